What follows belongs to an exercise in optimizing a design on an open flow for small area, a short achievable clock period and few clock cycles per item; a production flow would make more cautious choices.
RTL that was checked went through simulation tests only; none was proved equivalent to the original.
Runs are listed by start time; runs that overlapped did not see each other's results, and the first one shown may already differ from the original design.
The series may have gaps, and a smaller design here may also do less where the tests do not look.
Function not checked in runs 2 to 6, 10, 11 and 14 to 16: the RTL went through the layout flow alone.
Power and IR drop assume default switching activity.

--- design/flow/config.mk ---
export PLATFORM = sky130hd
export DESIGN_NAME = partition_engine
export DESIGN_NICKNAME = partition_engine
export VERILOG_FILES = /design/flow/design.v
export SDC_FILE = /design/flow/constraint.sdc
export NUM_CORES = 4
export LEC_CHECK = 0
export CAP_MARGIN = 20
export CELL_PAD_IN_SITES_DETAIL_PLACEMENT = 2
export CELL_PAD_IN_SITES_GLOBAL_PLACEMENT = 4
export CORE_MARGIN = 2
export CORE_UTILIZATION = 30
export PLACE_DENSITY = 0.4
export SLEW_MARGIN = 20
--- design/flow/constraint.sdc ---
create_clock -name core_clock -period 10.0 [get_ports {clk}]
set_input_delay 2.0000 -clock core_clock [delete_from_list [all_inputs] [get_ports {clk}]]
set_output_delay 2.0000 -clock core_clock [all_outputs]
set_load 0.01 [all_outputs]
--- design/flow/design.v ---
module partition_engine #(
    parameter int unsigned MAX_MODULES  = 16,
    parameter int unsigned REGION_WIDTH = 32,
    parameter int unsigned MU_WIDTH     = 12,
    parameter int unsigned POP_CHUNK    = 16,
    parameter int unsigned ID_WIDTH     = $clog2(MAX_MODULES)
) (
    input  logic                                 clk,
    input  logic                                 rst,
    input  logic                                 cmd_valid,
    output logic                                 cmd_ready,
    input  logic [7:0]                           cmd_op,
    input  logic [REGION_WIDTH-1:0]              cmd_region,
    input  logic [REGION_WIDTH-1:0]              cmd_mask,
    input  logic [ID_WIDTH-1:0]                  cmd_m1,
    input  logic [ID_WIDTH-1:0]                  cmd_m2,
    output logic                                 rsp_valid,
    input  logic                                 rsp_ready,
    output logic [2:0]                           rsp_status,
    output logic [ID_WIDTH-1:0]                  rsp_module_id,
    output logic [ID_WIDTH:0]                    live_count,
    output logic [MAX_MODULES-1:0]               slot_valid,
    output logic                                 is_structured,
    output logic [MU_WIDTH-1:0]                  mu_discovery,
    output logic [MU_WIDTH-1:0]                  mu_execution,
    output logic [MU_WIDTH-1:0]                  mu_cost,
    output logic                                 mu_saturated,
    input  logic [ID_WIDTH-1:0]                  rd_id,
    output logic [REGION_WIDTH-1:0]              rd_region
);
    logic [MAX_MODULES*REGION_WIDTH-1:0] partitions;
    assign rd_region = partitions[rd_id*REGION_WIDTH +: REGION_WIDTH];
    localparam int unsigned N_CHUNKS = REGION_WIDTH / POP_CHUNK;
    localparam int unsigned POP_W    = $clog2(REGION_WIDTH + 1);
    localparam int unsigned CIDX_W   = (N_CHUNKS > 1) ? $clog2(N_CHUNKS) : 1;
    localparam int unsigned LIVE_W   = ID_WIDTH + 1;
    localparam logic [7:0] OP_PNEW   = 8'h00;
    localparam logic [7:0] OP_PSPLIT = 8'h01;
    localparam logic [7:0] OP_PMERGE = 8'h02;
    localparam logic [7:0] OP_MDLACC = 8'h05;
    localparam logic [2:0] ST_OK      = 3'd0;
    localparam logic [2:0] ST_FULL    = 3'd1;
    localparam logic [2:0] ST_BAD_ID  = 3'd2;
    localparam logic [2:0] ST_OVERLAP = 3'd3;
    localparam logic [2:0] ST_EMPTY   = 3'd4;
    localparam logic [2:0] ST_ILLEGAL = 3'd5;
    typedef enum logic [2:0] {S_IDLE, S_EXEC, S_COUNT, S_COMMIT, S_RESP} state_t;
    state_t state, state_n;
    logic [7:0]              op_q, op_n;
    logic [REGION_WIDTH-1:0] region_q, region_n;
    logic [REGION_WIDTH-1:0] mask_q, mask_n;
    logic [ID_WIDTH-1:0]     m1_q, m1_n, m2_q, m2_n;
    logic [2:0]              err_q, err_n;
    logic [ID_WIDTH-1:0]     free_q, free_n;
    logic [POP_W-1:0]        pop_q, pop_n;
    logic [CIDX_W-1:0]       cidx_q, cidx_n;
    logic                                cmd_ready_n, rsp_valid_n, is_structured_n, mu_saturated_n;
    logic [2:0]                          rsp_status_n;
    logic [ID_WIDTH-1:0]                 rsp_module_id_n;
    logic [ID_WIDTH:0]                   live_count_n;
    logic [MAX_MODULES-1:0]              slot_valid_n;
    logic [MU_WIDTH-1:0]                 mu_discovery_n, mu_execution_n, mu_cost_n;
    logic [MAX_MODULES*REGION_WIDTH-1:0] partitions_n;
    logic [ID_WIDTH-1:0]     free_slot;
    logic                    any_free, overlap, m1_live, m2_live, last_chunk;
    logic [REGION_WIDTH-1:0] p1, p2;
    logic [POP_CHUNK-1:0]    chunk;
    logic [POP_W-1:0]        chunk_pop;
    logic [2:0]              exec_err;
    logic [MU_WIDTH-1:0] inc_disc, inc_exec;
    logic [MU_WIDTH:0]   disc_sum, exec_sum, cost_sum;
    function automatic logic [MU_WIDTH:0] sat_add(input logic [MU_WIDTH-1:0] a,
                                                   input logic [MU_WIDTH-1:0] b);
        logic [MU_WIDTH:0] s;
        s = {1'b0, a} + {1'b0, b};
        if (s[MU_WIDTH]) s = {1'b1, {MU_WIDTH{1'b1}}};
        sat_add = s;
    endfunction
    always_comb begin
        free_slot = '0;
        any_free  = 1'b0;
        overlap   = 1'b0;
        m1_live   = 1'b0;
        m2_live   = 1'b0;
        p1        = '0;
        p2        = '0;
        for (int k = MAX_MODULES - 1; k >= 0; k--) begin
            if (!slot_valid[k]) begin
                free_slot = ID_WIDTH'(k);
                any_free  = 1'b1;
            end
        end
        for (int k = 0; k < MAX_MODULES; k++) begin
            if (slot_valid[k] && ((partitions[k*REGION_WIDTH +: REGION_WIDTH] & region_q) != '0))
                overlap = 1'b1;
            if (ID_WIDTH'(k) == m1_q) begin
                m1_live = slot_valid[k];
                p1      = partitions[k*REGION_WIDTH +: REGION_WIDTH];
            end
            if (ID_WIDTH'(k) == m2_q) begin
                m2_live = slot_valid[k];
                p2      = partitions[k*REGION_WIDTH +: REGION_WIDTH];
            end
        end
        chunk     = POP_CHUNK'(region_q >> (POP_CHUNK * 32'(cidx_q)));
        chunk_pop = '0;
        for (int i = 0; i < POP_CHUNK; i++) chunk_pop = chunk_pop + POP_W'(chunk[i]);
        last_chunk = (cidx_q == CIDX_W'(N_CHUNKS - 1));
        exec_err = ST_OK;
        case (op_q)
            OP_PNEW: begin
                if (region_q == '0)  exec_err = ST_EMPTY;
                else if (overlap)    exec_err = ST_OVERLAP;
                else if (!any_free)  exec_err = ST_FULL;
            end
            OP_PSPLIT: begin
                if (!m1_live)        exec_err = ST_BAD_ID;
                else if (!any_free)  exec_err = ST_FULL;
                else if (((p1 & mask_q) == '0) || ((p1 & ~mask_q) == '0)) exec_err = ST_EMPTY;
            end
            OP_PMERGE: begin
                if (!m1_live || !m2_live || (m1_q == m2_q)) exec_err = ST_BAD_ID;
            end
            OP_MDLACC: exec_err = ST_OK;
            default:   exec_err = ST_ILLEGAL;
        endcase
    end
    always_ff @(posedge clk or posedge rst) begin
        if (rst) state <= S_IDLE;
        else     state <= state_n;
    end
    always_comb begin
        state_n = state;
        case (state)
            S_IDLE:   if (cmd_valid && cmd_ready) state_n = S_EXEC;
            S_EXEC:   state_n = ((exec_err == ST_OK) && (op_q == OP_PNEW)) ? S_COUNT : S_COMMIT;
            S_COUNT:  if (last_chunk) state_n = S_COMMIT;
            S_COMMIT: state_n = S_RESP;
            S_RESP:   if (rsp_valid && rsp_ready) state_n = S_IDLE;
            default:  state_n = S_IDLE;
        endcase
    end
    always_comb begin
        op_n            = op_q;
        region_n        = region_q;
        mask_n          = mask_q;
        m1_n            = m1_q;
        m2_n            = m2_q;
        err_n           = err_q;
        free_n          = free_q;
        pop_n           = pop_q;
        cidx_n          = cidx_q;
        cmd_ready_n     = cmd_ready;
        rsp_valid_n     = rsp_valid;
        rsp_status_n    = rsp_status;
        rsp_module_id_n = rsp_module_id;
        live_count_n    = live_count;
        slot_valid_n    = slot_valid;
        is_structured_n = is_structured;
        mu_discovery_n  = mu_discovery;
        mu_execution_n  = mu_execution;
        mu_cost_n       = mu_cost;
        mu_saturated_n  = mu_saturated;
        partitions_n    = partitions;
        inc_disc        = '0;
        inc_exec        = '0;
        disc_sum        = '0;
        exec_sum        = '0;
        cost_sum        = '0;
        case (state)
            S_IDLE: begin
                if (cmd_valid && cmd_ready) begin
                    op_n        = cmd_op;
                    region_n    = cmd_region;
                    mask_n      = cmd_mask;
                    m1_n        = cmd_m1;
                    m2_n        = cmd_m2;
                    pop_n       = '0;
                    cidx_n      = '0;
                    cmd_ready_n = 1'b0;
                end
            end
            S_EXEC: begin
                err_n  = exec_err;
                free_n = free_slot;
            end
            S_COUNT: begin
                pop_n  = pop_q + chunk_pop;
                cidx_n = cidx_q + CIDX_W'(1);
            end
            S_COMMIT: begin
                rsp_valid_n     = 1'b1;
                rsp_status_n    = err_q;
                rsp_module_id_n = '0;
                if (err_q == ST_OK) begin
                    case (op_q)
                        OP_PNEW: begin
                            for (int k = 0; k < MAX_MODULES; k++) begin
                                if (ID_WIDTH'(k) == free_q) begin
                                    partitions_n[k*REGION_WIDTH +: REGION_WIDTH] = region_q;
                                    slot_valid_n[k] = 1'b1;
                                end
                            end
                            live_count_n    = live_count + LIVE_W'(1);
                            rsp_module_id_n = free_q;
                            inc_disc        = MU_WIDTH'(pop_q);
                        end
                        OP_PSPLIT: begin
                            for (int k = 0; k < MAX_MODULES; k++) begin
                                if (ID_WIDTH'(k) == free_q) begin
                                    partitions_n[k*REGION_WIDTH +: REGION_WIDTH] = p1 & mask_q;
                                    slot_valid_n[k] = 1'b1;
                                end
                                if (ID_WIDTH'(k) == m1_q)
                                    partitions_n[k*REGION_WIDTH +: REGION_WIDTH] = p1 & ~mask_q;
                            end
                            live_count_n    = live_count + LIVE_W'(1);
                            rsp_module_id_n = free_q;
                            inc_exec        = MU_WIDTH'(REGION_WIDTH);
                        end
                        OP_PMERGE: begin
                            for (int k = 0; k < MAX_MODULES; k++) begin
                                if (ID_WIDTH'(k) == m1_q)
                                    partitions_n[k*REGION_WIDTH +: REGION_WIDTH] = p1 | p2;
                                if (ID_WIDTH'(k) == m2_q) begin
                                    partitions_n[k*REGION_WIDTH +: REGION_WIDTH] = '0;
                                    slot_valid_n[k] = 1'b0;
                                end
                            end
                            live_count_n    = live_count - LIVE_W'(1);
                            rsp_module_id_n = m1_q;
                            inc_exec        = MU_WIDTH'(4);
                        end
                        OP_MDLACC: begin
                            is_structured_n = (live_count >= LIVE_W'(2));
                            inc_exec        = MU_WIDTH'({live_count, 3'b000});
                        end
                        default: ;
                    endcase
                end
                disc_sum       = sat_add(mu_discovery, inc_disc);
                exec_sum       = sat_add(mu_execution, inc_exec);
                cost_sum       = sat_add(disc_sum[MU_WIDTH-1:0], exec_sum[MU_WIDTH-1:0]);
                mu_discovery_n = disc_sum[MU_WIDTH-1:0];
                mu_execution_n = exec_sum[MU_WIDTH-1:0];
                mu_cost_n      = cost_sum[MU_WIDTH-1:0];
                mu_saturated_n = mu_saturated | disc_sum[MU_WIDTH] | exec_sum[MU_WIDTH] |
                                 cost_sum[MU_WIDTH];
            end
            S_RESP: begin
                if (rsp_valid && rsp_ready) begin
                    rsp_valid_n = 1'b0;
                    cmd_ready_n = 1'b1;
                end
            end
            default: ;
        endcase
    end
    always_ff @(posedge clk or posedge rst) begin
        if (rst) begin
            op_q          <= '0;
            region_q      <= '0;
            mask_q        <= '0;
            m1_q          <= '0;
            m2_q          <= '0;
            err_q         <= '0;
            free_q        <= '0;
            pop_q         <= '0;
            cidx_q        <= '0;
            cmd_ready     <= 1'b1;
            rsp_valid     <= 1'b0;
            rsp_status    <= '0;
            rsp_module_id <= '0;
            live_count    <= '0;
            slot_valid    <= '0;
            is_structured <= 1'b0;
            mu_discovery  <= '0;
            mu_execution  <= '0;
            mu_cost       <= '0;
            mu_saturated  <= 1'b0;
            partitions    <= '0;
        end else begin
            op_q          <= op_n;
            region_q      <= region_n;
            mask_q        <= mask_n;
            m1_q          <= m1_n;
            m2_q          <= m2_n;
            err_q         <= err_n;
            free_q        <= free_n;
            pop_q         <= pop_n;
            cidx_q        <= cidx_n;
            cmd_ready     <= cmd_ready_n;
            rsp_valid     <= rsp_valid_n;
            rsp_status    <= rsp_status_n;
            rsp_module_id <= rsp_module_id_n;
            live_count    <= live_count_n;
            slot_valid    <= slot_valid_n;
            is_structured <= is_structured_n;
            mu_discovery  <= mu_discovery_n;
            mu_execution  <= mu_execution_n;
            mu_cost       <= mu_cost_n;
            mu_saturated  <= mu_saturated_n;
            partitions    <= partitions_n;
        end
    end
endmodule
--- design/flow/run.sh ---
#!/bin/bash
# synth_recipe.tcl (not shown) runs the flow's synth.tcl, then flattens the netlist and writes it again
# the make line also repeats each setting of config.mk as NAME=value (left out here)
make -C /OpenROAD-flow-scripts/flow DESIGN_CONFIG=/design/flow/config.mk WORK_HOME=/design/flow/orfs CLKGATE_MAP_FILE= SYNTH_SCRIPT=/design/flow/synth_recipe.tcl finish
==> impl_metrics.json, run 1 <==
{
  "clock_sinks": 677,
  "syn_area_sq_um": 56250,
  "synth-seq-cells": 677,
  "die-area_sq_um": 191000,
  "worstMarginPinSlew_ns": 1.383,
  "cts_buffer_depth": 3,
  "cts_buffers": 85,
  "synth_ff_type": "dfrtp_1",
  "skew_ns": 0.02848,
  "dr.pass1.iters": 7,
  "fin_crit_ns": 7.759,
  "die_w_um": 437.0,
  "post_cts_buffers": 0,
  "worstSetupPathType": "flop to flop",
  "synth_seq_area_share_pct": 30.12,
  "vias": 67450,
  "min_period_over_period_pct": 77.59,
  "critPathArrivalTime_ns": 8.38,
  "coreArea_sq_um": 185800,
  "grt_pass1_wl_um": 650300,
  "fin_util_pct": 34.72,
  "antenna_left": 0,
  "portBuffers": 187,
  "relSlewSlack_pct": 7.065,
  "htree_levels": 3,
  "hold_class": "flop to flop",
  "cp_max_fo": 18,
  "area_growth_pct": 14.72,
  "grt_max_degree": 130,
  "cp.required_ns": 10.62,
  "ys_async_sr_fraction_pct": 100.0,
  "drc_errors": 0,
  "reg2reg_slack_ns": 2.24,
  "max_freq_mhz": 128.9,
  "synth_edf_count": 0,
  "nets": 6373,
  "cts_root_buffer": "clkbuf_16",
  "cts_hold_buf": 0,
  "overflow": 0,
  "final_max_slew_viol_count": 0,
  "drt-wirelength-per-cell_um": 56.52,
  "drv_cap": 0,
  "drive_gt1_share_pct": 19.62,
  "core.rowCount": 158,
  "dp_slack_ns": 1.939,
  "startpoint_type": "flop",
  "finalHoldViolations": 0,
  "dp_hpwl_um": 357400,
  "seqCellArea_sq_um": 16980,
  "wirelength_um": 500500,
  "clock_latency_ns": 0.78,
  "io_pins": 188,
  "clk_pin_slew_ns": 0.06,
  "grt_usage_pct": 50.95,
  "synth_cell_type_count": 98,
  "grt_pass1_vias": 64980,
  "multiInputGateArea_sq_um": 36730,
  "mostFrequentLayoutCell": "a21oi_1",
  "syn_area_per_cell_sq_um": 8.855,
  "rsz0062_at_grt": "no",
  "fp.dieH_um": 437.0,
  "final_cell_mix": "a21oi_1 (739), dfrtp_1 (663), nor2_1 (654)",
  "cts_resized": 0,
  "viasPerCell": 7.617,
  "yosys_warnings": 1,
  "start_util_pct": 30.27,
  "fillCellCount": 20420,
  "gp_congestion": 1.172,
  "status": "finished clean",
  "syn-instance-count": 6352,
  "setup_viol": 0,
  "antenna_found_initial": 124,
  "cts_tree": "done",
  "drt_iter0_drc": 10980,
  "endpoint_kind": "flop",
  "setup_ws_ns": 2.241
}
## flip-flops by register name (all words and copies together) (netlist names), 5 cells and up
register / count
partitions: 512
mask_q: 32
region_q: 32
slot_valid: 16
mu_cost: 12
mu_discovery: 12
mu_execution: 12
op_q: 8
pop_q: 6
live_count: 5
## cell usage after synthesis (all sizes together), types with 12 or more instances
cell / n / area share (%)
a21oi: 743 / 6.6
nor2: 691 / 4.6
dfrtp: 676 / 30
xnor2: 492 / 7.7
clkbuf: 465 / 3.1
o21ai: 400 / 3.6
nand2: 308 / 2.1
o221a: 289 / 5.8
buf: 241 / 2.1
mux4: 188 / 7.5
mux2: 149 / 3.0
a221oi: 139 / 2.2
a22oi: 131 / 1.7
a22o: 118 / 1.8
mux2i: 112 / 2.0
a211oi: 92 / 1.2
inv: 82 / 0.55
o211ai: 67 / 0.89
a31oi: 63 / 0.70
o21a: 62 / 0.83
nand3: 52 / 0.46
nand2b: 51 / 0.57
nand4: 49 / 0.55
nor2b: 48 / 0.53
xor2: 46 / 0.72
o22ai: 45 / 0.50
nor3: 40 / 0.36
ha: 35 / 0.78
o221ai: 35 / 0.55
and3: 33 / 0.37
a222oi: 30 / 0.53
a21o: 25 / 0.33
and2: 23 / 0.26
nand3b: 23 / 0.31
a221o: 22 / 0.39
a2bb2oi: 18 / 0.28
o2bb2ai: 18 / 0.28
a21boi: 16 / 0.21
fa: 16 / 0.57
nor4: 16 / 0.18
or2: 15 / 0.17
o31ai: 13 / 0.17
nor3b: 12 / 0.17
## critical path, stage by stage, from the launching register on
cell and delay (ns):
dfrtp_1 0.37, or4_1 0.61, or4_1 0.58, nor2_2 0.68, and3_1 0.26, ha_1 0.17, inv_1 0.06, fa_1 0.44
nor2b_1 0.14, o21ai_0 0.12, a21boi_0 0.29, o21ai_0 0.18, a21boi_0 0.42, and3_1 0.28, nand2b_1 0.32, nand2_1 0.16
ha_1 0.27, a21o_1 0.17, a21oi_1 0.21, nor2b_1 0.08, o21a_1 0.18, o41a_1 0.36, a31o_2 0.30, a31oi_2 0.56
and3b_1 0.28, o21bai_1 0.09
## worst paths after layout
kind | start | to | cells past startpoint
worst max register to register | op_q[4] | mu_saturated | 25
max in group asynchronous | rst | m1_q[1] | 4
worst min register to register | rsp_status[0] | rsp_status[0] | 2
worst max-delay path | op_q[4] | mu_saturated | 25
worst min-delay path | rsp_status[0] | rsp_status[0] | 2
min in group asynchronous | rst | mask_q[16] | 2
## per-layer routing
| metal | track usage (%) | wire, um |
|---|---|---|
| met4 | 39.86 | 48970 |
| met1 | 62.04 | 188800 |
| met5 | 0.3276 | 420 |
| met2 | 70.78 | 201500 |
| met3 | 20.61 | 60840 |
## cell type report
type | instances | area share, %
multi-input combinational | 4887 | 56.92
sequential | 677 | 26.31
timing repair buffer | 501 | 6.783
tap | 2480 | 4.809
clock buffer | 128 | 3.938
inverter | 82 | 0.4828
clock inverter | 24 | 0.4673
antenna | 76 | 0.2947
## metrics by stage
stage | hold WS, ns | TNS, ns | instances | cell area [sq um]
2_1_floorplan | 0.4471 | -851.39 | 6352 | 56250
3_3_place_gp | 0.4667 | 0 | 8623 | 61380
3_5_place_dp | 0.4865 | 0 | 8623 | 61410
4_1_cts | 0.5007 | 0 | 8775 | 64250
5_1_grt | 0.5244 | 0 | 8787 | 64360
6_report | 0.4967 | 0 | 8855 | 64530
## cell families (layout without fill, tap and decap cells)
family / after synthesis / after routing / share of synthesized area [%]
fa+ha+maj: 51 / 51 / 1.348
simple gates: 1417 / 1417 / 11.48
other cells: 0 / 76 / 0
compound gates: 2432 / 2432 / 30.38
mux: 449 / 449 / 12.50
buf+inv: 788 / 735 / 5.795
flops: 677 / 677 / 30.12
xor+xnor: 538 / 538 / 8.378
Testbench counts, summed over its fixed seeds: cycles 19,874, items 4,800.
Power of run 1 is not shown: the default activity estimate is doubtful for this run.
==> inputs of run 2 (changes only) <==
==> design/flow/design.v (replaced) <==
module partition_engine (
    input  logic        clk,
    input  logic        rst,
    input  logic        cmd_valid,
    output logic        cmd_ready,
    input  logic [7:0]  cmd_op,
    input  logic [31:0] cmd_region,
    input  logic [31:0] cmd_mask,
    input  logic [3:0]  cmd_m1,
    input  logic [3:0]  cmd_m2,
    output logic        rsp_valid,
    input  logic        rsp_ready,
    output logic [2:0]  rsp_status,
    output logic [3:0]  rsp_module_id,
    output logic [4:0]  live_count,
    output logic [15:0] slot_valid,
    output logic        is_structured,
    output logic [11:0] mu_discovery,
    output logic [11:0] mu_execution,
    output logic [11:0] mu_cost,
    output logic        mu_saturated,
    input  logic [3:0]  rd_id,
    output logic [31:0] rd_region
);
    localparam logic [2:0] ST_OK      = 3'd0;
    localparam logic [2:0] ST_FULL    = 3'd1;
    localparam logic [2:0] ST_BAD_ID  = 3'd2;
    localparam logic [2:0] ST_OVERLAP = 3'd3;
    localparam logic [2:0] ST_EMPTY   = 3'd4;
    localparam logic [2:0] ST_ILLEGAL = 3'd5;
    logic [31:0]      own_v;
    logic [3:0]       own_id [32];
    logic             sat_q;
    always_comb begin
        for (int b = 0; b < 32; b++) rd_region[b] = own_v[b] && (own_id[b] == rd_id);
    end
    logic [12:0] cost_sum;
    assign cost_sum     = {1'b0, mu_discovery} + {1'b0, mu_execution};
    assign mu_cost      = cost_sum[12] ? 12'hfff : cost_sum[11:0];
    assign mu_saturated = sat_q | cost_sum[12];
    logic accept;
    assign cmd_ready = !rsp_valid || rsp_ready;
    assign accept    = cmd_valid && cmd_ready;
    logic op_new, op_split, op_merge, op_acc;
    assign op_new   = (cmd_op == 8'h00);
    assign op_split = (cmd_op == 8'h01);
    assign op_merge = (cmd_op == 8'h02);
    assign op_acc   = (cmd_op == 8'h05);
    logic [3:0] free_id;
    logic       any_free;
    always_comb begin
        free_id  = '0;
        any_free = 1'b0;
        for (int k = 15; k >= 0; k--) begin
            if (!slot_valid[k]) begin
                free_id  = 4'(k);
                any_free = 1'b1;
            end
        end
    end
    logic [31:0] p1, p2;
    logic        overlap, region_zero, split_lo, split_hi, m1_live, m2_live;
    always_comb begin
        for (int b = 0; b < 32; b++) begin
            p1[b] = own_v[b] && (own_id[b] == cmd_m1);
            p2[b] = own_v[b] && (own_id[b] == cmd_m2);
        end
    end
    assign overlap     = |(cmd_region & own_v);
    assign region_zero = (cmd_region == '0);
    assign split_lo    = |(p1 & cmd_mask);
    assign split_hi    = |(p1 & ~cmd_mask);
    assign m1_live     = slot_valid[cmd_m1];
    assign m2_live     = slot_valid[cmd_m2];
    logic new_ok, split_ok, merge_ok;
    logic [2:0] status;
    always_comb begin
        status = ST_OK;
        if (op_new) begin
            if (region_zero)    status = ST_EMPTY;
            else if (overlap)   status = ST_OVERLAP;
            else if (!any_free) status = ST_FULL;
        end else if (op_split) begin
            if (!m1_live)                  status = ST_BAD_ID;
            else if (!any_free)            status = ST_FULL;
            else if (!split_lo || !split_hi) status = ST_EMPTY;
        end else if (op_merge) begin
            if (!m1_live || !m2_live || (cmd_m1 == cmd_m2)) status = ST_BAD_ID;
        end else if (!op_acc) begin
            status = ST_ILLEGAL;
        end
    end
    assign new_ok   = op_new && !region_zero && !overlap && any_free;
    assign split_ok = op_split && m1_live && any_free && split_lo && split_hi;
    assign merge_ok = op_merge && m1_live && m2_live && (cmd_m1 != cmd_m2);
    logic [5:0]  pop;
    logic [7:0]  inc_exec;
    logic [12:0] disc_sum, exec_sum;
    always_comb begin
        pop = '0;
        for (int b = 0; b < 32; b++) pop = pop + 6'(cmd_region[b]);
    end
    always_comb begin
        inc_exec = '0;
        if (split_ok)      inc_exec = 8'd32;
        else if (merge_ok) inc_exec = 8'd4;
        else if (op_acc)   inc_exec = {live_count, 3'b000};
    end
    assign disc_sum = {1'b0, mu_discovery} + {7'b0, pop};
    assign exec_sum = {1'b0, mu_execution} + {5'b0, inc_exec};
    always_ff @(posedge clk or posedge rst) begin
        if (rst) begin
            rsp_valid     <= 1'b0;
            rsp_status    <= '0;
            rsp_module_id <= '0;
            live_count    <= '0;
            slot_valid    <= '0;
            is_structured <= 1'b0;
            mu_discovery  <= '0;
            mu_execution  <= '0;
            sat_q         <= 1'b0;
            own_v         <= '0;
        end else begin
            if (cmd_ready) rsp_valid <= cmd_valid;
            if (accept) begin
                rsp_status    <= status;
                rsp_module_id <= merge_ok ? cmd_m1 : ((new_ok || split_ok) ? free_id : 4'd0);
                if (new_ok || split_ok) begin
                    live_count          <= live_count + 5'd1;
                    slot_valid[free_id] <= 1'b1;
                end
                if (merge_ok) begin
                    live_count          <= live_count - 5'd1;
                    slot_valid[cmd_m2]  <= 1'b0;
                end
                if (op_acc) is_structured <= (live_count >= 5'd2);
                if (new_ok) begin
                    mu_discovery <= disc_sum[12] ? 12'hfff : disc_sum[11:0];
                    own_v        <= own_v | cmd_region;
                end
                mu_execution <= exec_sum[12] ? 12'hfff : exec_sum[11:0];
                sat_q        <= sat_q | (new_ok && disc_sum[12]) | exec_sum[12];
            end
        end
    end
    always_ff @(posedge clk) begin
        if (accept) begin
            for (int b = 0; b < 32; b++) begin
                if ((new_ok && cmd_region[b]) || (split_ok && p1[b] && cmd_mask[b]))
                    own_id[b] <= free_id;
                else if (merge_ok && p2[b])
                    own_id[b] <= cmd_m1;
            end
        end
    end
endmodule
==> impl_metrics.json, run 2 <==
{
  "status": "finished clean",
  "synth_seq_area_share_pct": 33.81,
  "rr_startpoint": "mu_discovery[0]",
  "stdcell_count": 2702,
  "whs_path_depth": 1,
  "post-synth-top-count-cell": "xor2_1",
  "die-area_sq_um": 61070,
  "ys_async_sr_fraction_pct": 40.19,
  "clock_latency_ns": 0.59,
  "dp_hpwl_um": 57210,
  "fp.dieH_um": 247.1,
  "clock_sinks": 214,
  "core.rowCount": 89,
  "overflow": 0,
  "synth_ff_type": "edfxtp_1",
  "p_per_area_nw_per_um2": 141.1,
  "clk_pin_slew_ns": 0.06,
  "start_util_pct": 30.22,
  "coreArea_sq_um": 58690,
  "reg_top3": "own_id (128), own_v (32), slot_valid (16)",
  "drt_iter0_drc": 713,
  "grt_usage_pct": 25.99,
  "antenna_found_initial": 3,
  "synth-seq-cells": 214,
  "ir_drop_v": 0.0001805,
  "synth_compound_area_share_pct": 12.36,
  "synth_comb_area_leader": "XOR/XNOR gates",
  "mostFrequentLayoutCell": "xor2_1",
  "post_cts_buffers": 0,
  "vias": 14500,
  "die_w_um": 247.1,
  "nets": 2063,
  "min_period_over_period_pct": 79.79,
  "synth_top_cell_by_area": "edfxtp_1",
  "antenna_left": 0,
  "synth-simple-area-share_pct": 12.97,
  "reg2reg_to": "mu_discovery[9]",
  "cts_tree": "done",
  "wirelength_um": 79180,
  "io_pins": 188,
  "worstSetupPathType": "input pin to flop",
  "portBuffers": 187,
  "dr.pass1.iters": 5,
  "worstMarginPinSlew_ns": 1.027,
  "cp_max_fo": 10,
  "skew_ns": 0.02368,
  "ff2ff_path_depth": 18,
  "drt-wirelength-per-cell_um": 29.30,
  "min_to": "sat_q",
  "yosysTopAreaCellShare_pct": 21.68,
  "syn_area_sq_um": 17730,
  "synth_cell_type_count": 67,
  "cts_hold_buf": 0,
  "relSlewSlack_pct": 31.51,
  "hold_start": "sat_q",
  "endpoint_kind": "flop",
  "final_cell_mix": "xor2_1 (294), clkdlybuf4s50_1 (175), mux2_2 (134)",
  "yosys_warnings": 2,
  "grt_pass1_vias": 16150,
  "synthTopCellsByCount": "xor2_1 (294), mux2_2 (134), edfxtp_1 (128)",
  "viasPerCell": 5.367,
  "largest_reg_flops": 128,
  "final_max_slew_viol_count": 0,
  "gp_congestion": 0.8384,
  "synth_fa_ha_area_share_pct": 6.238,
  "largest-register": "own_id",
  "cts_root_buffer": "clkbuf_16",
  "rsz0062_at_grt": "no",
  "hold_class": "flop to flop",
  "syn_area_per_cell_sq_um": 10.06,
  "startpoint_type": "input pin",
  "setup_viol": 0,
  "grt_pass1_wl_um": 115200,
  "dp_cells": 2644,
  "cts_buffer_depth": 3,
  "synth_area_leaders": "edfxtp_1 (22%), xor2_1 (15%), dfrtp_1 (12%), mux2_2 (8.5%), xnor2_1 (5.8%)",
  "area_growth_pct": 20.07,
  "finalSetupTns_ns": 0,
  "syn-instance-count": 1763,
  "drv_cap": 0,
  "fin_crit_ns": 7.979,
  "cp.required_ns": 10.47,
  "cts_buffers": 31,
  "synth_edf_count": 128,
  "cts_resized": 0,
  "holdWs_ns": 0.4994,
  "p_leak_nw": 8.018,
  "synth_xor_area_share_pct": 20.30,
  "synth_mux_area_share_pct": 9.766,
  "reg2reg_slack_ns": 4.23,
  "max_freq_mhz": 125.3,
  "finalHoldViolations": 0,
  "drive_gt1_share_pct": 14.52,
  "grt_max_degree": 58,
  "htree_levels": 1,
  "critPathArrivalTime_ns": 8.45,
  "total_power_mw": 3.003,
  "drc_errors": 0
}
==> run 2: worst max-delay path, cell delays in order <==
cell and delay, ns:
clkdlybuf4s50_1 0.54, inv_1 0.12, fa_1 0.52, fa_1 0.55, inv_1 0.06, fa_1 0.47
inv_1 0.05, fa_1 0.53, fa_1 0.43, fa_1 0.49, inv_1 0.05, fa_1 0.42
fa_1 0.48, a21o_1 0.19, a21oi_1 0.22, o21bai_1 0.11, a21oi_1 0.24, inv_1 0.06
a21oi_1 0.29, nor3_2 0.19, nand2b_1 0.17, mux2_2 0.26
==> run 2: final cells by class <==
type	count	area (sq um)
antenna	1	2.502
clock buffer	39	815.8
clock inverter	18	142.6
fill	6303	37390
inverter	83	314.1
multi-input combinational	1357	10990
sequential	214	5996
tap	773	967.2
timing repair buffer	217	2059
==> run 2: worst max-delay path by stage <==
| stage | from | to | slack [ns] |
|---|---|---|---|
| after floorplan | cmd_region[23] | mu_discovery[9] | 2.42 |
| after global placement | cmd_region[23] | mu_discovery[9] | 1.37 |
| after detailed placement | cmd_region[23] | mu_discovery[9] | 1.30 |
| after CTS | cmd_region[23] | mu_discovery[9] | 1.93 |
| after global routing | cmd_region[23] | mu_discovery[9] | 1.62 |
| final | cmd_region[23] | mu_discovery[9] | 2.02 |
==> run 2: where the power goes <==
group	internal [mW]	switching, mW	leakage [nW]
sequential	0.957	0.0392	2.22
clock	0.623	0.449	0.459
combinational	0.399	0.535	5.33
==> run 2: logic make-up (layout without fill, tap and decap cells) <==
family / after synthesis / after routing
other: 0 / 1
buffers and inverters: 192 / 357
muxes: 145 / 145
xor gates and xnor gates: 411 / 411
adders and majority gates: 71 / 71
DFF: 214 / 214
AOI/OAI and AO/OA: 278 / 278
and+or+nand+nor: 452 / 452
==> run 2: through the flow <==
stage / setup slack [ns] / util (%) / instance area, sq um
finish: 2.021 / 36.28 / 21290
floorplan: 2.422 / - / 17730
CTS: 1.933 / 36.25 / 21270
global route: 1.621 / 36.27 / 21290
global placement: 1.374 / 34.61 / 20310
detailed placement: 1.296 / 34.61 / 20310
==> run 2: layer usage <==
layer / global-route usage, % / vias to the layer above / routed length (um)
met4: 6.219 / 4 / 1886
met5: 0 / - / 23
li1: - / 6569 / -
met2: 48.06 / 250 / 41080
met3: 2.474 / 91 / 2478
met1: 32.22 / 7587 / 33710
==> inputs of run 3 (changes only) <==
==> design/flow/design.v (replaced) <==
module partition_engine (
    input  logic        clk,
    input  logic        rst,
    input  logic        cmd_valid,
    output logic        cmd_ready,
    input  logic [7:0]  cmd_op,
    input  logic [31:0] cmd_region,
    input  logic [31:0] cmd_mask,
    input  logic [3:0]  cmd_m1,
    input  logic [3:0]  cmd_m2,
    output logic        rsp_valid,
    input  logic        rsp_ready,
    output logic [2:0]  rsp_status,
    output logic [3:0]  rsp_module_id,
    output logic [4:0]  live_count,
    output logic [15:0] slot_valid,
    output logic        is_structured,
    output logic [11:0] mu_discovery,
    output logic [11:0] mu_execution,
    output logic [11:0] mu_cost,
    output logic        mu_saturated,
    input  logic [3:0]  rd_id,
    output logic [31:0] rd_region
);
    localparam logic [2:0] ST_OK      = 3'd0;
    localparam logic [2:0] ST_FULL    = 3'd1;
    localparam logic [2:0] ST_BAD_ID  = 3'd2;
    localparam logic [2:0] ST_OVERLAP = 3'd3;
    localparam logic [2:0] ST_EMPTY   = 3'd4;
    localparam logic [2:0] ST_ILLEGAL = 3'd5;
    logic [31:0] own_v;
    logic [3:0]  own_id [32];
    logic [11:0] disc_q, exec_q;
    logic [5:0]  inc_disc_q;
    logic [7:0]  inc_exec_q;
    logic        sat_q;
    always_comb begin
        for (int b = 0; b < 32; b++) rd_region[b] = own_v[b] && (own_id[b] == rd_id);
    end
    logic [12:0] disc_sum, exec_sum;
    logic [13:0] cost_sum;
    assign disc_sum     = {1'b0, disc_q} + {7'b0, inc_disc_q};
    assign exec_sum     = {1'b0, exec_q} + {5'b0, inc_exec_q};
    assign cost_sum     = {2'b0, disc_q} + {2'b0, exec_q} + {8'b0, inc_disc_q} + {6'b0, inc_exec_q};
    assign mu_discovery = disc_sum[12] ? 12'hfff : disc_sum[11:0];
    assign mu_execution = exec_sum[12] ? 12'hfff : exec_sum[11:0];
    assign mu_cost      = (cost_sum[13:12] != 2'b00) ? 12'hfff : cost_sum[11:0];
    assign mu_saturated = sat_q | (cost_sum[13:12] != 2'b00);
    logic accept;
    assign cmd_ready = !rsp_valid || rsp_ready;
    assign accept    = cmd_valid && cmd_ready;
    logic op_new, op_split, op_merge, op_acc;
    assign op_new   = (cmd_op == 8'h00);
    assign op_split = (cmd_op == 8'h01);
    assign op_merge = (cmd_op == 8'h02);
    assign op_acc   = (cmd_op == 8'h05);
    logic [3:0] free_id;
    logic       any_free;
    always_comb begin
        free_id  = '0;
        any_free = 1'b0;
        for (int k = 15; k >= 0; k--) begin
            if (!slot_valid[k]) begin
                free_id  = 4'(k);
                any_free = 1'b1;
            end
        end
    end
    logic [3:0]  sel_id;
    logic [31:0] psel;
    assign sel_id = op_merge ? cmd_m2 : cmd_m1;
    always_comb begin
        for (int b = 0; b < 32; b++) psel[b] = own_v[b] && (own_id[b] == sel_id);
    end
    logic overlap, region_zero, split_lo, split_hi, m1_live, m2_live;
    assign overlap     = |(cmd_region & own_v);
    assign region_zero = (cmd_region == '0);
    assign split_lo    = |(psel & cmd_mask);
    assign split_hi    = |(psel & ~cmd_mask);
    assign m1_live     = slot_valid[cmd_m1];
    assign m2_live     = slot_valid[cmd_m2];
    logic new_ok, split_ok, merge_ok;
    logic [2:0] status;
    always_comb begin
        status = ST_OK;
        if (op_new) begin
            if (region_zero)    status = ST_EMPTY;
            else if (overlap)   status = ST_OVERLAP;
            else if (!any_free) status = ST_FULL;
        end else if (op_split) begin
            if (!m1_live)                    status = ST_BAD_ID;
            else if (!any_free)              status = ST_FULL;
            else if (!split_lo || !split_hi) status = ST_EMPTY;
        end else if (op_merge) begin
            if (!m1_live || !m2_live || (cmd_m1 == cmd_m2)) status = ST_BAD_ID;
        end else if (!op_acc) begin
            status = ST_ILLEGAL;
        end
    end
    assign new_ok   = op_new && !region_zero && !overlap && any_free;
    assign split_ok = op_split && m1_live && any_free && split_lo && split_hi;
    assign merge_ok = op_merge && m1_live && m2_live && (cmd_m1 != cmd_m2);
    logic [5:0] pop;
    logic [7:0] inc_exec;
    always_comb begin
        pop = '0;
        for (int b = 0; b < 32; b++) pop = pop + 6'(cmd_region[b]);
    end
    always_comb begin
        inc_exec = '0;
        if (split_ok)      inc_exec = 8'd32;
        else if (merge_ok) inc_exec = 8'd4;
        else if (op_acc)   inc_exec = {live_count, 3'b000};
    end
    always_ff @(posedge clk or posedge rst) begin
        if (rst) begin
            rsp_valid     <= 1'b0;
            live_count    <= '0;
            slot_valid    <= '0;
            is_structured <= 1'b0;
            disc_q        <= '0;
            exec_q        <= '0;
            inc_disc_q    <= '0;
            inc_exec_q    <= '0;
            sat_q         <= 1'b0;
            own_v         <= '0;
        end else begin
            if (cmd_ready) rsp_valid <= cmd_valid;
            if (accept) begin
                if (new_ok || split_ok) begin
                    live_count          <= live_count + 5'd1;
                    slot_valid[free_id] <= 1'b1;
                end
                if (merge_ok) begin
                    live_count          <= live_count - 5'd1;
                    slot_valid[cmd_m2]  <= 1'b0;
                end
                if (op_acc) is_structured <= (live_count >= 5'd2);
                if (new_ok) own_v <= own_v | cmd_region;
                disc_q     <= mu_discovery;
                exec_q     <= mu_execution;
                sat_q      <= mu_saturated;
                inc_disc_q <= new_ok ? pop : 6'd0;
                inc_exec_q <= inc_exec;
            end
        end
    end
    always_ff @(posedge clk) begin
        if (accept) begin
            rsp_status    <= status;
            rsp_module_id <= merge_ok ? cmd_m1 : ((new_ok || split_ok) ? free_id : 4'd0);
            for (int b = 0; b < 32; b++) begin
                if ((new_ok && cmd_region[b]) || (split_ok && psel[b] && cmd_mask[b]))
                    own_id[b] <= free_id;
                else if (merge_ok && psel[b])
                    own_id[b] <= cmd_m1;
            end
        end
    end
endmodule
--- a/design/flow/config.mk
+++ b/design/flow/config.mk
@@ -11,4 +11,5 @@
 export CORE_MARGIN = 2
 export CORE_UTILIZATION = 30
 export PLACE_DENSITY = 0.4
+export SETUP_SLACK_MARGIN = 5
 export SLEW_MARGIN = 20
==> impl_metrics.json, run 3 <==
{
  "status": "finished clean",
  "cp_num_buf_inv": 4,
  "cp_max_fo": 5,
  "synth_ff_type": "edfxtp_1",
  "path_cells": "fa_1 -> fa_1 -> ha_2 -> inv_2 -> fa_2 -> nor2b_4 -> o21ai_2 -> a21boi_2 -> o21ai_2 -> a21boi_2 -> o21ai_2 -> a21boi_2 -> o21ai_2 -> or4b_4 -> o21ai_4 -> buf_12 -> buf_12 -> nand2b_1 -> buf_2",
  "path_common_cell": "o21ai_2",
  "diodes": 0,
  "reg_top3": "own_id (128), own_v (32), slot_valid (16)",
  "crit_slowest_cell": "fa_1",
  "ir_drop_v": 0.0001235,
  "area_growth_pct": 51.71,
  "post-synth-top-count-cell": "nand2_1",
  "grt_usage_pct": 29.92,
  "drt-wirelength-per-cell_um": 30.91,
  "worstSetupPathType": "flop to output port",
  "clock_latency_ns": 0.56,
  "portBuffers": 187,
  "fillCellCount": 6245,
  "slowest_delay_ns": 0.52,
  "dp_hpwl_um": 60500,
  "cts_hold_buf": 0,
  "syn-instance-count": 1964,
  "fin_crit_ns": 6.744,
  "antenna_left": 0,
  "die_w_um": 254.5,
  "cts_root_buffer": "clkbuf_16",
  "synthTopCellsByCount": "nand2_1 (197), xnor2_1 (195), xor2_1 (176)",
  "synth_area_leaders": "edfxtp_1 (22%), dfrtp_1 (12%), xnor2_1 (9.1%), xor2_1 (8.2%), mux2_2 (5.0%)",
  "largest-register": "own_id",
  "yosysTopAreaCellShare_pct": 21.54,
  "synth_seq_area_share_pct": 33.78,
  "syn_area_per_cell_sq_um": 9.581,
  "grt_pass1_vias": 19000,
  "p_per_area_nw_per_um2": 131.5,
  "dr.pass1.iters": 5,
  "worstMarginPinSlew_ns": 0.9628,
  "fp.dieH_um": 254.5,
  "synth_edf_count": 135,
  "cts_tree": "done",
  "stdcell_count": 3164,
  "drive_gt1_share_pct": 39.92,
  "vias": 17450,
  "die-area_sq_um": 64750,
  "htree_levels": 2,
  "finalHoldViolations": 0,
  "grt_max_degree": 61,
  "viasPerCell": 5.516,
  "setup_ws_ns": 3.256,
  "hold_class": "flop to flop",
  "grt_pass1_wl_um": 138300,
  "min_period_over_period_pct": 67.44,
  "final_cell_mix": "xnor2_1 (174), xor2_1 (173), nand2_1 (146)",
  "setup_viol": 0,
  "path_delay_family": "adder cells",
  "clk_pin_slew_ns": 0.06,
  "nets": 2480,
  "wirelength_um": 97810,
  "p_leak_nw": 11.53,
  "syn_area_sq_um": 18820,
  "final_max_slew_viol_count": 0,
  "cts_buffers": 34,
  "max_freq_mhz": 148.3,
  "antenna_found_initial": 2,
  "finalSetupTns_ns": 0,
  "clock_sinks": 227,
  "synth-seq-cells": 227,
  "drt_iter0_drc": 952,
  "dp_slack_ns": 1.888,
  "mostFrequentLayoutCell": "xnor2_1",
  "overflow": 0,
  "cts_buffer_depth": 3,
  "yosys_warnings": 2,
  "ys_async_sr_fraction_pct": 40.53,
  "coreArea_sq_um": 61830,
  "core.rowCount": 91,
  "start_util_pct": 30.44,
  "rsz0062_at_grt": "yes",
  "drv_cap": 0,
  "skew_ns": 0.03143,
  "relSlewSlack_pct": 35.81,
  "cp.required_ns": 8.00,
  "synth_cell_type_count": 78,
  "startpoint_type": "flop",
  "dp_cells": 2907,
  "gp_congestion": 0.8297,
  "critPathArrivalTime_ns": 4.74,
  "largest_reg_flops": 128,
  "synth_top_cell_by_area": "edfxtp_1",
  "io_pins": 188,
  "drc_errors": 0,
  "endpoint_kind": "output port"
}
-- run 3: cell types whose count changed in the layout (fill, tap and decap cells not counted), moves of 67 or more --
cell             delta
buf_6              +96
mux2_4            +101
nand2_1            +67
mux2_2            -128
clkdlybuf4s50_1   -107
xor2_1            -121
buf_4              +82
-- run 3: cells by family (layout without fill, tap and decap cells) --
group / after synthesis / count (layout) / share of synthesized area, %
compound gates: 397 / 397 / 15.04
xor+xnor: 371 / 371 / 17.27
fa+ha+maj: 91 / 91 / 7.686
buf+inv: 219 / 580 / 4.641
flops: 227 / 227 / 33.78
mux: 122 / 122 / 7.932
simple gates: 537 / 539 / 13.66
-- run 3: what timing repair did --
| item | in CTS | in global routing |
|---|---|---|
| gates resized for setup | 857 | 161 |
| endpoints found under the setup margin | 359 | 352 |
| setup buffers | 125 | 49 |
| pin swaps | 184 | 114 |
| cloned | 20 | 1 |
-- run 3: stage by stage --
| step | util, % | hold slack, ns | area, sq um | total power [mW] |
|---|---|---|---|---|
| 2_1_floorplan | - | 0.4337 | 20510 | 1.852 |
| 3_3_place_gp | 37.31 | 0.4524 | 23070 | 2.309 |
| 3_5_place_dp | 37.31 | 0.4531 | 23070 | 2.337 |
| 4_1_cts | 44.44 | 0.4690 | 27480 | 3.716 |
| 5_1_grt | 46.18 | 0.5074 | 28550 | 3.937 |
| 6_report | 46.18 | 0.4823 | 28550 | 3.753 |
-- run 3: cell type report --
class	count	area, sq um	area share (%)
Tap cell	837	1047	3.668
Inverter	97	369.1	1.293
Timing Repair Buffer	421	4642	16.26
Multi-Input combinational cell	1520	15020	52.61
Sequential cell	227	6360	22.28
Clock buffer	49	991.0	3.471
Clock inverter	13	121.4	0.4251
-- run 3: metal layers --
metal | track usage [%] | up-vias | share of wire [%]
met4 | 8.790 | 0 | 3.3
li1 | - | 7684 | -
met2 | 50.81 | 383 | 49
met1 | 39.93 | 9245 | 44
met5 | 0 | - | 0
met3 | 3.501 | 140 | 3.5
-- run 3: worst register-to-register path: stages, from the launching register on --
cell and delay, ns:
dfrtp_1 0.42, fa_1 0.51, fa_1 0.52, ha_2 0.20, inv_2 0.04, fa_2 0.36, nor2b_4 0.14, o21ai_2 0.07
a21boi_2 0.17, o21ai_2 0.08, a21boi_2 0.17, o21ai_2 0.10, a21boi_2 0.17, o21ai_2 0.08, or4b_4 0.50, o21ai_4 0.23
buf_12 0.15, buf_12 0.11, o21bai_1 0.05
-- run 3: path summary, 6_finish.rpt --
path / start / to / slack (ns) / cells after the start
max: disc_q[2] / mu_cost[2] / 3.26 / 19
max in group asynchronous: rst / exec_q[2] / 6.79 / 3
min in group asynchronous: rst / slot_valid[13] / 1.85 / 2
min: sat_q / sat_q / 0.48 / 1
max reg2reg: disc_q[2] / sat_q / 5.78 / 18
min reg2reg: sat_q / sat_q / 0.48 / 1
-- run 3: power breakdown --
part / internal (mW) / switching, mW / total [mW]
Combinational: 0.694 / 0.764 / 1.46
Clock: 0.742 / 0.490 / 1.23
Sequential: 1.02 / 0.0414 / 1.06
==> inputs of run 4 (changes only) <==
--- a/design/flow/config.mk
+++ b/design/flow/config.mk
@@ -11,5 +11,4 @@
 export CORE_MARGIN = 2
 export CORE_UTILIZATION = 30
 export PLACE_DENSITY = 0.4
-export SETUP_SLACK_MARGIN = 5
 export SLEW_MARGIN = 20
==> impl_metrics.json, run 4 <==
{
  "cts_hold_buf": 0,
  "grt_pass1_wl_um": 123800,
  "wirelength_um": 85010,
  "antenna_left": 0,
  "cts_buffers": 31,
  "pwr-share-clk_pct": 32.8,
  "synth_ff_type": "edfxtp_1",
  "syn_area_per_cell_sq_um": 9.581,
  "setup_viol": 0,
  "final_cell_mix": "nand2_1 (196), xnor2_1 (195), xor2_1 (176)",
  "die_w_um": 254.5,
  "syn-instance-count": 1964,
  "coreArea_sq_um": 61830,
  "overflow": 0,
  "hold_start": "sat_q",
  "fp.dieH_um": 254.5,
  "post-synth-top-count-cell": "nand2_1",
  "cts_resized": 0,
  "drc_errors": 0,
  "die-area_sq_um": 64750,
  "core.rowCount": 91,
  "final_max_slew_viol_count": 0,
  "htree_levels": 1,
  "endpoint_kind": "output port",
  "wl_met3_um": 2832,
  "reg2reg_slack_ns": 5.13,
  "p_leak_nw": 8.613,
  "mostFrequentLayoutCell": "nand2_1",
  "rr_startpoint": "disc_q[2]",
  "ys_async_sr_fraction_pct": 40.53,
  "antenna_found_initial": 5,
  "relSlewSlack_pct": 32.50,
  "dr.pass1.iters": 5,
  "worstMarginPinSlew_ns": 1.003,
  "critPathArrivalTime_ns": 5.89,
  "ir_drop_v": 0.0001338,
  "drt-wirelength-per-cell_um": 28.72,
  "vias": 16180,
  "clock_latency_ns": 0.60,
  "min_period_over_period_pct": 78.92,
  "synth_seq_area_share_pct": 33.78,
  "cp_max_fo": 13,
  "area_growth_pct": 19.26,
  "dp_slack_ns": 1.810,
  "switchingPower_mw": 1.104,
  "post_cts_buffers": 0,
  "setup_ws_ns": 2.108,
  "finalHoldViolations": 0,
  "start_util_pct": 30.44,
  "p_per_area_nw_per_um2": 144.2,
  "drive_gt1_share_pct": 10.47,
  "clock_sinks": 227,
  "clk_pin_slew_ns": 0.06,
  "slowest_delay_ns": 0.62,
  "cts_root_buffer": "clkbuf_16",
  "drv_cap": 0,
  "switching_share_pct": 34.13,
  "synthTopCellsByCount": "nand2_1 (197), xnor2_1 (195), xor2_1 (176)",
  "grt_pass1_vias": 17670,
  "fin_crit_ns": 7.892,
  "synth_cell_type_count": 78,
  "fin_util_pct": 36.30,
  "path_delay_family": "compound AO/OA/AOI/OAI gates",
  "status": "finished clean",
  "hold_class": "flop to flop",
  "nets": 2275,
  "holdWs_ns": 0.4706,
  "io_pins": 188,
  "yosysTopAreaCellShare_pct": 21.54,
  "total_power_mw": 3.236,
  "combPwrFrac_pct": 34.5,
  "crit_slowest_cell": "or4b_2",
  "finalSetupTns_ns": 0,
  "grt_max_degree": 55,
  "cts_buffer_depth": 3,
  "gp_congestion": 0.8335,
  "startpoint": "disc_q[2]",
  "max_freq_mhz": 126.7,
  "reg_top3": "own_id (128), own_v (32), slot_valid (16)",
  "worstSetupPathType": "flop to output port",
  "cp-endpoint": "mu_cost[6]",
  "synth_top_cell_by_area": "edfxtp_1",
  "path_common_cell": "o21ai_0",
  "synth_edf_count": 135,
  "power_frac_seq_pct": 32.7,
  "reg2reg_to": "sat_q",
  "routed-wl-met2_um": 40530,
  "wl_met1_um": 38850,
  "largest_reg_flops": 128,
  "routed.top_layer": "met4",
  "crit_cells": 18,
  "cp_num_buf_inv": 3,
  "synth_area_leaders": "edfxtp_1 (22%), dfrtp_1 (12%), xnor2_1 (9.1%), xor2_1 (8.2%), mux2_2 (5.0%)",
  "ff2ff_path_depth": 17,
  "skew_ns": 0.02547,
  "cp.required_ns": 8.00,
  "largest-register": "own_id",
  "cts_tree": "done",
  "grt_usage_pct": 26.38,
  "synth-seq-cells": 227,
  "startpoint_type": "flop",
  "drt_iter0_drc": 860,
  "path_cells": "fa_1 -> fa_1 -> ha_1 -> inv_1 -> fa_1 -> nor2b_1 -> o21ai_0 -> a21boi_0 -> o21ai_0 -> a21boi_0 -> o21ai_0 -> a21boi_0 -> o21ai_0 -> or4b_2 -> o21ai_0 -> buf_4 -> o21ai_0 -> clkdlybuf4s50_1",
  "syn_area_sq_um": 18820,
  "rsz0062_at_grt": "no",
  "viasPerCell": 5.465,
  "portBuffers": 187,
  "yosys_warnings": 2,
  "p_int_mw": 2.131,
  "dp_hpwl_um": 60000
}
run 4: power groups by stage:
stage | registers, mW | logic, mW | clock network (mW)
finish | 1.06 | 1.12 | 1.06
global route | 1.06 | 1.25 | 1.12
CTS | 1.06 | 1.15 | 1.09
detailed placement | 1.08 | 1.14 | 0
global placement | 1.08 | 1.12 | 0
floorplan | 1.07 | 0.678 | 0
run 4: logic make-up (layout without fill, tap and decap cells):
logic type      after synthesis  after routing  share of synthesized area, %
buf+inv                     219            376                         4.641
xor+xnor                    371            371                         17.27
simple gates                537            537                         13.66
other cells                   0              2                             0
flops                       227            227                         33.78
mux                         122            122                         7.932
compound gates              397            397                         15.04
fa+ha+maj                    91             91                         7.686
run 4: cell type report:
class / count / area, sq um
Antenna cell: 2 / 5.005
Clock buffer: 47 / 845.8
Clock inverter: 11 / 81.33
Fill cell: 6691 / 39380
Inverter: 97 / 367.9
Multi-Input combinational cell: 1518 / 11640
Sequential cell: 227 / 6356
Tap cell: 837 / 1047
Timing Repair Buffer: 221 / 2095
run 4: metrics by stage:
step | cells | cell area, sq um
global route | 2959 | 22440
detailed placement | 2900 | 21510
finish | 2960 | 22440
CTS | 2958 | 22440
global placement | 2900 | 21510
floorplan | 1964 | 18820
run 4: layer usage:
metal | vias up | GRT usage [%]
li1 | 7245 | -
met1 | 8486 | 35.53
met2 | 327 | 44.44
met3 | 118 | 2.756
met4 | 0 | 8.168
met5 | - | 0
run 4: how the worst min path moves through the flow:
stage          endpoint  slack (ns)  cells after the start
2_1_floorplan     sat_q        0.43                      1
3_3_place_gp      sat_q        0.46                      1
3_5_place_dp      sat_q        0.46                      1
4_1_cts           sat_q        0.48                      1
5_1_grt           sat_q        0.51                      1
6_report          sat_q        0.47                      1
==> inputs of run 5 (changes only) <==
--- a/design/flow/design.v
+++ b/design/flow/design.v
@@ -30,19 +30,20 @@
     localparam logic [2:0] ST_ILLEGAL = 3'd5;
     logic [31:0] own_v;
     logic [3:0]  own_id [32];
-    logic [11:0] disc_q, exec_q;
-    logic [5:0]  inc_disc_q;
+    logic [5:0]  disc_q, inc_disc_q;
+    logic [11:0] exec_q;
     logic [7:0]  inc_exec_q;
     logic        sat_q;
     always_comb begin
         for (int b = 0; b < 32; b++) rd_region[b] = own_v[b] && (own_id[b] == rd_id);
     end
-    logic [12:0] disc_sum, exec_sum;
+    logic [5:0]  disc_sum;
+    logic [12:0] exec_sum;
     logic [13:0] cost_sum;
-    assign disc_sum     = {1'b0, disc_q} + {7'b0, inc_disc_q};
+    assign disc_sum     = disc_q + inc_disc_q;
     assign exec_sum     = {1'b0, exec_q} + {5'b0, inc_exec_q};
-    assign cost_sum     = {2'b0, disc_q} + {2'b0, exec_q} + {8'b0, inc_disc_q} + {6'b0, inc_exec_q};
-    assign mu_discovery = disc_sum[12] ? 12'hfff : disc_sum[11:0];
+    assign cost_sum     = {8'b0, disc_q} + {2'b0, exec_q} + {8'b0, inc_disc_q} + {6'b0, inc_exec_q};
+    assign mu_discovery = {6'b0, disc_sum};
     assign mu_execution = exec_sum[12] ? 12'hfff : exec_sum[11:0];
     assign mu_cost      = (cost_sum[13:12] != 2'b00) ? 12'hfff : cost_sum[11:0];
     assign mu_saturated = sat_q | (cost_sum[13:12] != 2'b00);
@@ -137,7 +138,7 @@
                 end
                 if (op_acc) is_structured <= (live_count >= 5'd2);
                 if (new_ok) own_v <= own_v | cmd_region;
-                disc_q     <= mu_discovery;
+                disc_q     <= disc_sum;
                 exec_q     <= mu_execution;
                 sat_q      <= mu_saturated;
                 inc_disc_q <= new_ok ? pop : 6'd0;
==> impl_metrics.json, run 5 <==
{
  "vias": 17100,
  "worstSetupPathType": "input pin to flop",
  "synth-seq-cells": 221,
  "start_util_pct": 30.19,
  "drc_errors": 0,
  "fin_crit_ns": 7.577,
  "cp.required_ns": 10.18,
  "diodes": 0,
  "finalSetupTns_ns": 0,
  "largest-register": "own_id",
  "grt_pass1_vias": 18700,
  "antenna_found_initial": 4,
  "synth_mux_area_share_pct": 9.153,
  "ys_async_sr_fraction_pct": 38.91,
  "design_area_sq_um": 22800,
  "clock_latency_ns": 0.56,
  "grt_pass1_wl_um": 133200,
  "gp_congestion": 0.8142,
  "drt-wirelength-per-cell_um": 30.53,
  "cp_max_fo": 32,
  "drt_iter0_drc": 1048,
  "min_period_over_period_pct": 75.77,
  "dr.pass1.iters": 6,
  "syn_area_sq_um": 18970,
  "synth-simple-area-share_pct": 16.69,
  "rr_startpoint": "slot_valid[3]",
  "rsz0062_at_grt": "no",
  "clk_pin_slew_ns": 0.06,
  "mostFrequentLayoutCell": "xor2_1",
  "critPathArrivalTime_ns": 7.76,
  "dp_hpwl_um": 63330,
  "synth_area_leaders": "edfxtp_1 (21%), dfrtp_1 (11%), xor2_1 (11%), mux2_2 (5.8%), xnor2_1 (4.9%)",
  "p_leak_nw": 8.515,
  "synth_cell_type_count": 74,
  "post_cts_buffers": 0,
  "nets": 2302,
  "cts_tree": "done",
  "hold_start": "sat_q",
  "synth_ff_type": "edfxtp_1",
  "synth_top_cell_by_area": "edfxtp_1",
  "wirelength_um": 91810,
  "synth_seq_area_share_pct": 32.71,
  "cts_resized": 0,
  "grt_usage_pct": 27.71,
  "coreArea_sq_um": 62850,
  "grt_max_degree": 51,
  "fin_util_pct": 36.28,
  "startpoint": "cmd_op[1]",
  "syn-instance-count": 2014,
  "viasPerCell": 5.688,
  "htree_levels": 2,
  "clock_sinks": 221,
  "largest_reg_flops": 128,
  "cts_buffer_depth": 3,
  "cts_buffers": 34,
  "endpoint_kind": "flop",
  "syn_area_per_cell_sq_um": 9.421,
  "setup_viol": 0,
  "cts_root_buffer": "clkbuf_16",
  "portBuffers": 181,
  "max_freq_mhz": 132.0,
  "synthTopCellsByCount": "xor2_1 (229), nand2_1 (172), edfxtp_1 (135)",
  "dp_cells": 2945,
  "stdcell_count": 3007,
  "yosys_warnings": 2,
  "finalHoldViolations": 0,
  "die-area_sq_um": 65270,
  "overflow": 0,
  "synth_xor_area_share_pct": 15.51,
  "placed_area_sq_um": 21670,
  "synth_compound_area_share_pct": 13.65,
  "area_growth_pct": 20.17,
  "yosysTopAreaCellShare_pct": 21.37,
  "startpoint_type": "input pin",
  "final_max_slew_viol_count": 0,
  "synth_fa_ha_area_share_pct": 6.753,
  "hold_class": "flop to flop",
  "ir_drop_v": 0.0001070,
  "drv_cap": 0,
  "core.rowCount": 92,
  "synth_edf_count": 135,
  "post-synth-top-count-cell": "xor2_1",
  "die_w_um": 255.5,
  "drive_gt1_share_pct": 11.61,
  "synth_comb_area_leader": "simple AND/OR/NAND/NOR gates",
  "p_per_area_nw_per_um2": 134.4,
  "io_pins": 188,
  "status": "finished clean",
  "skew_ns": 0.01687,
  "fp.dieH_um": 255.5,
  "final_cell_mix": "xor2_1 (229), nand2_1 (171), clkdlybuf4s50_1 (169)",
  "reg_top3": "own_id (128), own_v (32), slot_valid (16)",
  "worstMarginPinSlew_ns": 1.113,
  "cts_hold_buf": 0,
  "antenna_left": 0,
  "relSlewSlack_pct": 25.59
}
==> run 5: cell types whose count changed after synthesis, sizes merged, moves of 26 or more <==
cell	change
xnor2	-88
a2bb2oi	-26
nand4	+40
o22ai	+34
a21o	-30
nor2b	+51
nor2	-50
mux2i	+29
a32o	+26
xor2	+53
==> run 5: stage by stage <==
stage / setup slack, ns / total power, mW / hold slack (ns)
6_report: 2.423 / 3.064 / 0.4867
2_1_floorplan: 3.636 / 1.533 / 0.4337
4_1_cts: 2.485 / 3.104 / 0.4907
5_1_grt: 2.128 / 3.209 / 0.5071
3_3_place_gp: 2.137 / 1.829 / 0.4551
3_5_place_dp: 1.970 / 1.850 / 0.4742
==> run 5: cell type report <==
cell class,instances,area (sq um)
inverters,106,400.4
repair buffers,233,2190
well taps,846,1059
fillers,6903,40050
multi-input cells,1539,11820
flip-flops and latches,221,6206
clock buffers,50,1015
clock inverters,12,111.4
==> run 5: final timing paths <==
kind                                 end  slack [ns]  cells after the start
min in group asynchronous  slot_valid[6]        1.90                      2
hold / removal                     sat_q        0.49                      1
setup / recovery           own_id[20][0]        2.42                     12
setup reg to reg           own_id[20][0]        5.34                     10
max in group asynchronous      own_v[18]        6.82                      3
hold reg to reg                    sat_q        0.49                      1
==> run 5: worst max-delay path, stage by stage <==
cell	delay, ns
clkdlybuf4s50_1	0.65
or4b_2	1.06
nor2_2	0.62
mux2i_1	0.58
xnor2_1	0.18
nor3_1	0.47
a221o_1	0.29
nor4_4	0.07
a211oi_4	0.74
buf_4	0.40
a221oi_1	0.13
nor3_1	0.53
==> run 5: power by group <==
part | switching, mW | total [mW] | internal (mW)
registers | 0.0184 | 1.00 | 0.986
clock network | 0.480 | 1.24 | 0.755
logic | 0.469 | 0.824 | 0.355
==> run 5: layer usage <==
layer / global-route usage, % / vias to the layer above / share of wire, %
met1: 36.04 / 9006 / 44
met3: 4.018 / 151 / 4.3
met5: 0 / - / 0.040
met2: 47.39 / 418 / 48
met4: 8.593 / 6 / 3.2
li1: - / 7522 / -
==> run 5: kinds of logic (layout without fill, tap and decap cells) <==
group / after synthesis / count (layout)
AND/OR/NAND/NOR: 597 / 597
multiplexers: 147 / 147
AO/OA/AOI/OAI: 374 / 374
buffers and inverters: 259 / 401
flip-flops: 221 / 221
other: 1 / 6
XOR/XNOR: 336 / 336
adder cells (fa/ha/maj): 79 / 79
==> inputs of run 6 (changes only) <==
--- a/design/flow/config.mk
+++ b/design/flow/config.mk
@@ -5,6 +5,7 @@
 export SDC_FILE = /design/flow/constraint.sdc
 export NUM_CORES = 4
 export LEC_CHECK = 0
+export ABC_AREA = 1
 export CAP_MARGIN = 20
 export CELL_PAD_IN_SITES_DETAIL_PLACEMENT = 2
 export CELL_PAD_IN_SITES_GLOBAL_PLACEMENT = 4
==> impl_metrics.json, run 6 <==
{
  "status": "finished clean",
  "grt_pass1_vias": 20740,
  "synth_top_cell_by_area": "edfxtp_1",
  "htree_levels": 1,
  "holdWs_ns": 0.4748,
  "dp_hpwl_um": 65550,
  "drive_gt1_share_pct": 7.678,
  "design_area_sq_um": 21990,
  "ys_async_sr_fraction_pct": 38.91,
  "path_cells": "clkdlybuf4s50_1 -> inv_1 -> buf_4 -> o221ai_1 -> a2111oi_1 -> buf_4 -> clkdlybuf4s50_1",
  "mostFrequentLayoutCell": "nand2_1",
  "cts_tree": "done",
  "syn_area_sq_um": 18450,
  "cts_hold_buf": 0,
  "die-area_sq_um": 63510,
  "drv_cap": 0,
  "synthTopCellsByCount": "nand2_1 (806), inv_1 (318), nand3_1 (212)",
  "skew_ns": 0.01239,
  "final_max_slew_viol_count": 0,
  "worstSetupPathType": "input pin to output port",
  "worstMarginPinSlew_ns": 1.235,
  "nets": 2826,
  "synth_seq_area_share_pct": 33.63,
  "hold_class": "flop to flop",
  "reg_top3": "own_id (128), own_v (32), slot_valid (16)",
  "grt_usage_pct": 29.33,
  "largest_reg_flops": 128,
  "synth_cell_type_count": 49,
  "critPathArrivalTime_ns": 5.52,
  "synth_ff_type": "edfxtp_1",
  "p_per_area_nw_per_um2": 147.6,
  "start_util_pct": 30.46,
  "io_pins": 188,
  "max_freq_mhz": 133.0,
  "cp.required_ns": 8.00,
  "grt_pass1_wl_um": 138000,
  "synth-seq-cells": 221,
  "grt_max_degree": 55,
  "overflow": 0,
  "clock_latency_ns": 0.60,
  "rsz0062_at_grt": "no",
  "cts_buffers": 31,
  "crit_slowest_cell": "inv_1",
  "post_cts_buffers": 0,
  "fillCellCount": 7094,
  "yosys_warnings": 2,
  "finalHoldViolations": 0,
  "drt_iter0_drc": 1149,
  "p_leak_nw": 10.89,
  "cts_resized": 0,
  "portBuffers": 181,
  "relSlewSlack_pct": 15.54,
  "die_w_um": 252.0,
  "drt-wirelength-per-cell_um": 26.82,
  "cts_root_buffer": "clkbuf_16",
  "placed_area_sq_um": 20880,
  "syn-instance-count": 2522,
  "setup_viol": 0,
  "slowest_delay_ns": 0.84,
  "syn_area_per_cell_sq_um": 7.317,
  "fp.dieH_um": 252.0,
  "clock_sinks": 221,
  "finalSetupTns_ns": 0,
  "cts_buffer_depth": 3,
  "vias": 18940,
  "viasPerCell": 5.466,
  "synth_area_leaders": "edfxtp_1 (22%), nand2_1 (16%), dfrtp_1 (12%), inv_1 (6.5%), nand3_1 (5.7%)",
  "coreArea_sq_um": 60580,
  "min_period_over_period_pct": 75.16,
  "synth_edf_count": 135,
  "clk_pin_slew_ns": 0.06,
  "largest-register": "own_id",
  "yosysTopAreaCellShare_pct": 21.97,
  "wirelength_um": 92960,
  "fin_crit_ns": 7.516,
  "cp_max_fo": 20,
  "startpoint_type": "input pin",
  "final_cell_mix": "nand2_1 (804), inv_1 (317), nand3_1 (212)",
  "endpoint_kind": "output port",
  "area_growth_pct": 19.19,
  "core.rowCount": 90,
  "post-synth-top-count-cell": "nand2_1",
  "ir_drop_v": 0.0002006,
  "gp_congestion": 0.8829,
  "antenna_left": 0,
  "drc_errors": 0,
  "dr.pass1.iters": 5,
  "antenna_found_initial": 2
}
## run 6: changes by cell type after synthesis, moves of 64 or more
cell | before | now
nand3_1 | 61 | 212
nor2b_1 | 64 | 0
xnor2_1 | 107 | 14
mux2_2 | 98 | 0
xor2_1 | 229 | 42
inv_1 | 105 | 318
nand2_1 | 172 | 806
nor2_1 | 38 | 149
## run 6: kinds of logic (layout without fill, tap and decap cells)
family                     Yosys count  in the layout  share of synthesized area [%]
DFF                                221            221                          33.63
and+or+nand+nor                   1402           1402                          35.77
xor gates and xnor gates            56             56                          2.658
other                                1              7                        0.02032
buffers and inverters              440            596                          10.01
adders and majority gates           79             79                          6.943
AOI/OAI and AO/OA                  323            323                          10.96
## run 6: cell type report
class	count	area [sq um]	area share, %
Multi-Input combinational cell	1866	10450	47.51
Sequential cell	221	6206	28.22
Timing Repair Buffer	212	2014	9.159
Inverter	327	1234	5.609
Tap cell	782	978.4	4.449
Clock buffer	36	847.1	3.851
Clock inverter	21	262.8	1.195
Antenna cell	1	2.502	0.01138
## run 6: report_power, final
group / internal, mW / total (mW) / switching (mW)
Combinational: 0.378 / 1.01 / 0.632
Sequential: 0.989 / 1.01 / 0.0199
Clock: 0.755 / 1.23 / 0.472
## run 6: routing by layer
metal	up-vias	GRT usage [%]	routed length, um
li1	8649	-	-
met1	9734	37.36	40100
met2	404	52.07	46470
met3	155	2.765	3281
met4	2	9.484	3108
met5	-	0	11
## run 6: critical path, delay by kind of cell
family          cells  cell delay, ns
compound gates      2            0.96
buf+inv             5            2.54
## run 6: path summary, 6_finish.rpt
path | cells past startpoint | slack [ns] | startpoint | end
min | 2 | 0.47 | sat_q | sat_q
max reg2reg | 11 | 6.06 | slot_valid[8] | own_id[31][3]
min reg2reg | 2 | 0.47 | sat_q | sat_q
max | 7 | 2.48 | rd_id[3] | rd_region[11]
max in group asynchronous | 3 | 6.94 | rst | own_v[26]
min in group asynchronous | 2 | 1.83 | rst | exec_q[11]
## run 6: per-stage QoR
step | setup WS [ns] | utilization, % | total power [mW] | std cells
finish | 2.484 | 36.30 | 3.246 | 3466
global route | 2.383 | 36.30 | 3.408 | 3465
floorplan | 3.652 | - | 1.612 | 2527
detailed placement | 2.291 | 34.47 | 2.030 | 3408
global placement | 2.311 | 34.46 | 1.998 | 3408
CTS | 2.268 | 36.30 | 3.268 | 3465
==> inputs of run 7 (changes only) <==
--- a/design/flow/design.v
+++ b/design/flow/design.v
@@ -30,23 +30,16 @@
     localparam logic [2:0] ST_ILLEGAL = 3'd5;
     logic [31:0] own_v;
     logic [3:0]  own_id [32];
-    logic [5:0]  disc_q, inc_disc_q;
-    logic [11:0] exec_q;
-    logic [7:0]  inc_exec_q;
-    logic        sat_q;
+    logic [5:0] disc_q;
+    logic       sat_q;
     always_comb begin
         for (int b = 0; b < 32; b++) rd_region[b] = own_v[b] && (own_id[b] == rd_id);
     end
-    logic [5:0]  disc_sum;
-    logic [12:0] exec_sum;
-    logic [13:0] cost_sum;
-    assign disc_sum     = disc_q + inc_disc_q;
-    assign exec_sum     = {1'b0, exec_q} + {5'b0, inc_exec_q};
-    assign cost_sum     = {8'b0, disc_q} + {2'b0, exec_q} + {8'b0, inc_disc_q} + {6'b0, inc_exec_q};
-    assign mu_discovery = {6'b0, disc_sum};
-    assign mu_execution = exec_sum[12] ? 12'hfff : exec_sum[11:0];
-    assign mu_cost      = (cost_sum[13:12] != 2'b00) ? 12'hfff : cost_sum[11:0];
-    assign mu_saturated = sat_q | (cost_sum[13:12] != 2'b00);
+    logic [12:0] cost_sum;
+    assign mu_discovery = {6'b0, disc_q};
+    assign cost_sum     = {7'b0, disc_q} + {1'b0, mu_execution};
+    assign mu_cost      = cost_sum[12] ? 12'hfff : cost_sum[11:0];
+    assign mu_saturated = sat_q | cost_sum[12];
     logic accept;
     assign cmd_ready = !rsp_valid || rsp_ready;
     assign accept    = cmd_valid && cmd_ready;
@@ -101,8 +94,9 @@
     assign new_ok   = op_new && !region_zero && !overlap && any_free;
     assign split_ok = op_split && m1_live && any_free && split_lo && split_hi;
     assign merge_ok = op_merge && m1_live && m2_live && (cmd_m1 != cmd_m2);
-    logic [5:0] pop;
-    logic [7:0] inc_exec;
+    logic [5:0]  pop;
+    logic [7:0]  inc_exec;
+    logic [12:0] exec_sum;
     always_comb begin
         pop = '0;
         for (int b = 0; b < 32; b++) pop = pop + 6'(cmd_region[b]);
@@ -113,6 +107,7 @@
         else if (merge_ok) inc_exec = 8'd4;
         else if (op_acc)   inc_exec = {live_count, 3'b000};
     end
+    assign exec_sum = {1'b0, mu_execution} + {5'b0, inc_exec};
     always_ff @(posedge clk or posedge rst) begin
         if (rst) begin
             rsp_valid     <= 1'b0;
@@ -120,9 +115,7 @@
             slot_valid    <= '0;
             is_structured <= 1'b0;
             disc_q        <= '0;
-            exec_q        <= '0;
-            inc_disc_q    <= '0;
-            inc_exec_q    <= '0;
+            mu_execution  <= '0;
             sat_q         <= 1'b0;
             own_v         <= '0;
         end else begin
@@ -137,12 +130,12 @@
                     slot_valid[cmd_m2]  <= 1'b0;
                 end
                 if (op_acc) is_structured <= (live_count >= 5'd2);
-                if (new_ok) own_v <= own_v | cmd_region;
-                disc_q     <= disc_sum;
-                exec_q     <= mu_execution;
-                sat_q      <= mu_saturated;
-                inc_disc_q <= new_ok ? pop : 6'd0;
-                inc_exec_q <= inc_exec;
+                if (new_ok) begin
+                    own_v  <= own_v | cmd_region;
+                    disc_q <= disc_q + pop;
+                end
+                mu_execution <= exec_sum[12] ? 12'hfff : exec_sum[11:0];
+                sat_q        <= sat_q | exec_sum[12];
             end
         end
     end
==> design/flow/config.mk (replaced) <==
export PLATFORM = sky130hd
export DESIGN_NAME = partition_engine
export DESIGN_NICKNAME = partition_engine
export VERILOG_FILES = /design/flow/design.v
export SDC_FILE = /design/flow/constraint.sdc
export NUM_CORES = 4
export LEC_CHECK = 0
export ABC_AREA = 1
export CAP_MARGIN = 20
export CELL_PAD_IN_SITES_DETAIL_PLACEMENT = 1
export CELL_PAD_IN_SITES_GLOBAL_PLACEMENT = 2
export CORE_MARGIN = 2
export CORE_UTILIZATION = 55
export PLACE_DENSITY = 0.65
export SETUP_SLACK_MARGIN = 4.7
export SLEW_MARGIN = 20
==> impl_metrics.json, run 7 <==
{
  "status": "did not finish",
  "haltStage": "global placement without I/O",
  "error": "[ERROR GPL-0301] Utilization 108.486 % exceeds 100%.",
  "yosys_warnings": 2,
  "core.rowCount": 63,
  "syn_area_per_cell_sq_um": 7.499,
  "synth_seq_area_share_pct": 35.20,
  "syn_area_sq_um": 16710,
  "ys_async_sr_fraction_pct": 35.10,
  "fp.dieH_um": 178.3,
  "synthTopCellsByCount": "nand2_1 (576), inv_1 (317), o21ai_1 (163)",
  "start_util_pct": 56.08,
  "synth_cell_type_count": 52,
  "synth_ff_type": "edfxtp_1",
  "synth_top_cell_by_area": "edfxtp_1",
  "yosysTopAreaCellShare_pct": 24.26,
  "syn-instance-count": 2228,
  "synth_edf_count": 135,
  "synth-seq-cells": 208,
  "synth_area_leaders": "edfxtp_1 (24%), nand2_1 (13%), dfrtp_1 (11%), inv_1 (7.1%), o21ai_1 (4.9%)",
  "die_w_um": 178.3,
  "post-synth-top-count-cell": "nand2_1"
}
[run 7: logic make-up after synthesis]
group / Yosys count / share of synthesized area (%)
DFF: 208 / 35.20
other: 1 / 0.02244
AOI/OAI and AO/OA: 502 / 20.33
adders and majority gates: 62 / 5.946
xor gates and xnor gates: 54 / 2.831
and+or+nand+nor: 972 / 25.22
buffers and inverters: 429 / 10.45
Testbench counts for the RTL of run 7, summed over its fixed seeds: cycles 4,832, items 4,800.
==> inputs of run 8 (changes only) <==
==> design/flow/config.mk (replaced) <==
export PLATFORM = sky130hd
export DESIGN_NAME = partition_engine
export DESIGN_NICKNAME = partition_engine
export VERILOG_FILES = /design/flow/design.v
export SDC_FILE = /design/flow/constraint.sdc
export NUM_CORES = 4
export LEC_CHECK = 0
export ABC_AREA = 1
export CAP_MARGIN = 20
export CELL_PAD_IN_SITES_DETAIL_PLACEMENT = 2
export CELL_PAD_IN_SITES_GLOBAL_PLACEMENT = 4
export CORE_MARGIN = 2
export CORE_UTILIZATION = 30
export PLACE_DENSITY = 0.4
export SLEW_MARGIN = 20
==> impl_metrics.json, run 8 <==
{
  "drt-wirelength-per-cell_um": 26.97,
  "cts_hold_buf": 0,
  "overflow": 0,
  "largest-register": "own_id",
  "syn-instance-count": 2228,
  "fp.dieH_um": 240,
  "drt_iter0_drc": 886,
  "area_growth_pct": 20.14,
  "setup_viol": 0,
  "whs_path_depth": 2,
  "slowest_delay_ns": 0.86,
  "portBuffers": 181,
  "reg_top3": "own_id (128), own_v (32), slot_valid (16)",
  "stdcell_count": 3138,
  "cp_num_buf_inv": 4,
  "start_util_pct": 30.33,
  "worstMarginPinSlew_ns": 1.182,
  "synth_top_cell_by_area": "edfxtp_1",
  "rsz0062_at_grt": "no",
  "finalHoldViolations": 0,
  "vias": 17130,
  "dp_cells": 3082,
  "grt_usage_pct": 29.55,
  "dr.pass1.iters": 5,
  "synth_compound_area_share_pct": 20.33,
  "yosysTopAreaCellShare_pct": 24.26,
  "grt_pass1_wl_um": 124000,
  "synth-seq-cells": 208,
  "mostFrequentLayoutCell": "nand2_1",
  "clock_sinks": 208,
  "cp.required_ns": 8.00,
  "post_cts_buffers": 0,
  "fin_crit_ns": 7.197,
  "clock_latency_ns": 0.60,
  "synth_area_leaders": "edfxtp_1 (24%), nand2_1 (13%), dfrtp_1 (11%), inv_1 (7.1%), o21ai_1 (4.9%)",
  "io_pins": 188,
  "nets": 2516,
  "ir_drop_v": 0.0001311,
  "seqCellArea_sq_um": 5881,
  "synth_seq_area_share_pct": 35.20,
  "path_delay_family": "buffers and inverters",
  "grt_pass1_vias": 18740,
  "final_cell_mix": "nand2_1 (574), inv_1 (311), clkdlybuf4s50_1 (179)",
  "synth_edf_count": 135,
  "synth_ff_type": "edfxtp_1",
  "synth_comb_area_leader": "simple AND/OR/NAND/NOR gates",
  "die_w_um": 240,
  "clk_pin_slew_ns": 0.06,
  "rr_startpoint": "disc_q[0]",
  "hold_class": "flop to flop",
  "drv_cap": 0,
  "synth_fa_ha_area_share_pct": 5.946,
  "dp_hpwl_um": 59290,
  "die-area_sq_um": 57600,
  "endpoint_kind": "output port",
  "skew_ns": 0.01567,
  "p_leak_nw": 8.566,
  "wirelength_um": 84620,
  "cts_buffers": 30,
  "gp_congestion": 0.8589,
  "core.rowCount": 86,
  "drive_gt1_share_pct": 6.611,
  "critPathArrivalTime_ns": 5.20,
  "crit_slowest_cell": "a2111oi_0",
  "cts_buffer_depth": 3,
  "cp_max_fo": 20,
  "finalSetupTns_ns": 0,
  "hold_start": "sat_q",
  "cts_resized": 0,
  "antenna_found_initial": 2,
  "largest_reg_flops": 128,
  "ys_async_sr_fraction_pct": 35.10,
  "syn_area_sq_um": 16710,
  "final_max_slew_viol_count": 0,
  "cts_root_buffer": "clkbuf_16",
  "drc_errors": 0,
  "path_common_cell": "clkdlybuf4s50_1",
  "ff2ff_path_depth": 14,
  "yosys_warnings": 2,
  "path_cells": "clkdlybuf4s50_1 -> inv_2 -> buf_4 -> o221ai_1 -> a2111oi_0 -> clkdlybuf4s50_1",
  "synthTopCellsByCount": "nand2_1 (576), inv_1 (317), o21ai_1 (163)",
  "startpoint_type": "input pin",
  "multiInputGateArea_sq_um": 9124,
  "synth-simple-area-share_pct": 25.22,
  "status": "finished clean",
  "diodes": 0,
  "antenna_left": 0,
  "fillCellCount": 6435,
  "htree_levels": 1,
  "reg2reg_to": "disc_q[4]",
  "cts_tree": "done",
  "min_period_over_period_pct": 71.97,
  "synth_cell_type_count": 52,
  "p_per_area_nw_per_um2": 131.7,
  "synth_xor_area_share_pct": 2.831,
  "max_freq_mhz": 138.9,
  "min_to": "sat_q",
  "post-synth-top-count-cell": "nand2_1",
  "coreArea_sq_um": 55090,
  "synth_mux_area_share_pct": 0,
  "grt_max_degree": 41,
  "viasPerCell": 5.458,
  "worstSetupPathType": "input pin to output port",
  "relSlewSlack_pct": 20.71,
  "syn_area_per_cell_sq_um": 7.499,
  "reg2reg_slack_ns": 5.43
}
==> run 8: cells by family after synthesis <==
kind of cell | after synthesis
and+or+nand+nor | 972
other | 1
buffers and inverters | 429
DFF | 208
adders and majority gates | 62
xor gates and xnor gates | 54
AOI/OAI and AO/OA | 502
==> run 8: how the worst max path moves through the flow <==
stage | end | slack (ns) | cells past startpoint | from
4_1_cts | rd_region[5] | 2.68 | 6 | rd_id[1]
3_3_place_gp | disc_q[4] | 2.54 | 16 | cmd_region[9]
6_report | rd_region[30] | 2.80 | 6 | rd_id[3]
3_5_place_dp | disc_q[4] | 2.48 | 16 | cmd_region[9]
5_1_grt | mu_execution[5] | 2.69 | 26 | cmd_m2[0]
2_1_floorplan | disc_q[4] | 3.44 | 17 | cmd_region[25]
==> run 8: layer usage <==
metal | track usage [%] | share of wire (%) | vias up
met5 | 0 | 0.032 | -
met4 | 9.750 | 3.5 | 4
met3 | 3.192 | 3.9 | 140
met2 | 52.91 | 50 | 386
met1 | 36.91 | 43 | 8788
li1 | - | - | 7809
==> run 8: stage by stage <==
step	hold slack, ns	util, %	cell area (sq um)	power, mW	setup slack [ns]
after global routing	0.5125	36.43	20070	2.779	2.689
after CTS	0.4859	36.43	20070	2.668	2.678
final	0.4752	36.43	20070	2.644	2.803
after detailed placement	0.4708	34.77	19160	1.632	2.484
after floorplan	0.4226	-	16730	1.366	3.436
after global placement	0.4613	34.77	19160	1.612	2.539
==> run 8: power breakdown <==
| part | internal [mW] | leakage, nW | switching (mW) |
|---|---|---|---|
| registers | 0.922 | 1.97 | 0.00596 |
| logic | 0.254 | 6.15 | 0.434 |
| clock network | 0.584 | 0.448 | 0.445 |
| total | 1.76 | 8.57 | 0.884 |
==> run 8: layout make-up <==
cell class	instances	area share, %
clock buffer	35	3.939
timing repair buffer	206	9.973
inverter	324	6.065
clock inverter	21	0.6109
tap	748	4.662
multi-input combinational	1596	45.45
sequential	208	29.30
==> run 8: worst reg2reg max path: stages (launching register included) <==
cell	delay, ns
dfrtp_1	0.37
inv_1	0.10
fa_1	0.55
fa_1	0.44
fa_1	0.51
fa_1	0.45
fa_1	0.51
inv_1	0.05
fa_1	0.41
fa_1	0.47
a21oi_1	0.18
o21ai_0	0.12
xor2_1	0.16
nand2_1	0.08
nand2_1	0.06
==> inputs of run 9 (changes only) <==
==> design/flow/config.mk (replaced) <==
export PLATFORM = sky130hd
export DESIGN_NAME = partition_engine
export DESIGN_NICKNAME = partition_engine
export VERILOG_FILES = /design/flow/design.v
export SDC_FILE = /design/flow/constraint.sdc
export NUM_CORES = 4
export LEC_CHECK = 0
export ABC_AREA = 1
export CAP_MARGIN = 20
export CELL_PAD_IN_SITES_DETAIL_PLACEMENT = 1
export CELL_PAD_IN_SITES_GLOBAL_PLACEMENT = 2
export CORE_MARGIN = 2
export CORE_UTILIZATION = 40
export PLACE_DENSITY = 0.55
export SETUP_SLACK_MARGIN = 4.7
export SLEW_MARGIN = 20
==> impl_metrics.json, run 9 <==
{
  "design_area_sq_um": 23530,
  "p_leak_nw": 10.23,
  "portBuffers": 181,
  "synth-seq-cells": 208,
  "gp_congestion": 0.9174,
  "drt_iter0_drc": 1875,
  "clock_latency_ns": 0.60,
  "clk_pin_slew_ns": 0.06,
  "drive_gt1_share_pct": 23.64,
  "synth_cell_type_count": 52,
  "synth_area_leaders": "edfxtp_1 (24%), nand2_1 (13%), dfrtp_1 (11%), inv_1 (7.1%), o21ai_1 (4.9%)",
  "slowest_delay_ns": 0.62,
  "ir_drop_v": 0.0001174,
  "antenna_left": 0,
  "cp_num_buf_inv": 3,
  "path_common_cell": "fa_1",
  "multiInputGateArea_sq_um": 10710,
  "start_util_pct": 40.74,
  "stdcell_count": 3118,
  "synth_seq_area_share_pct": 35.20,
  "startpoint_type": "input pin",
  "drv_cap": 0,
  "worstMarginPinSlew_ns": 1.091,
  "rr_startpoint": "disc_q[0]",
  "synthTopCellsByCount": "nand2_1 (576), inv_1 (317), o21ai_1 (163)",
  "skew_ns": 0.04610,
  "synth_top_cell_by_area": "edfxtp_1",
  "cts_hold_buf": 0,
  "critPathArrivalTime_ns": 6.71,
  "finalSetupTns_ns": 0,
  "dp_hpwl_um": 51900,
  "core.rowCount": 74,
  "area_growth_pct": 40.80,
  "yosysTopAreaCellShare_pct": 24.26,
  "finalHoldViolations": 0,
  "status": "finished clean",
  "cts_buffers": 28,
  "cp.required_ns": 10.46,
  "cts_tree": "done",
  "fp.dieH_um": 208.4,
  "p_per_area_nw_per_um2": 123.4,
  "path_delay_family": "adder cells",
  "endpoint_kind": "flop",
  "die_w_um": 208.4,
  "syn_area_sq_um": 16710,
  "crit_slowest_cell": "fa_2",
  "syn_area_per_cell_sq_um": 7.499,
  "path_cells": "clkdlybuf4s15_2 -> inv_2 -> fa_2 -> fa_1 -> fa_1 -> fa_1 -> fa_1 -> fa_1 -> inv_2 -> fa_2 -> fa_2 -> a21oi_4 -> o21ai_2 -> xor2_1 -> nand2_1 -> nand2_1",
  "fin_crit_ns": 6.250,
  "placed_area_sq_um": 18910,
  "cts_root_buffer": "clkbuf_16",
  "io_pins": 188,
  "mostFrequentLayoutCell": "nand2_1",
  "cp_max_fo": 2,
  "dr.pass1.iters": 6,
  "rsz0062_at_grt": "yes",
  "grt_pass1_vias": 19770,
  "largest_reg_flops": 128,
  "max_freq_mhz": 160.0,
  "dp_slack_ns": 2.669,
  "min_period_over_period_pct": 62.50,
  "syn-instance-count": 2228,
  "nets": 2713,
  "fin_util_pct": 57.36,
  "drt-wirelength-per-cell_um": 28.67,
  "grt_pass1_wl_um": 127200,
  "fillCellCount": 4913,
  "setup_viol": 0,
  "grt_usage_pct": 39.40,
  "antenna_found_initial": 4,
  "grt_max_degree": 45,
  "viasPerCell": 6.156,
  "startpoint": "cmd_region[5]",
  "synth_edf_count": 135,
  "wirelength_um": 89410,
  "overflow": 0,
  "synth_ff_type": "edfxtp_1",
  "hold_start": "sat_q",
  "setup_ws_ns": 3.750,
  "coreArea_sq_um": 41020,
  "hold_class": "flop to flop",
  "seqCellArea_sq_um": 5883,
  "post-synth-top-count-cell": "nand2_1",
  "reg_top3": "own_id (128), own_v (32), slot_valid (16)",
  "htree_levels": 1,
  "clock_sinks": 208,
  "ys_async_sr_fraction_pct": 35.10,
  "die-area_sq_um": 43420,
  "final_cell_mix": "nand2_1 (543), inv_1 (285), o21ai_1 (169)",
  "worstSetupPathType": "input pin to flop",
  "relSlewSlack_pct": 27.27,
  "cts_buffer_depth": 3,
  "largest-register": "own_id",
  "vias": 19200,
  "dp_cells": 2865,
  "drc_errors": 0,
  "final_max_slew_viol_count": 0,
  "yosys_warnings": 2
}
-- run 9: cell counts after synthesis --
Identical to the previous run, type by type.
-- run 9: area by class of cell --
type | count | share of cell area (%)
timing repair buffer | 393 | 17.55
sequential | 208 | 25.01
clock inverter | 12 | 0.2925
timing repair inverter | 2 | 0.07446
clock buffer | 40 | 3.255
tap | 532 | 2.829
inverter | 324 | 5.478
multi-input combinational | 1606 | 45.51
antenna | 1 | 0.01064
-- run 9: through the flow --
stage / hold WS (ns) / total power [mW]
floorplan: 0.4226 / 1.393
global placement: 0.4664 / 1.614
detailed placement: 0.4853 / 1.647
CTS: 0.4983 / 2.774
global route: 0.5275 / 3.009
finish: 0.4909 / 2.904
-- run 9: what timing repair did --
item | in CTS | in global routing
pin swaps | 114 | 89
hold endpoints to repair | 0 | 0
setup endpoints to repair | 377 | 264
setup buffers | 138 | 37
gates resized for setup | 506 | 204
gates cloned | 19 | 6
-- run 9: worst paths after layout --
kind / depth (start not counted) / endpoint / slack [ns]
setup / recovery: 16 / disc_q[4] / 3.75
hold / removal: 2 / sat_q / 0.49
setup reg to reg: 15 / disc_q[4] / 5.36
hold reg to reg: 2 / sat_q / 0.49
max in group asynchronous: 3 / own_v[19] / 6.98
min in group asynchronous: 2 / own_v[11] / 1.82
-- run 9: worst register-to-register path, delay by kind of cell (launching register included) --
family,cells,cell delay [ns]
flops,1,0.40
xor+xnor,1,0.14
compound gates,2,0.23
buf+inv,3,0.28
fa+ha+maj,7,3.36
simple gates,2,0.11
-- run 9: layer usage --
metal  part of all wire, %  wire length [um]  GRT usage [%]
met5                 0.036                32              0
met4                   7.5              6683          24.66
met3                   9.7              8655          8.423
met2                    46             41000          63.74
met1                    37             33040          47.94
-- run 9: cell families after synthesis --
kind of cell	share of synthesized area, %
AOI/OAI and AO/OA	20.33
and+or+nand+nor	25.22
xor gates and xnor gates	2.831
buffers and inverters	10.45
other	0.02244
DFF	35.20
adders and majority gates	5.946
-- run 9: report_power, final --
group	switching, mW	internal (mW)	total (mW)	leakage [nW]
combinational	0.590	0.432	1.02	7.85
sequential	0.00647	0.922	0.929	1.97
clock	0.423	0.530	0.953	0.416
==> inputs of run 10 (changes only) <==
--- a/design/flow/design.v
+++ b/design/flow/design.v
@@ -94,20 +94,42 @@
     assign new_ok   = op_new && !region_zero && !overlap && any_free;
     assign split_ok = op_split && m1_live && any_free && split_lo && split_hi;
     assign merge_ok = op_merge && m1_live && m2_live && (cmd_m1 != cmd_m2);
-    logic [5:0]  pop;
-    logic [7:0]  inc_exec;
-    logic [12:0] exec_sum;
+    logic        do_new, do_split, do_merge, do_acc, do_add;
+    logic [15:0] free_oh, m2_oh;
+    logic [5:0]  pop, disc_new;
+    logic [4:0]  live_inc, live_dec;
+    logic [11:0] exec_next, exec_split, exec_merge, exec_acc;
+    logic        ovf_split, ovf_merge, ovf_acc;
+    assign do_new   = accept && new_ok;
+    assign do_split = accept && split_ok;
+    assign do_merge = accept && merge_ok;
+    assign do_acc   = accept && op_acc;
+    assign do_add   = do_new || do_split;
     always_comb begin
+        for (int k = 0; k < 16; k++) begin
+            free_oh[k] = do_add && (free_id == 4'(k));
+            m2_oh[k]   = do_merge && (cmd_m2 == 4'(k));
+        end
         pop = '0;
         for (int b = 0; b < 32; b++) pop = pop + 6'(cmd_region[b]);
     end
+    assign disc_new = disc_q + pop;
+    assign live_inc = live_count + 5'd1;
+    assign live_dec = live_count - 5'd1;
+    function automatic logic [12:0] sat_add(input logic [11:0] a, input logic [7:0] b);
+        logic [12:0] s;
+        s = {1'b0, a} + {5'b0, b};
+        sat_add = s[12] ? 13'h1fff : s;
+    endfunction
+    assign {ovf_split, exec_split} = sat_add(mu_execution, 8'd32);
+    assign {ovf_merge, exec_merge} = sat_add(mu_execution, 8'd4);
+    assign {ovf_acc, exec_acc}     = sat_add(mu_execution, {live_count, 3'b000});
     always_comb begin
-        inc_exec = '0;
-        if (split_ok)      inc_exec = 8'd32;
-        else if (merge_ok) inc_exec = 8'd4;
-        else if (op_acc)   inc_exec = {live_count, 3'b000};
+        exec_next = mu_execution;
+        if (do_split)      exec_next = exec_split;
+        else if (do_merge) exec_next = exec_merge;
+        else if (do_acc)   exec_next = exec_acc;
     end
-    assign exec_sum = {1'b0, mu_execution} + {5'b0, inc_exec};
     always_ff @(posedge clk or posedge rst) begin
         if (rst) begin
             rsp_valid     <= 1'b0;
@@ -120,23 +142,15 @@
             own_v         <= '0;
         end else begin
             if (cmd_ready) rsp_valid <= cmd_valid;
-            if (accept) begin
-                if (new_ok || split_ok) begin
-                    live_count          <= live_count + 5'd1;
-                    slot_valid[free_id] <= 1'b1;
-                end
-                if (merge_ok) begin
-                    live_count          <= live_count - 5'd1;
-                    slot_valid[cmd_m2]  <= 1'b0;
-                end
-                if (op_acc) is_structured <= (live_count >= 5'd2);
-                if (new_ok) begin
-                    own_v  <= own_v | cmd_region;
-                    disc_q <= disc_q + pop;
-                end
-                mu_execution <= exec_sum[12] ? 12'hfff : exec_sum[11:0];
-                sat_q        <= sat_q | exec_sum[12];
-            end
+            if (do_add)        live_count <= live_inc;
+            else if (do_merge) live_count <= live_dec;
+            slot_valid   <= (slot_valid | free_oh) & ~m2_oh;
+            if (do_acc) is_structured <= (live_count >= 5'd2);
+            own_v        <= own_v | (cmd_region & {32{do_new}});
+            if (do_new) disc_q <= disc_new;
+            mu_execution <= exec_next;
+            sat_q        <= sat_q | (do_split && ovf_split) | (do_merge && ovf_merge) |
+                            (do_acc && ovf_acc);
         end
     end
     always_ff @(posedge clk) begin
--- a/design/flow/config.mk
+++ b/design/flow/config.mk
@@ -12,5 +12,4 @@
 export CORE_MARGIN = 2
 export CORE_UTILIZATION = 40
 export PLACE_DENSITY = 0.55
-export SETUP_SLACK_MARGIN = 4.7
 export SLEW_MARGIN = 20
==> impl_metrics.json, run 10 <==
{
  "status": "finished clean",
  "antenna_found_initial": 1,
  "syn_area_per_cell_sq_um": 7.435,
  "drive_gt1_share_pct": 5.541,
  "overflow": 0,
  "reg2reg_to": "disc_q[4]",
  "rsz0062_at_grt": "no",
  "worstSetupPathType": "input pin to output port",
  "die_w_um": 204.8,
  "grt_usage_pct": 32.96,
  "mostFrequentLayoutCell": "nand2_1",
  "rr_startpoint": "disc_q[0]",
  "endpoint_kind": "output port",
  "finalSetupTns_ns": 0,
  "io_pins": 188,
  "cts_resized": 0,
  "relSlewSlack_pct": 22.25,
  "startpoint_type": "input pin",
  "drt_iter0_drc": 1277,
  "p_leak_nw": 8.454,
  "clock_sinks": 208,
  "final_max_slew_viol_count": 0,
  "clk_pin_slew_ns": 0.06,
  "coreArea_sq_um": 39730,
  "cts_hold_buf": 0,
  "post-synth-top-count-cell": "nand2_1",
  "grt_max_degree": 56,
  "ff2ff_path_depth": 14,
  "largest-register": "own_id",
  "max_freq_mhz": 141.0,
  "area_growth_pct": 19.38,
  "dp_cells": 2803,
  "htree_levels": 1,
  "min_to": "is_structured",
  "yosysTopAreaCellShare_pct": 25.14,
  "ys_async_sr_fraction_pct": 35.10,
  "antenna_left": 0,
  "dp_hpwl_um": 47970,
  "synth_ff_type": "edfxtp_1",
  "worstMarginPinSlew_ns": 1.163,
  "synth_seq_area_share_pct": 36.47,
  "critPathArrivalTime_ns": 5.09,
  "final_cell_mix": "nand2_1 (529), inv_1 (267), o21ai_0 (211)",
  "dp_slack_ns": 2.556,
  "hold_start": "is_structured",
  "skew_ns": 0.01662,
  "synth-seq-cells": 208,
  "p_per_area_nw_per_um2": 139.3,
  "finalHoldViolations": 0,
  "die-area_sq_um": 41930,
  "syn_area_sq_um": 16130,
  "dr.pass1.iters": 5,
  "design_area_sq_um": 19250,
  "drt-wirelength-per-cell_um": 24.15,
  "synth_edf_count": 135,
  "nets": 2450,
  "hold_class": "flop to flop",
  "cts_buffers": 27,
  "diodes": 0,
  "fillCellCount": 4980,
  "portBuffers": 181,
  "cp.required_ns": 8.00,
  "clock_latency_ns": 0.57,
  "gp_congestion": 0.8830,
  "cp_max_fo": 29,
  "reg2reg_slack_ns": 5.28,
  "setup_viol": 0,
  "post_cts_buffers": 0,
  "viasPerCell": 5.844,
  "cts_buffer_depth": 3,
  "drc_errors": 0,
  "synth_cell_type_count": 54,
  "cts_tree": "done",
  "whs_path_depth": 1,
  "synth_area_leaders": "edfxtp_1 (25%), nand2_1 (12%), dfrtp_1 (11%), o21ai_0 (6.5%), inv_1 (6.3%)",
  "min_period_over_period_pct": 70.94,
  "synthTopCellsByCount": "nand2_1 (533), inv_1 (270), o21ai_0 (211)",
  "vias": 16670,
  "drv_cap": 0,
  "syn-instance-count": 2169,
  "grt_pass1_vias": 16960,
  "placed_area_sq_um": 18360,
  "start_util_pct": 40.59,
  "yosys_warnings": 2,
  "wirelength_um": 68890,
  "stdcell_count": 2853,
  "largest_reg_flops": 128,
  "reg_top3": "own_id (128), own_v (32), slot_valid (16)",
  "core.rowCount": 73,
  "fin_crit_ns": 7.094,
  "ir_drop_v": 0.0001291,
  "fp.dieH_um": 204.8,
  "grt_pass1_wl_um": 103200,
  "cts_root_buffer": "clkbuf_16",
  "setup_ws_ns": 2.906,
  "synth_top_cell_by_area": "edfxtp_1"
}
==> run 10: cell types whose count changed after synthesis, moves of 29 or more <==
cell | previous run | this run
nand2_1 | 576 | 533
o21ai_1 | 163 | 25
inv_1 | 317 | 270
o21ai_0 | 113 | 211
nor2_1 | 148 | 187
o22ai_4 | 29 | 0
==> run 10: logic make-up (layout without fill, tap and decap cells) <==
kind of cell	after synthesis	after routing	synth area share, %
buffers and inverters	375	529	9.125
AO/OA/AOI/OAI	514	514	19.79
XOR/XNOR	78	78	4.236
AND/OR/NAND/NOR	938	938	24.78
adder cells (fa/ha/maj)	55	55	5.571
flip-flops	208	208	36.47
other	1	6	0.02326
==> run 10: where the power goes <==
| group | switching, mW | internal, mW |
|---|---|---|
| combinational | 0.459 | 0.277 |
| sequential | 0.0139 | 0.925 |
| clock | 0.402 | 0.605 |
| total | 0.875 | 1.81 |
==> run 10: area by class of cell <==
cell class              count  area (sq um)  share of cell area [%]
clock buffers              41         768.2                   3.991
clock inverters             9         125.1                  0.6499
inverters                 275          1033                   5.369
multi-input cells        1591          8812                   45.78
flip-flops and latches    208          5881                   30.55
well taps                 525         656.9                   3.412
repair buffers            204          1974                   10.26
==> run 10: stage by stage <==
step | hold WS [ns] | power [mW] | util (%)
2_1_floorplan | 0.4590 | 1.392 | -
4_1_cts | 0.5022 | 2.684 | 48.45
3_5_place_dp | 0.4835 | 1.674 | 46.20
5_1_grt | 0.5229 | 2.809 | 48.45
3_3_place_gp | 0.4915 | 1.647 | 46.20
6_report | 0.4969 | 2.682 | 48.45
==> run 10: routing by layer <==
metal,up-vias,GRT usage (%),part of all wire [%]
li1,7690,-,-
met1,8177,43.23,42
met2,643,54.21,46
met3,161,5.966,7.7
met4,2,12.06,4.0
met5,-,0,0.019
==> run 10: how the worst max path moves through the flow <==
stage | from | end | slack (ns) | cells past startpoint
floorplan | cmd_region[23] | disc_q[4] | 3.48 | 17
global placement | cmd_region[23] | disc_q[4] | 2.64 | 18
detailed placement | cmd_region[23] | disc_q[4] | 2.56 | 18
CTS | rd_id[1] | rd_region[18] | 2.94 | 7
global route | rd_id[1] | rd_region[18] | 2.76 | 7
finish | rd_id[1] | rd_region[18] | 2.91 | 7
==> run 10: critical path: stages <==
cell	delay, ns
clkdlybuf4s50_1	0.39
buf_4	0.25
inv_2	0.61
buf_4	0.42
o22ai_1	0.10
a2111oi_0	0.64
clkdlybuf4s50_1	0.66
==> inputs of run 11 (changes only) <==
--- a/design/flow/config.mk
+++ b/design/flow/config.mk
@@ -12,4 +12,5 @@
 export CORE_MARGIN = 2
 export CORE_UTILIZATION = 40
 export PLACE_DENSITY = 0.55
+export SETUP_SLACK_MARGIN = 4.5
 export SLEW_MARGIN = 20
==> impl_metrics.json, run 11 <==
{
  "status": "finished clean",
  "ys_async_sr_fraction_pct": 35.10,
  "grt_usage_pct": 35.62,
  "dp_hpwl_um": 48520,
  "drc_errors": 0,
  "worstMarginPinSlew_ns": 0.9710,
  "cts_tree": "done",
  "path_common_cell": "fa_1",
  "overflow": 0,
  "synth_top_cell_by_area": "edfxtp_1",
  "ir_drop_v": 0.0002322,
  "startpoint_type": "input pin",
  "cts_root_buffer": "clkbuf_16",
  "drive_gt1_share_pct": 16.56,
  "path_cells": "buf_12 -> fa_2 -> fa_1 -> inv_1 -> fa_1 -> fa_1 -> fa_1 -> fa_1 -> inv_1 -> fa_2 -> nand3_2 -> nand2_1 -> nand2_1 -> nand2_1 -> a21oi_2 -> o21ai_2 -> a21oi_2 -> xor2_1",
  "relSlewSlack_pct": 35.04,
  "dr.pass1.iters": 5,
  "rsz0062_at_grt": "yes",
  "syn_area_sq_um": 16130,
  "core.rowCount": 73,
  "die-area_sq_um": 41930,
  "design_area_sq_um": 21440,
  "area_growth_pct": 32.97,
  "synth_ff_type": "edfxtp_1",
  "portBuffers": 181,
  "vias": 17960,
  "p_leak_nw": 9.440,
  "holdWs_ns": 0.5140,
  "grt_max_degree": 74,
  "min_period_over_period_pct": 60.45,
  "largest-register": "own_id",
  "synthTopCellsByCount": "nand2_1 (533), inv_1 (270), o21ai_0 (211)",
  "viasPerCell": 6.097,
  "grt_pass1_wl_um": 111300,
  "dp_slack_ns": 2.603,
  "final_cell_mix": "nand2_1 (514), inv_1 (253), o21ai_0 (190)",
  "grt_pass1_vias": 17820,
  "die_w_um": 204.8,
  "syn-instance-count": 2169,
  "antenna_found_initial": 0,
  "placed_area_sq_um": 18380,
  "drv_cap": 0,
  "fillCellCount": 4809,
  "setup_ws_ns": 3.955,
  "clock_latency_ns": 0.59,
  "wirelength_um": 80190,
  "drt-wirelength-per-cell_um": 27.22,
  "clock_sinks": 208,
  "p_per_area_nw_per_um2": 141.0,
  "fin_crit_ns": 6.045,
  "synth_seq_area_share_pct": 36.47,
  "start_util_pct": 40.59,
  "final_max_slew_viol_count": 0,
  "cts_buffer_depth": 3,
  "hold_class": "flop to flop",
  "cts_hold_buf": 0,
  "diodes": 0,
  "slowest_delay_ns": 0.57,
  "post-synth-top-count-cell": "nand2_1",
  "mostFrequentLayoutCell": "nand2_1",
  "yosys_warnings": 2,
  "critPathArrivalTime_ns": 6.52,
  "dp_cells": 2803,
  "syn_area_per_cell_sq_um": 7.435,
  "htree_levels": 1,
  "clk_pin_slew_ns": 0.06,
  "reg_top3": "own_id (128), own_v (32), slot_valid (16)",
  "finalHoldViolations": 0,
  "cp_num_buf_inv": 3,
  "cts_buffers": 27,
  "largest_reg_flops": 128,
  "fin_util_pct": 53.97,
  "synth_edf_count": 135,
  "synth_area_leaders": "edfxtp_1 (25%), nand2_1 (12%), dfrtp_1 (11%), o21ai_0 (6.5%), inv_1 (6.3%)",
  "finalSetupTns_ns": 0,
  "stdcell_count": 2946,
  "max_freq_mhz": 165.4,
  "worstSetupPathType": "input pin to flop",
  "setup_viol": 0,
  "synth_cell_type_count": 54,
  "crit_slowest_cell": "fa_1",
  "coreArea_sq_um": 39730,
  "drt_iter0_drc": 1678,
  "total_power_mw": 3.023,
  "path_delay_family": "adder cells",
  "nets": 2543,
  "cp.required_ns": 10.47,
  "yosysTopAreaCellShare_pct": 25.14,
  "fp.dieH_um": 204.8,
  "cp_max_fo": 4,
  "endpoint_kind": "flop",
  "io_pins": 188,
  "synth-seq-cells": 208,
  "skew_ns": 0.04054,
  "antenna_left": 0,
  "gp_congestion": 0.8958
}
## run 11: changes by cell type in the layout (fill, tap and decap cells not counted), moves of 17 or more
cell / before / now
buf_12: 0 / 20
a221oi_2: 0 / 17
nor2_1: 187 / 169
o21ai_0: 211 / 190
o21ai_2: 0 / 20
clkdlybuf4s50_1: 179 / 119
nor2_2: 1 / 18
buf_4: 23 / 65
a221oi_1: 30 / 13
## run 11: area by class of cell
type	count	area, sq um	area share, %
clock buffers	38	737.0	3.437
clock inverters	12	136.4	0.6361
inverters	275	1117	5.211
multi-input cells	1598	9769	45.56
flip-flops and latches	208	5883	27.44
well taps	525	656.9	3.064
repair buffers	288	3124	14.57
repair inverters	2	17.52	0.08169
## run 11: worst paths after layout
path                                      from         endpoint  slack [ns]  cells after the start
min in group asynchronous                  rst    slot_valid[1]        1.95                      3
worst min register to register   is_structured    is_structured        0.51                      1
worst max-delay path            cmd_region[11]        disc_q[5]        3.95                     18
max in group asynchronous                  rst  mu_execution[0]        7.41                      3
worst min-delay path             is_structured    is_structured        0.51                      1
worst max register to register       disc_q[0]        disc_q[5]        5.54                     16
## run 11: where the power goes
group / internal (mW) / switching [mW] / total (mW)
combinational: 0.492 / 0.589 / 1.08
sequential: 0.924 / 0.0140 / 0.938
clock: 0.589 / 0.414 / 1.00
total: 2.01 / 1.02 / 3.02
## run 11: kinds of logic after synthesis
logic type,share of synthesized area [%]
fa+ha+maj,5.571
compound gates,19.79
other cells,0.02326
simple gates,24.78
flops,36.47
xor+xnor,4.236
buf+inv,9.125
## run 11: layer usage
| layer | global-route usage (%) | up-vias | wire (um) |
|---|---|---|---|
| li1 | - | 7902 | - |
| met1 | 46.16 | 8975 | 32120 |
| met2 | 59.04 | 844 | 37300 |
| met3 | 5.122 | 240 | 6704 |
| met4 | 15.79 | 0 | 4067 |
| met5 | 0 | - | 0 |
## run 11: timing repair
| item | in CTS | in global routing |
|---|---|---|
| setup endpoints to repair | 342 | 278 |
| gates resized for setup | 316 | 151 |
| pin swaps | 15 | 41 |
| setup buffers | 35 | 37 |
| cloned | 8 | 13 |
==> inputs of run 12 (changes only) <==
--- a/design/flow/design.v
+++ b/design/flow/design.v
@@ -30,14 +30,14 @@
     localparam logic [2:0] ST_ILLEGAL = 3'd5;
     logic [31:0] own_v;
     logic [3:0]  own_id [32];
-    logic [5:0] disc_q;
+    logic [5:0] disc_q, pop_q;
     logic       sat_q;
     always_comb begin
         for (int b = 0; b < 32; b++) rd_region[b] = own_v[b] && (own_id[b] == rd_id);
     end
     logic [12:0] cost_sum;
-    assign mu_discovery = {6'b0, disc_q};
-    assign cost_sum     = {7'b0, disc_q} + {1'b0, mu_execution};
+    assign mu_discovery = {6'b0, disc_q + pop_q};
+    assign cost_sum     = {1'b0, mu_discovery} + {1'b0, mu_execution};
     assign mu_cost      = cost_sum[12] ? 12'hfff : cost_sum[11:0];
     assign mu_saturated = sat_q | cost_sum[12];
     logic accept;
@@ -62,7 +62,7 @@
     end
     logic [3:0]  sel_id;
     logic [31:0] psel;
-    assign sel_id = op_merge ? cmd_m2 : cmd_m1;
+    assign sel_id = cmd_op[1] ? cmd_m2 : cmd_m1;
     always_comb begin
         for (int b = 0; b < 32; b++) psel[b] = own_v[b] && (own_id[b] == sel_id);
     end
@@ -96,10 +96,11 @@
     assign merge_ok = op_merge && m1_live && m2_live && (cmd_m1 != cmd_m2);
     logic        do_new, do_split, do_merge, do_acc, do_add;
     logic [15:0] free_oh, m2_oh;
-    logic [5:0]  pop, disc_new;
+    logic [5:0]  pop;
     logic [4:0]  live_inc, live_dec;
-    logic [11:0] exec_next, exec_split, exec_merge, exec_acc;
-    logic        ovf_split, ovf_merge, ovf_acc;
+    logic [7:0]  inc_exec;
+    logic [12:0] exec_sum;
+    logic        do_exec;
     assign do_new   = accept && new_ok;
     assign do_split = accept && split_ok;
     assign do_merge = accept && merge_ok;
@@ -113,23 +114,15 @@
         pop = '0;
         for (int b = 0; b < 32; b++) pop = pop + 6'(cmd_region[b]);
     end
-    assign disc_new = disc_q + pop;
     assign live_inc = live_count + 5'd1;
     assign live_dec = live_count - 5'd1;
-    function automatic logic [12:0] sat_add(input logic [11:0] a, input logic [7:0] b);
-        logic [12:0] s;
-        s = {1'b0, a} + {5'b0, b};
-        sat_add = s[12] ? 13'h1fff : s;
-    endfunction
-    assign {ovf_split, exec_split} = sat_add(mu_execution, 8'd32);
-    assign {ovf_merge, exec_merge} = sat_add(mu_execution, 8'd4);
-    assign {ovf_acc, exec_acc}     = sat_add(mu_execution, {live_count, 3'b000});
     always_comb begin
-        exec_next = mu_execution;
-        if (do_split)      exec_next = exec_split;
-        else if (do_merge) exec_next = exec_merge;
-        else if (do_acc)   exec_next = exec_acc;
+        inc_exec = {live_count, 3'b000};
+        if (op_split)      inc_exec = 8'd32;
+        else if (op_merge) inc_exec = 8'd4;
     end
+    assign exec_sum = {1'b0, mu_execution} + {5'b0, inc_exec};
+    assign do_exec  = do_split || do_merge || do_acc;
     always_ff @(posedge clk or posedge rst) begin
         if (rst) begin
             rsp_valid     <= 1'b0;
@@ -137,6 +130,7 @@
             slot_valid    <= '0;
             is_structured <= 1'b0;
             disc_q        <= '0;
+            pop_q         <= '0;
             mu_execution  <= '0;
             sat_q         <= 1'b0;
             own_v         <= '0;
@@ -147,22 +141,23 @@
             slot_valid   <= (slot_valid | free_oh) & ~m2_oh;
             if (do_acc) is_structured <= (live_count >= 5'd2);
             own_v        <= own_v | (cmd_region & {32{do_new}});
-            if (do_new) disc_q <= disc_new;
-            mu_execution <= exec_next;
-            sat_q        <= sat_q | (do_split && ovf_split) | (do_merge && ovf_merge) |
-                            (do_acc && ovf_acc);
+            disc_q       <= mu_discovery[5:0];
+            pop_q        <= do_new ? pop : 6'd0;
+            if (do_exec) mu_execution <= exec_sum[12] ? 12'hfff : exec_sum[11:0];
+            sat_q        <= sat_q | (do_exec && exec_sum[12]);
         end
     end
+    logic [3:0]  wr_id;
+    logic [31:0] wr;
+    assign wr_id = op_merge ? cmd_m1 : free_id;
+    assign wr    = (cmd_region & {32{do_new}}) | (psel & ((cmd_mask & {32{do_split}}) | {32{do_merge}}));
     always_ff @(posedge clk) begin
         if (accept) begin
             rsp_status    <= status;
-            rsp_module_id <= merge_ok ? cmd_m1 : ((new_ok || split_ok) ? free_id : 4'd0);
-            for (int b = 0; b < 32; b++) begin
-                if ((new_ok && cmd_region[b]) || (split_ok && psel[b] && cmd_mask[b]))
-                    own_id[b] <= free_id;
-                else if (merge_ok && psel[b])
-                    own_id[b] <= cmd_m1;
-            end
+            rsp_module_id <= (merge_ok || new_ok || split_ok) ? wr_id : 4'd0;
+        end
+        for (int b = 0; b < 32; b++) begin
+            if (wr[b]) own_id[b] <= wr_id;
         end
     end
 endmodule
==> design/flow/flow/run.sh (new file) <==
#!/bin/bash
# Standard layout with two changes: plain buffers (not delay cells) on the ports, and
# no full-adder cell extraction in synthesis (adders are left to ABC's gate mapping).
export BUFFER_PORTS_ARGS="-buffer_cell sky130_fd_sc_hd__buf_2"
export ADDER_MAP_FILE=
bash standard.sh > standard.log 2>&1
==> design/flow/standard.sh (new file) <==
#!/bin/bash
# synth_recipe.tcl (not shown) runs the flow's synth.tcl, then flattens the netlist and writes it again
# the make line also repeats each setting of config.mk as NAME=value (left out here)
make -C /OpenROAD-flow-scripts/flow DESIGN_CONFIG=/design/flow/config.mk WORK_HOME=/design/flow/orfs CLKGATE_MAP_FILE= SYNTH_SCRIPT=/design/flow/synth_recipe.tcl "${@:-finish}"
--- a/design/flow/config.mk
+++ b/design/flow/config.mk
@@ -5,12 +5,11 @@
 export SDC_FILE = /design/flow/constraint.sdc
 export NUM_CORES = 4
 export LEC_CHECK = 0
-export ABC_AREA = 1
 export CAP_MARGIN = 20
 export CELL_PAD_IN_SITES_DETAIL_PLACEMENT = 1
 export CELL_PAD_IN_SITES_GLOBAL_PLACEMENT = 2
 export CORE_MARGIN = 2
 export CORE_UTILIZATION = 40
 export PLACE_DENSITY = 0.55
-export SETUP_SLACK_MARGIN = 4.5
+export SETUP_SLACK_MARGIN = 4.0
 export SLEW_MARGIN = 20
removed: design/flow/run.sh
==> impl_metrics.json, run 12 <==
{
  "htree_levels": 1,
  "post-synth-top-count-cell": "xnor2_1",
  "reg2reg_slack_ns": 6.11,
  "relSlewSlack_pct": 22.43,
  "gp_congestion": 0.7918,
  "synth_cell_type_count": 75,
  "cts_buffers": 27,
  "syn_area_sq_um": 13880,
  "design_area_sq_um": 16200,
  "rr_startpoint": "own_id[15][2]",
  "skew_ns": 0.03103,
  "total_power_mw": 2.653,
  "dr.pass1.iters": 5,
  "overflow": 0,
  "vias": 11340,
  "area_growth_pct": 16.77,
  "ir_drop_v": 0.0001294,
  "wirelength_um": 50120,
  "final_max_slew_viol_count": 0,
  "largest-register": "own_id",
  "synth_edf_count": 135,
  "worstMarginPinSlew_ns": 1.153,
  "cp-endpoint": "own_id[18][1]",
  "die_w_um": 190.3,
  "start_util_pct": 40.37,
  "mostFrequentLayoutCell": "xnor2_1",
  "path_cells": "buf_2 -> mux2i_4 -> buf_6 -> xnor2_1 -> nor4_1 -> nand3b_1 -> o2111ai_1 -> nor4_1 -> a22o_1 -> nor3_4 -> buf_6 -> a21oi_1 -> o21ai_0",
  "synth_ff_type": "edfxtp_1",
  "synth_seq_area_share_pct": 43.46,
  "viasPerCell": 5.664,
  "synthTopCellsByCount": "xnor2_1 (196), nand2_1 (143), edfxtp_1 (135)",
  "yosys_warnings": 2,
  "synth_top_cell_by_area": "edfxtp_1",
  "critPathArrivalTime_ns": 6.16,
  "crit_slowest_cell": "nor4_1",
  "fp.dieH_um": 190.3,
  "die-area_sq_um": 36200,
  "syn_area_per_cell_sq_um": 10.12,
  "hold_start": "sat_q",
  "final_cell_mix": "xnor2_1 (195), buf_2 (181), nand2_1 (143)",
  "drc_errors": 0,
  "setup_viol": 0,
  "p_per_area_nw_per_um2": 163.7,
  "coreArea_sq_um": 34370,
  "startpoint_type": "input pin",
  "io_pins": 188,
  "reg2reg_to": "own_id[18][1]",
  "drt_iter0_drc": 749,
  "clock_latency_ns": 0.57,
  "fin_util_pct": 47.14,
  "core.rowCount": 68,
  "rsz0062_at_grt": "no",
  "hold_class": "flop to flop",
  "cts_buffer_depth": 3,
  "min_period_over_period_pct": 59.57,
  "finalSetupTns_ns": 0,
  "cts_tree": "done",
  "post_cts_buffers": 0,
  "slowest_delay_ns": 0.60,
  "endpoint_kind": "flop",
  "drt-wirelength-per-cell_um": 25.02,
  "worstSetupPathType": "input pin to flop",
  "startpoint": "cmd_op[1]",
  "antenna_found_initial": 0,
  "clk_pin_slew_ns": 0.06,
  "cts_hold_buf": 0,
  "yosysTopAreaCellShare_pct": 29.21,
  "portBuffers": 181,
  "diodes": 0,
  "placed_area_sq_um": 15270,
  "dp_hpwl_um": 35170,
  "synth-seq-cells": 214,
  "antenna_left": 0,
  "largest_reg_flops": 128,
  "syn-instance-count": 1371,
  "crit_cells": 13,
  "fillCellCount": 3875,
  "path_delay_family": "simple AND/OR/NAND/NOR gates",
  "cts_root_buffer": "clkbuf_16",
  "grt_max_degree": 45,
  "max_freq_mhz": 167.9,
  "fin_crit_ns": 5.957,
  "p_leak_nw": 5.943,
  "cp_max_fo": 32,
  "nets": 1615,
  "cp.required_ns": 10.21,
  "clock_sinks": 214,
  "drv_cap": 0,
  "reg_top3": "own_id (128), own_v (32), slot_valid (16)",
  "synth_area_leaders": "edfxtp_1 (29%), dfrtp_1 (14%), xnor2_1 (12%), xor2_1 (7.9%), nand2_1 (3.9%)",
  "ff2ff_path_depth": 10,
  "grt_pass1_vias": 11530,
  "grt_usage_pct": 27.41,
  "status": "finished clean",
  "drive_gt1_share_pct": 19.06,
  "cp_num_buf_inv": 3,
  "finalHoldViolations": 0,
  "grt_pass1_wl_um": 73380,
  "ys_async_sr_fraction_pct": 36.92
}
==> run 12: changes by cell type in the layout (fill, tap and decap cells not counted), sizes merged, moves of 58 or more <==
| cell | previous run | this run |
|---|---|---|
| o21ai | 236 | 56 |
| xnor2 | 35 | 200 |
| nor2 | 192 | 42 |
| xor2 | 43 | 125 |
| o22ai | 60 | 2 |
| nor4 | 9 | 71 |
| nand2 | 553 | 143 |
| buf | 128 | 199 |
| inv | 269 | 25 |
| nand4 | 90 | 17 |
| clkdlybuf4s50 | 119 | 0 |
==> run 12: area by class of cell <==
type                            instances  area [sq um]  area share, %
Tap cell                              455         569.3          3.513
Sequential cell                       214          6031          37.22
Clock buffer                           40         754.5          4.656
Multi-Input combinational cell       1059          7566          46.69
Inverter                               26         100.1         0.6177
Timing Repair Buffer                  199          1060          6.540
Clock inverter                         10         123.9         0.7644
==> run 12: routing by layer <==
layer,vias to the layer above,GRT usage (%),part of all wire [%]
met5,-,0,0
met4,0,8.885,3.4
met3,76,3.497,5.2
met2,354,47.52,48
met1,5707,35.57,43
li1,5207,-,-
==> run 12: power by group <==
group	switching (mW)	internal (mW)
clock	0.391	0.575
sequential	0.0151	0.951
combinational	0.403	0.318
==> run 12: logic make-up (layout without fill, tap and decap cells) <==
group | Yosys count | count (layout) | share of synthesized area [%]
AND/OR/NAND/NOR | 455 | 455 | 16.92
XOR/XNOR | 333 | 333 | 22.07
AO/OA/AOI/OAI | 222 | 222 | 10.31
flip-flops | 214 | 214 | 43.46
buffers and inverters | 103 | 275 | 3.120
adder cells (fa/ha/maj) | 23 | 23 | 1.695
multiplexers | 20 | 20 | 2.389
other | 1 | 6 | 0.02702
==> run 12: worst min path at each step <==
stage,end,slack [ns],depth (start not counted)
6_report,sat_q,0.46,1
5_1_grt,sat_q,0.48,1
4_1_cts,sat_q,0.46,1
3_5_place_dp,sat_q,0.45,1
3_3_place_gp,sat_q,0.44,1
2_1_floorplan,sat_q,0.42,1
==> run 12: per-stage QoR <==
step,std cells,setup slack [ns],hold slack [ns]
after floorplan,1376,4.356,0.4247
after global placement,1953,3.308,0.4424
after detailed placement,1953,3.164,0.4458
after CTS,2003,4.008,0.4637
after global routing,2003,4.001,0.4821
final,2003,4.043,0.4637
==> run 12: timing repair <==
| action | 4_1_cts | 5_1_grt |
|---|---|---|
| cloned | 0 | 0 |
| gates resized for setup | 10 | 34 |
| endpoints found under the setup margin | 134 | 141 |
Testbench counts for the RTL of run 12, summed over its fixed seeds: cycles 4,832, items 4,800.
==> inputs of run 13 (changes only) <==
--- a/design/flow/config.mk
+++ b/design/flow/config.mk
@@ -11,5 +11,5 @@
 export CORE_MARGIN = 2
 export CORE_UTILIZATION = 40
 export PLACE_DENSITY = 0.55
-export SETUP_SLACK_MARGIN = 4.0
+export SETUP_SLACK_MARGIN = 4.6
 export SLEW_MARGIN = 20
==> impl_metrics.json, run 13 <==
{
  "clk_pin_slew_ns": 0.05,
  "stdcell_count": 2012,
  "coreArea_sq_um": 34370,
  "clock_latency_ns": 0.57,
  "drt_iter0_drc": 592,
  "antenna_left": 0,
  "finalSetupTns_ns": 0,
  "antenna_found_initial": 0,
  "syn-instance-count": 1371,
  "dp_slack_ns": 3.241,
  "multiInputGateArea_sq_um": 7904,
  "dp_cells": 1952,
  "clock_sinks": 214,
  "setup_viol": 0,
  "drv_cap": 0,
  "nets": 1624,
  "syn_area_sq_um": 13880,
  "min_period_over_period_pct": 55.16,
  "switching_share_pct": 31.02,
  "synth-seq-cells": 214,
  "p_leak_nw": 6.147,
  "p_per_area_nw_per_um2": 159.8,
  "diodes": 0,
  "wirelength_um": 50290,
  "seqCellArea_sq_um": 6031,
  "yosys_warnings": 2,
  "post-synth-top-count-cell": "xnor2_1",
  "synth_area_leaders": "edfxtp_1 (29%), dfrtp_1 (14%), xnor2_1 (12%), xor2_1 (7.9%), nand2_1 (3.9%)",
  "hold_start": "sat_q",
  "portBuffers": 181,
  "vias": 11490,
  "synth_cell_type_count": 75,
  "rr_startpoint": "own_v[12]",
  "combPwrFrac_pct": 27.9,
  "startpoint_type": "flop",
  "critPathArrivalTime_ns": 3.52,
  "grt_pass1_wl_um": 74960,
  "relSlewSlack_pct": 32.64,
  "synth_top_cell_by_area": "edfxtp_1",
  "synth_ff_type": "edfxtp_1",
  "final_cell_mix": "xnor2_1 (192), buf_2 (177), nand2_1 (141)",
  "reg_top3": "own_id (128), own_v (32), slot_valid (16)",
  "whs_path_depth": 1,
  "status": "finished clean",
  "reg2reg_to": "own_id[4][3]",
  "drt-wirelength-per-cell_um": 24.99,
  "rsz0062_at_grt": "yes",
  "cts_buffer_depth": 3,
  "cp_max_fo": 4,
  "grt_usage_pct": 27.64,
  "endpoint_kind": "output port",
  "cp.required_ns": 8.00,
  "finalHoldViolations": 0,
  "start_util_pct": 40.37,
  "ir_drop_v": 0.0001449,
  "fin_crit_ns": 5.516,
  "dr.pass1.iters": 5,
  "switchingPower_mw": 0.8273,
  "cts_root_buffer": "clkbuf_16",
  "largest_reg_flops": 128,
  "die-area_sq_um": 36200,
  "reg2reg_slack_ns": 6.40,
  "ff2ff_path_depth": 8,
  "area_growth_pct": 20.24,
  "fillCellCount": 3850,
  "io_pins": 188,
  "synth_edf_count": 135,
  "drc_errors": 0,
  "grt_pass1_vias": 11730,
  "viasPerCell": 5.709,
  "pwr-share-clk_pct": 35.9,
  "max_freq_mhz": 181.3,
  "worstSetupPathType": "flop to output port",
  "largest-register": "own_id",
  "dp_hpwl_um": 35230,
  "yosysTopAreaCellShare_pct": 29.21,
  "setup_ws_ns": 4.485,
  "cts_tree": "done",
  "skew_ns": 0.02750,
  "hold_class": "flop to flop",
  "core.rowCount": 68,
  "power_frac_seq_pct": 36.2,
  "mostFrequentLayoutCell": "xnor2_1",
  "min_to": "sat_q",
  "die_w_um": 190.3,
  "p_int_mw": 1.840,
  "final_max_slew_viol_count": 0,
  "overflow": 0,
  "worstMarginPinSlew_ns": 1.001,
  "synthTopCellsByCount": "xnor2_1 (196), nand2_1 (143), edfxtp_1 (135)",
  "syn_area_per_cell_sq_um": 10.12,
  "grt_max_degree": 43,
  "ys_async_sr_fraction_pct": 36.92,
  "gp_congestion": 0.8019,
  "htree_levels": 1,
  "synth_seq_area_share_pct": 43.46,
  "fp.dieH_um": 190.3,
  "drive_gt1_share_pct": 24.21,
  "cts_buffers": 27
}
## run 13: power groups by stage
stage / logic, mW / registers, mW / clock network, mW
after global routing: 0.813 / 0.967 / 1.01
after CTS: 0.744 / 0.966 / 0.980
final: 0.743 / 0.967 / 0.957
after floorplan: 0.549 / 0.979 / 0
after global placement: 0.713 / 0.983 / 0
after detailed placement: 0.724 / 0.983 / 0
## run 13: timing repair
item	in CTS	in global routing
hold buffers	0	0
setup buffers	6	4
pin swaps	10	12
resized for setup	59	59
setup endpoints to repair	189	168
## run 13: routing by layer
| layer | track usage, % | up-vias | wire [um] |
|---|---|---|---|
| met5 | 0 | - | 0 |
| met4 | 6.410 | 0 | 1067 |
| met3 | 2.944 | 65 | 2334 |
| met2 | 48.69 | 353 | 24880 |
| met1 | 36.57 | 5849 | 22010 |
| li1 | - | 5220 | - |
## run 13: worst max-delay path by stage
stage | startpoint | cells past startpoint | endpoint | slack [ns]
6_report | pop_q[1] | 12 | mu_cost[10] | 4.48
5_1_grt | pop_q[1] | 12 | mu_cost[10] | 4.37
4_1_cts | disc_q[1] | 12 | mu_cost[10] | 4.42
3_5_place_dp | cmd_op[1] | 13 | own_id[0][0] | 3.24
3_3_place_gp | cmd_op[1] | 13 | own_id[31][0] | 3.41
2_1_floorplan | cmd_op[1] | 14 | own_id[22][0] | 4.62
## run 13: area by class of cell
class	instances	share of cell area (%)
multi-input combinational	1059	47.37
sequential	214	36.14
timing repair buffer	208	7.304
clock buffer	32	4.222
tap	455	3.412
clock inverter	18	0.9523
inverter	26	0.5999
## run 13: worst max-delay path, cell delays in order (launching register included)
cell and delay, ns:
dfrtp_1 0.42, xor2_2 0.21, xnor2_2 0.15, nor2_1 0.13, nor2_2 0.06, maj3_2 0.31
maj3_2 0.31, maj3_2 0.33, maj3_2 0.33, and3_4 0.21, nand3_2 0.08, mux2_4 0.30
buf_6 0.12
## run 13: cells by family (layout without fill, tap and decap cells)
group / after synthesis / after routing / share of synthesized area (%)
XOR/XNOR: 333 / 333 / 22.07
adder cells (fa/ha/maj): 23 / 23 / 1.695
buffers and inverters: 103 / 284 / 3.120
AND/OR/NAND/NOR: 455 / 455 / 16.92
AO/OA/AOI/OAI: 222 / 222 / 10.31
multiplexers: 20 / 20 / 2.389
flip-flops: 214 / 214 / 43.46
other: 1 / 6 / 0.02702
## run 13: through the flow
step | hold WS, ns | util (%) | cell area [sq um] | power [mW]
after detailed placement | 0.4722 | 44.40 | 15260 | 1.707
final | 0.4852 | 48.54 | 16690 | 2.667
after CTS | 0.4864 | 47.78 | 16420 | 2.690
after global routing | 0.4997 | 48.54 | 16690 | 2.789
after global placement | 0.4510 | 44.40 | 15260 | 1.695
after floorplan | 0.4247 | - | 13910 | 1.527
==> inputs of run 14 (changes only) <==
--- a/design/flow/design.v
+++ b/design/flow/design.v
@@ -30,13 +30,13 @@
     localparam logic [2:0] ST_ILLEGAL = 3'd5;
     logic [31:0] own_v;
     logic [3:0]  own_id [32];
-    logic [5:0] disc_q, pop_q;
+    logic [5:0] disc_q;
     logic       sat_q;
     always_comb begin
         for (int b = 0; b < 32; b++) rd_region[b] = own_v[b] && (own_id[b] == rd_id);
     end
     logic [12:0] cost_sum;
-    assign mu_discovery = {6'b0, disc_q + pop_q};
+    assign mu_discovery = {6'b0, disc_q};
     assign cost_sum     = {1'b0, mu_discovery} + {1'b0, mu_execution};
     assign mu_cost      = cost_sum[12] ? 12'hfff : cost_sum[11:0];
     assign mu_saturated = sat_q | cost_sum[12];
@@ -130,7 +130,6 @@
             slot_valid    <= '0;
             is_structured <= 1'b0;
             disc_q        <= '0;
-            pop_q         <= '0;
             mu_execution  <= '0;
             sat_q         <= 1'b0;
             own_v         <= '0;
@@ -141,8 +140,7 @@
             slot_valid   <= (slot_valid | free_oh) & ~m2_oh;
             if (do_acc) is_structured <= (live_count >= 5'd2);
             own_v        <= own_v | (cmd_region & {32{do_new}});
-            disc_q       <= mu_discovery[5:0];
-            pop_q        <= do_new ? pop : 6'd0;
+            if (do_new) disc_q <= disc_q + pop;
             if (do_exec) mu_execution <= exec_sum[12] ? 12'hfff : exec_sum[11:0];
             sat_q        <= sat_q | (do_exec && exec_sum[12]);
         end
==> impl_metrics.json, run 14 <==
{
  "status": "finished clean",
  "worstMarginPinSlew_ns": 0.9906,
  "worstSetupPathType": "input pin to flop",
  "io_pins": 188,
  "skew_ns": 0.02063,
  "syn_area_sq_um": 13800,
  "yosys_warnings": 2,
  "synth-simple-area-share_pct": 17.28,
  "fillCellCount": 3827,
  "final_max_slew_viol_count": 0,
  "die_w_um": 189.7,
  "cts_root_buffer": "clkbuf_16",
  "synth_mux_area_share_pct": 2.557,
  "synthTopCellsByCount": "xnor2_1 (185), nand2_1 (146), edfxtp_1 (135)",
  "grt_pass1_vias": 11730,
  "dp_slack_ns": 2.776,
  "reg2reg_slack_ns": 6.03,
  "cp.required_ns": 10.42,
  "startpoint_type": "input pin",
  "nets": 1615,
  "coreArea_sq_um": 34290,
  "ff2ff_path_depth": 14,
  "finalSetupTns_ns": 0,
  "grt_pass1_wl_um": 73750,
  "synth_ff_type": "edfxtp_1",
  "largest-register": "own_id",
  "hold_class": "flop to flop",
  "ys_async_sr_fraction_pct": 35.10,
  "drive_gt1_share_pct": 21.80,
  "synth_cell_type_count": 77,
  "start_util_pct": 40.24,
  "core.rowCount": 68,
  "setup_ws_ns": 4.656,
  "drc_errors": 0,
  "synth_comb_area_leader": "XOR/XNOR gates",
  "drv_cap": 0,
  "drt-wirelength-per-cell_um": 25.33,
  "reg_top3": "own_id (128), own_v (32), slot_valid (16)",
  "cts_buffer_depth": 3,
  "critPathArrivalTime_ns": 5.76,
  "dr.pass1.iters": 5,
  "grt_usage_pct": 27.50,
  "synth-seq-cells": 208,
  "clock_sinks": 208,
  "final_cell_mix": "xnor2_1 (185), buf_2 (180), nand2_1 (144)",
  "cts_hold_buf": 0,
  "portBuffers": 181,
  "synth_compound_area_share_pct": 10.69,
  "synth_top_cell_by_area": "edfxtp_1",
  "setup_viol": 0,
  "die-area_sq_um": 35990,
  "vias": 11510,
  "synth_edf_count": 135,
  "antenna_found_initial": 1,
  "cts_buffers": 26,
  "fin_crit_ns": 5.344,
  "synth_seq_area_share_pct": 42.62,
  "antenna_left": 0,
  "htree_levels": 1,
  "holdWs_ns": 0.4892,
  "finalHoldViolations": 0,
  "min_period_over_period_pct": 53.44,
  "max_freq_mhz": 187.1,
  "post-synth-top-count-cell": "xnor2_1",
  "gp_congestion": 0.8493,
  "fp.dieH_um": 189.7,
  "area_growth_pct": 18.69,
  "whs_path_depth": 1,
  "viasPerCell": 5.753,
  "wirelength_um": 50690,
  "largest_reg_flops": 128,
  "p_per_area_nw_per_um2": 165.3,
  "min_to": "sat_q",
  "ir_drop_v": 0.0001315,
  "synth_area_leaders": "edfxtp_1 (29%), dfrtp_1 (13%), xnor2_1 (12%), xor2_1 (8.2%), nand2_1 (4.0%)",
  "endpoint_kind": "flop",
  "clock_latency_ns": 0.57,
  "p_leak_nw": 6.007,
  "overflow": 0,
  "rsz0062_at_grt": "yes",
  "diodes": 0,
  "dp_hpwl_um": 34760,
  "synth_fa_ha_area_share_pct": 1.623,
  "syn_area_per_cell_sq_um": 10.13,
  "synth_xor_area_share_pct": 22.24,
  "rr_startpoint": "disc_q[0]",
  "grt_max_degree": 62,
  "cp_max_fo": 5,
  "syn-instance-count": 1362,
  "cts_tree": "done",
  "mostFrequentLayoutCell": "xnor2_1",
  "relSlewSlack_pct": 33.73,
  "yosysTopAreaCellShare_pct": 29.38,
  "drt_iter0_drc": 786,
  "hold_start": "sat_q",
  "clk_pin_slew_ns": 0.05,
  "reg2reg_to": "disc_q[4]"
}
==> run 14: cell types whose count changed in the layout (fill, tap and decap cells not counted), moves of 7 or more <==
| cell | delta |
|---|---|
| and2_1 | -7 |
| xnor2_1 | -7 |
| o21ai_1 | +21 |
| dfrtp_1 | -9 |
| a22oi_1 | -9 |
| a21oi_1 | +13 |
| o21ai_2 | -32 |
| nor2_1 | -7 |
| clkbuf_1 | +8 |
| inv_1 | -8 |
==> run 14: kinds of logic after synthesis <==
group / after synthesis
AND/OR/NAND/NOR: 456
adder cells (fa/ha/maj): 22
multiplexers: 23
buffers and inverters: 96
other: 1
XOR/XNOR: 329
flip-flops: 208
AO/OA/AOI/OAI: 227
==> run 14: area by class of cell <==
type,instances,area [sq um],share of cell area (%)
clock buffers,40,723.2,4.416
clock inverters,7,72.57,0.4432
inverters,20,76.32,0.4661
multi-input cells,1063,7809,47.68
flip-flops and latches,208,5884,35.93
well taps,455,569.3,3.476
repair buffers,208,1241,7.579
==> run 14: timing repair <==
action | in CTS | in global routing
endpoints found under the setup margin | 187 | 137
gates cloned | 0 | 2
resized for setup | 67 | 21
setup buffers | 4 | 7
hold endpoints to repair | 0 | 0
pin swaps | 0 | 6
==> run 14: how the worst max path moves through the flow <==
| stage | startpoint | end | slack, ns | depth (start not counted) |
|---|---|---|---|---|
| after detailed placement | cmd_op[1] | own_id[23][3] | 2.78 | 13 |
| after CTS | cmd_region[25] | disc_q[4] | 4.60 | 13 |
| after global routing | cmd_region[7] | disc_q[4] | 4.54 | 14 |
| after global placement | cmd_op[1] | mu_execution[10] | 2.95 | 15 |
| after floorplan | cmd_op[1] | own_id[22][0] | 4.73 | 14 |
| final | cmd_region[7] | disc_q[4] | 4.66 | 14 |
==> run 14: where the power goes <==
part	internal (mW)	switching [mW]
combinational	0.376	0.490
clock	0.521	0.375
sequential	0.924	0.0196
==> run 14: routing by layer <==
layer | track usage (%) | vias to the layer above | part of all wire, %
li1 | - | 5231 | -
met1 | 38.27 | 5864 | 45
met2 | 45.01 | 334 | 46
met3 | 4.335 | 81 | 5.8
met4 | 6.738 | 2 | 2.5
met5 | 0 | - | 0.018
==> run 14: stage by stage <==
| stage | cells | area, sq um | power, mW | utilization [%] |
|---|---|---|---|---|
| after floorplan | 1367 | 13820 | 1.569 | - |
| after global placement | 1941 | 15140 | 1.755 | 44.15 |
| after detailed placement | 1941 | 15140 | 1.761 | 44.15 |
| after CTS | 1992 | 16160 | 2.670 | 47.12 |
| after global routing | 2001 | 16380 | 2.830 | 47.76 |
| final | 2001 | 16380 | 2.706 | 47.76 |
==> run 14: critical path, stage by stage <==
cell	delay, ns
buf_2	0.21
xnor3_1	0.49
xnor3_1	0.43
maj3_2	0.36
xnor2_1	0.25
xnor3_1	0.36
maj3_2	0.39
xnor2_2	0.16
xnor2_2	0.27
buf_4	0.17
a21oi_2	0.05
o2111a_1	0.27
a2111oi_2	0.23
nand4_1	0.13
==> inputs of run 15 (changes only) <==
--- a/design/flow/config.mk
+++ b/design/flow/config.mk
@@ -10,6 +10,7 @@
 export CELL_PAD_IN_SITES_GLOBAL_PLACEMENT = 2
 export CORE_MARGIN = 2
 export CORE_UTILIZATION = 40
+export CTS_BUF_LIST = sky130_fd_sc_hd__clkbuf_4 sky130_fd_sc_hd__clkbuf_8
 export PLACE_DENSITY = 0.55
 export SETUP_SLACK_MARGIN = 4.6
 export SLEW_MARGIN = 20
==> impl_metrics.json, run 15 <==
{
  "fp.dieH_um": 189.7,
  "grt_max_degree": 62,
  "wirelength_um": 50830,
  "p_leak_nw": 6.056,
  "design_area_sq_um": 16370,
  "portBuffers": 181,
  "vias": 11610,
  "setup_viol": 0,
  "ys_async_sr_fraction_pct": 35.10,
  "htree_levels": 2,
  "cts_tree": "done",
  "ir_drop_v": 0.0001121,
  "io_pins": 188,
  "gp_congestion": 0.8493,
  "grt_pass1_vias": 11790,
  "synth_seq_area_share_pct": 42.62,
  "synth_edf_count": 135,
  "endpoint_kind": "flop",
  "cp.required_ns": 10.43,
  "hold_class": "flop to flop",
  "synth_cell_type_count": 77,
  "dr.pass1.iters": 5,
  "synthTopCellsByCount": "xnor2_1 (185), nand2_1 (146), edfxtp_1 (135)",
  "cts_buffers": 39,
  "coreArea_sq_um": 34290,
  "rr_startpoint": "disc_q[0]",
  "clk_pin_slew_ns": 0.05,
  "worstSetupPathType": "input pin to flop",
  "die-area_sq_um": 35990,
  "finalHoldViolations": 0,
  "drv_cap": 0,
  "worstMarginPinSlew_ns": 1.024,
  "core.rowCount": 68,
  "dp_hpwl_um": 34760,
  "largest_reg_flops": 128,
  "synth_area_leaders": "edfxtp_1 (29%), dfrtp_1 (13%), xnor2_1 (12%), xor2_1 (8.2%), nand2_1 (4.0%)",
  "multiInputGateArea_sq_um": 7819,
  "dp_cells": 1941,
  "antenna_left": 0,
  "ff2ff_path_depth": 14,
  "startpoint": "cmd_op[1]",
  "yosysTopAreaCellShare_pct": 29.38,
  "cp_max_fo": 23,
  "diodes": 0,
  "min_period_over_period_pct": 53.31,
  "syn_area_per_cell_sq_um": 10.13,
  "cts_buffer_depth": 3,
  "rsz0062_at_grt": "no",
  "viasPerCell": 5.724,
  "post-synth-top-count-cell": "xnor2_1",
  "reg_top3": "own_id (128), own_v (32), slot_valid (16)",
  "grt_usage_pct": 27.60,
  "cts_root_buffer": "clkbuf_8",
  "fillCellCount": 3869,
  "largest-register": "own_id",
  "nets": 1631,
  "skew_ns": 0.03237,
  "startpoint_type": "input pin",
  "overflow": 0,
  "synth-seq-cells": 208,
  "fin_crit_ns": 5.331,
  "syn_area_sq_um": 13800,
  "final_max_slew_viol_count": 0,
  "drive_gt1_share_pct": 23.76,
  "status": "finished clean",
  "reg2reg_to": "disc_q[4]",
  "clock_latency_ns": 0.57,
  "grt_pass1_wl_um": 73930,
  "finalSetupTns_ns": 0,
  "antenna_found_initial": 2,
  "relSlewSlack_pct": 31.49,
  "synth_ff_type": "edfxtp_1",
  "clock_sinks": 208,
  "drt-wirelength-per-cell_um": 25.05,
  "drc_errors": 0,
  "reg2reg_slack_ns": 6.09,
  "max_freq_mhz": 187.6,
  "yosys_warnings": 2,
  "stdcell_count": 2029,
  "mostFrequentLayoutCell": "xnor2_1",
  "area_growth_pct": 18.63,
  "die_w_um": 189.7,
  "syn-instance-count": 1362,
  "placed_area_sq_um": 15140,
  "drt_iter0_drc": 861,
  "p_per_area_nw_per_um2": 160.9,
  "seqCellArea_sq_um": 5884,
  "synth_top_cell_by_area": "edfxtp_1",
  "final_cell_mix": "xnor2_1 (184), buf_2 (180), nand2_1 (144)",
  "start_util_pct": 40.24,
  "critPathArrivalTime_ns": 5.76,
  "cp-endpoint": "mu_execution[10]"
}
==> run 15: final cells by class <==
class,count,share of cell area [%]
clock buffers,53,3.998
clock inverters,19,0.6116
flip-flops and latches,208,35.95
well taps,455,3.478
inverters,20,0.4663
multi-input cells,1063,47.77
repair buffers,211,7.721
==> run 15: how the worst min path moves through the flow <==
stage / startpoint / endpoint / cells after the start
6_report: sat_q / sat_q / 1
3_5_place_dp: sat_q / sat_q / 1
4_1_cts: sat_q / sat_q / 1
2_1_floorplan: sat_q / sat_q / 1
5_1_grt: sat_q / sat_q / 1
3_3_place_gp: sat_q / sat_q / 1
==> run 15: logic make-up (layout without fill, tap and decap cells) <==
logic type,Yosys count,in the layout,share of synthesized area [%]
buffers and inverters,96,303,2.965
flip-flops,208,208,42.62
AO/OA/AOI/OAI,227,227,10.69
adder cells (fa/ha/maj),22,22,1.623
XOR/XNOR,329,329,22.24
other,1,6,0.02718
multiplexers,23,23,2.557
AND/OR/NAND/NOR,456,456,17.28
==> run 15: through the flow <==
stage | util (%) | worst slack, ns | power [mW] | hold slack [ns]
detailed placement | 44.15 | 2.776 | 1.761 | 0.4771
global placement | 44.15 | 2.949 | 1.755 | 0.4518
CTS | 46.98 | 4.605 | 2.595 | 0.4962
floorplan | - | 4.726 | 1.569 | 0.4247
finish | 47.73 | 4.669 | 2.633 | 0.4915
global route | 47.73 | 4.606 | 2.769 | 0.5091
==> run 15: power by group <==
group	leakage, nW	internal [mW]	switching, mW
combinational	3.48	0.383	0.492
sequential	2.16	0.924	0.0198
clock	0.411	0.431	0.383
==> run 15: per-layer routing <==
metal  GRT usage, %  part of all wire [%]  vias up
li1               -                     -     5267
met1          38.33                    45     5894
met2          45.80                    47      383
met3          3.892                   6.1       68
met4          6.351                   1.9        2
met5              0                 0.018        -
==> run 15: repair_timing <==
action                                 4_1_cts  5_1_grt
resized for setup                           66       25
setup buffers                                3       11
hold buffers                                 0        0
endpoints found under the hold margin        0        0
pin swaps                                    0        8
gates cloned                                 0        2
setup endpoints to repair                  188      129
==> run 15: worst max-delay path, cell delays in order <==
cell	delay, ns
clkbuf_4	0.25
mux2i_4	0.41
buf_12	0.26
xnor2_1	0.08
nor3_1	0.17
nand3_1	0.23
o2111ai_1	0.49
nor4_1	0.15
a22oi_2	0.29
and3_4	0.37
buf_8	0.27
nor3_1	0.12
nor2_2	0.24
nand3_1	0.12
mux2_2	0.28
==> inputs of run 16 (changes only) <==
--- a/design/flow/config.mk
+++ b/design/flow/config.mk
@@ -10,7 +10,6 @@
 export CELL_PAD_IN_SITES_GLOBAL_PLACEMENT = 2
 export CORE_MARGIN = 2
 export CORE_UTILIZATION = 40
-export CTS_BUF_LIST = sky130_fd_sc_hd__clkbuf_4 sky130_fd_sc_hd__clkbuf_8
 export PLACE_DENSITY = 0.55
-export SETUP_SLACK_MARGIN = 4.6
+export SETUP_SLACK_MARGIN = 4.8
 export SLEW_MARGIN = 20
==> impl_metrics.json, run 16 <==
{
  "synth_compound_area_share_pct": 10.69,
  "drt_iter0_drc": 745,
  "gp_congestion": 0.8367,
  "reg2reg_slack_ns": 5.99,
  "antenna_left": 0,
  "path_delay_family": "XOR/XNOR gates",
  "worstSetupPathType": "input pin to flop",
  "overflow": 0,
  "drv_cap": 0,
  "io_pins": 188,
  "reg2reg_to": "disc_q[4]",
  "post-synth-top-count-cell": "xnor2_1",
  "cts_tree": "done",
  "coreArea_sq_um": 34290,
  "largest-register": "own_id",
  "area_growth_pct": 23.52,
  "start_util_pct": 40.24,
  "startpoint": "cmd_region[27]",
  "clock_sinks": 208,
  "die-area_sq_um": 35990,
  "clk_pin_slew_ns": 0.06,
  "fillCellCount": 3826,
  "htree_levels": 1,
  "fp.dieH_um": 189.7,
  "dr.pass1.iters": 5,
  "design_area_sq_um": 17040,
  "core.rowCount": 68,
  "crit_slowest_cell": "xnor3_2",
  "grt_pass1_vias": 11940,
  "synth_fa_ha_area_share_pct": 1.623,
  "skew_ns": 0.01433,
  "vias": 11590,
  "mostFrequentLayoutCell": "xnor2_1",
  "dp_hpwl_um": 34580,
  "synth_cell_type_count": 77,
  "synth-seq-cells": 208,
  "critPathArrivalTime_ns": 5.57,
  "cts_buffer_depth": 3,
  "synth_xor_area_share_pct": 22.24,
  "relSlewSlack_pct": 34.47,
  "ff2ff_path_depth": 15,
  "max_freq_mhz": 193.3,
  "synth_area_leaders": "edfxtp_1 (29%), dfrtp_1 (13%), xnor2_1 (12%), xor2_1 (8.2%), nand2_1 (4.0%)",
  "syn-instance-count": 1362,
  "syn_area_sq_um": 13800,
  "slowest_delay_ns": 0.57,
  "hold_class": "flop to flop",
  "antenna_found_initial": 0,
  "yosysTopAreaCellShare_pct": 29.38,
  "yosys_warnings": 2,
  "final_max_slew_viol_count": 0,
  "syn_area_per_cell_sq_um": 10.13,
  "finalHoldViolations": 0,
  "grt_pass1_wl_um": 74950,
  "dp_slack_ns": 3.310,
  "min_period_over_period_pct": 51.73,
  "grt_max_degree": 69,
  "drive_gt1_share_pct": 26.90,
  "path_cells": "clkbuf_4 -> xor3_2 -> xnor3_2 -> xnor2_2 -> xnor3_2 -> a2111oi_4 -> nor3_4 -> a21oi_4 -> o221ai_4 -> o2111a_1 -> a2111oi_4 -> nand4_1",
  "reg_top3": "own_id (128), own_v (32), slot_valid (16)",
  "synth_ff_type": "edfxtp_1",
  "clock_latency_ns": 0.54,
  "synth_seq_area_share_pct": 42.62,
  "startpoint_type": "input pin",
  "cp_num_buf_inv": 1,
  "final_cell_mix": "xnor2_1 (177), buf_2 (168), nand2_1 (143)",
  "holdWs_ns": 0.4688,
  "viasPerCell": 5.737,
  "crit_cells": 12,
  "wirelength_um": 51710,
  "placed_area_sq_um": 15140,
  "grt_usage_pct": 27.90,
  "p_leak_nw": 6.316,
  "synth_edf_count": 135,
  "diodes": 0,
  "synth-simple-area-share_pct": 17.28,
  "ys_async_sr_fraction_pct": 35.10,
  "synth_top_cell_by_area": "edfxtp_1",
  "cp_max_fo": 7,
  "endpoint_kind": "flop",
  "cts_buffers": 25,
  "cp-endpoint": "disc_q[4]",
  "status": "finished clean",
  "finalSetupTns_ns": 0,
  "worstMarginPinSlew_ns": 0.9795,
  "die_w_um": 189.7,
  "synthTopCellsByCount": "xnor2_1 (185), nand2_1 (146), edfxtp_1 (135)",
  "rr_startpoint": "disc_q[0]",
  "p_per_area_nw_per_um2": 166.4,
  "synth_mux_area_share_pct": 2.557,
  "cts_root_buffer": "clkbuf_16",
  "setup_ws_ns": 4.827,
  "ir_drop_v": 0.0001658,
  "cp.required_ns": 10.40,
  "setup_viol": 0,
  "portBuffers": 181,
  "drc_errors": 0,
  "synth_comb_area_leader": "XOR/XNOR gates",
  "drt-wirelength-per-cell_um": 25.60,
  "largest_reg_flops": 128,
  "nets": 1634,
  "rsz0062_at_grt": "yes",
  "fin_crit_ns": 5.173
}
[run 16: timing repair]
| action | in CTS | in global routing |
|---|---|---|
| gates cloned | 2 | 3 |
| setup buffers | 8 | 19 |
| hold buffers | 0 | 0 |
| pin swaps | 8 | 28 |
| setup endpoints to repair | 208 | 158 |
| resized for setup | 90 | 90 |
[run 16: cells by family (layout without fill, tap and decap cells)]
logic type | Yosys count | in the layout
buf+inv | 96 | 293
compound gates | 227 | 227
flops | 208 | 208
xor+xnor | 329 | 329
other cells | 1 | 6
fa+ha+maj | 22 | 22
simple gates | 456 | 457
mux | 23 | 23
[run 16: metrics by stage]
step,utilization [%],power [mW],std cells
global route,49.70,2.962,2020
global placement,44.15,1.752,1941
finish,49.70,2.835,2020
CTS,47.74,2.669,1997
floorplan,-,1.569,1367
detailed placement,44.15,1.762,1941
[run 16: layout make-up]
cell class	count	area, sq um	share of cell area [%]
Clock inverter	12	66.31	0.3891
Tap cell	455	569.3	3.340
Multi-Input combinational cell	1064	8229	48.29
Sequential cell	208	5883	34.52
Inverter	20	76.32	0.4478
Timing Repair Buffer	227	1529	8.971
Clock buffer	34	689.4	4.045
[run 16: how the worst min path moves through the flow]
stage	cells past startpoint	to	start
6_report	1	sat_q	sat_q
2_1_floorplan	1	sat_q	sat_q
3_3_place_gp	1	sat_q	sat_q
4_1_cts	1	sat_q	sat_q
3_5_place_dp	1	sat_q	sat_q
5_1_grt	1	sat_q	sat_q
[run 16: where the power goes]
group	internal (mW)	switching (mW)	total, mW	leakage (nW)
registers	0.924	0.0192	0.943	2.16
clock network	0.482	0.370	0.853	0.374
logic	0.487	0.553	1.04	3.78
total	1.89	0.943	2.84	6.32
[run 16: metal layers]
layer	share of wire [%]	up-vias	global-route usage, %
met1	43	5871	36.95
met3	5.0	78	3.062
met2	49	374	48.01
met4	2.6	0	8.706
li1	-	5265	-
met5	0	-	0
[run 16: worst reg2reg max path, stage by stage, from the launching register on]
cell and delay (ns):
dfrtp_1 0.39, buf_4 0.14, buf_4 0.14, inv_1 0.13, xnor3_2 0.45, maj3_2 0.37
xnor2_2 0.15, xnor3_2 0.39, maj3_2 0.36, xnor2_2 0.16, xnor2_2 0.23, buf_4 0.17
a21oi_4 0.04, o2111a_1 0.28, a2111oi_4 0.33, nand4_1 0.13
==> inputs of run 17 (changes only) <==
--- a/design/flow/design.v
+++ b/design/flow/design.v
@@ -117,11 +117,11 @@
     assign live_inc = live_count + 5'd1;
     assign live_dec = live_count - 5'd1;
     always_comb begin
-        inc_exec = {live_count, 3'b000};
-        if (op_split)      inc_exec = 8'd32;
-        else if (op_merge) inc_exec = 8'd4;
+        if (cmd_op[2])      inc_exec = {live_count, 3'b000};
+        else if (cmd_op[1]) inc_exec = 8'd4;
+        else                inc_exec = 8'd32;
     end
-    assign exec_sum = {1'b0, mu_execution} + {5'b0, inc_exec};
+    assign exec_sum = {{1'b0, mu_execution[11:2]} + {5'b0, inc_exec[7:2]}, mu_execution[1:0]};
     assign do_exec  = do_split || do_merge || do_acc;
     always_ff @(posedge clk or posedge rst) begin
         if (rst) begin
--- a/design/flow/config.mk
+++ b/design/flow/config.mk
@@ -11,5 +11,5 @@
 export CORE_MARGIN = 2
 export CORE_UTILIZATION = 40
 export PLACE_DENSITY = 0.55
-export SETUP_SLACK_MARGIN = 4.8
+export SETUP_SLACK_MARGIN = 4.6
 export SLEW_MARGIN = 20
==> impl_metrics.json, run 17 <==
{
  "syn-instance-count": 1340,
  "fin_crit_ns": 5.419,
  "synth_edf_count": 135,
  "synthTopCellsByCount": "xnor2_1 (194), nand2_1 (142), edfxtp_1 (135)",
  "viasPerCell": 5.689,
  "p_per_area_nw_per_um2": 162.5,
  "diodes": 0,
  "start_util_pct": 40.36,
  "die-area_sq_um": 35150,
  "io_pins": 188,
  "final_max_slew_viol_count": 0,
  "dr.pass1.iters": 5,
  "clock_sinks": 208,
  "use_met3_pct": 3.977,
  "fillCellCount": 3744,
  "grt_use_met1_pct": 37.46,
  "clk_pin_slew_ns": 0.06,
  "grt_pass1_wl_um": 74240,
  "synth_seq_area_share_pct": 43.67,
  "syn_area_sq_um": 13470,
  "endpoint_kind": "flop",
  "reg2reg_slack_ns": 5.95,
  "vias": 11300,
  "hold_class": "flop to flop",
  "largest-register": "own_id",
  "synth-seq-cells": 208,
  "grt_usage_pct": 27.92,
  "status": "finished clean",
  "drt-wirelength-per-cell_um": 25.26,
  "multiInputGateArea_sq_um": 7521,
  "stdcell_count": 1986,
  "coreArea_sq_um": 33360,
  "drc_errors": 0,
  "dp_cells": 1916,
  "mostFrequentLayoutCell": "xnor2_1",
  "antenna_left": 0,
  "core.rowCount": 67,
  "cts_buffer_depth": 3,
  "portBuffers": 181,
  "clock_latency_ns": 0.56,
  "skew_ns": 0.03104,
  "p_leak_nw": 6.160,
  "grt_pass1_vias": 11620,
  "critPathArrivalTime_ns": 5.83,
  "gp_congestion": 0.8636,
  "drive_gt1_share_pct": 22.63,
  "cts_tree": "done",
  "wirelength_um": 50170,
  "syn_area_per_cell_sq_um": 10.05,
  "yosysTopAreaCellShare_pct": 30.11,
  "min_period_over_period_pct": 54.19,
  "rsz0062_at_grt": "yes",
  "reg_top3": "own_id (128), own_v (32), slot_valid (16)",
  "cp.required_ns": 10.41,
  "synth_top_cell_by_area": "edfxtp_1",
  "die_w_um": 187.5,
  "finalHoldViolations": 0,
  "setup_viol": 0,
  "ys_async_sr_fraction_pct": 35.10,
  "ir_drop_v": 0.0001212,
  "seqCellArea_sq_um": 5883,
  "cts_buffers": 26,
  "overflow": 0,
  "startpoint_type": "input pin",
  "placed_area_sq_um": 14870,
  "grt_max_degree": 54,
  "synth_cell_type_count": 68,
  "area_growth_pct": 21.46,
  "cts_root_buffer": "clkbuf_16",
  "antenna_found_initial": 0,
  "worstMarginPinSlew_ns": 0.9963,
  "finalSetupTns_ns": 0,
  "post-synth-top-count-cell": "xnor2_1",
  "drt_iter0_drc": 730,
  "design_area_sq_um": 16360,
  "cp_max_fo": 4,
  "max_freq_mhz": 184.5,
  "htree_levels": 1,
  "drv_cap": 0,
  "yosys_warnings": 2,
  "synth_ff_type": "edfxtp_1",
  "nets": 1606,
  "synth_area_leaders": "edfxtp_1 (30%), dfrtp_1 (14%), xnor2_1 (13%), xor2_1 (8.0%), nand2_1 (4.0%)",
  "fp.dieH_um": 187.5,
  "grt.busiest_layer": "met2",
  "final_cell_mix": "xnor2_1 (192), buf_2 (174), nand2_1 (142)",
  "met2_usage_pct": 47.98,
  "largest_reg_flops": 128,
  "worstSetupPathType": "input pin to flop",
  "relSlewSlack_pct": 33.58,
  "dp_hpwl_um": 34360
}
-- run 17: cell types whose count changed after synthesis, moves of 9 or more --
cell,before,now
buf_2,18,4
nand3b_1,24,0
o2111ai_1,12,1
o21ai_0,46,64
xnor2_1,185,194
o22ai_1,2,22
-- run 17: timing repair --
item / 4_1_cts / 5_1_grt
hold endpoints to repair: 0 / 0
cloned: 0 / 3
pin swaps: 15 / 8
hold buffers: 0 / 0
resized for setup: 70 / 45
endpoints found under the setup margin: 190 / 155
setup buffers: 12 / 7
-- run 17: final cells by class --
class	count	share of cell area, %
inverters	26	0.6043
well taps	448	3.427
flip-flops and latches	208	35.97
clock buffers	38	4.628
multi-input cells	1036	45.98
clock inverters	10	0.6655
repair buffers	220	8.721
-- run 17: kinds of logic (layout without fill, tap and decap cells) --
family,count (synthesis),count (layout),synth area share [%]
simple gates,426,426,15.94
mux,19,19,2.388
other cells,1,6,0.02785
fa+ha+maj,24,24,1.812
xor+xnor,332,332,23.00
compound gates,229,229,10.08
flops,208,208,43.67
buf+inv,101,294,3.085
-- run 17: final timing paths --
kind                                     from  depth (start not counted)   endpoint
worst max-delay path            cmd_region[5]                         14  disc_q[4]
worst min-delay path                    sat_q                          1      sat_q
worst max register to register      disc_q[0]                         13  disc_q[4]
worst min register to register          sat_q                          1      sat_q
max in group asynchronous                 rst                          3  disc_q[0]
min in group asynchronous                 rst                          2  own_v[20]
-- run 17: where the power goes --
part | switching (mW) | internal (mW)
Sequential | 0.0191 | 0.923
Combinational | 0.416 | 0.348
Clock | 0.376 | 0.574
-- run 17: routing by layer --
| metal | up-vias | part of all wire (%) |
|---|---|---|
| met3 | 68 | 5.8 |
| met2 | 364 | 49 |
| met4 | 0 | 2.2 |
| met5 | - | 0 |
| met1 | 5748 | 43 |
| li1 | 5118 | - |
-- run 17: worst max-delay path: stages --
cell and delay [ns]:
buf_12 0.12, xor3_2 0.43, xnor3_2 0.42, maj3_2 0.34, xor2_1 0.18, xnor3_2 0.31, maj3_2 0.34, xor3_2 0.42
maj3_2 0.36, o211a_1 0.26, a311oi_2 0.24, and4b_1 0.23, nor2_1 0.05, xnor2_1 0.11
-- run 17: stage by stage --
stage / worst slack [ns] / total power, mW / util, % / hold slack, ns
floorplan: 4.492 / 1.453 / - / 0.4247
global placement: 3.165 / 1.621 / 44.57 / 0.4436
detailed placement: 3.131 / 1.628 / 44.57 / 0.4698
CTS: 4.587 / 2.643 / 48.14 / 0.4846
global route: 4.486 / 2.771 / 49.02 / 0.5017
finish: 4.581 / 2.657 / 49.02 / 0.4832
Testbench counts for the RTL of run 17, summed over its fixed seeds: cycles 4,832, items 4,800.
==> inputs of run 18 (changes only) <==
==> design/flow/flow/run.sh (replaced) <==
#!/bin/bash
# Standard layout with two changes: plain buffers (not delay cells) on the ports, and
# no full-adder cell extraction in synthesis (adders are left to ABC's gate mapping).
export BUFFER_PORTS_ARGS="-buffer_cell sky130_fd_sc_hd__buf_1"
export ADDER_MAP_FILE=
bash standard.sh > standard.log 2>&1
--- a/design/flow/config.mk
+++ b/design/flow/config.mk
@@ -10,6 +10,9 @@
 export CELL_PAD_IN_SITES_GLOBAL_PLACEMENT = 2
 export CORE_MARGIN = 2
 export CORE_UTILIZATION = 40
+export CTS_BUF_LIST = sky130_fd_sc_hd__clkbuf_8 sky130_fd_sc_hd__clkbuf_16
+export CTS_CLUSTER_DIAMETER = 100
+export CTS_CLUSTER_SIZE = 30
 export PLACE_DENSITY = 0.55
 export SETUP_SLACK_MARGIN = 4.6
 export SLEW_MARGIN = 20
==> impl_metrics.json, run 18 <==
{
  "grt_usage_pct": 27.88,
  "min_to": "sat_q",
  "coreArea_sq_um": 33360,
  "ir_drop_v": 0.0001140,
  "cp_max_fo": 6,
  "io_pins": 188,
  "clock_latency_ns": 0.52,
  "dr.pass1.iters": 5,
  "dp_hpwl_um": 34820,
  "drc_errors": 0,
  "seqCellArea_sq_um": 5884,
  "cts_hold_buf": 0,
  "antenna_left": 0,
  "skew_ns": 0.05163,
  "max_freq_mhz": 181.3,
  "mostFrequentLayoutCell": "xnor2_1",
  "hold_start": "sat_q",
  "area_growth_pct": 18.67,
  "post-synth-top-count-cell": "xnor2_1",
  "yosys_warnings": 2,
  "cts_tree": "done",
  "slowest_delay_ns": 0.47,
  "synth_cell_type_count": 68,
  "endpoint_kind": "flop",
  "cts_buffer_depth": 3,
  "rr_startpoint": "disc_q[0]",
  "largest-register": "own_id",
  "core.rowCount": 67,
  "wirelength_um": 49940,
  "drt_iter0_drc": 743,
  "final_max_slew_viol_count": 0,
  "path_cells": "buf_4 -> xor3_2 -> xnor3_2 -> xnor2_2 -> xnor3_2 -> maj3_2 -> a31o_1 -> a21o_1 -> maj3_2 -> o211a_1 -> a311oi_2 -> and4b_1 -> nor2_1 -> xnor2_1",
  "ff2ff_path_depth": 14,
  "stdcell_count": 1980,
  "viasPerCell": 5.625,
  "drive_gt1_share_pct": 14.03,
  "reg_top3": "own_id (128), own_v (32), slot_valid (16)",
  "reg2reg_to": "disc_q[4]",
  "rsz0062_at_grt": "yes",
  "p_per_area_nw_per_um2": 143.5,
  "synthTopCellsByCount": "xnor2_1 (194), nand2_1 (142), edfxtp_1 (135)",
  "finalHoldViolations": 0,
  "critPathArrivalTime_ns": 5.87,
  "clk_pin_slew_ns": 0.09,
  "finalSetupTns_ns": 0,
  "syn_area_sq_um": 13470,
  "htree_levels": 1,
  "drv_cap": 0,
  "fp.dieH_um": 187.5,
  "synth_area_leaders": "edfxtp_1 (30%), dfrtp_1 (14%), xnor2_1 (13%), xor2_1 (8.0%), nand2_1 (4.0%)",
  "largest_reg_flops": 128,
  "gp_congestion": 0.8478,
  "grt_max_degree": 54,
  "die_w_um": 187.5,
  "synth_edf_count": 135,
  "cp_num_buf_inv": 1,
  "grt_pass1_vias": 11270,
  "synth_top_cell_by_area": "edfxtp_1",
  "worstSetupPathType": "input pin to flop",
  "cts_buffers": 12,
  "clock_sinks": 208,
  "synth_ff_type": "edfxtp_1",
  "yosysTopAreaCellShare_pct": 30.11,
  "nets": 1614,
  "status": "finished clean",
  "die-area_sq_um": 35150,
  "drt-wirelength-per-cell_um": 25.22,
  "start_util_pct": 40.36,
  "reg2reg_slack_ns": 5.81,
  "min_period_over_period_pct": 55.17,
  "portBuffers": 181,
  "startpoint_type": "input pin",
  "cp.required_ns": 10.36,
  "path_delay_family": "XOR/XNOR gates",
  "total_power_mw": 2.293,
  "synth-seq-cells": 208,
  "grt_pass1_wl_um": 73400,
  "diodes": 0,
  "syn-instance-count": 1340,
  "whs_path_depth": 1,
  "multiInputGateArea_sq_um": 7641,
  "holdWs_ns": 0.4834,
  "setup_viol": 0,
  "cts_root_buffer": "clkbuf_16",
  "final_cell_mix": "xnor2_1 (191), buf_1 (156), nand2_1 (142)",
  "relSlewSlack_pct": 34.83,
  "vias": 11140,
  "worstMarginPinSlew_ns": 0.9686,
  "overflow": 0,
  "p_leak_nw": 5.519,
  "fin_crit_ns": 5.517,
  "ys_async_sr_fraction_pct": 35.10,
  "syn_area_per_cell_sq_um": 10.05,
  "synth_seq_area_share_pct": 43.67,
  "crit_slowest_cell": "xnor3_2",
  "dp_cells": 1924,
  "hold_class": "flop to flop",
  "fillCellCount": 3808,
  "antenna_found_initial": 0
}
[run 18: how the worst max path moves through the flow]
stage	slack [ns]	endpoint	start	cells after the start
after detailed placement	2.57	own_id[29][0]	cmd_op[1]	15
after floorplan	4.49	disc_q[4]	cmd_region[3]	13
after global placement	2.60	own_id[29][1]	cmd_op[1]	15
after CTS	4.57	disc_q[4]	cmd_region[27]	14
after global routing	4.36	disc_q[4]	cmd_region[15]	15
final	4.48	disc_q[4]	cmd_region[0]	14
[run 18: report_power, final]
group / switching (mW) / total [mW] / internal [mW]
logic: 0.423 / 0.780 / 0.358
clock network: 0.315 / 0.572 / 0.257
registers: 0.0197 / 0.941 / 0.921
[run 18: per-layer routing]
layer | share of wire (%) | GRT usage, % | wire length [um] | vias to the layer above
met5 | 0 | 0 | 0 | -
met4 | 2.6 | 7.389 | 1321 | 0
met3 | 5.2 | 2.570 | 2583 | 58
met2 | 48 | 47.01 | 23950 | 318
met1 | 44 | 38.62 | 22080 | 5638
li1 | - | - | - | 5124
[run 18: per-stage QoR]
stage          util (%)  instance area (sq um)  setup slack [ns]
6_report          47.89                  15980             4.483
3_5_place_dp      44.09                  14710             2.575
2_1_floorplan         -                  13530             4.492
4_1_cts           46.67                  15570             4.570
3_3_place_gp      44.09                  14710             2.597
5_1_grt           47.89                  15980             4.364
[run 18: cell families (layout without fill, tap and decap cells)]
kind of cell	Yosys count	after routing	synth area share [%]
adders and majority gates	24	24	1.812
other	1	6	0.02785
AOI/OAI and AO/OA	229	229	10.08
buffers and inverters	101	288	3.085
DFF	208	208	43.67
and+or+nand+nor	426	426	15.94
muxes	19	19	2.388
xor gates and xnor gates	332	332	23.00
[run 18: layout make-up]
class | count | area share (%)
clock buffer | 14 | 2.122
clock inverter | 6 | 0.3759
inverter | 26 | 0.6186
multi-input combinational | 1036 | 47.82
sequential | 208 | 36.83
tap | 448 | 3.508
timing repair buffer | 242 | 8.731
[run 18: timing repair]
item | 4_1_cts | 5_1_grt
pin swaps | 8 | 14
setup buffers | 16 | 18
gates cloned | 1 | 1
endpoints found under the setup margin | 207 | 154
resized for setup | 107 | 57
==> inputs of run 19 (changes only) <==
==> design/flow/flow/run.sh (replaced) <==
#!/bin/bash
# Standard layout with two changes: plain buffers (not delay cells) on the ports, and
# no full-adder cell extraction in synthesis (adders are left to ABC's gate mapping).
export BUFFER_PORTS_ARGS="-buffer_cell sky130_fd_sc_hd__buf_2"
export ADDER_MAP_FILE=
bash standard.sh > standard.log 2>&1
--- a/design/flow/config.mk
+++ b/design/flow/config.mk
@@ -9,10 +9,10 @@
 export CELL_PAD_IN_SITES_DETAIL_PLACEMENT = 1
 export CELL_PAD_IN_SITES_GLOBAL_PLACEMENT = 2
 export CORE_MARGIN = 2
-export CORE_UTILIZATION = 40
+export CORE_UTILIZATION = 50
 export CTS_BUF_LIST = sky130_fd_sc_hd__clkbuf_8 sky130_fd_sc_hd__clkbuf_16
 export CTS_CLUSTER_DIAMETER = 100
 export CTS_CLUSTER_SIZE = 30
-export PLACE_DENSITY = 0.55
+export PLACE_DENSITY = 0.65
 export SETUP_SLACK_MARGIN = 4.6
 export SLEW_MARGIN = 20
==> impl_metrics.json, run 19 <==
{
  "reg_top3": "own_id (128), own_v (32), slot_valid (16)",
  "grt_pass1_wl_um": 69610,
  "setup_viol": 0,
  "die_w_um": 168.1,
  "skew_ns": 0.02539,
  "synth_top_cell_by_area": "edfxtp_1",
  "ir_drop_v": 0.0001299,
  "synth_ff_type": "edfxtp_1",
  "worstSetupPathType": "input pin to flop",
  "htree_levels": 1,
  "synthTopCellsByCount": "xnor2_1 (194), nand2_1 (142), edfxtp_1 (135)",
  "final_max_slew_viol_count": 0,
  "cts_tree": "done",
  "worstMarginPinSlew_ns": 0.9880,
  "start_util_pct": 50.38,
  "nets": 1604,
  "rr_startpoint": "disc_q[0]",
  "final_cell_mix": "xnor2_1 (191), buf_2 (170), nand2_1 (142)",
  "cts_root_buffer": "clkbuf_16",
  "area_growth_pct": 18.86,
  "min_to": "sat_q",
  "fp.dieH_um": 168.1,
  "ys_async_sr_fraction_pct": 35.10,
  "min_period_over_period_pct": 54.77,
  "largest-register": "own_id",
  "slowest_delay_ns": 0.52,
  "post-synth-top-count-cell": "xnor2_1",
  "largest_reg_flops": 128,
  "grt_max_degree": 52,
  "dp_hpwl_um": 31860,
  "path_common_cell": "maj3_2",
  "reg2reg_slack_ns": 5.92,
  "drv_cap": 0,
  "yosysTopAreaCellShare_pct": 30.11,
  "path_cells": "buf_8 -> xor3_1 -> buf_4 -> maj3_2 -> maj3_2 -> xnor3_1 -> xor2_1 -> xnor2_1 -> xor3_2 -> maj3_2 -> o211a_1 -> a311oi_2 -> and4b_1 -> nor2_2 -> xnor2_1",
  "reg2reg_to": "disc_q[4]",
  "dr.pass1.iters": 5,
  "synth_edf_count": 135,
  "drt_iter0_drc": 1038,
  "mostFrequentLayoutCell": "xnor2_1",
  "wirelength_um": 47740,
  "cts_buffer_depth": 3,
  "crit_slowest_cell": "xor3_2",
  "drt-wirelength-per-cell_um": 25.64,
  "rsz0062_at_grt": "yes",
  "endpoint_kind": "flop",
  "drive_gt1_share_pct": 23.08,
  "status": "finished clean",
  "cts_buffers": 12,
  "clock_latency_ns": 0.50,
  "relSlewSlack_pct": 34.13,
  "vias": 11480,
  "coreArea_sq_um": 26730,
  "fin_util_pct": 59.89,
  "p_per_area_nw_per_um2": 145.6,
  "ff2ff_path_depth": 15,
  "io_pins": 188,
  "gp_congestion": 0.8445,
  "clock_sinks": 208,
  "total_power_mw": 2.331,
  "clk_pin_slew_ns": 0.09,
  "synth_cell_type_count": 68,
  "antenna_found_initial": 1,
  "finalHoldViolations": 0,
  "hold_class": "flop to flop",
  "diodes": 0,
  "design_area_sq_um": 16010,
  "max_freq_mhz": 182.6,
  "cp.required_ns": 10.36,
  "critPathArrivalTime_ns": 5.84,
  "grt_pass1_vias": 11480,
  "viasPerCell": 6.165,
  "synth-seq-cells": 208,
  "core.rowCount": 60,
  "p_leak_nw": 6.037,
  "antenna_left": 0,
  "dp_slack_ns": 3.491,
  "cp_max_fo": 4,
  "drc_errors": 0,
  "hold_start": "sat_q",
  "overflow": 0,
  "syn_area_per_cell_sq_um": 10.05,
  "finalSetupTns_ns": 0,
  "grt_usage_pct": 32.31,
  "startpoint_type": "input pin",
  "whs_path_depth": 1,
  "syn-instance-count": 1340,
  "syn_area_sq_um": 13470,
  "setup_ws_ns": 4.523,
  "fin_crit_ns": 5.477,
  "die-area_sq_um": 28260,
  "placed_area_sq_um": 14730,
  "synth_seq_area_share_pct": 43.67,
  "yosys_warnings": 2,
  "startpoint": "cmd_region[3]",
  "synth_area_leaders": "edfxtp_1 (30%), dfrtp_1 (14%), xnor2_1 (13%), xor2_1 (8.0%), nand2_1 (4.0%)",
  "portBuffers": 181
}
==> run 19: routing by layer <==
layer  track usage [%]  wire length [um]  vias up  share of wire, %
met5                 0                 0        -                 0
met4             7.534              1350        0               2.8
met3             3.173              3663       88               7.7
met2             54.33             22420      526                47
met1             45.53             20310     5769                43
li1                  -                 -     5096                 -
==> run 19: cell type report <==
| class | instances | area [sq um] |
|---|---|---|
| fillers | 2933 | 10720 |
| flip-flops and latches | 208 | 5883 |
| clock inverters | 5 | 65.06 |
| inverters | 26 | 98.84 |
| repair buffers | 232 | 1556 |
| clock buffers | 14 | 339.1 |
| well taps | 341 | 426.7 |
| multi-input cells | 1036 | 7636 |
==> run 19: worst max path at each step <==
stage | to | slack [ns] | cells after the start
global placement | mu_execution[10] | 3.56 | 17
detailed placement | mu_execution[10] | 3.49 | 17
CTS | mu_execution[10] | 4.60 | 17
global route | disc_q[4] | 4.35 | 15
finish | disc_q[4] | 4.52 | 15
floorplan | disc_q[4] | 4.49 | 13
==> run 19: timing repair <==
item / CTS / global route
gates cloned: 1 / 5
pin swaps: 16 / 18
gates resized for setup: 65 / 76
hold buffers: 0 / 0
endpoints found under the setup margin: 187 / 157
setup buffers: 11 / 18
==> run 19: cell families after synthesis <==
kind of cell | share of synthesized area [%]
compound gates | 10.08
buf+inv | 3.085
xor+xnor | 23.00
other cells | 0.02785
simple gates | 15.94
fa+ha+maj | 1.812
flops | 43.67
mux | 2.388
==> run 19: critical path: cells and delay by family <==
kind | cells | cell delay [ns]
AO/OA/AOI/OAI | 2 | 0.57
XOR/XNOR | 6 | 1.72
adder cells (fa/ha/maj) | 3 | 1.00
buffers and inverters | 2 | 0.24
AND/OR/NAND/NOR | 2 | 0.31
==> run 19: stage by stage <==
| step | instances | hold slack, ns |
|---|---|---|
| after floorplan | 1345 | 0.4247 |
| after global placement | 1808 | 0.4474 |
| after detailed placement | 1808 | 0.4513 |
| after CTS | 1839 | 0.4743 |
| after global routing | 1862 | 0.5138 |
| final | 1862 | 0.4721 |
==> run 19: power breakdown <==
| part | internal (mW) | total, mW | switching [mW] |
|---|---|---|---|
| clock | 0.255 | 0.566 | 0.310 |
| sequential | 0.921 | 0.940 | 0.0182 |
| combinational | 0.390 | 0.826 | 0.436 |
| total | 1.57 | 2.33 | 0.764 |
==> inputs of run 20 (changes only) <==
--- a/design/flow/config.mk
+++ b/design/flow/config.mk
@@ -9,10 +9,10 @@
 export CELL_PAD_IN_SITES_DETAIL_PLACEMENT = 1
 export CELL_PAD_IN_SITES_GLOBAL_PLACEMENT = 2
 export CORE_MARGIN = 2
-export CORE_UTILIZATION = 50
+export CORE_UTILIZATION = 40
 export CTS_BUF_LIST = sky130_fd_sc_hd__clkbuf_8 sky130_fd_sc_hd__clkbuf_16
 export CTS_CLUSTER_DIAMETER = 100
 export CTS_CLUSTER_SIZE = 30
-export PLACE_DENSITY = 0.65
+export PLACE_DENSITY = 0.55
 export SETUP_SLACK_MARGIN = 4.6
 export SLEW_MARGIN = 20
==> impl_metrics.json, run 20 <==
{
  "largest_reg_flops": 128,
  "synth_cell_type_count": 68,
  "antenna_left": 0,
  "clk_pin_slew_ns": 0.10,
  "p_leak_nw": 5.933,
  "nets": 1592,
  "drt_iter0_drc": 682,
  "cp.required_ns": 10.37,
  "crit_slowest_cell": "xor3_2",
  "syn-instance-count": 1340,
  "antenna_found_initial": 1,
  "clock_sinks": 208,
  "synth_edf_count": 135,
  "finalSetupTns_ns": 0,
  "coreArea_sq_um": 33360,
  "critPathArrivalTime_ns": 5.83,
  "endpoint_kind": "flop",
  "dr.pass1.iters": 5,
  "drv_cap": 0,
  "worstMarginPinSlew_ns": 0.9859,
  "min_period_over_period_pct": 54.63,
  "overflow": 0,
  "status": "finished clean",
  "largest-register": "own_id",
  "dp_slack_ns": 3.131,
  "worstSetupPathType": "input pin to flop",
  "cts_buffer_depth": 3,
  "clock_latency_ns": 0.50,
  "setup_ws_ns": 4.537,
  "final_max_slew_viol_count": 0,
  "synth_top_cell_by_area": "edfxtp_1",
  "rsz0062_at_grt": "yes",
  "ys_async_sr_fraction_pct": 35.10,
  "skew_ns": 0.03066,
  "syn_area_sq_um": 13470,
  "post-synth-top-count-cell": "xnor2_1",
  "viasPerCell": 5.671,
  "synth_area_leaders": "edfxtp_1 (30%), dfrtp_1 (14%), xnor2_1 (13%), xor2_1 (8.0%), nand2_1 (4.0%)",
  "dp_hpwl_um": 34360,
  "slowest_delay_ns": 0.42,
  "die-area_sq_um": 35150,
  "ir_drop_v": 0.0001388,
  "gp_congestion": 0.8636,
  "portBuffers": 181,
  "cp_max_fo": 4,
  "startpoint": "cmd_region[5]",
  "relSlewSlack_pct": 34.27,
  "io_pins": 188,
  "grt_usage_pct": 27.85,
  "mostFrequentLayoutCell": "xnor2_1",
  "yosysTopAreaCellShare_pct": 30.11,
  "vias": 11100,
  "grt_pass1_vias": 11550,
  "setup_viol": 0,
  "rr_startpoint": "disc_q[0]",
  "synth_seq_area_share_pct": 43.67,
  "hold_class": "flop to flop",
  "diodes": 0,
  "reg_top3": "own_id (128), own_v (32), slot_valid (16)",
  "path_cells": "buf_12 -> xor3_2 -> xnor3_2 -> maj3_2 -> xor2_1 -> xnor3_2 -> maj3_2 -> xor3_2 -> maj3_2 -> o211a_1 -> a311oi_2 -> and4b_1 -> nor2_1 -> xnor2_1",
  "syn_area_per_cell_sq_um": 10.05,
  "grt_max_degree": 54,
  "drt-wirelength-per-cell_um": 25.13,
  "die_w_um": 187.5,
  "cts_root_buffer": "clkbuf_16",
  "grt_pass1_wl_um": 73950,
  "synth-seq-cells": 208,
  "hold_start": "sat_q",
  "cts_buffers": 12,
  "cts_tree": "done",
  "path_common_cell": "maj3_2",
  "area_growth_pct": 17.66,
  "synthTopCellsByCount": "xnor2_1 (194), nand2_1 (142), edfxtp_1 (135)",
  "drc_errors": 0,
  "synth_ff_type": "edfxtp_1",
  "drive_gt1_share_pct": 21.79,
  "p_per_area_nw_per_um2": 143.6,
  "fp.dieH_um": 187.5,
  "yosys_warnings": 2,
  "finalHoldViolations": 0,
  "core.rowCount": 67,
  "wirelength_um": 49210,
  "startpoint_type": "input pin",
  "start_util_pct": 40.36,
  "fin_crit_ns": 5.463,
  "htree_levels": 1,
  "max_freq_mhz": 183.1,
  "final_cell_mix": "xnor2_1 (192), buf_2 (175), nand2_1 (142)"
}
run 20: cell counts after synthesis:
No cell type changed its count.
run 20: power breakdown:
part / internal, mW / total (mW) / leakage (nW) / switching, mW
combinational: 0.345 / 0.759 / 3.56 / 0.414
clock: 0.253 / 0.576 / 0.201 / 0.323
sequential: 0.921 / 0.940 / 2.18 / 0.0188
total: 1.52 / 2.28 / 5.93 / 0.756
run 20: repair_timing:
item | CTS | global route
pin swaps | 15 | 6
hold buffers | 0 | 0
setup buffers | 13 | 8
gates cloned | 1 | 0
resized for setup | 69 | 37
endpoints found under the setup margin | 189 | 161
run 20: final cells by class:
| cell class | instances | area [sq um] |
|---|---|---|
| Fill cell | 3769 | 17520 |
| Inverter | 26 | 98.84 |
| Clock inverter | 7 | 77.57 |
| Multi-Input combinational cell | 1036 | 7512 |
| Clock buffer | 13 | 325.3 |
| Timing Repair Buffer | 220 | 1386 |
| Tap cell | 448 | 560.5 |
| Sequential cell | 208 | 5883 |
run 20: worst max-delay path: cells and delay by family:
family | cells | cell delay [ns]
XOR/XNOR | 6 | 1.87
adder cells (fa/ha/maj) | 3 | 1.04
AO/OA/AOI/OAI | 2 | 0.50
AND/OR/NAND/NOR | 2 | 0.28
buffers and inverters | 1 | 0.12
run 20: per-layer routing:
metal / vias up / GRT usage (%) / share of wire, %
li1: 5069 / - / -
met1: 5671 / 37.36 / 44
met2: 319 / 48.28 / 49
met3: 43 / 4.203 / 5.8
met4: 2 / 4.967 / 1.6
met5: - / 0 / 0.026
run 20: worst paths after layout:
check	endpoint	slack [ns]	cells past startpoint
max	disc_q[4]	4.54	14
min	sat_q	0.49	1
max reg2reg	disc_q[4]	5.93	13
min reg2reg	sat_q	0.49	1
max in group asynchronous	disc_q[0]	7.25	3
min in group asynchronous	own_v[29]	1.46	2
run 20: cells by family (layout without fill, tap and decap cells):
logic type	count (synthesis)	count (layout)	synth area share (%)
compound gates	229	229	10.08
xor+xnor	332	332	23.00
fa+ha+maj	24	24	1.812
buf+inv	101	266	3.085
flops	208	208	43.67
mux	19	19	2.388
other cells	1	6	0.02785
simple gates	426	426	15.94
run 20: metrics by stage:
stage / cells / hold WS, ns / area [sq um] / util (%) / power (mW)
3_3_place_gp: 1916 / 0.4436 / 14870 / 44.57 / 1.621
6_report: 1958 / 0.4864 / 15840 / 47.49 / 2.275
3_5_place_dp: 1916 / 0.4698 / 14870 / 44.57 / 1.628
5_1_grt: 1958 / 0.5116 / 15840 / 47.49 / 2.382
4_1_cts: 1950 / 0.4943 / 15620 / 46.82 / 2.270
2_1_floorplan: 1345 / 0.4247 / 13530 / - / 1.453
==> inputs of run 21 (changes only) <==
--- a/design/flow/design.v
+++ b/design/flow/design.v
@@ -112,7 +112,7 @@
             m2_oh[k]   = do_merge && (cmd_m2 == 4'(k));
         end
         pop = '0;
-        for (int b = 0; b < 32; b++) pop = pop + 6'(cmd_region[b]);
+        for (int b = 0; b < 32; b++) pop = pop + 6'(own_v[b] || cmd_region[b]);
     end
     assign live_inc = live_count + 5'd1;
     assign live_dec = live_count - 5'd1;
@@ -140,7 +140,7 @@
             slot_valid   <= (slot_valid | free_oh) & ~m2_oh;
             if (do_acc) is_structured <= (live_count >= 5'd2);
             own_v        <= own_v | (cmd_region & {32{do_new}});
-            if (do_new) disc_q <= disc_q + pop;
+            if (do_new) disc_q <= pop;
             if (do_exec) mu_execution <= exec_sum[12] ? 12'hfff : exec_sum[11:0];
             sat_q        <= sat_q | (do_exec && exec_sum[12]);
         end
==> impl_metrics.json, run 21 <==
{
  "dp_hpwl_um": 35160,
  "area_growth_pct": 18.85,
  "hold_class": "flop to flop",
  "status": "finished clean",
  "p_per_area_nw_per_um2": 138.4,
  "cts_hold_buf": 0,
  "grt_usage_pct": 28.06,
  "synth_xor_area_share_pct": 22.30,
  "critPathArrivalTime_ns": 3.36,
  "final_max_slew_viol_count": 0,
  "p_leak_nw": 5.939,
  "drt-wirelength-per-cell_um": 25.53,
  "synth_top_cell_by_area": "edfxtp_1",
  "yosys_warnings": 2,
  "dr.pass1.iters": 5,
  "overflow": 0,
  "hold_start": "sat_q",
  "pwr-share-clk_pct": 28.0,
  "ys_async_sr_fraction_pct": 35.10,
  "synth_ff_type": "edfxtp_1",
  "synthTopCellsByCount": "xnor2_1 (186), nand2_1 (156), edfxtp_1 (135)",
  "reg_top3": "own_id (128), own_v (32), slot_valid (16)",
  "syn_area_sq_um": 13420,
  "skew_ns": 0.02861,
  "io_pins": 188,
  "switching_share_pct": 31.29,
  "fin_crit_ns": 5.357,
  "fin_util_pct": 47.93,
  "ir_drop_v": 0.0001333,
  "cts_buffer_depth": 3,
  "grt_pass1_vias": 11390,
  "clock_sinks": 208,
  "cts_buffers": 13,
  "synth_seq_area_share_pct": 43.81,
  "drv_cap": 0,
  "finalHoldViolations": 0,
  "largest-register": "own_id",
  "nets": 1593,
  "synth-simple-area-share_pct": 17.36,
  "cp_max_fo": 6,
  "cts_tree": "done",
  "ff2ff_path_depth": 11,
  "synth_edf_count": 135,
  "mostFrequentLayoutCell": "xnor2_1",
  "antenna_found_initial": 2,
  "rr_startpoint": "own_v[12]",
  "grt_pass1_wl_um": 73540,
  "clk_pin_slew_ns": 0.09,
  "synth-seq-cells": 208,
  "die_w_um": 187.2,
  "core.rowCount": 67,
  "yosysTopAreaCellShare_pct": 30.20,
  "viasPerCell": 5.645,
  "startpoint": "rd_id[1]",
  "synth_cell_type_count": 62,
  "setup_viol": 0,
  "post-synth-top-count-cell": "xnor2_1",
  "synth_area_leaders": "edfxtp_1 (30%), dfrtp_1 (14%), xnor2_1 (12%), xor2_1 (8.0%), nand2_1 (4.4%)",
  "grt_max_degree": 70,
  "drive_gt1_share_pct": 23.03,
  "synth_fa_ha_area_share_pct": 1.603,
  "final_cell_mix": "xnor2_1 (184), buf_2 (180), nand2_1 (154)",
  "clock_latency_ns": 0.51,
  "p_int_mw": 1.517,
  "synth_comb_area_leader": "XOR/XNOR gates",
  "drc_errors": 0,
  "fp.dieH_um": 187.2,
  "rsz0062_at_grt": "no",
  "switchingPower_mw": 0.6906,
  "synth_compound_area_share_pct": 9.565,
  "cp.required_ns": 8.00,
  "endpoint_kind": "output port",
  "min_period_over_period_pct": 53.57,
  "die-area_sq_um": 35030,
  "combPwrFrac_pct": 29.1,
  "start_util_pct": 40.33,
  "worstMarginPinSlew_ns": 0.9275,
  "syn-instance-count": 1338,
  "whs_path_depth": 1,
  "finalSetupTns_ns": 0,
  "antenna_left": 0,
  "drt_iter0_drc": 687,
  "portBuffers": 181,
  "syn_area_per_cell_sq_um": 10.03,
  "gp_congestion": 0.8707,
  "htree_levels": 1,
  "max_freq_mhz": 186.7,
  "power_frac_seq_pct": 42.9,
  "wirelength_um": 50040,
  "synth_mux_area_share_pct": 2.536,
  "fillCellCount": 3746,
  "worstSetupPathType": "input pin to output port",
  "startpoint_type": "input pin",
  "vias": 11060,
  "coreArea_sq_um": 33280,
  "cts_root_buffer": "clkbuf_16",
  "relSlewSlack_pct": 37.95,
  "largest_reg_flops": 128
}
-- run 21: cell count changes in the layout (fill, tap and decap cells not counted), sizes merged, moves of 11 or more --
cell,before,now
nand3b,0,25
nor2,41,69
xnor2,198,187
o22ai,22,4
o21ai,66,48
nand2,142,156
-- run 21: what timing repair did --
item / in CTS / in global routing
pin swaps: 0 / 4
endpoints found under the setup margin: 190 / 165
setup buffers: 6 / 6
gates cloned: 0 / 1
hold endpoints to repair: 0 / 0
resized for setup: 36 / 70
-- run 21: critical path: stages --
cell	delay [ns]
buf_2	0.14
buf_12	0.15
buf_12	0.14
xnor2_1	0.14
nand2_1	0.10
nor4_1	0.45
buf_2	0.24
-- run 21: cell type report --
class,instances,area (sq um),share of cell area (%)
multi-input combinational,1046,7660,48.02
sequential,208,5882,36.87
timing repair buffer,211,1304,8.173
tap,448,560.5,3.514
clock buffer,14,339.1,2.126
clock inverter,7,108.9,0.6824
inverter,25,95.09,0.5961
antenna,1,2.502,0.01569
-- run 21: kinds of logic (layout without fill, tap and decap cells) --
family | after synthesis | in the layout
AND/OR/NAND/NOR | 464 | 464
XOR/XNOR | 322 | 322
AO/OA/AOI/OAI | 210 | 210
flip-flops | 208 | 208
buffers and inverters | 89 | 257
multiplexers | 23 | 23
adder cells (fa/ha/maj) | 21 | 21
other | 1 | 7
-- run 21: power groups by stage --
stage / sequential, mW / combinational (mW) / clock (mW)
after CTS: 0.946 / 0.631 / 0.636
after detailed placement: 0.965 / 0.617 / 0
after floorplan: 0.955 / 0.472 / 0
after global placement: 0.965 / 0.610 / 0
after global routing: 0.949 / 0.704 / 0.664
final: 0.947 / 0.642 / 0.619
-- run 21: worst paths after layout --
path | end | slack [ns]
setup / recovery | rd_region[3] | 4.64
hold / removal | sat_q | 0.47
setup reg to reg | disc_q[5] | 5.81
hold reg to reg | sat_q | 0.47
max in group asynchronous | mu_execution[0] | 7.67
min in group asynchronous | mu_execution[7] | 1.36
-- run 21: metrics by stage --
stage | setup WS, ns | hold WS [ns] | cell area (sq um) | std cells | power, mW
CTS | 4.605 | 0.4793 | 15510 | 1951 | 2.213
floorplan | 4.611 | 0.4247 | 13450 | 1343 | 1.427
global route | 4.619 | 0.5005 | 15950 | 1960 | 2.318
finish | 4.643 | 0.4696 | 15950 | 1960 | 2.208
detailed placement | 2.903 | 0.4540 | 14850 | 1924 | 1.583
global placement | 2.982 | 0.4406 | 14850 | 1924 | 1.576
-- run 21: per-layer routing --
metal	track usage (%)	vias to the layer above	routed length, um	part of all wire [%]
li1	-	5058	-	-
met1	40.48	5608	23010	46
met2	44.35	342	22960	46
met3	4.934	54	3130	6.3
met4	5.800	2	921	1.8
met5	0	-	12	0.024
Testbench counts for the RTL of run 21, summed over its fixed seeds: cycles 4,832, items 4,800.
==> inputs of run 22 (changes only) <==
--- a/design/flow/config.mk
+++ b/design/flow/config.mk
@@ -14,5 +14,5 @@
 export CTS_CLUSTER_DIAMETER = 100
 export CTS_CLUSTER_SIZE = 30
 export PLACE_DENSITY = 0.55
-export SETUP_SLACK_MARGIN = 4.6
+export SETUP_SLACK_MARGIN = 5.0
 export SLEW_MARGIN = 20
==> impl_metrics.json, run 22 <==
{
  "drt-wirelength-per-cell_um": 26.89,
  "core.rowCount": 67,
  "cp.required_ns": 8.00,
  "dr.pass1.iters": 5,
  "wirelength_um": 55590,
  "grt_pass1_wl_um": 77870,
  "synth_area_leaders": "edfxtp_1 (30%), dfrtp_1 (14%), xnor2_1 (12%), xor2_1 (8.0%), nand2_1 (4.4%)",
  "coreArea_sq_um": 33280,
  "grt_usage_pct": 29.72,
  "max_freq_mhz": 190.3,
  "path_delay_family": "buffers and inverters",
  "syn-instance-count": 1338,
  "endpoint_kind": "output port",
  "final_cell_mix": "xnor2_1 (164), buf_2 (162), nand2_1 (147)",
  "status": "finished clean",
  "clock_latency_ns": 0.51,
  "cp_num_buf_inv": 4,
  "start_util_pct": 40.33,
  "yosysTopAreaCellShare_pct": 30.20,
  "die-area_sq_um": 35030,
  "fin_util_pct": 54.30,
  "setup_viol": 0,
  "critPathArrivalTime_ns": 3.26,
  "finalSetupTns_ns": 0,
  "startpoint_type": "input pin",
  "drc_errors": 0,
  "yosys_warnings": 2,
  "htree_levels": 1,
  "synth-seq-cells": 208,
  "cts_buffer_depth": 3,
  "viasPerCell": 5.798,
  "post-synth-top-count-cell": "xnor2_1",
  "fillCellCount": 3643,
  "min_period_over_period_pct": 52.55,
  "skew_ns": 0.03091,
  "reg_top3": "own_id (128), own_v (32), slot_valid (16)",
  "p_per_area_nw_per_um2": 137.1,
  "ir_drop_v": 0.0001228,
  "mostFrequentLayoutCell": "xnor2_1",
  "design_area_sq_um": 18070,
  "cts_buffers": 13,
  "largest-register": "own_id",
  "crit_slowest_cell": "nor4_4",
  "cp_max_fo": 6,
  "drt_iter0_drc": 946,
  "slowest_delay_ns": 0.42,
  "fin_crit_ns": 5.255,
  "synth_ff_type": "edfxtp_1",
  "rsz0062_at_grt": "yes",
  "final_max_slew_viol_count": 0,
  "clock_sinks": 208,
  "diodes": 0,
  "area_growth_pct": 34.64,
  "vias": 11980,
  "dp_slack_ns": 3.071,
  "synth_cell_type_count": 62,
  "antenna_found_initial": 0,
  "worstMarginPinSlew_ns": 0.9045,
  "syn_area_per_cell_sq_um": 10.03,
  "antenna_left": 0,
  "grt_max_degree": 51,
  "synth_edf_count": 135,
  "die_w_um": 187.2,
  "clk_pin_slew_ns": 0.10,
  "syn_area_sq_um": 13420,
  "p_leak_nw": 6.872,
  "total_power_mw": 2.478,
  "relSlewSlack_pct": 39.49,
  "largest_reg_flops": 128,
  "path_cells": "buf_8 -> buf_12 -> buf_8 -> xnor2_2 -> nand2_1 -> nor4_4 -> buf_2",
  "placed_area_sq_um": 15080,
  "path_common_cell": "buf_8",
  "io_pins": 188,
  "gp_congestion": 0.8751,
  "nets": 1700,
  "finalHoldViolations": 0,
  "fp.dieH_um": 187.2,
  "synth_top_cell_by_area": "edfxtp_1",
  "setup_ws_ns": 4.745,
  "synthTopCellsByCount": "xnor2_1 (186), nand2_1 (156), edfxtp_1 (135)",
  "grt_pass1_vias": 11800,
  "cts_root_buffer": "clkbuf_16",
  "synth_seq_area_share_pct": 43.81,
  "reg2reg_slack_ns": 5.98,
  "drv_cap": 0,
  "cts_tree": "done",
  "portBuffers": 181,
  "ys_async_sr_fraction_pct": 35.10,
  "worstSetupPathType": "input pin to output port",
  "hold_class": "flop to flop",
  "dp_hpwl_um": 35380,
  "overflow": 0,
  "drive_gt1_share_pct": 34.40
}
-- run 22: cell type report --
| type | count | area [sq um] | share of cell area, % |
|---|---|---|---|
| sequential | 208 | 5882 | 32.55 |
| multi-input combinational | 1047 | 8359 | 46.26 |
| clock inverter | 9 | 145.1 | 0.8032 |
| inverter | 25 | 95.09 | 0.5262 |
| timing repair buffer | 317 | 2704 | 14.96 |
| clock buffer | 13 | 325.3 | 1.800 |
| tap | 448 | 560.5 | 3.102 |
-- run 22: path summary, 6_finish.rpt --
check                                end  cells past startpoint       from
max reg2reg                    disc_q[5]                     12  own_v[18]
min in group asynchronous  live_count[4]                      2        rst
max in group asynchronous      own_v[22]                      3        rst
min                                sat_q                      1      sat_q
min reg2reg                        sat_q                      1      sat_q
max                        rd_region[24]                      7   rd_id[1]
-- run 22: cells by family after synthesis --
logic type | count (synthesis) | share of synthesized area [%]
buf+inv | 89 | 2.797
flops | 208 | 43.81
mux | 23 | 2.536
other cells | 1 | 0.02794
fa+ha+maj | 21 | 1.603
simple gates | 464 | 17.36
xor+xnor | 322 | 22.30
compound gates | 210 | 9.565
-- run 22: stage by stage --
| step | std cells | hold WS [ns] |
|---|---|---|
| 6_report | 2067 | 0.4724 |
| 3_5_place_dp | 1924 | 0.4566 |
| 4_1_cts | 2004 | 0.4818 |
| 5_1_grt | 2067 | 0.5194 |
| 3_3_place_gp | 1924 | 0.4609 |
| 2_1_floorplan | 1343 | 0.4247 |
-- run 22: repair_timing --
item                                    CTS  global route
hold buffers                              0             0
gates cloned                              8             6
pin swaps                                43            64
resized for setup                       154           107
endpoints found under the setup margin  214           197
setup buffers                            50            57
-- run 22: routing by layer --
layer  vias to the layer above  GRT usage [%]  routed length, um
met4                         0          7.845               1730
met3                        89          3.790               3587
met2                       477          47.97              25840
met1                      6143          42.28              24430
li1                       5275              -                  -
met5                         -              0                  0
-- run 22: worst register-to-register path, stage by stage (launching register included) --
cell and delay (ns):
dfrtp_1 0.52, nor2_4 0.18, xnor3_2 0.47, xnor2_2 0.17
xnor2_2 0.23, xnor2_2 0.16, xnor3_1 0.45, maj3_2 0.34
xor3_1 0.42, o2bb2ai_2 0.16, maj3_2 0.34, and3_4 0.20
mux2_4 0.25
-- run 22: power breakdown --
group          switching (mW)  total, mW  internal (mW)
logic                   0.413      0.887          0.474
registers              0.0266      0.949          0.922
clock network           0.352      0.643          0.291
total                   0.792       2.48           1.69
==> inputs of run 23 (changes only) <==
--- a/design/flow/config.mk
+++ b/design/flow/config.mk
@@ -13,6 +13,7 @@
 export CTS_BUF_LIST = sky130_fd_sc_hd__clkbuf_8 sky130_fd_sc_hd__clkbuf_16
 export CTS_CLUSTER_DIAMETER = 100
 export CTS_CLUSTER_SIZE = 30
+export GPL_TIMING_DRIVEN = 0
 export PLACE_DENSITY = 0.55
-export SETUP_SLACK_MARGIN = 5.0
+export SETUP_SLACK_MARGIN = 4.8
 export SLEW_MARGIN = 20
==> impl_metrics.json, run 23 <==
{
  "status": "finished clean",
  "startpoint_type": "input pin",
  "drive_gt1_share_pct": 26.27,
  "rr_startpoint": "own_v[20]",
  "synth_area_leaders": "edfxtp_1 (30%), dfrtp_1 (14%), xnor2_1 (12%), xor2_1 (8.0%), nand2_1 (4.4%)",
  "wirelength_um": 49360,
  "synth-seq-cells": 208,
  "skew_ns": 0.03371,
  "cp.required_ns": 8.00,
  "drt-wirelength-per-cell_um": 24.38,
  "ys_async_sr_fraction_pct": 35.10,
  "endpoint_kind": "output port",
  "synth_edf_count": 135,
  "synth_seq_area_share_pct": 43.81,
  "syn-instance-count": 1338,
  "area_growth_pct": 23.33,
  "drv_cap": 0,
  "final_cell_mix": "xnor2_1 (184), buf_2 (174), nand2_1 (151)",
  "syn_area_per_cell_sq_um": 10.03,
  "largest_reg_flops": 128,
  "synthTopCellsByCount": "xnor2_1 (186), nand2_1 (156), edfxtp_1 (135)",
  "fillCellCount": 3679,
  "min_period_over_period_pct": 52.01,
  "nets": 1658,
  "ir_drop_v": 0.00009540,
  "mostFrequentLayoutCell": "xnor2_1",
  "coreArea_sq_um": 33280,
  "antenna_left": 0,
  "worstMarginPinSlew_ns": 1.018,
  "max_freq_mhz": 192.3,
  "setup_viol": 0,
  "hold_class": "flop to flop",
  "grt_pass1_wl_um": 72920,
  "relSlewSlack_pct": 31.56,
  "yosysTopAreaCellShare_pct": 30.20,
  "clock_latency_ns": 0.51,
  "portBuffers": 173,
  "synth_top_cell_by_area": "edfxtp_1",
  "largest-register": "own_id",
  "htree_levels": 1,
  "ff2ff_path_depth": 12,
  "rsz0062_at_grt": "yes",
  "fin_crit_ns": 5.201,
  "reg2reg_to": "disc_q[5]",
  "grt_max_degree": 49,
  "viasPerCell": 5.576,
  "clk_pin_slew_ns": 0.10,
  "fp.dieH_um": 187.2,
  "min_to": "sat_q",
  "overflow": 0,
  "dr.pass1.iters": 5,
  "syn_area_sq_um": 13420,
  "clock_sinks": 208,
  "drt_iter0_drc": 950,
  "cts_root_buffer": "clkbuf_16",
  "hold_start": "sat_q",
  "reg2reg_slack_ns": 5.96,
  "finalSetupTns_ns": 0,
  "io_pins": 188,
  "cts_buffer_depth": 3,
  "cts_buffers": 12,
  "core.rowCount": 67,
  "yosys_warnings": 2,
  "die_w_um": 187.2,
  "reg_top3": "own_id (128), own_v (32), slot_valid (16)",
  "critPathArrivalTime_ns": 3.20,
  "die-area_sq_um": 35030,
  "antenna_found_initial": 1,
  "worstSetupPathType": "input pin to output port",
  "finalHoldViolations": 0,
  "final_max_slew_viol_count": 0,
  "cp_max_fo": 10,
  "p_per_area_nw_per_um2": 132.8,
  "start_util_pct": 40.33,
  "grt_pass1_vias": 11320,
  "gp_congestion": 0.9083,
  "whs_path_depth": 1,
  "total_power_mw": 2.199,
  "p_leak_nw": 6.269,
  "vias": 11290,
  "dp_hpwl_um": 38010,
  "cts_tree": "done",
  "synth_cell_type_count": 62,
  "drc_errors": 0,
  "synth_ff_type": "edfxtp_1",
  "post-synth-top-count-cell": "xnor2_1",
  "grt_usage_pct": 27.85
}
## run 23: repair_timing
| action | in CTS | in global routing |
|---|---|---|
| setup buffers | 18 | 15 |
| pin swaps | 9 | 20 |
| endpoints found under the setup margin | 210 | 176 |
| hold buffers | 0 | 0 |
| resized for setup | 156 | 49 |
## run 23: worst max path at each step
| stage | from | end | slack (ns) |
|---|---|---|---|
| after detailed placement | cmd_op[1] | own_id[20][2] | 2.73 |
| after global placement | cmd_op[2] | own_id[26][3] | 1.81 |
| after global routing | rd_id[1] | rd_region[5] | 4.73 |
| after floorplan | cmd_region[24] | disc_q[5] | 4.74 |
| after CTS | cmd_op[1] | own_id[5][2] | 4.80 |
| final | rd_id[1] | rd_region[5] | 4.80 |
## run 23: critical path, cell delays in order
cell      delay, ns
clkbuf_2       0.20
buf_4          0.29
xnor2_1        0.15
nand2_1        0.08
nor4_2         0.27
buf_2          0.20
## run 23: logic make-up (layout without fill, tap and decap cells)
family,Yosys count,count (layout),share of synthesized area (%)
multiplexers,23,23,2.536
flip-flops,208,208,43.81
adder cells (fa/ha/maj),21,21,1.603
AO/OA/AOI/OAI,210,210,9.565
buffers and inverters,89,322,2.797
XOR/XNOR,322,322,22.30
AND/OR/NAND/NOR,464,464,17.36
other,1,7,0.02794
## run 23: final cells by class
class | count | area, sq um | area share, %
Multi-Input combinational cell | 1046 | 7785 | 47.03
Sequential cell | 208 | 5883 | 35.54
Timing Repair Buffer | 213 | 1309 | 7.906
Tap cell | 448 | 560.5 | 3.386
Buffer | 64 | 526.8 | 3.182
Clock buffer | 13 | 325.3 | 1.965
Inverter | 25 | 96.34 | 0.5820
Clock inverter | 7 | 65.06 | 0.3930
Antenna cell | 1 | 2.502 | 0.01512
## run 23: where the power goes
| part | switching [mW] | internal (mW) |
|---|---|---|
| sequential | 0.0177 | 0.922 |
| clock | 0.317 | 0.251 |
| combinational | 0.359 | 0.332 |
| total | 0.694 | 1.50 |
## run 23: per-layer routing
| layer | part of all wire (%) | vias up | track usage, % |
|---|---|---|---|
| li1 | - | 5206 | - |
| met1 | 47 | 5702 | 40.65 |
| met2 | 46 | 335 | 45.10 |
| met3 | 5.5 | 49 | 3.058 |
| met4 | 1.7 | 0 | 5.250 |
| met5 | 0 | - | 0 |
## run 23: stage by stage
step	hold WS, ns	utilization [%]	instances	worst slack, ns	instance area, sq um
floorplan	0.4247	-	1343	4.735	13510
global placement	0.4442	44.87	1964	1.808	14930
detailed placement	0.4506	45.46	1971	2.731	15130
CTS	0.4765	48.81	2009	4.801	16240
global route	0.5134	49.74	2025	4.730	16550
finish	0.4718	49.74	2025	4.799	16550
==> inputs of run 24 (changes only) <==
--- a/design/flow/config.mk
+++ b/design/flow/config.mk
@@ -13,7 +13,6 @@
 export CTS_BUF_LIST = sky130_fd_sc_hd__clkbuf_8 sky130_fd_sc_hd__clkbuf_16
 export CTS_CLUSTER_DIAMETER = 100
 export CTS_CLUSTER_SIZE = 30
-export GPL_TIMING_DRIVEN = 0
 export PLACE_DENSITY = 0.55
-export SETUP_SLACK_MARGIN = 4.8
+export SETUP_SLACK_MARGIN = 4.9
 export SLEW_MARGIN = 20
==> impl_metrics.json, run 24 <==
{
  "largest-register": "own_id",
  "clock_latency_ns": 0.52,
  "cts_hold_buf": 0,
  "hold_class": "flop to flop",
  "endpoint_kind": "output port",
  "syn_area_sq_um": 13420,
  "start_util_pct": 40.33,
  "setup_viol": 0,
  "relSlewSlack_pct": 39.02,
  "status": "finished clean",
  "dr.pass1.iters": 5,
  "ir_drop_v": 0.0002102,
  "max_freq_mhz": 191.9,
  "p_leak_nw": 6.686,
  "worstSetupPathType": "input pin to output port",
  "fin_util_pct": 52.88,
  "wirelength_um": 53760,
  "fp.dieH_um": 187.2,
  "grt_usage_pct": 29.24,
  "skew_ns": 0.04579,
  "synth_edf_count": 135,
  "synth_cell_type_count": 62,
  "synth-seq-cells": 208,
  "clk_pin_slew_ns": 0.09,
  "viasPerCell": 5.701,
  "synth_seq_area_share_pct": 43.81,
  "path_delay_family": "buffers and inverters",
  "p_per_area_nw_per_um2": 135.7,
  "crit_slowest_cell": "nor4_4",
  "yosysTopAreaCellShare_pct": 30.20,
  "synth_area_leaders": "edfxtp_1 (30%), dfrtp_1 (14%), xnor2_1 (12%), xor2_1 (8.0%), nand2_1 (4.4%)",
  "path_cells": "buf_6 -> buf_12 -> buf_12 -> xor2_1 -> nor4_4 -> buf_2",
  "antenna_left": 0,
  "dp_cells": 1924,
  "grt_max_degree": 51,
  "mostFrequentLayoutCell": "buf_2",
  "yosys_warnings": 2,
  "cp.required_ns": 8.00,
  "grt_pass1_vias": 11730,
  "drive_gt1_share_pct": 32.52,
  "critPathArrivalTime_ns": 3.21,
  "worstMarginPinSlew_ns": 0.9115,
  "synthTopCellsByCount": "xnor2_1 (186), nand2_1 (156), edfxtp_1 (135)",
  "cts_buffers": 13,
  "area_growth_pct": 31.12,
  "portBuffers": 181,
  "cts_root_buffer": "clkbuf_16",
  "coreArea_sq_um": 33280,
  "clock_sinks": 208,
  "finalHoldViolations": 0,
  "final_max_slew_viol_count": 0,
  "cp_max_fo": 6,
  "overflow": 0,
  "stdcell_count": 2054,
  "cts_tree": "done",
  "synth_ff_type": "edfxtp_1",
  "antenna_found_initial": 2,
  "syn_area_per_cell_sq_um": 10.03,
  "cts_buffer_depth": 3,
  "final_cell_mix": "buf_2 (170), xnor2_1 (169), nand2_1 (151)",
  "slowest_delay_ns": 0.42,
  "largest_reg_flops": 128,
  "vias": 11710,
  "drt-wirelength-per-cell_um": 26.17,
  "post-synth-top-count-cell": "xnor2_1",
  "die-area_sq_um": 35030,
  "ys_async_sr_fraction_pct": 35.10,
  "htree_levels": 1,
  "grt_pass1_wl_um": 76090,
  "reg_top3": "own_id (128), own_v (32), slot_valid (16)",
  "synth_top_cell_by_area": "edfxtp_1",
  "cp_num_buf_inv": 4,
  "rsz0062_at_grt": "yes",
  "die_w_um": 187.2,
  "nets": 1686,
  "path_common_cell": "buf_12",
  "drc_errors": 0,
  "core.rowCount": 67,
  "finalSetupTns_ns": 0,
  "drv_cap": 0,
  "drt_iter0_drc": 891,
  "gp_congestion": 0.8403,
  "fin_crit_ns": 5.210,
  "min_period_over_period_pct": 52.10,
  "startpoint_type": "input pin",
  "syn-instance-count": 1338,
  "dp_hpwl_um": 35560,
  "io_pins": 188
}
==> run 24: cell counts after synthesis <==
No cell type changed its count.
==> run 24: final timing paths <==
path                            startpoint               to  slack (ns)  cells after the start
worst max-delay path              rd_id[2]     rd_region[1]        4.79                      6
min in group asynchronous              rst   slot_valid[14]        1.48                      2
worst max register to register   own_v[12]        disc_q[5]        5.84                     10
worst min-delay path                 sat_q            sat_q        0.48                      1
worst min register to register       sat_q            sat_q        0.48                      1
max in group asynchronous              rst  mu_execution[0]        7.31                      3
==> run 24: worst reg2reg max path, cell delays in order (launching register included) <==
cell	delay, ns
dfrtp_1	0.70
nor2_1	0.16
maj3_1	0.46
xnor3_2	0.47
xnor2_4	0.21
xor3_2	0.40
xor3_2	0.45
maj3_1	0.39
maj3_2	0.33
and3_4	0.19
mux2_4	0.25
==> run 24: cell type report <==
cell class / count / area, sq um
diodes: 1 / 2.502
clock buffers: 13 / 325.3
clock inverters: 9 / 100.1
fillers: 3646 / 15680
inverters: 25 / 95.09
multi-input cells: 1047 / 8239
flip-flops and latches: 208 / 5882
well taps: 448 / 560.5
repair buffers: 303 / 2394
==> run 24: per-stage QoR <==
stage | area (sq um) | worst slack [ns] | hold WS, ns | total power, mW
3_5_place_dp | 14880 | 3.385 | 0.4552 | 1.594
4_1_cts | 16410 | 4.807 | 0.4896 | 2.306
3_3_place_gp | 14880 | 3.458 | 0.4491 | 1.585
2_1_floorplan | 13520 | 4.735 | 0.4247 | 1.426
5_1_grt | 17600 | 4.739 | 0.5137 | 2.490
6_report | 17600 | 4.790 | 0.4838 | 2.388
==> run 24: kinds of logic after synthesis <==
| group | count (synthesis) | synth area share [%] |
|---|---|---|
| buffers and inverters | 89 | 2.797 |
| and+or+nand+nor | 464 | 17.36 |
| adders and majority gates | 21 | 1.603 |
| xor gates and xnor gates | 322 | 22.30 |
| muxes | 23 | 2.536 |
| AOI/OAI and AO/OA | 210 | 9.565 |
| DFF | 208 | 43.81 |
| other | 1 | 0.02794 |
==> run 24: where the power goes <==
| group | switching [mW] | internal, mW | total (mW) | leakage [nW] |
|---|---|---|---|---|
| clock network | 0.326 | 0.278 | 0.604 | 0.216 |
| registers | 0.0277 | 0.922 | 0.950 | 2.16 |
| logic | 0.403 | 0.431 | 0.834 | 4.31 |
==> run 24: metal layers <==
layer,part of all wire (%),global-route usage [%],vias to the layer above,routed length [um]
met4,3.0,8.333,2,1603
met2,47,47.47,420,25010
met5,0.024,0,-,13
li1,-,-,5261,-
met1,44,40.36,5938,23540
met3,6.7,4.897,89,3588
==> run 24: timing repair <==
| item | in CTS | in global routing |
|---|---|---|
| endpoints found under the setup margin | 213 | 190 |
| cloned | 6 | 7 |
| setup buffers | 25 | 69 |
| pin swaps | 34 | 55 |
| resized for setup | 151 | 90 |
==> inputs of run 25 (changes only) <==
--- a/design/flow/config.mk
+++ b/design/flow/config.mk
@@ -14,5 +14,5 @@
 export CTS_CLUSTER_DIAMETER = 100
 export CTS_CLUSTER_SIZE = 30
 export PLACE_DENSITY = 0.55
-export SETUP_SLACK_MARGIN = 4.9
+export SETUP_SLACK_MARGIN = 4.8
 export SLEW_MARGIN = 20
==> impl_metrics.json, run 25 <==
{
  "worstSetupPathType": "input pin to output port",
  "cp_max_fo": 16,
  "syn-instance-count": 1338,
  "ys_async_sr_fraction_pct": 35.10,
  "p_leak_nw": 6.025,
  "ir_drop_v": 0.0001297,
  "htree_levels": 1,
  "largest-register": "own_id",
  "cts_buffer_depth": 3,
  "multiInputGateArea_sq_um": 7828,
  "max_freq_mhz": 191.6,
  "cts_buffers": 12,
  "worstMarginPinSlew_ns": 0.9891,
  "vias": 11170,
  "syn_area_per_cell_sq_um": 10.03,
  "dr.pass1.iters": 5,
  "endpoint_kind": "output port",
  "clock_sinks": 208,
  "relSlewSlack_pct": 33.45,
  "start_util_pct": 40.33,
  "synth_edf_count": 135,
  "synthTopCellsByCount": "xnor2_1 (186), nand2_1 (156), edfxtp_1 (135)",
  "antenna_left": 0,
  "nets": 1603,
  "syn_area_sq_um": 13420,
  "drv_cap": 0,
  "synth_area_leaders": "edfxtp_1 (30%), dfrtp_1 (14%), xnor2_1 (12%), xor2_1 (8.0%), nand2_1 (4.4%)",
  "synth-seq-cells": 208,
  "min_period_over_period_pct": 52.18,
  "startpoint_type": "input pin",
  "min_to": "sat_q",
  "cts_tree": "done",
  "setup_viol": 0,
  "post-synth-top-count-cell": "xnor2_1",
  "final_cell_mix": "xnor2_1 (181), buf_2 (179), nand2_1 (153)",
  "drt-wirelength-per-cell_um": 25.58,
  "dp_slack_ns": 3.252,
  "diodes": 0,
  "synth_seq_area_share_pct": 43.81,
  "fp.dieH_um": 187.2,
  "cts_root_buffer": "clkbuf_16",
  "coreArea_sq_um": 33280,
  "path_cells": "buf_2 -> buf_12 -> xor2_1 -> nor4_1 -> buf_2",
  "finalHoldViolations": 0,
  "synth_top_cell_by_area": "edfxtp_1",
  "yosysTopAreaCellShare_pct": 30.20,
  "p_per_area_nw_per_um2": 138.7,
  "largest_reg_flops": 128,
  "grt_max_degree": 58,
  "seqCellArea_sq_um": 5881,
  "grt_pass1_vias": 11250,
  "path_common_cell": "buf_2",
  "overflow": 0,
  "whs_path_depth": 1,
  "synth_ff_type": "edfxtp_1",
  "clk_pin_slew_ns": 0.10,
  "setup_ws_ns": 4.782,
  "area_growth_pct": 20.54,
  "hold_class": "flop to flop",
  "viasPerCell": 5.671,
  "clock_latency_ns": 0.50,
  "drt_iter0_drc": 882,
  "wirelength_um": 50370,
  "antenna_found_initial": 0,
  "critPathArrivalTime_ns": 3.22,
  "path_delay_family": "buffers and inverters",
  "drc_errors": 0,
  "crit_cells": 5,
  "finalSetupTns_ns": 0,
  "ff2ff_path_depth": 12,
  "gp_congestion": 0.8512,
  "portBuffers": 181,
  "status": "finished clean",
  "cp_num_buf_inv": 3,
  "final_max_slew_viol_count": 0,
  "die_w_um": 187.2,
  "skew_ns": 0.02759,
  "rsz0062_at_grt": "yes",
  "fin_crit_ns": 5.218,
  "core.rowCount": 67,
  "die-area_sq_um": 35030,
  "grt_pass1_wl_um": 73450,
  "drive_gt1_share_pct": 25.38,
  "crit_slowest_cell": "nor4_1",
  "hold_start": "sat_q",
  "dp_hpwl_um": 35870,
  "grt_usage_pct": 27.99,
  "reg2reg_to": "disc_q[5]",
  "cts_hold_buf": 0,
  "slowest_delay_ns": 0.48,
  "fillCellCount": 3711,
  "cp.required_ns": 8.00,
  "yosys_warnings": 2,
  "mostFrequentLayoutCell": "xnor2_1",
  "reg2reg_slack_ns": 5.88,
  "synth_cell_type_count": 62,
  "rr_startpoint": "own_v[24]",
  "reg_top3": "own_id (128), own_v (32), slot_valid (16)",
  "io_pins": 188
}
## run 25: cell counts after synthesis
No cell type changed its count.
## run 25: worst max path at each step
stage | slack [ns] | endpoint | start
6_report | 4.78 | rd_region[29] | rd_id[2]
3_5_place_dp | 3.25 | own_id[0][2] | cmd_op[1]
3_3_place_gp | 3.41 | own_id[31][0] | cmd_op[1]
5_1_grt | 4.76 | disc_q[5] | cmd_region[26]
2_1_floorplan | 4.74 | disc_q[5] | cmd_region[24]
4_1_cts | 4.74 | rd_region[24] | rd_id[2]
## run 25: layer usage
metal	vias up	share of wire [%]	GRT usage [%]
met2	391	47	46.41
met1	5616	45	39.86
met4	0	2.0	5.556
li1	5104	-	-
met3	56	6.2	3.039
met5	-	0	0
## run 25: final cells by class
class	instances	area share, %
well taps	448	3.465
clock inverters	7	0.4872
repair buffers	222	8.716
multi-input cells	1046	48.38
inverters	25	0.5878
flip-flops and latches	208	36.35
clock buffers	13	2.011
## run 25: what timing repair did
item / 4_1_cts / 5_1_grt
setup buffers: 13 / 6
gates resized for setup: 99 / 35
endpoints found under the hold margin: 0 / 0
setup endpoints to repair: 213 / 167
gates cloned: 1 / 3
pin swaps: 8 / 10
## run 25: kinds of logic (layout without fill, tap and decap cells)
| group | after synthesis | after routing | synth area share [%] |
|---|---|---|---|
| AO/OA/AOI/OAI | 210 | 210 | 9.565 |
| multiplexers | 23 | 23 | 2.536 |
| flip-flops | 208 | 208 | 43.81 |
| buffers and inverters | 89 | 267 | 2.797 |
| XOR/XNOR | 322 | 322 | 22.30 |
| other | 1 | 6 | 0.02794 |
| AND/OR/NAND/NOR | 464 | 464 | 17.36 |
| adder cells (fa/ha/maj) | 21 | 21 | 1.603 |
## run 25: power breakdown
| group | internal (mW) | total [mW] | switching [mW] |
|---|---|---|---|
| Sequential | 0.922 | 0.949 | 0.0267 |
| Clock | 0.270 | 0.579 | 0.309 |
| Combinational | 0.347 | 0.716 | 0.369 |
| Total | 1.54 | 2.24 | 0.705 |
## run 25: through the flow
stage / instance area (sq um) / hold slack (ns) / util (%) / total power, mW / cells
floorplan: 13510 / 0.4247 / - / 1.426 / 1343
global placement: 14890 / 0.4454 / 44.75 / 1.589 / 1926
CTS: 15860 / 0.4855 / 47.66 / 2.213 / 1960
detailed placement: 14890 / 0.4584 / 44.75 / 1.599 / 1926
finish: 16180 / 0.4790 / 48.61 / 2.244 / 1969
global route: 16180 / 0.5112 / 48.61 / 2.339 / 1969
==> inputs of run 26 (changes only) <==
==> design/flow/flow/run.sh (replaced) <==
#!/bin/bash
# Standard layout with three changes: plain buffers (not delay cells) on the ports, no
# full-adder cell extraction in synthesis, and power recovery (downsizing) after global route.
export BUFFER_PORTS_ARGS="-buffer_cell sky130_fd_sc_hd__buf_2"
export ADDER_MAP_FILE=
export RECOVER_POWER=100
bash standard.sh > standard.log 2>&1
==> impl_metrics.json, run 26 <==
{
  "portBuffers": 181,
  "cts_buffer_depth": 3,
  "switchingPower_mw": 0.7024,
  "status": "failed layout checks",
  "grt_pass1_wl_um": 73450,
  "worstMarginPinSlew_ns": 3.652,
  "seqCellArea_sq_um": 5881,
  "post-synth-top-count-cell": "xnor2_1",
  "critPathArrivalTime_ns": 7.51,
  "fin_crit_ns": 7.334,
  "design_area_sq_um": 15840,
  "yosysTopAreaCellShare_pct": 30.20,
  "p_per_area_nw_per_um2": 141.2,
  "die_w_um": 187.2,
  "vias": 11110,
  "synth-seq-cells": 208,
  "clk_pin_slew_ns": 0.10,
  "yosys_warnings": 2,
  "drc_errors": 0,
  "ir_drop_v": 0.0001297,
  "syn-instance-count": 1338,
  "power_frac_seq_pct": 42.5,
  "startpoint": "cmd_m2[0]",
  "combPwrFrac_pct": 31.6,
  "p_leak_nw": 5.642,
  "dp_slack_ns": 3.252,
  "reg_top3": "own_id (128), own_v (32), slot_valid (16)",
  "wl_met1_um": 22750,
  "start_util_pct": 40.33,
  "dp_hpwl_um": 35870,
  "mostFrequentLayoutCell": "xnor2_1",
  "check.faults": "max-capacitance violations, max-slew violations",
  "hold_start": "sat_q",
  "max_freq_mhz": 136.4,
  "drv_cap": 8,
  "area_growth_pct": 18.04,
  "clock_latency_ns": 0.51,
  "largest-register": "own_id",
  "finalHoldViolations": 0,
  "synthTopCellsByCount": "xnor2_1 (186), nand2_1 (156), edfxtp_1 (135)",
  "synth_top_cell_by_area": "edfxtp_1",
  "wl_met3_um": 3214,
  "coreArea_sq_um": 33280,
  "nets": 1603,
  "drt-wirelength-per-cell_um": 25.60,
  "wirelength_um": 50410,
  "final_max_slew_viol_count": 288,
  "final_cell_mix": "xnor2_1 (181), nand2_1 (155), edfxtp_1 (135)",
  "synth_edf_count": 135,
  "die-area_sq_um": 35030,
  "hold_class": "flop to flop",
  "multiInputGateArea_sq_um": 7679,
  "min_period_over_period_pct": 73.34,
  "setup_ws_ns": 2.666,
  "synth_cell_type_count": 62,
  "cts_buffers": 12,
  "antenna_left": 0,
  "total_power_mw": 2.236,
  "synth_seq_area_share_pct": 43.81,
  "routed.top_layer": "met4",
  "gp_congestion": 0.8512,
  "cp.required_ns": 10.18,
  "routed-wl-met2_um": 23400,
  "cts_tree": "done",
  "rr_startpoint": "own_v[14]",
  "grt_max_degree": 58,
  "diodes": 0,
  "switching_share_pct": 31.41,
  "cts_root_buffer": "clkbuf_16",
  "endpoint_kind": "flop",
  "fp.dieH_um": 187.2,
  "pwr-share-clk_pct": 25.9,
  "synth_ff_type": "edfxtp_1",
  "finalSetupTns_ns": 0,
  "drt_iter0_drc": 875,
  "synth_area_leaders": "edfxtp_1 (30%), dfrtp_1 (14%), xnor2_1 (12%), xor2_1 (8.0%), nand2_1 (4.4%)",
  "startpoint_type": "input pin",
  "drive_gt1_share_pct": 18.15,
  "core.rowCount": 67,
  "fillCellCount": 3770,
  "rsz0062_at_grt": "yes",
  "antenna_found_initial": 0,
  "io_pins": 188,
  "setup_viol": 0,
  "p_int_mw": 1.534,
  "clock_sinks": 208,
  "largest_reg_flops": 128,
  "ys_async_sr_fraction_pct": 35.10,
  "dr.pass1.iters": 5,
  "cp_max_fo": 33,
  "grt_usage_pct": 27.99,
  "overflow": 0,
  "placed_area_sq_um": 14890,
  "htree_levels": 1,
  "viasPerCell": 5.644,
  "cts_hold_buf": 0,
  "syn_area_sq_um": 13420,
  "worstSetupPathType": "input pin to flop",
  "grt_pass1_vias": 11250,
  "relSlewSlack_pct": -143.5,
  "syn_area_per_cell_sq_um": 10.03,
  "skew_ns": 0.02824,
  "fin_util_pct": 47.60
}
-- run 26: changes by cell type in the layout (fill, tap and decap cells not counted), sizes merged --
cell	change
buf	-85
clkinvlp	+1
clkinv	-1
clkbuf	+85
-- run 26: logic make-up (layout without fill, tap and decap cells) --
kind of cell | after synthesis | count (layout) | share of synthesized area [%]
and+or+nand+nor | 464 | 464 | 17.36
AOI/OAI and AO/OA | 210 | 210 | 9.565
adders and majority gates | 21 | 21 | 1.603
xor gates and xnor gates | 322 | 322 | 22.30
DFF | 208 | 208 | 43.81
other | 1 | 6 | 0.02794
muxes | 23 | 23 | 2.536
buffers and inverters | 89 | 267 | 2.797
-- run 26: metal layers --
layer	track usage (%)	vias to the layer above
met2	46.41	380
met3	3.039	58
met4	5.556	0
li1	-	5085
met5	0	-
met1	39.86	5591
-- run 26: cell type report --
type / instances / share of cell area (%)
Timing Repair Buffer: 222 / 7.724
Clock buffer: 13 / 2.053
Sequential cell: 208 / 37.12
Inverter: 25 / 0.6002
Clock inverter: 7 / 0.4976
Tap cell: 448 / 3.538
Multi-Input combinational cell: 1046 / 48.47
-- run 26: worst paths after layout --
check	end	slack (ns)	depth (start not counted)
worst max-delay path	own_id[16][1]	2.67	14
worst min-delay path	sat_q	0.48	1
worst max register to register	own_id[19][3]	4.68	9
worst min register to register	sat_q	0.48	1
max in group asynchronous	own_v[17]	4.53	3
min in group asynchronous	own_v[29]	1.58	2
-- run 26: through the flow --
step | hold WS (ns) | std cells
2_1_floorplan | 0.4247 | 1343
5_1_grt | 0.5112 | 1969
6_report | 0.4774 | 1969
3_5_place_dp | 0.4584 | 1926
4_1_cts | 0.4855 | 1960
3_3_place_gp | 0.4454 | 1926
-- run 26: power by group through the flow --
| stage | combinational [mW] | clock, mW | sequential [mW] |
|---|---|---|---|
| 6_report | 0.707 | 0.580 | 0.949 |
| 5_1_grt | 0.763 | 0.617 | 0.951 |
| 4_1_cts | 0.675 | 0.590 | 0.948 |
| 3_5_place_dp | 0.632 | 0 | 0.967 |
| 3_3_place_gp | 0.622 | 0 | 0.967 |
| 2_1_floorplan | 0.470 | 0 | 0.955 |
-- run 26: critical path, cell delays in order --
cell and delay [ns]:
clkbuf_1 0.35, mux2i_4 0.25, clkbuf_1 2.17, xnor2_1 0.42
nor4_4 0.48, nand3b_1 0.17, o2111ai_1 0.18, nor4_1 0.11
a22oi_2 0.25, nand2_1 0.16, nor2_1 0.20, buf_8 0.31
a21oi_1 0.13, o21ai_2 0.28
-- run 26: timing repair --
action,4_1_cts,5_1_grt
setup buffers,13,6
pin swaps,8,10
resized for setup,99,35
cloned,1,3
setup endpoints to repair,213,167
==> inputs of run 27 (changes only) <==
==> design/flow/flow/run.sh (replaced) <==
#!/bin/bash
# Standard layout with two changes: plain buffers (not delay cells) on the ports, and
# no full-adder cell extraction in synthesis (adders are left to ABC's gate mapping).
export BUFFER_PORTS_ARGS="-buffer_cell sky130_fd_sc_hd__buf_2"
export ADDER_MAP_FILE=
bash standard.sh > standard.log 2>&1
--- a/design/flow/config.mk
+++ b/design/flow/config.mk
@@ -14,5 +14,5 @@
 export CTS_CLUSTER_DIAMETER = 100
 export CTS_CLUSTER_SIZE = 30
 export PLACE_DENSITY = 0.55
-export SETUP_SLACK_MARGIN = 4.8
+export SETUP_SLACK_MARGIN = 4.7
 export SLEW_MARGIN = 20
==> impl_metrics.json, run 27 <==
{
  "dp_hpwl_um": 36400,
  "critPathArrivalTime_ns": 3.27,
  "syn_area_sq_um": 13420,
  "grt_usage_pct": 28.46,
  "antenna_found_initial": 2,
  "final_cell_mix": "buf_2 (180), xnor2_1 (179), nand2_1 (154)",
  "synth_area_leaders": "edfxtp_1 (30%), dfrtp_1 (14%), xnor2_1 (12%), xor2_1 (8.0%), nand2_1 (4.4%)",
  "drive_gt1_share_pct": 24.28,
  "start_util_pct": 40.33,
  "synth_cell_type_count": 62,
  "pwr-share-clk_pct": 26.6,
  "synth_top_cell_by_area": "edfxtp_1",
  "cp_max_fo": 32,
  "post-synth-top-count-cell": "xnor2_1",
  "p_leak_nw": 5.987,
  "cp.required_ns": 8.00,
  "cts_buffer_depth": 3,
  "core.rowCount": 67,
  "die_w_um": 187.2,
  "io_pins": 188,
  "grt_max_degree": 44,
  "cts_tree": "done",
  "ys_async_sr_fraction_pct": 35.10,
  "combPwrFrac_pct": 31.4,
  "rsz0062_at_grt": "no",
  "reg2reg_slack_ns": 5.87,
  "drt_iter0_drc": 916,
  "finalHoldViolations": 0,
  "cts_hold_buf": 0,
  "clock_latency_ns": 0.50,
  "yosysTopAreaCellShare_pct": 30.20,
  "fin_crit_ns": 5.265,
  "gp_congestion": 0.8817,
  "ff2ff_path_depth": 12,
  "p_per_area_nw_per_um2": 141.2,
  "cts_root_buffer": "clkbuf_16",
  "synth_ff_type": "edfxtp_1",
  "status": "finished clean",
  "rr_startpoint": "own_v[16]",
  "startpoint": "rd_id[2]",
  "mostFrequentLayoutCell": "buf_2",
  "relSlewSlack_pct": 35.75,
  "skew_ns": 0.02117,
  "largest_reg_flops": 128,
  "synthTopCellsByCount": "xnor2_1 (186), nand2_1 (156), edfxtp_1 (135)",
  "finalSetupTns_ns": 0,
  "clk_pin_slew_ns": 0.10,
  "fp.dieH_um": 187.2,
  "vias": 11160,
  "overflow": 0,
  "nets": 1606,
  "max_freq_mhz": 189.9,
  "ir_drop_v": 0.0001364,
  "coreArea_sq_um": 33280,
  "syn-instance-count": 1338,
  "wirelength_um": 50300,
  "synth-seq-cells": 208,
  "startpoint_type": "input pin",
  "synth_edf_count": 135,
  "cts_buffers": 13,
  "setup_ws_ns": 4.735,
  "dr.pass1.iters": 5,
  "area_growth_pct": 19.05,
  "drc_errors": 0,
  "drv_cap": 0,
  "antenna_left": 0,
  "stdcell_count": 1973,
  "htree_levels": 1,
  "worstSetupPathType": "input pin to output port",
  "clock_sinks": 208,
  "reg2reg_to": "disc_q[5]",
  "viasPerCell": 5.655,
  "cp-endpoint": "rd_region[24]",
  "largest-register": "own_id",
  "min_period_over_period_pct": 52.65,
  "endpoint_kind": "output port",
  "p_int_mw": 1.556,
  "worstMarginPinSlew_ns": 0.9638,
  "hold_class": "flop to flop",
  "syn_area_per_cell_sq_um": 10.03,
  "drt-wirelength-per-cell_um": 25.49,
  "grt_pass1_vias": 11460,
  "reg_top3": "own_id (128), own_v (32), slot_valid (16)",
  "setup_viol": 0,
  "power_frac_seq_pct": 42.0,
  "portBuffers": 181,
  "grt_pass1_wl_um": 74150,
  "final_max_slew_viol_count": 0,
  "yosys_warnings": 2,
  "synth_seq_area_share_pct": 43.81,
  "dp_slack_ns": 3.078,
  "switchingPower_mw": 0.7010,
  "die-area_sq_um": 35030,
  "dp_cells": 1926,
  "switching_share_pct": 31.06
}
run 27: layout make-up:
class | count | area (sq um)
Clock inverter | 8 | 96.34
Clock buffer | 13 | 325.3
Tap cell | 448 | 560.5
Sequential cell | 208 | 5882
Fill cell | 3732 | 17300
Inverter | 25 | 95.09
Multi-Input combinational cell | 1046 | 7679
Antenna cell | 1 | 2.502
Timing Repair Buffer | 224 | 1339
run 27: how the worst min path moves through the flow:
stage | from | endpoint | slack (ns) | cells after the start
after floorplan | sat_q | sat_q | 0.42 | 1
after global placement | sat_q | sat_q | 0.46 | 1
after detailed placement | sat_q | sat_q | 0.47 | 1
after CTS | sat_q | sat_q | 0.49 | 1
after global routing | sat_q | sat_q | 0.55 | 1
final | sat_q | sat_q | 0.49 | 1
run 27: layer usage:
layer / up-vias / GRT usage [%] / wire [um]
li1: 5091 / - / -
met1: 5598 / 40.54 / 22300
met2: 408 / 45.70 / 23390
met3: 60 / 4.447 / 3665
met4: 0 / 6.563 / 940
met5: - / 0 / 0
run 27: stage by stage:
stage               hold slack (ns)  util [%]  power (mW)  area [sq um]
finish                       0.4874     48.01       2.257         15980
global route                 0.5476     48.01       2.357         15980
CTS                          0.4894     47.16       2.199         15690
detailed placement           0.4657     44.69       1.586         14870
global placement             0.4647     44.69       1.574         14870
floorplan                    0.4247         -       1.426         13480
run 27: kinds of logic (layout without fill, tap and decap cells):
kind of cell	Yosys count	in the layout	synth area share (%)
buf+inv	89	270	2.797
flops	208	208	43.81
compound gates	210	210	9.565
mux	23	23	2.536
other cells	1	7	0.02794
fa+ha+maj	21	21	1.603
xor+xnor	322	322	22.30
simple gates	464	464	17.36
run 27: critical path, stage by stage:
cell and delay [ns]:
buf_2 0.10, buf_12 0.29, xor2_1 0.17, nor4_4 0.48, buf_2 0.21
run 27: timing repair:
action,4_1_cts,5_1_grt
resized for setup,54,54
endpoints found under the setup margin,204,158
pin swaps,0,8
setup buffers,18,7
run 27: power groups by stage:
| stage | Clock [mW] | Combinational [mW] | Sequential (mW) |
|---|---|---|---|
| finish | 0.601 | 0.708 | 0.948 |
| global route | 0.635 | 0.772 | 0.950 |
| CTS | 0.611 | 0.642 | 0.947 |
| detailed placement | 0 | 0.619 | 0.966 |
| global placement | 0 | 0.608 | 0.966 |
| floorplan | 0 | 0.471 | 0.955 |
==> inputs of run 28 (changes only) <==
--- a/design/flow/config.mk
+++ b/design/flow/config.mk
@@ -5,7 +5,7 @@
 export SDC_FILE = /design/flow/constraint.sdc
 export NUM_CORES = 4
 export LEC_CHECK = 0
-export CAP_MARGIN = 20
+export CAP_MARGIN = 5
 export CELL_PAD_IN_SITES_DETAIL_PLACEMENT = 1
 export CELL_PAD_IN_SITES_GLOBAL_PLACEMENT = 2
 export CORE_MARGIN = 2
@@ -15,4 +15,4 @@
 export CTS_CLUSTER_SIZE = 30
 export PLACE_DENSITY = 0.55
 export SETUP_SLACK_MARGIN = 4.7
-export SLEW_MARGIN = 20
+export SLEW_MARGIN = 5
==> impl_metrics.json, run 28 <==
{
  "antenna_found_initial": 2,
  "synth_top_cell_by_area": "edfxtp_1",
  "cts_root_buffer": "clkbuf_16",
  "grt_pass1_wl_um": 74150,
  "final_max_slew_viol_count": 0,
  "finalSetupTns_ns": 0,
  "synth_seq_area_share_pct": 43.81,
  "vias": 11160,
  "critPathArrivalTime_ns": 3.27,
  "mostFrequentLayoutCell": "buf_2",
  "stdcell_count": 1973,
  "grt_pass1_vias": 11460,
  "p_leak_nw": 5.987,
  "die_w_um": 187.2,
  "largest_reg_flops": 128,
  "cts_buffers": 13,
  "fp.dieH_um": 187.2,
  "cts_buffer_depth": 3,
  "cp_num_buf_inv": 3,
  "cp.required_ns": 8.00,
  "reg_top3": "own_id (128), own_v (32), slot_valid (16)",
  "overflow": 0,
  "viasPerCell": 5.655,
  "synth_cell_type_count": 62,
  "design_area_sq_um": 15980,
  "wl_met1_um": 22300,
  "path_delay_family": "buffers and inverters",
  "synthTopCellsByCount": "xnor2_1 (186), nand2_1 (156), edfxtp_1 (135)",
  "routed-wl-met2_um": 23390,
  "final_cell_mix": "buf_2 (180), xnor2_1 (179), nand2_1 (154)",
  "area_growth_pct": 19.05,
  "path_cells": "buf_2 -> buf_12 -> xor2_1 -> nor4_4 -> buf_2",
  "drive_gt1_share_pct": 24.28,
  "grt_usage_pct": 28.46,
  "yosysTopAreaCellShare_pct": 30.20,
  "dr.pass1.iters": 5,
  "min_to": "sat_q",
  "path_common_cell": "buf_2",
  "antenna_left": 0,
  "io_pins": 188,
  "max_freq_mhz": 189.9,
  "dp_hpwl_um": 36400,
  "die-area_sq_um": 35030,
  "reg2reg_slack_ns": 5.87,
  "startpoint_type": "input pin",
  "crit_slowest_cell": "nor4_4",
  "holdWs_ns": 0.4874,
  "cp_max_fo": 32,
  "grt_max_degree": 44,
  "drt_iter0_drc": 916,
  "routed.top_layer": "met4",
  "ir_drop_v": 0.0001364,
  "rr_startpoint": "own_v[16]",
  "coreArea_sq_um": 33280,
  "yosys_warnings": 2,
  "syn_area_per_cell_sq_um": 10.03,
  "wl_met3_um": 3665,
  "syn-instance-count": 1338,
  "synth-seq-cells": 208,
  "start_util_pct": 40.33,
  "slowest_delay_ns": 0.48,
  "setup_viol": 0,
  "startpoint": "rd_id[2]",
  "worstSetupPathType": "input pin to output port",
  "cts_tree": "done",
  "finalHoldViolations": 0,
  "syn_area_sq_um": 13420,
  "min_period_over_period_pct": 52.65,
  "synth_edf_count": 135,
  "post-synth-top-count-cell": "xnor2_1",
  "worstMarginPinSlew_ns": 0.9638,
  "clock_sinks": 208,
  "wirelength_um": 50300,
  "synth_area_leaders": "edfxtp_1 (30%), dfrtp_1 (14%), xnor2_1 (12%), xor2_1 (8.0%), nand2_1 (4.4%)",
  "fin_crit_ns": 5.265,
  "gp_congestion": 0.8817,
  "drc_errors": 0,
  "cts_hold_buf": 0,
  "relSlewSlack_pct": 35.75,
  "ff2ff_path_depth": 12,
  "drv_cap": 0,
  "skew_ns": 0.02117,
  "endpoint_kind": "output port",
  "rsz0062_at_grt": "no",
  "dp_cells": 1926,
  "htree_levels": 1,
  "nets": 1606,
  "whs_path_depth": 1,
  "hold_start": "sat_q",
  "hold_class": "flop to flop",
  "reg2reg_to": "disc_q[5]",
  "clock_latency_ns": 0.50,
  "drt-wirelength-per-cell_um": 25.49,
  "clk_pin_slew_ns": 0.10,
  "synth_ff_type": "edfxtp_1",
  "p_per_area_nw_per_um2": 141.2,
  "status": "finished clean",
  "core.rowCount": 67,
  "placed_area_sq_um": 14870,
  "largest-register": "own_id",
  "portBuffers": 181,
  "ys_async_sr_fraction_pct": 35.10
}
[run 28: cell counts after synthesis]
No cell type changed its count.
[run 28: power by group]
part / switching, mW / total [mW] / internal, mW
Combinational: 0.350 / 0.708 / 0.358
Sequential: 0.0258 / 0.948 / 0.922
Clock: 0.325 / 0.601 / 0.276
[run 28: logic make-up (layout without fill, tap and decap cells)]
kind of cell               Yosys count  after routing  synth area share [%]
AOI/OAI and AO/OA                  210            210                 9.565
xor gates and xnor gates           322            322                 22.30
adders and majority gates           21             21                 1.603
buffers and inverters               89            270                 2.797
DFF                                208            208                 43.81
muxes                               23             23                 2.536
other                                1              7               0.02794
and+or+nand+nor                    464            464                 17.36
[run 28: timing repair]
item	in CTS	in global routing
endpoints found under the hold margin	0	0
pin swaps	0	8
gates resized for setup	54	54
setup buffers	18	7
setup endpoints to repair	204	158
[run 28: how the worst max path moves through the flow]
stage,to,slack [ns],cells past startpoint
after floorplan,disc_q[5],4.68,12
after global placement,own_id[0][0],3.20,14
after detailed placement,own_id[31][2],3.08,14
after CTS,own_id[1][1],4.70,14
after global routing,disc_q[4],4.66,14
final,rd_region[24],4.73,5
[run 28: layout make-up]
type / count / area [sq um]
Clock buffer: 13 / 325.3
Inverter: 25 / 95.09
Timing Repair Buffer: 224 / 1339
Sequential cell: 208 / 5882
Antenna cell: 1 / 2.502
Fill cell: 3732 / 17300
Tap cell: 448 / 560.5
Multi-Input combinational cell: 1046 / 7679
Clock inverter: 8 / 96.34
[run 28: per-stage QoR]
stage	utilization (%)	setup slack [ns]	total power, mW
final	48.01	4.735	2.257
after global routing	48.01	4.662	2.357
after CTS	47.16	4.702	2.199
after detailed placement	44.69	3.078	1.586
after global placement	44.69	3.201	1.574
after floorplan	-	4.682	1.426
[run 28: worst reg2reg max path, stage by stage (launching register included)]
cell and delay (ns):
dfrtp_1 0.53, nor2_2 0.28, xnor3_2 0.53, xor2_1 0.20, xnor2_1 0.26, xnor2_2 0.11
maj3_2 0.35, xor3_1 0.40, xor3_1 0.42, o2bb2ai_2 0.15, maj3_2 0.34, and3_4 0.20
mux2_2 0.25
[run 28: routing by layer]
| layer | track usage, % | vias to the layer above |
|---|---|---|
| met1 | 40.54 | 5598 |
| met4 | 6.563 | 0 |
| met5 | 0 | - |
| met3 | 4.447 | 60 |
| met2 | 45.70 | 408 |
| li1 | - | 5091 |

## afterwards: timing with drivers on the ports
The flow's constraints put no driver on any port. The routed layouts listed below were extracted and timed again, unchanged, in two steps. Step 1: set_driving_cell puts a clkbuf_16 on clk and a buf_2 on each other input, an assumption about the parent block. Step 2 adds t to the input delays and takes it off the output delays; t is the mean of the earliest and latest rising clock arrival at the registers after step 1. Input paths then give back, and output paths get back, about the clock's delay inside the block. Slacks: no drivers / after step 1 / after step 2; pairs: no drivers / after step 1.
| run | shift t [ns] | slack for setup (ns) | latest minus earliest clock arrival (ns) | worst slew at a driven data input, ns |
|---|---|---|---|---|
| run 1 | 0.865 | 2.241 / 2.241 / 2.241 | 0.030 / 0.030 | 0.10 |
| run 2 | 0.633 | 2.021 / 2.048 / 1.416 | 0.023 / 0.023 | 0.10 |
| run 3 | 0.612 | 3.256 / 3.190 / 3.333 | 0.032 / 0.032 | 0.44 |
| run 4 | 0.655 | 2.108 / 2.044 / 1.802 | 0.025 / 0.025 | 0.10 |
| run 5 | 0.611 | 2.423 / 2.461 / 1.850 | 0.017 / 0.016 | 0.07 |
| run 6 | 0.654 | 2.484 / 2.461 / 2.461 | 0.012 / 0.012 | 0.09 |
| run 8 | 0.649 | 2.803 / 2.781 / 2.488 | 0.015 / 0.015 | 0.10 |
| run 9 | 0.635 | 3.750 / 3.722 / 3.087 | 0.046 / 0.046 | 0.09 |
| run 10 | 0.613 | 2.906 / 2.882 / 2.481 | 0.016 / 0.017 | 0.06 |
| run 11 | 0.623 | 3.955 / 3.941 / 3.318 | 0.040 / 0.041 | 0.07 |
| run 12 | 0.615 | 4.043 / 4.052 / 3.443 | 0.031 / 0.031 | 0.09 |
| run 13 | 0.611 | 4.485 / 4.429 / 4.142 | 0.027 / 0.027 | 0.07 |
| run 14 | 0.607 | 4.656 / 4.650 / 4.071 | 0.020 / 0.021 | 0.07 |
| run 15 | 0.605 | 4.669 / 4.664 / 4.093 | 0.032 / 0.033 | 0.07 |
| run 16 | 0.589 | 4.827 / 4.778 / 4.231 | 0.014 / 0.014 | 0.09 |
| run 17 | 0.593 | 4.581 / 4.572 / 3.979 | 0.031 / 0.031 | 0.06 |
| run 18 | 0.547 | 4.483 / 4.472 / 3.924 | 0.051 / 0.051 | 0.07 |
| run 19 | 0.536 | 4.523 / 4.492 / 3.956 | 0.025 / 0.025 | 0.08 |
| run 20 | 0.536 | 4.537 / 4.526 / 3.991 | 0.031 / 0.031 | 0.06 |
| run 21 | 0.548 | 4.643 / 4.617 / 4.210 | 0.028 / 0.029 | 0.06 |
| run 22 | 0.553 | 4.745 / 4.704 / 4.378 | 0.030 / 0.031 | 0.08 |
| run 23 | 0.545 | 4.799 / 4.772 / 4.350 | 0.034 / 0.034 | 0.08 |
| run 24 | 0.550 | 4.790 / 4.741 / 4.363 | 0.046 / 0.046 | 0.10 |
| run 25 | 0.544 | 4.782 / 4.713 / 4.345 | 0.029 / 0.029 | 0.10 |
| run 26 | 0.544 | 2.666 / 2.699 / 2.154 | 0.030 / 0.029 | 0.10 |
| run 27 | 0.544 | 4.735 / 4.713 / 4.270 | 0.021 / 0.022 | 0.07 |
| run 28 | 0.544 | 4.735 / 4.713 / 4.270 | 0.021 / 0.022 | 0.07 |
The setup slack of run 9, which loses most, moves by -0.028 ns with the drivers and by -0.663 ns with both steps.
